This design comes from an exercise in tuning for a short achievable clock period and few clock cycles on the open sky130 flow, not from production work.
At most, simulation tests tie the RTL to the original design; equivalence was not proved.
Order is by start time. A run may have started before the one above it ended, and the first run may already hold edits.
Some runs may be left out. An edit can pass the tests and still lose a function that they never use.
No functional check of the RTL was part of runs 4 and 5.
Power is estimated from default activity; no workload was simulated.

File: design/flow/config.mk
export PLATFORM = sky130hd
export DESIGN_NAME = mc_data_path
export DESIGN_NICKNAME = mc_data_path
export VERILOG_FILES = /design/flow/design.v
export SDC_FILE = /design/flow/constraint.sdc
export NUM_CORES = 4
export LEC_CHECK = 0
export CAP_MARGIN = 20
export CORE_MARGIN = 2
export CORE_UTILIZATION = 40
export SLEW_MARGIN = 20
File: design/flow/constraint.sdc
create_clock -name core_clock -period 9.0 [get_ports {clk}]
set_input_delay 1.8000 -clock core_clock [delete_from_list [all_inputs] [get_ports {clk}]]
set_output_delay 1.8000 -clock core_clock [all_outputs]
set_load 0.01 [all_outputs]
File: design/flow/design.v
package mc_data_path_pkg;
    typedef enum logic [2:0] {
        ST_BOOT,
        ST_FETCH,
        ST_DECODE,
        ST_EXEC,
        ST_MEM,
        ST_WB
    } state_t;
    localparam logic [6:0] OP_R      = 7'b0110011;
    localparam logic [6:0] OP_I      = 7'b0010011;
    localparam logic [6:0] OP_LOAD   = 7'b0000011;
    localparam logic [6:0] OP_STORE  = 7'b0100011;
    localparam logic [6:0] OP_BRANCH = 7'b1100011;
    localparam logic [3:0] ALU_AND  = 4'b0000;
    localparam logic [3:0] ALU_OR   = 4'b0001;
    localparam logic [3:0] ALU_ADD  = 4'b0010;
    localparam logic [3:0] ALU_XOR  = 4'b0011;
    localparam logic [3:0] ALU_SLL  = 4'b0100;
    localparam logic [3:0] ALU_SRL  = 4'b0101;
    localparam logic [3:0] ALU_SUB  = 4'b0110;
    localparam logic [3:0] ALU_SLT  = 4'b0111;
    localparam logic [3:0] ALU_SRA  = 4'b1000;
    localparam logic [3:0] ALU_SLTU = 4'b1001;
    localparam logic [3:0] ALU_NOR  = 4'b1100;
    function automatic logic [31:0] alu_32(input logic [31:0] a,
                                           input logic [31:0] b,
                                           input logic [3:0]  cc);
        logic [31:0] y;
        case (cc)
            ALU_AND:  y = a & b;
            ALU_OR:   y = a | b;
            ALU_ADD:  y = a + b;
            ALU_XOR:  y = a ^ b;
            ALU_SLL:  y = a << b[4:0];
            ALU_SRL:  y = a >> b[4:0];
            ALU_SUB:  y = a - b;
            ALU_SLT:  y = {31'b0, $signed(a) < $signed(b)};
            ALU_SRA:  y = $signed(a) >>> b[4:0];
            ALU_SLTU: y = {31'b0, a < b};
            ALU_NOR:  y = ~(a | b);
            default:  y = '0;
        endcase
        alu_32 = y;
    endfunction
    function automatic logic [31:0] imm_gen(input logic [31:0] ins);
        logic [31:0] imm;
        case (ins[6:0])
            OP_I, OP_LOAD: imm = {{20{ins[31]}}, ins[31:20]};
            OP_STORE:      imm = {{20{ins[31]}}, ins[31:25], ins[11:7]};
            OP_BRANCH:     imm = {{19{ins[31]}}, ins[31], ins[7], ins[30:25], ins[11:8], 1'b0};
            default:       imm = '0;
        endcase
        imm_gen = imm;
    endfunction
endpackage
module mc_regfile #(
    parameter int DATA_W     = 32,
    parameter int RF_ADDRESS = 5
) (
    input  logic                  clk,
    input  logic                  rst_n,
    input  logic                  we,
    input  logic [RF_ADDRESS-1:0] waddr,
    input  logic [DATA_W-1:0]     wdata,
    input  logic [RF_ADDRESS-1:0] raddr1,
    output logic [DATA_W-1:0]     rdata1,
    input  logic [RF_ADDRESS-1:0] raddr2,
    output logic [DATA_W-1:0]     rdata2
);
    localparam int NREG = 2 ** RF_ADDRESS;
    logic [DATA_W-1:0] regs_q [NREG];
    always_ff @(posedge clk or negedge rst_n) begin
        if (!rst_n) begin
            for (int i = 0; i < NREG; i++) begin
                regs_q[i] <= '0;
            end
        end else if (we && (waddr != '0)) begin
            regs_q[waddr] <= wdata;
        end
    end
    assign rdata1 = (raddr1 == '0) ? '0 : regs_q[raddr1];
    assign rdata2 = (raddr2 == '0) ? '0 : regs_q[raddr2];
endmodule
module mc_data_path #(
    parameter int              PC_W       = 10,
    parameter int              INS_W      = 32,
    parameter int              DATA_W     = 32,
    parameter int              RF_ADDRESS = 5,
    parameter int              DM_ADDRESS = 9,
    parameter int              ALU_CC_W   = 4,
    parameter logic [PC_W-1:0] RESET_PC   = '0
) (
    input  logic                  clk,
    input  logic                  reset,
    input  logic                  reg_write,
    input  logic                  mem2reg,
    input  logic                  alu_src,
    input  logic                  mem_write,
    input  logic                  mem_read,
    input  logic                  branch,
    input  logic [ALU_CC_W-1:0]   alu_cc,
    output logic                  imem_req,
    output logic [PC_W-1:0]       imem_addr,
    input  logic [INS_W-1:0]      imem_rdata,
    input  logic                  imem_valid,
    output logic                  dmem_req,
    output logic                  dmem_we,
    output logic [DM_ADDRESS-1:0] dmem_addr,
    output logic [DATA_W-1:0]     dmem_wdata,
    input  logic [DATA_W-1:0]     dmem_rdata,
    input  logic                  dmem_valid,
    output logic [6:0]            opcode,
    output logic [6:0]            funct7,
    output logic [2:0]            funct3,
    output logic [DATA_W-1:0]     alu_result,
    output logic [PC_W-1:0]       pc,
    output logic                  retire
);
    mc_data_path_pkg::state_t            state_q, state_d;
    logic [PC_W-1:0]   pc_q, pc_d;
    logic [INS_W-1:0]  ir_q, ir_d;
    logic [DATA_W-1:0] a_q, a_d, b_q, b_d, imm_q, imm_d;
    logic [DATA_W-1:0] aluout_q, aluout_d, mdr_q, mdr_d;
    logic              z_q, z_d;
    logic [DATA_W-1:0] rs1_data, rs2_data, alu_y, rf_wdata;
    logic              alu_zero, rf_we, take_branch;
    mc_regfile #(.DATA_W(DATA_W), .RF_ADDRESS(RF_ADDRESS)) u_rf (
        .clk    (clk),
        .rst_n  (reset),
        .we     (rf_we),
        .waddr  (ir_q[7 +: RF_ADDRESS]),
        .wdata  (rf_wdata),
        .raddr1 (ir_q[15 +: RF_ADDRESS]),
        .rdata1 (rs1_data),
        .raddr2 (ir_q[20 +: RF_ADDRESS]),
        .rdata2 (rs2_data)
    );
    assign alu_y    = mc_data_path_pkg::alu_32(a_q, alu_src ? imm_q : b_q, alu_cc);
    assign alu_zero = (alu_y == '0);
    assign rf_wdata = mem2reg ? mdr_q : aluout_q;
    assign take_branch = branch & ((state_q == mc_data_path_pkg::ST_EXEC) ? alu_zero : z_q);
    always_comb begin
        state_d  = state_q;
        pc_d     = pc_q;
        ir_d     = ir_q;
        a_d      = a_q;
        b_d      = b_q;
        imm_d    = imm_q;
        aluout_d = aluout_q;
        z_d      = z_q;
        mdr_d    = mdr_q;
        retire   = 1'b0;
        rf_we    = 1'b0;
        case (state_q)
            mc_data_path_pkg::ST_BOOT:  state_d = mc_data_path_pkg::ST_FETCH;
            mc_data_path_pkg::ST_FETCH: begin
                if (imem_valid) begin
                    ir_d    = imem_rdata;
                    state_d = mc_data_path_pkg::ST_DECODE;
                end
            end
            mc_data_path_pkg::ST_DECODE: begin
                a_d     = rs1_data;
                b_d     = rs2_data;
                imm_d   = mc_data_path_pkg::imm_gen(ir_q);
                state_d = mc_data_path_pkg::ST_EXEC;
            end
            mc_data_path_pkg::ST_EXEC: begin
                aluout_d = alu_y;
                z_d      = alu_zero;
                if (mem_read | mem_write) begin
                    state_d = mc_data_path_pkg::ST_MEM;
                end else if (reg_write) begin
                    state_d = mc_data_path_pkg::ST_WB;
                end else begin
                    state_d = mc_data_path_pkg::ST_FETCH;
                    retire  = 1'b1;
                end
            end
            mc_data_path_pkg::ST_MEM: begin
                if (dmem_valid) begin
                    if (mem_write) begin
                        state_d = mc_data_path_pkg::ST_FETCH;
                        retire  = 1'b1;
                    end else begin
                        mdr_d   = dmem_rdata;
                        state_d = mc_data_path_pkg::ST_WB;
                    end
                end
            end
            mc_data_path_pkg::ST_WB: begin
                rf_we   = reg_write;
                state_d = mc_data_path_pkg::ST_FETCH;
                retire  = 1'b1;
            end
            default: state_d = mc_data_path_pkg::ST_BOOT;
        endcase
        if (retire) begin
            pc_d = take_branch ? pc_q + imm_q[PC_W-1:0] : pc_q + PC_W'(4);
        end
    end
    always_ff @(posedge clk or negedge reset) begin
        if (!reset) begin
            state_q  <= mc_data_path_pkg::ST_BOOT;
            pc_q     <= RESET_PC;
            ir_q     <= '0;
            a_q      <= '0;
            b_q      <= '0;
            imm_q    <= '0;
            aluout_q <= '0;
            z_q      <= 1'b0;
            mdr_q    <= '0;
        end else begin
            state_q  <= state_d;
            pc_q     <= pc_d;
            ir_q     <= ir_d;
            a_q      <= a_d;
            b_q      <= b_d;
            imm_q    <= imm_d;
            aluout_q <= aluout_d;
            z_q      <= z_d;
            mdr_q    <= mdr_d;
        end
    end
    assign imem_req   = (state_q == mc_data_path_pkg::ST_FETCH);
    assign imem_addr  = pc_q;
    assign dmem_req   = (state_q == mc_data_path_pkg::ST_MEM);
    assign dmem_we    = dmem_req & mem_write;
    assign dmem_addr  = aluout_q[DM_ADDRESS-1:0];
    assign dmem_wdata = b_q;
    assign opcode     = ir_q[6:0];
    assign funct7     = ir_q[31:25];
    assign funct3     = ir_q[14:12];
    assign alu_result = aluout_q;
    assign pc         = pc_q;
endmodule
File: design/flow/run.sh
#!/bin/bash
# synth_recipe.tcl (not shown) runs the flow's synth.tcl, then flattens the netlist and writes it again
# the make line also repeats each setting of config.mk as NAME=value (left out here)
make -C /OpenROAD-flow-scripts/flow DESIGN_CONFIG=/design/flow/config.mk WORK_HOME=/design/flow/orfs CLKGATE_MAP_FILE= SYNTH_SCRIPT=/design/flow/synth_recipe.tcl finish
==> impl_summary.log, run 1 <==
INFO  metric postSynthCellCount = between 7,000 and 8,000
INFO  metric yosysWarningCount = 3
INFO  metric grt_pass1_wl = between 400,000 and 500,000 um
INFO  metric async_reset_ff_frac = 1.00
INFO  metric synth.most_common_cell = sky130_fd_sc_hd__dfrtp_1
INFO  metric globalplace.congestion = 1.06
INFO  metric max-cap-violations = 0
INFO  metric final_antenna_net_count = 0
INFO  metric fin_worst_skew = between 40 and 50 ps
INFO  metric path_max_fanout = 11
INFO  metric hold_path_class = reg2reg
INFO  metric clock_sinks = 1,179
INFO  metric cts-hold-fix-buffers = 0
INFO  metric wp_data_arrival = 8340 ps
INFO  metric design.final.nets = around 7,300
INFO  metric layout-area-overhead-vs-synth = 14.2%
INFO  metric initial_core_utilization = 0.403
INFO  metric die_h = 406 um
INFO  metric crit_type = in2reg
INFO  metric multi_input_area = 32,900 sq um
INFO  metric synth-seq-area-share = 0.456
INFO  metric data_required_time_of_the_worst_path = ~9700 ps
INFO  metric yosys.area.top_type_share = 0.456
INFO  metric root_buffer = sky130_fd_sc_hd__clkbuf_16
INFO  metric layout.filler_cells = roughly 15,000
INFO  metric finalMaxSlewViolations = 0
INFO  metric post_synth_net_total = 7,390
INFO  metric grt_antenna_before_repair = 20
INFO  metric yosys.cell_types.count = 94
INFO  metric vdd_drop_max = approximately 0.19 mV
INFO  metric dominant_register_cell_in_the_synthesized_netlist = sky130_fd_sc_hd__dfrtp_1
INFO  metric synth.ff_latch_count = approximately 1,200
INFO  metric rel_slew_slack = 0.130
INFO  metric fp.dieArea = between 150,000 and 200,000 sq um
INFO  metric placed_inst_area = ~69,000 sq um
INFO  metric die-width = 406 um
INFO  metric clock_insertion_delay_worst_skew = between 800 and 900 ps
INFO  metric max_freq = 131 MHz
INFO  metric gr-total-overflow = 0
INFO  metric synth_area_leaders = sky130_fd_sc_hd__dfrtp_1 46%, sky130_fd_sc_hd__o21ai_0 8.4%, sky130_fd_sc_hd__nand2_1 6.6%
INFO  metric layout_setup_ws = approximately 1300 ps
INFO  metric power.density_cell_area = around 330 nW/um^2
INFO  metric setup_viol_count_final = 0
INFO  metric number_of_hold_violations_in_the_final_report = 0
INFO  metric synth.cells.most_frequent = 1,179 x sky130_fd_sc_hd__dfrtp_1, 1,132 x sky130_fd_sc_hd__nand2_1, 1,085 x sky130_fd_sc_hd__o21ai_0
INFO  metric cts.repair.resized = 0
INFO  metric place_hpwl = 211,000 um
INFO  metric post-route-period-util = 0.851
INFO  metric critical_path.endpoint_type = register
INFO  metric number_of_flops_mapped_to_enable_cells_by_yosys = 0
INFO  metric wire_length_reported_by_the_detailed_router = ~350,000 um
INFO  metric synthesis.area_per_instance = ~9.0 sq um
INFO  metric first_pass_iters = 13
INFO  metric power.leakage = ~30 nW
INFO  metric clock_tree.buffer_depth = 3
INFO  metric clkTransAtPathRegs = roughly 60 ps
INFO  metric core.rowCount = approximately 150
INFO  metric first_global_vias = slightly above 60,000
INFO  metric syn_area = 64,700 sq um
INFO  metric pin_count_of_the_biggest_net_entering_global_routing = 161
INFO  metric cts_setup_buffers = 0
INFO  metric sequential_standard_cell_area = around 30,000 sq um
INFO  metric place_worst_setup_slack = about 670 ps
INFO  metric timing.final.crit_period = 7660 ps
INFO  metric core_area = approximately 160,000 sq um
INFO  metric num_vias = around 66,000
INFO  metric tritoncts.num_buffers = 132
INFO  metric cts_tree = built
INFO  metric ctsHtreeMaxLevel = 4
INFO  metric grt_use_met2 = 0.597
INFO  metric worstSetupStartpointType = input pin
INFO  metric drive_above_1_share = 0.105
INFO  metric run_status = complete, no violations
INFO  metric finish.instance_area = between 70,000 and 80,000 sq um
INFO  metric setup_repair_after_global_routing_missed_its_margin = no
INFO  metric grtUsageTotal = 0.412
INFO  metric netlist.top_cell.by_area = sky130_fd_sc_hd__dfrtp_1
INFO  metric remaining_drc_errors = 0
INFO  metric drtIter0Drc = between 10,000 and 15,000
INFO  metric drt-vias-per-instance = around 7
INFO  metric routedWlPerCell = approximately 37 um
INFO  metric timing.reg2reg.setup_slack = roughly 2700 ps
INFO  metric gr-max-usage-layer = met2
INFO  metric io_pins = between 150 and 200
INFO  metric use_met3 = 0.166
INFO  metric max_slew.worst_pin.slew = between 1000 and 1500 ps
INFO  metric setup-tns-final = 0 ps
INFO  metric globalRouteMet1Util = 0.509
INFO  metric place.port_buffers = ~190
==> cell type report <==
type                            count  area share
Multi-Input combinational cell   5209       0.446
Sequential cell                  1179       0.400
Clock buffer                      173      0.0509
Timing Repair Buffer              411      0.0505
Tap cell                         2160      0.0366
Clock inverter                     65      0.0104
Inverter                          117     0.00601
Antenna cell                       10    0.000339
==> flip-flops by register name (all words and copies together) (netlist names), 10 cells and up <==
name / cells
a_q: 32
ir_q: 32
pc_q: 10
b_q: 32
mdr_q: 32
aluout_q: 32
u_rf.regs_q: 992
imm_q: 13
==> kinds of logic after synthesis <==
family	after synthesis	share of synthesized area
adders and majority gates	122	0.0240
AOI/OAI and AO/OA	2718	0.277
muxes	245	0.0459
buffers and inverters	802	0.0505
DFF	1179	0.456
and+or+nand+nor	2093	0.142
xor gates and xnor gates	31	0.00420
==> layer usage <==
layer | up-vias | wire (um)
met2 | 5569 | 146000
met4 | 24 | 26400
met3 | 1628 | 50100
li1 | 26435 | -
met1 | 31915 | 124000
met5 | - | 525
==> critical path, cell delays in order <==
cell	delay, ps
sky130_fd_sc_hd__clkdlybuf4s50_1	460
sky130_fd_sc_hd__buf_4	280
sky130_fd_sc_hd__buf_4	290
sky130_fd_sc_hd__mux2i_4	340
sky130_fd_sc_hd__ha_1	320
sky130_fd_sc_hd__o21ba_1	220
sky130_fd_sc_hd__or4_1	530
sky130_fd_sc_hd__a211oi_1	910
sky130_fd_sc_hd__nor3_1	130
sky130_fd_sc_hd__mux2_2	270
sky130_fd_sc_hd__nand4b_1	130
sky130_fd_sc_hd__nor3_1	980
sky130_fd_sc_hd__nand4_1	450
sky130_fd_sc_hd__nor4_1	390
sky130_fd_sc_hd__nand3_1	450
sky130_fd_sc_hd__mux2i_1	280
sky130_fd_sc_hd__o21ai_1	90
==> path summary, 6_finish.rpt <==
kind / depth (start not counted) / from / to
setup / recovery: 17 / alu_src / pc_q[9]
hold / removal: 2 / u_rf.regs_q[1][31] / u_rf.regs_q[1][31]
setup reg to reg: 17 / b_q[0] / pc_q[9]
hold reg to reg: 2 / u_rf.regs_q[1][31] / u_rf.regs_q[1][31]
max in group asynchronous: 3 / reset / u_rf.regs_q[28][25]
min in group asynchronous: 1 / reset / u_rf.regs_q[6][7]
==> power by group <==
group | switching, mW | internal (mW)
combinational | 7.60 | 3.24
clock | 2.45 | 3.27
sequential | 1.36 | 6.19
total | 11.4 | 12.7
==> placed cells by master, fill, tap and decap left out, types with 22 or more instances in the layout <==
cell type and instances:
sky130_fd_sc_hd__a211oi_1 22, sky130_fd_sc_hd__a21oi_1 327, sky130_fd_sc_hd__a221oi_1 273, sky130_fd_sc_hd__a222oi_1 73
sky130_fd_sc_hd__a22o_1 275, sky130_fd_sc_hd__a22oi_1 381, sky130_fd_sc_hd__a31oi_1 28, sky130_fd_sc_hd__buf_4 211
sky130_fd_sc_hd__clkbuf_16 133, sky130_fd_sc_hd__clkbuf_8 28, sky130_fd_sc_hd__clkdlybuf4s50_1 188, sky130_fd_sc_hd__clkinv_2 31
sky130_fd_sc_hd__dfrtp_1 1179, sky130_fd_sc_hd__ha_1 119, sky130_fd_sc_hd__inv_1 112, sky130_fd_sc_hd__mux2_2 82
sky130_fd_sc_hd__mux2i_1 96, sky130_fd_sc_hd__mux2i_2 32, sky130_fd_sc_hd__mux4_2 30, sky130_fd_sc_hd__nand2_1 1111
sky130_fd_sc_hd__nand2b_1 25, sky130_fd_sc_hd__nand3_1 130, sky130_fd_sc_hd__nand4_1 161, sky130_fd_sc_hd__nor2_1 288
sky130_fd_sc_hd__nor2_4 68, sky130_fd_sc_hd__nor2b_1 29, sky130_fd_sc_hd__nor3_1 104, sky130_fd_sc_hd__nor4_1 29
sky130_fd_sc_hd__o211ai_1 23, sky130_fd_sc_hd__o21ai_0 1084, sky130_fd_sc_hd__o22a_1 23, sky130_fd_sc_hd__o22ai_1 25
sky130_fd_sc_hd__xnor2_1 27
==> metrics by stage <==
step            util  cells  power [mW]  hold WS [ps]
3_5_place_dp   0.431   9074        17.8           482
5_1_grt        0.460   9320        24.7           522
2_1_floorplan      -   7190        12.8           461
6_report       0.460   9324        24.1           493
3_3_place_gp   0.431   9072        17.8           474
4_1_cts        0.459   9312        23.5           495
Testbench counts, summed over its fixed seeds: cycles 103,271.
==> inputs of run 2 (changes only) <==
--- a/design/flow/design.v
+++ b/design/flow/design.v
@@ -1,10 +1,2 @@
 package mc_data_path_pkg;
-    typedef enum logic [2:0] {
-        ST_BOOT,
-        ST_FETCH,
-        ST_DECODE,
-        ST_EXEC,
-        ST_MEM,
-        ST_WB
-    } state_t;
     localparam logic [6:0] OP_R      = 7'b0110011;
@@ -44,2 +36,21 @@
         alu_32 = y;
+    endfunction
+    function automatic logic alu_zero(input logic [31:0] a,
+                                      input logic [31:0] b,
+                                      input logic [3:0]  cc);
+        logic z;
+        case (cc)
+            ALU_AND:          z = ~|(a & b);
+            ALU_OR:           z = ~|(a | b);
+            ALU_ADD:          z = ((a ^ b) == {a[30:0] | b[30:0], 1'b0});
+            ALU_XOR, ALU_SUB: z = (a == b);
+            ALU_SLL:          z = ~|(a << b[4:0]);
+            ALU_SRL:          z = ~|(a >> b[4:0]);
+            ALU_SLT:          z = ~($signed(a) < $signed(b));
+            ALU_SRA:          z = ~a[31] & ~|(a >> b[4:0]);
+            ALU_SLTU:         z = ~(a < b);
+            ALU_NOR:          z = &(a | b);
+            default:          z = 1'b1;
+        endcase
+        alu_zero = z;
     endfunction
@@ -81,4 +92,6 @@
     end
-    assign rdata1 = (raddr1 == '0) ? '0 : regs_q[raddr1];
-    assign rdata2 = (raddr2 == '0) ? '0 : regs_q[raddr2];
+    assign rdata1 = (raddr1 == '0) ? '0 :
+                    (we && (waddr == raddr1)) ? wdata : regs_q[raddr1];
+    assign rdata2 = (raddr2 == '0) ? '0 :
+                    (we && (waddr == raddr2)) ? wdata : regs_q[raddr2];
 endmodule
@@ -119,10 +132,26 @@
 );
-    mc_data_path_pkg::state_t            state_q, state_d;
-    logic [PC_W-1:0]   pc_q, pc_d;
-    logic [INS_W-1:0]  ir_q, ir_d;
-    logic [DATA_W-1:0] a_q, a_d, b_q, b_d, imm_q, imm_d;
-    logic [DATA_W-1:0] aluout_q, aluout_d, mdr_q, mdr_d;
-    logic              z_q, z_d;
-    logic [DATA_W-1:0] rs1_data, rs2_data, alu_y, rf_wdata;
-    logic              alu_zero, rf_we, take_branch;
+    logic              run_q, ex_q;
+    logic [PC_W-1:0]   pc_q, pc4_q, tgt_q;
+    logic [INS_W-1:0]  ir_q;
+    logic [DATA_W-1:0] a_q, b_q, imm_q, aluout_q;
+    logic [DATA_W-1:0] rs1_data, rs2_data, alu_y, rf_wdata, imm_f;
+    logic              take_branch, need_d, rf_we, fetch_hs;
+    logic [PC_W-1:0]   npc;
+    assign alu_y = alu_src ? mc_data_path_pkg::alu_32(a_q, imm_q, alu_cc)
+                           : mc_data_path_pkg::alu_32(a_q, b_q, alu_cc);
+    assign take_branch = branch & (alu_src ? mc_data_path_pkg::alu_zero(a_q, imm_q, alu_cc)
+                                           : mc_data_path_pkg::alu_zero(a_q, b_q, alu_cc));
+    assign npc      = take_branch ? tgt_q : pc4_q;
+    assign need_d   = mem_read | mem_write;
+    assign retire   = ex_q & (~need_d | dmem_valid);
+    assign rf_we    = retire & reg_write & ~mem_write;
+    assign rf_wdata = mem2reg ? dmem_rdata : alu_y;
+    assign dmem_req   = ex_q & need_d;
+    assign dmem_we    = ex_q & mem_write;
+    assign dmem_addr  = alu_y[DM_ADDRESS-1:0];
+    assign dmem_wdata = b_q;
+    assign imem_req  = ex_q ? retire : run_q;
+    assign imem_addr = ex_q ? npc : pc_q;
+    assign fetch_hs  = imem_req & imem_valid;
+    assign imm_f     = mc_data_path_pkg::imm_gen(imem_rdata);
     mc_regfile #(.DATA_W(DATA_W), .RF_ADDRESS(RF_ADDRESS)) u_rf (
@@ -133,75 +162,14 @@
         .wdata  (rf_wdata),
-        .raddr1 (ir_q[15 +: RF_ADDRESS]),
+        .raddr1 (imem_rdata[15 +: RF_ADDRESS]),
         .rdata1 (rs1_data),
-        .raddr2 (ir_q[20 +: RF_ADDRESS]),
+        .raddr2 (imem_rdata[20 +: RF_ADDRESS]),
         .rdata2 (rs2_data)
     );
-    assign alu_y    = mc_data_path_pkg::alu_32(a_q, alu_src ? imm_q : b_q, alu_cc);
-    assign alu_zero = (alu_y == '0);
-    assign rf_wdata = mem2reg ? mdr_q : aluout_q;
-    assign take_branch = branch & ((state_q == mc_data_path_pkg::ST_EXEC) ? alu_zero : z_q);
-    always_comb begin
-        state_d  = state_q;
-        pc_d     = pc_q;
-        ir_d     = ir_q;
-        a_d      = a_q;
-        b_d      = b_q;
-        imm_d    = imm_q;
-        aluout_d = aluout_q;
-        z_d      = z_q;
-        mdr_d    = mdr_q;
-        retire   = 1'b0;
-        rf_we    = 1'b0;
-        case (state_q)
-            mc_data_path_pkg::ST_BOOT:  state_d = mc_data_path_pkg::ST_FETCH;
-            mc_data_path_pkg::ST_FETCH: begin
-                if (imem_valid) begin
-                    ir_d    = imem_rdata;
-                    state_d = mc_data_path_pkg::ST_DECODE;
-                end
-            end
-            mc_data_path_pkg::ST_DECODE: begin
-                a_d     = rs1_data;
-                b_d     = rs2_data;
-                imm_d   = mc_data_path_pkg::imm_gen(ir_q);
-                state_d = mc_data_path_pkg::ST_EXEC;
-            end
-            mc_data_path_pkg::ST_EXEC: begin
-                aluout_d = alu_y;
-                z_d      = alu_zero;
-                if (mem_read | mem_write) begin
-                    state_d = mc_data_path_pkg::ST_MEM;
-                end else if (reg_write) begin
-                    state_d = mc_data_path_pkg::ST_WB;
-                end else begin
-                    state_d = mc_data_path_pkg::ST_FETCH;
-                    retire  = 1'b1;
-                end
-            end
-            mc_data_path_pkg::ST_MEM: begin
-                if (dmem_valid) begin
-                    if (mem_write) begin
-                        state_d = mc_data_path_pkg::ST_FETCH;
-                        retire  = 1'b1;
-                    end else begin
-                        mdr_d   = dmem_rdata;
-                        state_d = mc_data_path_pkg::ST_WB;
-                    end
-                end
-            end
-            mc_data_path_pkg::ST_WB: begin
-                rf_we   = reg_write;
-                state_d = mc_data_path_pkg::ST_FETCH;
-                retire  = 1'b1;
-            end
-            default: state_d = mc_data_path_pkg::ST_BOOT;
-        endcase
-        if (retire) begin
-            pc_d = take_branch ? pc_q + imm_q[PC_W-1:0] : pc_q + PC_W'(4);
-        end
-    end
     always_ff @(posedge clk or negedge reset) begin
         if (!reset) begin
-            state_q  <= mc_data_path_pkg::ST_BOOT;
+            run_q    <= 1'b0;
+            ex_q     <= 1'b0;
             pc_q     <= RESET_PC;
+            pc4_q    <= '0;
+            tgt_q    <= '0;
             ir_q     <= '0;
@@ -211,22 +179,21 @@
             aluout_q <= '0;
-            z_q      <= 1'b0;
-            mdr_q    <= '0;
         end else begin
-            state_q  <= state_d;
-            pc_q     <= pc_d;
-            ir_q     <= ir_d;
-            a_q      <= a_d;
-            b_q      <= b_d;
-            imm_q    <= imm_d;
-            aluout_q <= aluout_d;
-            z_q      <= z_d;
-            mdr_q    <= mdr_d;
+            run_q <= 1'b1;
+            if (retire) begin
+                pc_q     <= npc;
+                aluout_q <= alu_y;
+            end
+            if (fetch_hs) begin
+                ex_q  <= 1'b1;
+                ir_q  <= imem_rdata;
+                a_q   <= rs1_data;
+                b_q   <= rs2_data;
+                imm_q <= imm_f;
+                pc4_q <= imem_addr + PC_W'(4);
+                tgt_q <= imem_addr + imm_f[PC_W-1:0];
+            end else if (retire) begin
+                ex_q <= 1'b0;
+            end
         end
     end
-    assign imem_req   = (state_q == mc_data_path_pkg::ST_FETCH);
-    assign imem_addr  = pc_q;
-    assign dmem_req   = (state_q == mc_data_path_pkg::ST_MEM);
-    assign dmem_we    = dmem_req & mem_write;
-    assign dmem_addr  = aluout_q[DM_ADDRESS-1:0];
-    assign dmem_wdata = b_q;
     assign opcode     = ir_q[6:0];
==> impl_summary.log, run 2 <==
INFO  metric run_status = complete, no violations
INFO  metric critical_path.most_common_cell = sky130_fd_sc_hd__o21ai_0
INFO  metric grtUsageTotal = 0.470 (+0.0580)
INFO  metric setup-tns-final = 0 ps (unchanged)
INFO  metric initial_core_utilization = 0.403 (+0.000649)
INFO  metric place_worst_setup_slack = 939 ps (+271 ps)
INFO  metric drt-vias-per-instance = 7.43 (+5.7%)
INFO  metric cts_setup_buffers = 0 (unchanged)
INFO  metric placedCellCount = 10,930 (+20%)
INFO  metric worstPathCellList = inv_1 -> ha_1 -> nor4_1 -> o21ai_0 -> a31oi_1 -> nor3_1 -> o21a_1 -> xnor2_1 -> o2111a_1 -> o21ai_0 -> and2_1 -> a21oi_1 -> clkdlybuf4s50_1
INFO  metric worst_r2r_path_depth = 25 (+8)
INFO  metric layout-area-overhead-vs-synth = 13.5%
INFO  metric final_util = 0.458 (-0.00188)
INFO  metric leading_cell_types_in_the_layout_fill_and_taps_excluded = 1,143 x sky130_fd_sc_hd__dfrtp_1, 909 x sky130_fd_sc_hd__nand2_1, 903 x sky130_fd_sc_hd__a21oi_1, 885 x sky130_fd_sc_hd__nor2_1, 600 x sky130_fd_sc_hd__o21ai_0
INFO  metric switching_share = 0.403 (-0.0707)
INFO  metric number_of_flops_mapped_to_enable_cells_by_yosys = 0 (unchanged)
INFO  metric critPathSlowestCell = sky130_fd_sc_hd__o2111a_1
INFO  metric ff_to_ff_end = tgt_q[9]
INFO  metric synth_area_leaders = sky130_fd_sc_hd__dfrtp_1 38%, sky130_fd_sc_hd__a21oi_1 6.0%, sky130_fd_sc_hd__a221oi_1 4.8%
INFO  metric cts.repair.resized = 0 (unchanged)
INFO  metric die-width = 440 um (+8.3%)
INFO  metric synthesis.area_per_instance = 8.65 sq um (-3.8%)
INFO  metric num_vias = 83,357 (+27%)
INFO  metric clock_sinks = 1,155 (-2.0%)
INFO  metric holdCritStartpoint = ir_q[14]
INFO  metric syn_area = 75,900 sq um (+17%)
INFO  metric grt_pass1_wl = 639,000 um (+33%)
INFO  metric layout_setup_ws = 506 ps (-833 ps)
INFO  metric registers.top_by_ff_count = u_rf.regs_q
INFO  metric crit_type = reg2out
INFO  metric cts-hold-fix-buffers = 0 (unchanged)
INFO  metric max-cap-violations = 0 (unchanged)
INFO  metric timing.final.crit_period = 8490 ps (+833 ps)
INFO  metric drtIter0Drc = 16,677 (+38%)
INFO  metric dominant_register_cell_in_the_synthesized_netlist = sky130_fd_sc_hd__dfrtp_1
INFO  metric design.final.nets = 8,867 (+22%)
INFO  metric clock_insertion_delay_worst_skew = 840 ps (+30 ps)
INFO  metric combinationalPowerShare = 0.337 (-0.113)
INFO  metric placed_inst_area = 81,200 sq um (+17%)
INFO  metric post-route-period-util = 0.944 (+0.0925)
INFO  metric timing.reg2reg.setup_slack = 1570 ps (-1160 ps)
INFO  metric synth-seq-area-share = 0.381 (-0.0755)
INFO  metric fp.dieArea = 193,000 sq um (+17%)
INFO  metric timing.rr.start = b_q[1]
INFO  metric grt_antenna_before_repair = 40 (+100%)
INFO  metric slowest_delay = 610 ps (-370 ps)
INFO  metric core_area = 188,000 sq um (+17%)
INFO  metric place_hpwl = 306,000 um (+45%)
INFO  metric post_synth_net_total = 9,065 (+23%)
INFO  metric globalRouteMet1Util = 0.554 (+0.0456)
INFO  metric finish.cell_count_without_fillers = 11,218 (+20%)
INFO  metric async_reset_ff_frac = 1.00 (unchanged)
INFO  metric postSynthCellCount = 8,778 (+22%)
INFO  metric globalplace.congestion = 1.09 (+2.7%)
INFO  metric ctsHtreeMaxLevel = 4 (unchanged)
INFO  metric data_required_time_of_the_worst_path = 7200 ps (-2480 ps)
INFO  metric clock_tree.buffer_depth = 3 (unchanged)
INFO  metric fin_worst_skew = 51.7 ps (+9.38 ps)
INFO  metric io_pins = 192 (unchanged)
INFO  metric final_antenna_net_count = 0 (unchanged)
INFO  metric cell_internal_pwr = 11.8 mW (-7.2%)
INFO  metric finish.instance_area = 86,200 sq um (+17%)
INFO  metric vdd_drop_max = 0.206 mV (+7.4%)
INFO  metric path_max_fanout = 12 (+1)
INFO  metric cts_tree = built
INFO  metric gr-max-usage-layer = met2
INFO  metric pwr-share-clk = 0.304 (+0.067)
INFO  metric rel_slew_slack = 0.0571 (-0.0725)
INFO  metric max_slew.worst_pin.slew = 1410 ps (+119 ps)
INFO  metric wire_length_reported_by_the_detailed_router = 466,000 um (+34%)
INFO  metric setup_viol_count_final = 0 (unchanged)
INFO  metric power.density_cell_area = 229 nW/um^2 (-30%)
INFO  metric tritoncts.num_buffers = 136 (+3.0%)
INFO  metric worstSetupStartpointType = register
INFO  metric setup_repair_after_global_routing_missed_its_margin = no
INFO  metric gr-total-overflow = 0 (unchanged)
INFO  metric seqPwrFrac = 0.358 (+0.045)
INFO  metric clkTransAtPathRegs = 70 ps (about the same)
INFO  metric mostFrequentLayoutCell = sky130_fd_sc_hd__dfrtp_1
INFO  metric power.leakage = 35.7 nW (+16%)
INFO  metric place.port_buffers = 191 (unchanged)
INFO  metric hold_path_class = reg2reg
INFO  metric remaining_drc_errors = 0 (unchanged)
INFO  metric core.rowCount = 159 (+8.2%)
INFO  metric netSwitchingPower = 7.93 mW (-30%)
INFO  metric routedWlPerCell = 41.6 um (+12%)
INFO  metric yosysWarningCount = 3 (unchanged)
INFO  metric number_of_flip_flops_under_the_largest_register_name = 992 (unchanged)
INFO  metric synth.cells.most_frequent = 1,155 x sky130_fd_sc_hd__dfrtp_1, 962 x sky130_fd_sc_hd__nor2_1, 915 x sky130_fd_sc_hd__nand2_1
INFO  metric yosys.area.top_type_share = 0.381 (-0.0755)
INFO  metric max_freq = 118 MHz (-9.8%)
INFO  metric netlist.top_cell.by_area = sky130_fd_sc_hd__dfrtp_1
INFO  metric synth.ff_latch_count = 1,155 (-2.0%)
INFO  metric use_met3 = 0.168 (+0.00246)
INFO  metric first_global_vias = 77,173 (+25%)
INFO  metric pin_count_of_the_biggest_net_entering_global_routing = 159 (-1.2%)
INFO  metric root_buffer = sky130_fd_sc_hd__clkbuf_16
INFO  metric number_of_hold_violations_in_the_final_report = 0 (unchanged)
INFO  metric worstHoldPathCells = 2 (unchanged)
INFO  metric first_pass_iters = 12 (-1)
INFO  metric holdWs = 472 ps (-20.5 ps)
INFO  metric yosys.cell_types.count = 105 (+12%)
INFO  metric grt_use_met2 = 0.673 (+0.0766)
INFO  metric die_h = 440 um (+8.3%)
INFO  metric worstHoldEndpoint = ir_q[14]
INFO  metric power.total = 19.7 mW (-18%)
INFO  metric synth.most_common_cell = sky130_fd_sc_hd__dfrtp_1
INFO  metric drive_above_1_share = 0.123 (+0.0175)
INFO  metric finalMaxSlewViolations = 0 (unchanged)
INFO  metric critical_path.endpoint_type = primary output
INFO  metric layout.filler_cells = 18,412 (+20%)
INFO  metric wp_data_arrival = 6690 ps (-1650 ps)
==> run 2: cell types whose count changed after synthesis, sizes merged, moves of 56 or more <==
cell and delta:
inv +59, clkbuf +148, ha +85, nand2 -215, a22o +56, a21oi +581, mux4 +79, buf +59
nor2 +604, a221oi +142, o221ai +74, mux2 +79, a22oi -183, o21ai -477
==> run 2: worst max path at each step <==
stage               from      endpoint  depth (start not counted)
2_1_floorplan  alu_cc[0]      tgt_q[9]                         22
3_3_place_gp   alu_cc[3]  imem_addr[7]                         13
3_5_place_dp   alu_cc[1]  imem_addr[7]                         14
4_1_cts        imm_q[30]  imem_addr[9]                         14
5_1_grt         imm_q[2]  imem_addr[9]                         14
6_report          a_q[5]  imem_addr[9]                         13
==> run 2: worst max-delay path: cells and delay by family, from the launching register on <==
family	cells	cell delay, ps
buf+inv	2	920
xor+xnor	1	540
simple gates	3	930
fa+ha+maj	1	570
compound gates	6	2390
flops	1	530
==> run 2: layer usage <==
layer / vias up / share of wire
met1: 40061 / 0.34
li1: 32635 / -
met2: 7957 / 0.41
met4: 26 / 0.11
met5: - / 0.00051
met3: 2678 / 0.14
==> run 2: power by group through the flow <==
stage	logic, mW	clock network (mW)	registers (mW)
floorplan	3.65	0	6.74
global placement	6.30	0	7.05
detailed placement	6.31	0	7.07
CTS	6.33	6.00	6.99
global route	6.91	6.22	7.13
finish	6.65	5.99	7.06
==> run 2: final cells by class <==
| type | instances | area (sq um) | area share |
|---|---|---|---|
| antenna | 36 | 90.1 | 0.00105 |
| inverter | 182 | 683 | 0.00792 |
| clock buffer | 185 | 3880 | 0.0450 |
| sequential | 1155 | 28900 | 0.336 |
| multi-input combinational | 6549 | 43700 | 0.507 |
| timing repair buffer | 556 | 4930 | 0.0572 |
| tap | 2495 | 3120 | 0.0362 |
| clock inverter | 60 | 878 | 0.0102 |
==> run 2: logic make-up after synthesis <==
kind of cell / after synthesis / share of synthesized area
adders and majority gates: 209 / 0.0349
DFF: 1155 / 0.381
AOI/OAI and AO/OA: 3274 / 0.293
xor gates and xnor gates: 92 / 0.0106
muxes: 411 / 0.0755
buffers and inverters: 1074 / 0.0574
and+or+nand+nor: 2562 / 0.147
other: 1 / 0.0000494
Testbench counts for the RTL of run 2, summed over its fixed seeds: cycles 30,344.
==> inputs of run 3 (changes only) <==
--- a/design/flow/config.mk
+++ b/design/flow/config.mk
@@ -10,2 +10,4 @@
 export CORE_UTILIZATION = 40
+export SETUP_SLACK_MARGIN = 3.5
 export SLEW_MARGIN = 20
+export TNS_END_PERCENT = 100
==> impl_summary.log, run 3 <==
INFO  metric postSynthCellCount = 8,778 (unchanged)
INFO  metric tritoncts.num_buffers = 135 (-0.74%)
INFO  metric num_vias = 84,783 (+1.7%)
INFO  metric wp_data_arrival = 4950 ps (-1740 ps)
INFO  metric timing.final.crit_period = 6750 ps (-1740 ps)
INFO  metric max_freq = 148 MHz (+26%)
INFO  metric fin_worst_skew = 54.0 ps (+2.27 ps)
INFO  metric first_global_vias = 78,906 (+2.2%)
INFO  metric post_synth_net_total = 9,065 (unchanged)
INFO  metric dominant_register_cell_in_the_synthesized_netlist = sky130_fd_sc_hd__dfrtp_1
INFO  metric place.port_buffers = 191 (unchanged)
INFO  metric fp.dieArea = 193,000 sq um (unchanged)
INFO  metric leading_cell_types_in_the_layout_fill_and_taps_excluded = 1,123 x sky130_fd_sc_hd__dfrtp_1, 899 x sky130_fd_sc_hd__nand2_1, 878 x sky130_fd_sc_hd__nor2_1, 862 x sky130_fd_sc_hd__a21oi_1, 567 x sky130_fd_sc_hd__o21ai_0
INFO  metric path_max_fanout = 38 (+26)
INFO  metric clock_sinks = 1,155 (unchanged)
INFO  metric run_status = complete, no violations
INFO  metric critPathSlowestCell = sky130_fd_sc_hd__dfrtp_4
INFO  metric number_of_hold_violations_in_the_final_report = 0 (unchanged)
INFO  metric max_slew.worst_pin.slew = 1360 ps (-52.4 ps)
INFO  metric yosys.cell_types.count = 105 (unchanged)
INFO  metric cp_top_family = simple AND/OR/NAND/NOR gates
INFO  metric power.leakage = 37.4 nW (+4.6%)
INFO  metric root_buffer = sky130_fd_sc_hd__clkbuf_16
INFO  metric grt_pass1_wl = 645,000 um (+0.89%)
INFO  metric clock_insertion_delay_worst_skew = 860 ps (+20 ps)
INFO  metric synth-seq-area-share = 0.381 (unchanged)
INFO  metric synth.ff_latch_count = 1,155 (unchanged)
INFO  metric drtIter0Drc = 15,705 (-5.8%)
INFO  metric io_pins = 192 (unchanged)
INFO  metric synth_area_leaders = sky130_fd_sc_hd__dfrtp_1 38%, sky130_fd_sc_hd__a21oi_1 6.0%, sky130_fd_sc_hd__a221oi_1 4.8%
INFO  metric remaining_drc_errors = 0 (unchanged)
INFO  metric cts-hold-fix-buffers = 0 (unchanged)
INFO  metric die-width = 440 um (unchanged)
INFO  metric ctsHtreeMaxLevel = 4 (unchanged)
INFO  metric worstSetupStartpointType = register
INFO  metric hold_path_class = reg2reg
INFO  metric routedWlPerCell = 41.3 um (-0.71%)
INFO  metric vdd_drop_max = 0.175 mV (-15%)
INFO  metric pin_count_of_the_biggest_net_entering_global_routing = 167 (+5.0%)
INFO  metric cts_tree = built
INFO  metric data_required_time_of_the_worst_path = 7200 ps (about the same)
INFO  metric async_reset_ff_frac = 1.00 (unchanged)
INFO  metric worstPathCellList = buf_12 -> nor2_1 -> nand2_1 -> mux2i_2 -> nor2_1 -> nand4_1 -> a2111oi_2 -> buf_4 -> a32oi_1 -> buf_4 -> o21ai_4 -> buf_12 -> nand2_8 -> buf_6 -> mux2i_4 -> a21oi_2 -> buf_2
INFO  metric synthesis.area_per_instance = 8.65 sq um (unchanged)
INFO  metric grt_antenna_before_repair = 43 (+7.5%)
INFO  metric timing.critical_path.buf_inv = 6 (+4)
INFO  metric clock_tree.buffer_depth = 3 (unchanged)
INFO  metric die_h = 440 um (unchanged)
INFO  metric critical_path.endpoint_type = primary output
INFO  metric layout.filler_cells = 17,898 (-2.8%)
INFO  metric gr-total-overflow = 0 (unchanged)
INFO  metric wire_length_reported_by_the_detailed_router = 472,000 um (+1.3%)
INFO  metric drt-vias-per-instance = 7.41 (-0.27%)
INFO  metric post-route-period-util = 0.750 (-0.194)
INFO  metric setup-tns-final = 0 ps (unchanged)
INFO  metric grtUsageTotal = 0.474 (+0.00355)
INFO  metric core_area = 188,000 sq um (unchanged)
INFO  metric rel_slew_slack = 0.0851 (+0.0280)
INFO  metric finish.instance_area = 90,700 sq um (+5.2%)
INFO  metric layout-area-overhead-vs-synth = 19.5%
INFO  metric setup_repair_after_global_routing_missed_its_margin = yes
INFO  metric design.final.nets = 9,090 (+2.5%)
INFO  metric finalMaxSlewViolations = 0 (unchanged)
INFO  metric drive_above_1_share = 0.184 (+0.0610)
INFO  metric max-cap-violations = 0 (unchanged)
INFO  metric synth.most_common_cell = sky130_fd_sc_hd__dfrtp_1
INFO  metric yosysWarningCount = 3 (unchanged)
INFO  metric slowest_delay = 570 ps (-40 ps)
INFO  metric synth.cells.most_frequent = 1,155 x sky130_fd_sc_hd__dfrtp_1, 962 x sky130_fd_sc_hd__nor2_1, 915 x sky130_fd_sc_hd__nand2_1
INFO  metric place_hpwl = 305,000 um (-0.34%)
INFO  metric yosys.area.top_type_share = 0.381 (unchanged)
INFO  metric core.rowCount = 159 (unchanged)
INFO  metric syn_area = 75,900 sq um (unchanged)
INFO  metric first_pass_iters = 11 (-1)
INFO  metric placed_inst_area = 81,200 sq um (about the same)
INFO  metric crit_type = reg2out
INFO  metric clkTransAtPathRegs = 60 ps (about the same)
INFO  metric final_antenna_net_count = 0 (unchanged)
INFO  metric number_of_flops_mapped_to_enable_cells_by_yosys = 0 (unchanged)
INFO  metric setup_viol_count_final = 0 (unchanged)
INFO  metric number_of_flip_flops_under_the_largest_register_name = 992 (unchanged)
INFO  metric initial_core_utilization = 0.403 (unchanged)
INFO  metric netlist.top_cell.by_area = sky130_fd_sc_hd__dfrtp_1
INFO  metric globalplace.congestion = 1.10 (+1.1%)
INFO  metric power.density_cell_area = 224 nW/um^2 (-1.9%)
INFO  metric registers.top_by_ff_count = u_rf.regs_q
INFO  metric mostFrequentLayoutCell = sky130_fd_sc_hd__dfrtp_1
## run 3: cell counts after synthesis
No cell type changed its count.
## run 3: routing by layer
| metal | vias up | part of all wire | GRT usage |
|---|---|---|---|
| met2 | 8014 | 0.41 | 0.681 |
| met4 | 37 | 0.12 | 0.430 |
| met1 | 40849 | 0.33 | 0.550 |
| met3 | 2814 | 0.14 | 0.170 |
| li1 | 33069 | - | - |
| met5 | - | 0.00098 | 0.00546 |
## run 3: worst register-to-register path, delay by kind of cell, from the launching register on
kind | cells | cell delay, ps
multiplexers | 2 | 760
AO/OA/AOI/OAI | 13 | 1720
XOR/XNOR | 2 | 360
AND/OR/NAND/NOR | 5 | 1280
buffers and inverters | 6 | 1060
flip-flops | 1 | 570
adder cells (fa/ha/maj) | 1 | 230
## run 3: path summary, 6_finish.rpt
| path | endpoint | from | slack (ps) | depth (start not counted) |
|---|---|---|---|---|
| worst max-delay path | imem_addr[1] | b_q[1] | 2250 | 17 |
| worst min-delay path | aluout_q[26] | aluout_q[26] | 470 | 2 |
| worst max register to register | tgt_q[9] | b_q[1] | 2890 | 29 |
| worst min register to register | aluout_q[26] | aluout_q[26] | 470 | 2 |
| max in group asynchronous | imm_q[0] | reset | 5770 | 3 |
| min in group asynchronous | u_rf.regs_q[19][21] | reset | 1030 | 1 |
## run 3: cells by family (layout without fill, tap and decap cells)
kind of cell	count (synthesis)	after routing	synth area share
xor gates and xnor gates	92	92	0.0106
AOI/OAI and AO/OA	3274	3275	0.293
adders and majority gates	209	209	0.0349
and+or+nand+nor	2562	2563	0.147
muxes	411	411	0.0755
other	1	37	0.0000494
buffers and inverters	1074	1204	0.0574
DFF	1155	1155	0.381
## run 3: layout make-up
class / count / area, sq um / share of cell area
diodes: 36 / 90.1 / 0.000993
clock buffers: 200 / 3960 / 0.0437
clock inverters: 44 / 642 / 0.00708
inverters: 182 / 776 / 0.00855
multi-input cells: 6551 / 45700 / 0.503
flip-flops and latches: 1155 / 29000 / 0.319
well taps: 2495 / 3120 / 0.0344
repair buffers: 778 / 7480 / 0.0825
## run 3: power by group
group / switching (mW) / internal, mW / leakage [nW] / total (mW)
logic: 4.80 / 2.64 / 19.4 / 7.44
clock network: 2.48 / 3.37 / 2.27 / 5.85
registers: 0.958 / 6.08 / 15.7 / 7.04
total: 8.24 / 12.1 / 37.4 / 20.3
## run 3: repair_timing
item,CTS,global route
resized for setup,499,164
endpoints found under the setup margin,781,414
setup buffers,170,45
pin swaps,82,57
cloned,12,1
## run 3: stage by stage
stage / util / hold slack (ps) / setup slack (ps) / power (mW) / cells
final: 0.482 / 474 / 2250 / 20.3 / 11441
after floorplan: - / 442 / 3180 / 10.4 / 8778
after detailed placement: 0.432 / 466 / 815 / 13.4 / 10927
after global routing: 0.482 / 488 / 2190 / 20.8 / 11410
after global placement: 0.431 / 460 / 844 / 13.4 / 10926
after CTS: 0.475 / 481 / 2230 / 19.7 / 11353
==> inputs of run 4 (changes only) <==
--- a/design/flow/design.v
+++ b/design/flow/design.v
@@ -66,2 +66,21 @@
     endfunction
+    function automatic logic [32:0] ks_carry(input logic [31:0] g,
+                                             input logic [31:0] p,
+                                             input logic        cin);
+        logic [31:0] gg, pp, gn, pn;
+        gg    = g;
+        pp    = p;
+        gg[0] = g[0] | (p[0] & cin);
+        for (int d = 1; d < 32; d = d * 2) begin
+            gn = gg;
+            pn = pp;
+            for (int i = d; i < 32; i++) begin
+                gn[i] = gg[i] | (pp[i] & gg[i-d]);
+                pn[i] = pp[i] & pp[i-d];
+            end
+            gg = gn;
+            pp = pn;
+        end
+        ks_carry = {gg, cin};
+    endfunction
 endpackage
@@ -96,2 +115,75 @@
                     (we && (waddr == raddr2)) ? wdata : regs_q[raddr2];
+endmodule
+module mc_alu_pre (
+    input  logic [31:0] a,
+    input  logic [31:0] o,
+    output logic [31:0] g,      
+    output logic [31:0] p,      
+    output logic [31:0] orr,    
+    output logic [31:0] gs,     
+    output logic [31:0] zadd,   
+    output logic [31:0] ml,     
+    output logic [31:0] mr      
+);
+    assign g    = a & o;
+    assign p    = a ^ o;
+    assign orr  = a | o;
+    assign gs   = a & ~o;
+    assign zadd = ~(p ^ {orr[30:0], 1'b0});
+    assign ml   = a & (32'hFFFF_FFFF >> o[4:0]);
+    assign mr   = a & (32'hFFFF_FFFF << o[4:0]);
+endmodule
+module mc_alu_exec (
+    input  logic [31:0] a,
+    input  logic [31:0] o,
+    input  logic [31:0] g,
+    input  logic [31:0] p,
+    input  logic [31:0] orr,
+    input  logic [31:0] gs,
+    input  logic [31:0] zadd,
+    input  logic [31:0] ml,
+    input  logic [31:0] mr,
+    input  logic [3:0]  cc,
+    output logic [31:0] y,
+    output logic        z
+);
+    logic [32:0] c_add, c_sub;
+    logic [31:0] y_add, y_sub;
+    logic        ltu, lts;
+    assign c_add = mc_data_path_pkg::ks_carry(g, p, 1'b0);
+    assign c_sub = mc_data_path_pkg::ks_carry(gs, ~p, 1'b1);
+    assign y_add = p ^ c_add[31:0];
+    assign y_sub = ~p ^ c_sub[31:0];
+    assign ltu   = ~c_sub[32];
+    assign lts   = p[31] ? a[31] : ltu;
+    always_comb begin
+        case (cc)
+            mc_data_path_pkg::ALU_AND:  y = g;
+            mc_data_path_pkg::ALU_OR:   y = orr;
+            mc_data_path_pkg::ALU_ADD:  y = y_add;
+            mc_data_path_pkg::ALU_XOR:  y = p;
+            mc_data_path_pkg::ALU_SLL:  y = a << o[4:0];
+            mc_data_path_pkg::ALU_SRL:  y = a >> o[4:0];
+            mc_data_path_pkg::ALU_SUB:  y = y_sub;
+            mc_data_path_pkg::ALU_SLT:  y = {31'b0, lts};
+            mc_data_path_pkg::ALU_SRA:  y = $signed(a) >>> o[4:0];
+            mc_data_path_pkg::ALU_SLTU: y = {31'b0, ltu};
+            mc_data_path_pkg::ALU_NOR:  y = ~orr;
+            default:                    y = '0;
+        endcase
+        case (cc)
+            mc_data_path_pkg::ALU_AND:  z = ~|g;
+            mc_data_path_pkg::ALU_OR:   z = ~|orr;
+            mc_data_path_pkg::ALU_ADD:  z = &zadd;
+            mc_data_path_pkg::ALU_XOR,
+            mc_data_path_pkg::ALU_SUB:  z = ~|p;
+            mc_data_path_pkg::ALU_SLL:  z = ~|ml;
+            mc_data_path_pkg::ALU_SRL:  z = ~|mr;
+            mc_data_path_pkg::ALU_SLT:  z = ~lts;
+            mc_data_path_pkg::ALU_SRA:  z = ~a[31] & ~|mr;
+            mc_data_path_pkg::ALU_SLTU: z = ~ltu;
+            mc_data_path_pkg::ALU_NOR:  z = &orr;
+            default:                    z = 1'b1;
+        endcase
+    end
 endmodule
@@ -136,14 +228,24 @@
     logic [DATA_W-1:0] a_q, b_q, imm_q, aluout_q;
-    logic [DATA_W-1:0] rs1_data, rs2_data, alu_y, rf_wdata, imm_f;
-    logic              take_branch, need_d, rf_we, fetch_hs;
-    logic [PC_W-1:0]   npc;
-    assign alu_y = alu_src ? mc_data_path_pkg::alu_32(a_q, imm_q, alu_cc)
-                           : mc_data_path_pkg::alu_32(a_q, b_q, alu_cc);
-    assign take_branch = branch & (alu_src ? mc_data_path_pkg::alu_zero(a_q, imm_q, alu_cc)
-                                           : mc_data_path_pkg::alu_zero(a_q, b_q, alu_cc));
-    assign npc      = take_branch ? tgt_q : pc4_q;
-    assign need_d   = mem_read | mem_write;
-    assign retire   = ex_q & (~need_d | dmem_valid);
-    assign rf_we    = retire & reg_write & ~mem_write;
-    assign rf_wdata = mem2reg ? dmem_rdata : alu_y;
+    logic [31:0] g_bq, p_bq, or_bq, gs_bq, zadd_bq, ml_bq, mr_bq;
+    logic [31:0] g_iq, p_iq, or_iq, gs_iq, zadd_iq, ml_iq, mr_iq;
+    logic [31:0] g_bd, p_bd, or_bd, gs_bd, zadd_bd, ml_bd, mr_bd;
+    logic [31:0] g_id, p_id, or_id, gs_id, zadd_id, ml_id, mr_id;
+    logic [DATA_W-1:0] rs1_data, rs2_data, y_b, y_i, alu_y, rf_wdata, imm_f;
+    logic              z_b, z_i, take_branch, need_d, rf_we, fetch_hs;
+    logic [PC_W-1:0]   npc, pc4_f, tgt_f;
+    mc_alu_exec u_ex_b (
+        .a(a_q), .o(b_q), .g(g_bq), .p(p_bq), .orr(or_bq), .gs(gs_bq), .zadd(zadd_bq),
+        .ml(ml_bq), .mr(mr_bq), .cc(alu_cc), .y(y_b), .z(z_b)
+    );
+    mc_alu_exec u_ex_i (
+        .a(a_q), .o(imm_q), .g(g_iq), .p(p_iq), .orr(or_iq), .gs(gs_iq), .zadd(zadd_iq),
+        .ml(ml_iq), .mr(mr_iq), .cc(alu_cc), .y(y_i), .z(z_i)
+    );
+    assign alu_y       = alu_src ? y_i : y_b;
+    assign take_branch = branch & (alu_src ? z_i : z_b);
+    assign npc         = take_branch ? tgt_q : pc4_q;
+    assign need_d      = mem_read | mem_write;
+    assign retire      = ex_q & (~need_d | dmem_valid);
+    assign rf_we       = retire & reg_write & ~mem_write;
+    assign rf_wdata    = mem2reg ? dmem_rdata : alu_y;
     assign dmem_req   = ex_q & need_d;
@@ -156,2 +258,14 @@
     assign imm_f     = mc_data_path_pkg::imm_gen(imem_rdata);
+    always_comb begin
+        if (!ex_q) begin
+            pc4_f = pc_q + PC_W'(4);
+            tgt_f = pc_q + imm_f[PC_W-1:0];
+        end else if (take_branch) begin
+            pc4_f = tgt_q + PC_W'(4);
+            tgt_f = tgt_q + imm_f[PC_W-1:0];
+        end else begin
+            pc4_f = pc4_q + PC_W'(4);
+            tgt_f = pc4_q + imm_f[PC_W-1:0];
+        end
+    end
     mc_regfile #(.DATA_W(DATA_W), .RF_ADDRESS(RF_ADDRESS)) u_rf (
@@ -166,2 +280,10 @@
         .rdata2 (rs2_data)
+    );
+    mc_alu_pre u_pre_b (
+        .a(rs1_data), .o(rs2_data), .g(g_bd), .p(p_bd), .orr(or_bd), .gs(gs_bd),
+        .zadd(zadd_bd), .ml(ml_bd), .mr(mr_bd)
+    );
+    mc_alu_pre u_pre_i (
+        .a(rs1_data), .o(imm_f), .g(g_id), .p(p_id), .orr(or_id), .gs(gs_id),
+        .zadd(zadd_id), .ml(ml_id), .mr(mr_id)
     );
@@ -179,2 +301,16 @@
             aluout_q <= '0;
+            g_bq     <= '0;
+            p_bq     <= '0;
+            or_bq    <= '0;
+            gs_bq    <= '0;
+            zadd_bq  <= '0;
+            ml_bq    <= '0;
+            mr_bq    <= '0;
+            g_iq     <= '0;
+            p_iq     <= '0;
+            or_iq    <= '0;
+            gs_iq    <= '0;
+            zadd_iq  <= '0;
+            ml_iq    <= '0;
+            mr_iq    <= '0;
         end else begin
@@ -186,9 +322,23 @@
             if (fetch_hs) begin
-                ex_q  <= 1'b1;
-                ir_q  <= imem_rdata;
-                a_q   <= rs1_data;
-                b_q   <= rs2_data;
-                imm_q <= imm_f;
-                pc4_q <= imem_addr + PC_W'(4);
-                tgt_q <= imem_addr + imm_f[PC_W-1:0];
+                ex_q    <= 1'b1;
+                ir_q    <= imem_rdata;
+                a_q     <= rs1_data;
+                b_q     <= rs2_data;
+                imm_q   <= imm_f;
+                pc4_q   <= pc4_f;
+                tgt_q   <= tgt_f;
+                g_bq    <= g_bd;
+                p_bq    <= p_bd;
+                or_bq   <= or_bd;
+                gs_bq   <= gs_bd;
+                zadd_bq <= zadd_bd;
+                ml_bq   <= ml_bd;
+                mr_bq   <= mr_bd;
+                g_iq    <= g_id;
+                p_iq    <= p_id;
+                or_iq   <= or_id;
+                gs_iq   <= gs_id;
+                zadd_iq <= zadd_id;
+                ml_iq   <= ml_id;
+                mr_iq   <= mr_id;
             end else if (retire) begin
--- a/design/flow/config.mk
+++ b/design/flow/config.mk
@@ -10,3 +10,3 @@
 export CORE_UTILIZATION = 40
-export SETUP_SLACK_MARGIN = 3.5
+export SETUP_SLACK_MARGIN = 5
 export SLEW_MARGIN = 20
==> impl_summary.log, run 4 <==
INFO  metric timing.rr.start = b_q[4]
INFO  metric worstPathCellList = nand4_1 -> nor4_1 -> nand2_1 -> o41ai_4 -> nor3_2 -> a21oi_4 -> buf_12 -> buf_8 -> mux2i_4 -> a21o_1 -> inv_2 -> buf_6
INFO  metric wire_length_reported_by_the_detailed_router = 594,000 um (+26%)
INFO  metric final_antenna_net_count = 0 (unchanged)
INFO  metric max_freq = 162 MHz (+9.3%)
INFO  metric multi_input_area = 59,800 sq um (+31%)
INFO  metric fin_worst_skew = 55.4 ps (+1.38 ps)
INFO  metric core_area = 228,000 sq um (+21%)
INFO  metric synth.cells.most_frequent = 1,677 x sky130_fd_sc_hd__nand2_1, 1,591 x sky130_fd_sc_hd__dfrtp_1, 947 x sky130_fd_sc_hd__o21ai_0
INFO  metric setup-tns-final = 0 ps (unchanged)
INFO  metric cts_tree = built
INFO  metric synth_simple_gate_area_share = 0.164 (+0.0169)
INFO  metric worstHoldEndpoint = ir_q[0]
INFO  metric routedWlPerCell = 41.3 um (about the same)
INFO  metric fp.dieArea = 233,000 sq um (+21%)
INFO  metric place_hpwl = 358,000 um (+17%)
INFO  metric holdWs = 474 ps (-0.245 ps)
INFO  metric pin_count_of_the_biggest_net_entering_global_routing = 181 (+8.4%)
INFO  metric drtIter0Drc = 18,968 (+21%)
INFO  metric layout.filler_cells = 19,137 (+6.9%)
INFO  metric io_pins = 192 (unchanged)
INFO  metric hold_path_class = reg2reg
INFO  metric setup_repair_after_global_routing_missed_its_margin = yes
INFO  metric root_buffer = sky130_fd_sc_hd__clkbuf_16
INFO  metric postSynthCellCount = 10,366 (+18%)
INFO  metric grt_pass1_wl = 791,000 um (+23%)
INFO  metric clock_insertion_delay_worst_skew = 920 ps (+60 ps)
INFO  metric check-failures = max-capacitance violations, max-slew violations
INFO  metric async_reset_ff_frac = 1.00 (unchanged)
INFO  metric die-width = 483 um (+9.8%)
INFO  metric dominant_register_cell_in_the_synthesized_netlist = sky130_fd_sc_hd__dfrtp_1
INFO  metric finalMaxSlewViolations = 28 (+28)
INFO  metric core.rowCount = 175 (+10%)
INFO  metric slowest_delay = 630 ps (+60 ps)
INFO  metric synthesis.area_per_instance = 8.85 sq um (+2.3%)
INFO  metric gr-total-overflow = 0 (unchanged)
INFO  metric finish.cell_count_without_fillers = 14,396 (+26%)
INFO  metric power.density_cell_area = 224 nW/um^2 (-0.25%)
INFO  metric power.leakage = 54.8 nW (+47%)
INFO  metric synth-compound-area-share = 0.250 (-0.0438)
INFO  metric synth.ff_latch_count = 1,591 (+38%)
INFO  metric synth_area_leaders = sky130_fd_sc_hd__dfrtp_1 43%, sky130_fd_sc_hd__nand2_1 6.9%, sky130_fd_sc_hd__a22oi_1 5.5%
INFO  metric clock_tree.buffer_depth = 3 (unchanged)
INFO  metric max_slew.worst_pin.slew = 1530 ps (+167 ps)
INFO  metric yosys.area.top_type_share = 0.434 (+0.0532)
INFO  metric synth-seq-area-share = 0.434 (+0.0532)
INFO  metric syn_area = 91,800 sq um (+21%)
INFO  metric setup_viol_count_final = 0 (unchanged)
INFO  metric combinational_family_with_the_most_area_after_synthesis = compound AO/OA/AOI/OAI gates
INFO  metric vdd_drop_max = 0.271 mV (+55%)
INFO  metric path_max_fanout = 4 (-89%)
INFO  metric first_global_vias = 96,806 (+23%)
INFO  metric ff_to_ff_end = zadd_bq[12]
INFO  metric clock_sinks = 1,591 (+38%)
INFO  metric yosysWarningCount = 4 (+1)
INFO  metric synthAdderAreaFrac = 0.0283 (-0.00663)
INFO  metric die_h = 483 um (+9.8%)
INFO  metric run_status = failed layout checks
INFO  metric ctsHtreeMaxLevel = 4 (unchanged)
INFO  metric layout-area-overhead-vs-synth = 41.4%
INFO  metric drive_above_1_share = 0.351 (+0.167)
INFO  metric registers.top_by_ff_count = u_rf.regs_q
INFO  metric cts-hold-fix-buffers = 0 (unchanged)
INFO  metric number_of_flops_mapped_to_enable_cells_by_yosys = 0 (unchanged)
INFO  metric post_synth_mux_area_share = 0.0628 (-0.0127)
INFO  metric drt-vias-per-instance = 7.29 (-1.6%)
INFO  metric globalplace.congestion = 1.11 (+0.79%)
INFO  metric worst_r2r_path_depth = 29 (unchanged)
INFO  metric netlist.top_cell.by_area = sky130_fd_sc_hd__dfrtp_1
INFO  metric yosys.cell_types.count = 121 (+15%)
INFO  metric mostFrequentLayoutCell = sky130_fd_sc_hd__dfrtp_1
INFO  metric num_vias = 104,983 (+24%)
INFO  metric final_util = 0.570 (+0.0879)
INFO  metric timing.critical_path.buf_inv = 4 (-2)
INFO  metric cp_top_family = simple AND/OR/NAND/NOR gates
INFO  metric timing.reg2reg.setup_slack = 3410 ps (+520 ps)
INFO  metric layout_setup_ws = 2830 ps (+577 ps)
INFO  metric leading_cell_types_in_the_layout_fill_and_taps_excluded = 1,538 x sky130_fd_sc_hd__dfrtp_1, 1,486 x sky130_fd_sc_hd__nand2_1, 790 x sky130_fd_sc_hd__nor2_1, 681 x sky130_fd_sc_hd__buf_4, 666 x sky130_fd_sc_hd__a22oi_1
INFO  metric place_worst_setup_slack = 442 ps (-373 ps)
INFO  metric data_required_time_of_the_worst_path = 7200 ps (about the same)
INFO  metric yosys.area_share.xor_xnor = 0.0109 (+0.000269)
INFO  metric first_pass_iters = 10 (-1)
INFO  metric place.port_buffers = 191 (unchanged)
INFO  metric critical_path.endpoint_type = primary output
INFO  metric power.total = 29.0 mW (+43%)
INFO  metric max-cap-violations = 2 (+2)
INFO  metric holdCritStartpoint = ir_q[0]
INFO  metric number_of_hold_violations_in_the_final_report = 0 (unchanged)
INFO  metric worstSetupStartpointType = register
INFO  metric worstHoldPathCells = 2 (unchanged)
INFO  metric placedCellCount = 12,968 (+19%)
INFO  metric rel_slew_slack = -0.0228 (-0.108)
INFO  metric timing.final.crit_period = 6170 ps (-577 ps)
INFO  metric tritoncts.num_buffers = 177 (+31%)
INFO  metric sequential_standard_cell_area = 39,900 sq um (+38%)
INFO  metric clkTransAtPathRegs = 50 ps (about the same)
INFO  metric finish.instance_area = 130,000 sq um (+43%)
INFO  metric crit_type = reg2out
INFO  metric post-route-period-util = 0.686 (-0.0641)
INFO  metric design.final.nets = 11,491 (+26%)
INFO  metric post_synth_net_total = 10,651 (+17%)
INFO  metric placed_inst_area = 99,400 sq um (+22%)
INFO  metric grt_antenna_before_repair = 44 (+2.3%)
INFO  metric synth.most_common_cell = sky130_fd_sc_hd__nand2_1
INFO  metric initial_core_utilization = 0.403 (-0.000497)
INFO  metric grtUsageTotal = 0.485 (+0.0112)
INFO  metric number_of_flip_flops_under_the_largest_register_name = 992 (unchanged)
INFO  metric remaining_drc_errors = 0 (unchanged)
INFO  metric critPathSlowestCell = sky130_fd_sc_hd__dfrtp_1
INFO  metric wp_data_arrival = 4370 ps (-580 ps)
==> run 4: cell types whose count changed after synthesis, moves of 56 or more <==
cell,before,now
sky130_fd_sc_hd__dfrtp_1,1155,1591
sky130_fd_sc_hd__a21oi_1,908,748
sky130_fd_sc_hd__nand2_1,915,1677
sky130_fd_sc_hd__a221oi_1,416,175
sky130_fd_sc_hd__o21ai_0,601,947
sky130_fd_sc_hd__a22o_1,331,153
sky130_fd_sc_hd__o221ai_1,88,32
sky130_fd_sc_hd__a22oi_1,198,678
==> run 4: worst max path at each step <==
stage | from | endpoint | slack, ps | cells past startpoint
floorplan | alu_cc[0] | imem_addr[5] | 3220 | 11
global placement | alu_cc[2] | dmem_addr[7] | 470 | 10
detailed placement | alu_cc[2] | dmem_addr[7] | 440 | 10
CTS | alu_cc[1] | imem_addr[5] | 2990 | 13
global route | alu_cc[3] | imem_addr[5] | 2880 | 13
finish | zadd_iq[1] | imem_addr[5] | 2830 | 12
==> run 4: logic make-up after synthesis <==
| logic type | after synthesis |
|---|---|
| other | 1 |
| muxes | 391 |
| xor gates and xnor gates | 114 |
| and+or+nand+nor | 3454 |
| buffers and inverters | 1136 |
| DFF | 1591 |
| adders and majority gates | 207 |
| AOI/OAI and AO/OA | 3472 |
==> run 4: routing by layer <==
layer / GRT usage / wire (um)
met5: 0.0106 / 1120
met4: 0.459 / 75500
met3: 0.213 / 88800
met2: 0.677 / 237000
met1: 0.548 / 192000
==> run 4: worst reg2reg max path, delay by kind of cell, from the launching register on <==
| family | cells | cell delay (ps) |
|---|---|---|
| AO/OA/AOI/OAI | 6 | 1250 |
| XOR/XNOR | 1 | 130 |
| adder cells (fa/ha/maj) | 1 | 230 |
| buffers and inverters | 19 | 2680 |
| flip-flops | 1 | 600 |
| multiplexers | 1 | 180 |
| AND/OR/NAND/NOR | 1 | 370 |
==> run 4: timing repair <==
action	CTS	global route
resized for setup	2394	1141
setup buffers	696	261
endpoints found under the setup margin	1594	1401
cloned	80	27
pin swaps	465	528
==> run 4: area by class of cell <==
cell class | instances | share of cell area
multi-input cells | 7651 | 0.461
diodes | 32 | 0.000617
inverters | 173 | 0.00704
repair buffers | 1611 | 0.147
well taps | 3009 | 0.0290
clock inverters | 72 | 0.00726
flip-flops and latches | 1591 | 0.308
clock buffers | 256 | 0.0402
repair inverters | 1 | 0.0000579
==> run 4: power by group <==
| part | internal (mW) | switching (mW) |
|---|---|---|
| Sequential | 8.43 | 1.91 |
| Combinational | 4.45 | 6.38 |
| Clock | 4.51 | 3.35 |
==> inputs of run 5 (changes only) <==
--- a/design/flow/design.v
+++ b/design/flow/design.v
@@ -95,2 +95,3 @@
     input  logic [DATA_W-1:0]     wdata,
+    input  logic                  byp_en,
     input  logic [RF_ADDRESS-1:0] raddr1,
@@ -112,77 +113,53 @@
     assign rdata1 = (raddr1 == '0) ? '0 :
-                    (we && (waddr == raddr1)) ? wdata : regs_q[raddr1];
+                    (byp_en && (waddr == raddr1)) ? wdata : regs_q[raddr1];
     assign rdata2 = (raddr2 == '0) ? '0 :
-                    (we && (waddr == raddr2)) ? wdata : regs_q[raddr2];
+                    (byp_en && (waddr == raddr2)) ? wdata : regs_q[raddr2];
 endmodule
-module mc_alu_pre (
-    input  logic [31:0] a,
-    input  logic [31:0] o,
-    output logic [31:0] g,      
-    output logic [31:0] p,      
-    output logic [31:0] orr,    
-    output logic [31:0] gs,     
-    output logic [31:0] zadd,   
-    output logic [31:0] ml,     
-    output logic [31:0] mr      
-);
-    assign g    = a & o;
-    assign p    = a ^ o;
-    assign orr  = a | o;
-    assign gs   = a & ~o;
-    assign zadd = ~(p ^ {orr[30:0], 1'b0});
-    assign ml   = a & (32'hFFFF_FFFF >> o[4:0]);
-    assign mr   = a & (32'hFFFF_FFFF << o[4:0]);
-endmodule
-module mc_alu_exec (
-    input  logic [31:0] a,
-    input  logic [31:0] o,
-    input  logic [31:0] g,
-    input  logic [31:0] p,
-    input  logic [31:0] orr,
-    input  logic [31:0] gs,
-    input  logic [31:0] zadd,
-    input  logic [31:0] ml,
-    input  logic [31:0] mr,
-    input  logic [3:0]  cc,
-    output logic [31:0] y,
-    output logic        z
+module mc_alu_all (
+    input  logic [31:0]       a,
+    input  logic [31:0]       o,
+    output logic [15:0][31:0] y,
+    output logic [15:0]       z
 );
+    logic [31:0] g, p, orr, gs, ml, mr;
     logic [32:0] c_add, c_sub;
-    logic [31:0] y_add, y_sub;
-    logic        ltu, lts;
+    logic        ltu, lts, zsrl;
+    assign g     = a & o;
+    assign p     = a ^ o;
+    assign orr   = a | o;
+    assign gs    = a & ~o;
+    assign ml    = a & (32'hFFFF_FFFF >> o[4:0]);
+    assign mr    = a & (32'hFFFF_FFFF << o[4:0]);
     assign c_add = mc_data_path_pkg::ks_carry(g, p, 1'b0);
     assign c_sub = mc_data_path_pkg::ks_carry(gs, ~p, 1'b1);
-    assign y_add = p ^ c_add[31:0];
-    assign y_sub = ~p ^ c_sub[31:0];
     assign ltu   = ~c_sub[32];
     assign lts   = p[31] ? a[31] : ltu;
+    assign zsrl  = ~|mr;
     always_comb begin
-        case (cc)
-            mc_data_path_pkg::ALU_AND:  y = g;
-            mc_data_path_pkg::ALU_OR:   y = orr;
-            mc_data_path_pkg::ALU_ADD:  y = y_add;
-            mc_data_path_pkg::ALU_XOR:  y = p;
-            mc_data_path_pkg::ALU_SLL:  y = a << o[4:0];
-            mc_data_path_pkg::ALU_SRL:  y = a >> o[4:0];
-            mc_data_path_pkg::ALU_SUB:  y = y_sub;
-            mc_data_path_pkg::ALU_SLT:  y = {31'b0, lts};
-            mc_data_path_pkg::ALU_SRA:  y = $signed(a) >>> o[4:0];
-            mc_data_path_pkg::ALU_SLTU: y = {31'b0, ltu};
-            mc_data_path_pkg::ALU_NOR:  y = ~orr;
-            default:                    y = '0;
-        endcase
-        case (cc)
-            mc_data_path_pkg::ALU_AND:  z = ~|g;
-            mc_data_path_pkg::ALU_OR:   z = ~|orr;
-            mc_data_path_pkg::ALU_ADD:  z = &zadd;
-            mc_data_path_pkg::ALU_XOR,
-            mc_data_path_pkg::ALU_SUB:  z = ~|p;
-            mc_data_path_pkg::ALU_SLL:  z = ~|ml;
-            mc_data_path_pkg::ALU_SRL:  z = ~|mr;
-            mc_data_path_pkg::ALU_SLT:  z = ~lts;
-            mc_data_path_pkg::ALU_SRA:  z = ~a[31] & ~|mr;
-            mc_data_path_pkg::ALU_SLTU: z = ~ltu;
-            mc_data_path_pkg::ALU_NOR:  z = &orr;
-            default:                    z = 1'b1;
-        endcase
+        for (int k = 0; k < 16; k++) begin
+            y[k] = '0;
+            z[k] = 1'b1;
+        end
+        y[mc_data_path_pkg::ALU_AND]  = g;
+        y[mc_data_path_pkg::ALU_OR]   = orr;
+        y[mc_data_path_pkg::ALU_ADD]  = p ^ c_add[31:0];
+        y[mc_data_path_pkg::ALU_XOR]  = p;
+        y[mc_data_path_pkg::ALU_SLL]  = a << o[4:0];
+        y[mc_data_path_pkg::ALU_SRL]  = a >> o[4:0];
+        y[mc_data_path_pkg::ALU_SUB]  = ~p ^ c_sub[31:0];
+        y[mc_data_path_pkg::ALU_SLT]  = {31'b0, lts};
+        y[mc_data_path_pkg::ALU_SRA]  = $signed(a) >>> o[4:0];
+        y[mc_data_path_pkg::ALU_SLTU] = {31'b0, ltu};
+        y[mc_data_path_pkg::ALU_NOR]  = ~orr;
+        z[mc_data_path_pkg::ALU_AND]  = ~|g;
+        z[mc_data_path_pkg::ALU_OR]   = ~|orr;
+        z[mc_data_path_pkg::ALU_ADD]  = (p == {orr[30:0], 1'b0});
+        z[mc_data_path_pkg::ALU_XOR]  = ~|p;
+        z[mc_data_path_pkg::ALU_SLL]  = ~|ml;
+        z[mc_data_path_pkg::ALU_SRL]  = zsrl;
+        z[mc_data_path_pkg::ALU_SUB]  = ~|p;
+        z[mc_data_path_pkg::ALU_SLT]  = ~lts;
+        z[mc_data_path_pkg::ALU_SRA]  = ~a[31] & zsrl;
+        z[mc_data_path_pkg::ALU_SLTU] = ~ltu;
+        z[mc_data_path_pkg::ALU_NOR]  = &orr;
     end
@@ -224,2 +201,4 @@
 );
+    localparam int CW   = 6 + ALU_CC_W;    
+    localparam int NPRE = 256;             
     logic              run_q, ex_q;
@@ -227,27 +206,36 @@
     logic [INS_W-1:0]  ir_q;
-    logic [DATA_W-1:0] a_q, b_q, imm_q, aluout_q;
-    logic [31:0] g_bq, p_bq, or_bq, gs_bq, zadd_bq, ml_bq, mr_bq;
-    logic [31:0] g_iq, p_iq, or_iq, gs_iq, zadd_iq, ml_iq, mr_iq;
-    logic [31:0] g_bd, p_bd, or_bd, gs_bd, zadd_bd, ml_bd, mr_bd;
-    logic [31:0] g_id, p_id, or_id, gs_id, zadd_id, ml_id, mr_id;
-    logic [DATA_W-1:0] rs1_data, rs2_data, y_b, y_i, alu_y, rf_wdata, imm_f;
-    logic              z_b, z_i, take_branch, need_d, rf_we, fetch_hs;
+    logic [DATA_W-1:0] b_q, aluout_q;
+    logic [31:0][DATA_W-1:0] y_q, y_d;
+    logic [31:0]             z_q, z_d;
+    logic [31:0][PC_W-1:0]   bpc_q, bpc_d;
+    logic [CW-1:0]           cw_q, cw_in, cw_f;
+    logic [NPRE-1:0][CW-1:0] cwt_q;
+    logic [31:0]             sel_q, bsel_q;
+    logic                    nbr_q;
+    logic              c_reg_write, c_mem2reg, c_alu_src, c_mem_write, c_mem_read, c_branch;
+    logic [3:0]        c_alu_cc;
+    logic [DATA_W-1:0] rs1_data, rs2_data, alu_y, rf_wdata, imm_f;
+    logic              cw_ok, need_d, rf_we, byp_en, fetch_hs;
+    logic              take;
     logic [PC_W-1:0]   npc, pc4_f, tgt_f;
-    mc_alu_exec u_ex_b (
-        .a(a_q), .o(b_q), .g(g_bq), .p(p_bq), .orr(or_bq), .gs(gs_bq), .zadd(zadd_bq),
-        .ml(ml_bq), .mr(mr_bq), .cc(alu_cc), .y(y_b), .z(z_b)
-    );
-    mc_alu_exec u_ex_i (
-        .a(a_q), .o(imm_q), .g(g_iq), .p(p_iq), .orr(or_iq), .gs(gs_iq), .zadd(zadd_iq),
-        .ml(ml_iq), .mr(mr_iq), .cc(alu_cc), .y(y_i), .z(z_i)
-    );
-    assign alu_y       = alu_src ? y_i : y_b;
-    assign take_branch = branch & (alu_src ? z_i : z_b);
-    assign npc         = take_branch ? tgt_q : pc4_q;
-    assign need_d      = mem_read | mem_write;
-    assign retire      = ex_q & (~need_d | dmem_valid);
-    assign rf_we       = retire & reg_write & ~mem_write;
-    assign rf_wdata    = mem2reg ? dmem_rdata : alu_y;
-    assign dmem_req   = ex_q & need_d;
-    assign dmem_we    = ex_q & mem_write;
+    assign cw_in = {reg_write, mem2reg, alu_src, mem_write, mem_read, branch, alu_cc};
+    assign {c_reg_write, c_mem2reg, c_alu_src, c_mem_write, c_mem_read, c_branch, c_alu_cc} = cw_q;
+    assign cw_ok = (cw_in == cw_q);
+    always_comb begin
+        alu_y = '0;
+        npc   = nbr_q ? pc4_q : '0;
+        take  = 1'b0;
+        for (int k = 0; k < 32; k++) begin
+            alu_y = alu_y | ({DATA_W{sel_q[k]}} & y_q[k]);
+            npc   = npc | ({PC_W{bsel_q[k]}} & bpc_q[k]);
+            take  = take | (bsel_q[k] & z_q[k]);
+        end
+    end
+    assign need_d   = c_mem_read | c_mem_write;
+    assign retire   = ex_q & cw_ok & (~need_d | dmem_valid);
+    assign rf_we    = retire & c_reg_write & ~c_mem_write;
+    assign byp_en   = ex_q & c_reg_write & ~c_mem_write;
+    assign rf_wdata = c_mem2reg ? dmem_rdata : alu_y;
+    assign dmem_req   = ex_q & cw_ok & need_d;
+    assign dmem_we    = ex_q & c_mem_write;
     assign dmem_addr  = alu_y[DM_ADDRESS-1:0];
@@ -262,3 +250,3 @@
             tgt_f = pc_q + imm_f[PC_W-1:0];
-        end else if (take_branch) begin
+        end else if (take) begin
             pc4_f = tgt_q + PC_W'(4);
@@ -270,2 +258,3 @@
     end
+    assign cw_f = cwt_q[imem_addr[9:2]];
     mc_regfile #(.DATA_W(DATA_W), .RF_ADDRESS(RF_ADDRESS)) u_rf (
@@ -276,2 +265,3 @@
         .wdata  (rf_wdata),
+        .byp_en (byp_en),
         .raddr1 (imem_rdata[15 +: RF_ADDRESS]),
@@ -281,10 +271,9 @@
     );
-    mc_alu_pre u_pre_b (
-        .a(rs1_data), .o(rs2_data), .g(g_bd), .p(p_bd), .orr(or_bd), .gs(gs_bd),
-        .zadd(zadd_bd), .ml(ml_bd), .mr(mr_bd)
-    );
-    mc_alu_pre u_pre_i (
-        .a(rs1_data), .o(imm_f), .g(g_id), .p(p_id), .orr(or_id), .gs(gs_id),
-        .zadd(zadd_id), .ml(ml_id), .mr(mr_id)
-    );
+    mc_alu_all u_alu_b (.a(rs1_data), .o(rs2_data), .y(y_d[15:0]),  .z(z_d[15:0]));
+    mc_alu_all u_alu_i (.a(rs1_data), .o(imm_f),    .y(y_d[31:16]), .z(z_d[31:16]));
+    always_comb begin
+        for (int k = 0; k < 32; k++) begin
+            bpc_d[k] = z_d[k] ? tgt_f : pc4_f;
+        end
+    end
     always_ff @(posedge clk or negedge reset) begin
@@ -297,22 +286,21 @@
             ir_q     <= '0;
-            a_q      <= '0;
             b_q      <= '0;
-            imm_q    <= '0;
             aluout_q <= '0;
-            g_bq     <= '0;
-            p_bq     <= '0;
-            or_bq    <= '0;
-            gs_bq    <= '0;
-            zadd_bq  <= '0;
-            ml_bq    <= '0;
-            mr_bq    <= '0;
-            g_iq     <= '0;
-            p_iq     <= '0;
-            or_iq    <= '0;
-            gs_iq    <= '0;
-            zadd_iq  <= '0;
-            ml_iq    <= '0;
-            mr_iq    <= '0;
+            y_q      <= '0;
+            z_q      <= '0;
+            bpc_q    <= '0;
+            cw_q     <= '0;
+            cwt_q    <= '0;
+            sel_q    <= '0;
+            bsel_q   <= '0;
+            nbr_q    <= 1'b0;
         end else begin
             run_q <= 1'b1;
+            if (ex_q && !cw_ok) begin
+                cw_q             <= cw_in;
+                cwt_q[pc_q[9:2]] <= cw_in;
+                sel_q            <= 32'b1 << {alu_src, alu_cc};
+                bsel_q           <= branch ? (32'b1 << {alu_src, alu_cc}) : '0;
+                nbr_q            <= ~branch;
+            end
             if (retire) begin
@@ -322,23 +310,14 @@
             if (fetch_hs) begin
-                ex_q    <= 1'b1;
-                ir_q    <= imem_rdata;
-                a_q     <= rs1_data;
-                b_q     <= rs2_data;
-                imm_q   <= imm_f;
-                pc4_q   <= pc4_f;
-                tgt_q   <= tgt_f;
-                g_bq    <= g_bd;
-                p_bq    <= p_bd;
-                or_bq   <= or_bd;
-                gs_bq   <= gs_bd;
-                zadd_bq <= zadd_bd;
-                ml_bq   <= ml_bd;
-                mr_bq   <= mr_bd;
-                g_iq    <= g_id;
-                p_iq    <= p_id;
-                or_iq   <= or_id;
-                gs_iq   <= gs_id;
-                zadd_iq <= zadd_id;
-                ml_iq   <= ml_id;
-                mr_iq   <= mr_id;
+                ex_q  <= 1'b1;
+                ir_q  <= imem_rdata;
+                b_q   <= rs2_data;
+                pc4_q <= pc4_f;
+                tgt_q <= tgt_f;
+                y_q   <= y_d;
+                z_q   <= z_d;
+                bpc_q <= bpc_d;
+                cw_q   <= cw_f;
+                sel_q  <= 32'b1 << {cw_f[7], cw_f[3:0]};
+                bsel_q <= cw_f[4] ? (32'b1 << {cw_f[7], cw_f[3:0]}) : '0;
+                nbr_q  <= ~cw_f[4];
             end else if (retire) begin
==> impl_summary.log, run 5 <==
INFO  metric pin_count_of_the_biggest_net_entering_global_routing = between 150 and 200
INFO  metric post_synth_net_total = 25,612 (+140%)
INFO  metric die-width = 763 um (+58%)
INFO  metric grtUsageTotal = 0.616
INFO  metric number_of_flops_mapped_to_enable_cells_by_yosys = 0 (unchanged)
INFO  metric last_stage_reached = global routing (5_1_grt)
INFO  metric syn_area = 231,000 sq um (+150%)
INFO  metric cts-hold-fix-buffers = 0 (unchanged)
INFO  metric yosysWarningCount = 4 (unchanged)
INFO  metric synth_area_leaders = sky130_fd_sc_hd__dfrtp_1 49%, sky130_fd_sc_hd__nand2_1 9.1%, sky130_fd_sc_hd__a22o_1 8.9%
INFO  metric die_h = 763 um (+58%)
INFO  metric synthesis.area_per_instance = 9.11 sq um (+2.9%)
INFO  metric synth.cells.most_frequent = 5,618 x sky130_fd_sc_hd__nand2_1, 4,529 x sky130_fd_sc_hd__dfrtp_1, 2,348 x sky130_fd_sc_hd__a22o_1
INFO  metric synth.ff_latch_count = 4,529 (+180%)
INFO  metric synth-seq-area-share = 0.492 (+0.0577)
INFO  metric clock_tree.buffer_depth = 4 (+1)
INFO  metric stop_error = [ERROR GRT-0232] Routing congestion too high. Check the congestion heatmap in the GUI.
INFO  metric dominant_register_cell_in_the_synthesized_netlist = sky130_fd_sc_hd__dfrtp_1
INFO  metric synth.most_common_cell = sky130_fd_sc_hd__nand2_1
INFO  metric io_pins = 192 (unchanged)
INFO  metric run_status = aborted with a tool error
INFO  metric netlist.top_cell.by_area = sky130_fd_sc_hd__dfrtp_1
INFO  metric ctsHtreeMaxLevel = 6 (+2)
INFO  metric globalplace.congestion = 1.08 (-2.6%)
INFO  metric clock_sinks = 4,529 (+180%)
INFO  metric place.port_buffers = 191 (unchanged)
INFO  metric async_reset_ff_frac = 1.00 (unchanged)
INFO  metric placedCellCount = 31,858 (+150%)
INFO  metric place_hpwl = 979,000 um (+170%)
INFO  metric postSynthCellCount = 25,310 (+140%)
INFO  metric tritoncts.num_buffers = 536 (+200%)
INFO  metric root_buffer = sky130_fd_sc_hd__clkbuf_16
INFO  metric core.rowCount = 278 (+59%)
INFO  metric yosys.area.top_type_share = 0.492 (+0.0577)
INFO  metric gr-total-overflow = 2
INFO  metric placed_inst_area = 250,000 sq um (+150%)
INFO  metric initial_core_utilization = 0.402 (-0.000966)
INFO  metric yosys.cell_types.count = 118 (-2.5%)
-- run 5: how the worst min path moves through the flow --
| stage | startpoint | endpoint | slack [ps] | cells after the start |
|---|---|---|---|---|
| global placement | bpc_q[65] | bpc_q[65] | 450 | 2 |
| CTS | y_q[797] | y_q[797] | 470 | 2 |
| floorplan | z_q[27] | z_q[27] | 440 | 1 |
| detailed placement | y_q[797] | y_q[797] | 460 | 2 |
-- run 5: what timing repair did --
action | in CTS
setup endpoints to repair | 4540
setup buffers | 2018
gates resized for setup | 5836
cloned | 794
pin swaps | 1533
-- run 5: kinds of logic after synthesis --
family | Yosys count | share of synthesized area
mux | 636 | 0.0283
flops | 4529 | 0.492
buf+inv | 2684 | 0.0477
compound gates | 7544 | 0.233
other cells | 1 | 0.0000163
simple gates | 9460 | 0.178
xor+xnor | 231 | 0.00878
fa+ha+maj | 225 | 0.0124
-- run 5: metrics by stage --
stage	hold WS [ps]	utilization	worst slack, ps
2_1_floorplan	436	-	2270
4_1_cts	469	0.572	2690
3_3_place_gp	455	0.436	30.5
3_5_place_dp	457	0.436	61.7
-- run 5: layer usage --
layer | global-route usage | GRT overflow
met3 | 0.466 | 0
met2 | 0.726 | 1
met5 | 0.282 | 0
met4 | 0.494 | 0
met1 | 0.698 | 1
==> inputs of run 6 (changes only) <==
--- a/design/flow/design.v
+++ b/design/flow/design.v
@@ -95,3 +95,2 @@
     input  logic [DATA_W-1:0]     wdata,
-    input  logic                  byp_en,
     input  logic [RF_ADDRESS-1:0] raddr1,
@@ -113,26 +112,112 @@
     assign rdata1 = (raddr1 == '0) ? '0 :
-                    (byp_en && (waddr == raddr1)) ? wdata : regs_q[raddr1];
+                    (we && (waddr == raddr1)) ? wdata : regs_q[raddr1];
     assign rdata2 = (raddr2 == '0) ? '0 :
-                    (byp_en && (waddr == raddr2)) ? wdata : regs_q[raddr2];
+                    (we && (waddr == raddr2)) ? wdata : regs_q[raddr2];
 endmodule
-module mc_alu_all (
-    input  logic [31:0]       a,
-    input  logic [31:0]       o,
-    output logic [15:0][31:0] y,
-    output logic [15:0]       z
+module mc_alu_s1 (
+    input  logic [31:0] a,
+    input  logic [31:0] o,
+    output logic [31:0] r_and,
+    output logic [31:0] r_or,
+    output logic [31:0] r_xor,
+    output logic [31:0] sa0,      
+    output logic [31:0] sa1,      
+    output logic [3:0]  ga0,      
+    output logic [3:0]  ga1,      
+    output logic [31:0] ss0,      
+    output logic [31:0] ss1,      
+    output logic [3:0]  gs0,
+    output logic [3:0]  gs1,
+    output logic [31:0] sh_l,     
+    output logic [31:0] sh_r,     
+    output logic [31:0] sh_a,     
+    output logic [1:0]  sh_n,     
+    output logic        sgn,      
+    output logic        a31,
+    output logic        z_and,
+    output logic        z_or,
+    output logic        z_add,
+    output logic        z_eq,
+    output logic        z_sll,
+    output logic        z_srl,
+    output logic        z_nor
 );
-    logic [31:0] g, p, orr, gs, ml, mr;
-    logic [32:0] c_add, c_sub;
-    logic        ltu, lts, zsrl;
-    assign g     = a & o;
-    assign p     = a ^ o;
-    assign orr   = a | o;
-    assign gs    = a & ~o;
+    logic [31:0] ml, mr;
+    assign r_and = a & o;
+    assign r_or  = a | o;
+    assign r_xor = a ^ o;
+    always_comb begin
+        for (int b = 0; b < 4; b++) begin
+            {ga0[b], sa0[8*b +: 8]} = {1'b0, a[8*b +: 8]} + {1'b0, o[8*b +: 8]};
+            {ga1[b], sa1[8*b +: 8]} = {1'b0, a[8*b +: 8]} + {1'b0, o[8*b +: 8]} + 9'd1;
+            {gs0[b], ss0[8*b +: 8]} = {1'b0, a[8*b +: 8]} + {1'b0, ~o[8*b +: 8]};
+            {gs1[b], ss1[8*b +: 8]} = {1'b0, a[8*b +: 8]} + {1'b0, ~o[8*b +: 8]} + 9'd1;
+        end
+    end
+    assign sh_l = a << {o[4:2], 2'b00};
+    assign sh_r = a >> {o[4:2], 2'b00};
+    assign sh_a = $signed(a) >>> {o[4:2], 2'b00};
+    assign sh_n = o[1:0];
+    assign sgn  = a[31] ^ o[31];
+    assign a31  = a[31];
     assign ml    = a & (32'hFFFF_FFFF >> o[4:0]);
     assign mr    = a & (32'hFFFF_FFFF << o[4:0]);
-    assign c_add = mc_data_path_pkg::ks_carry(g, p, 1'b0);
-    assign c_sub = mc_data_path_pkg::ks_carry(gs, ~p, 1'b1);
-    assign ltu   = ~c_sub[32];
-    assign lts   = p[31] ? a[31] : ltu;
-    assign zsrl  = ~|mr;
+    assign z_and = ~|r_and;
+    assign z_or  = ~|r_or;
+    assign z_add = (r_xor == {r_or[30:0], 1'b0});
+    assign z_eq  = ~|r_xor;
+    assign z_sll = ~|ml;
+    assign z_srl = ~|mr;
+    assign z_nor = &r_or;
+endmodule
+module mc_alu_s2 (
+    input  logic [31:0]       r_and,
+    input  logic [31:0]       r_or,
+    input  logic [31:0]       r_xor,
+    input  logic [31:0]       sa0,
+    input  logic [31:0]       sa1,
+    input  logic [3:0]        ga0,
+    input  logic [3:0]        ga1,
+    input  logic [31:0]       ss0,
+    input  logic [31:0]       ss1,
+    input  logic [3:0]        gs0,
+    input  logic [3:0]        gs1,
+    input  logic [31:0]       sh_l,
+    input  logic [31:0]       sh_r,
+    input  logic [31:0]       sh_a,
+    input  logic [1:0]        sh_n,
+    input  logic              sgn,
+    input  logic              a31,
+    input  logic              z_and,
+    input  logic              z_or,
+    input  logic              z_add,
+    input  logic              z_eq,
+    input  logic              z_sll,
+    input  logic              z_srl,
+    input  logic              z_nor,
+    output logic [15:0][31:0] y,
+    output logic [15:0]       z
+);
+    logic [4:0]  ca, cs;      
+    logic [31:0] y_add, y_sub;
+    logic        ltu, lts;
+    assign ca[0] = 1'b0;
+    assign ca[1] = ga0[0];
+    assign ca[2] = ga0[1] | (ga1[1] & ga0[0]);
+    assign ca[3] = ga0[2] | (ga1[2] & ga0[1]) | (ga1[2] & ga1[1] & ga0[0]);
+    assign ca[4] = 1'b0;
+    assign cs[0] = 1'b1;
+    assign cs[1] = gs1[0];
+    assign cs[2] = gs0[1] | (gs1[1] & gs1[0]);
+    assign cs[3] = gs0[2] | (gs1[2] & gs0[1]) | (gs1[2] & gs1[1] & gs1[0]);
+    assign cs[4] = gs0[3] | (gs1[3] & gs0[2]) | (gs1[3] & gs1[2] & gs0[1])
+                 | (gs1[3] & gs1[2] & gs1[1] & gs1[0]);
+    always_comb begin
+        for (int b = 0; b < 4; b++) begin
+            y_add[8*b +: 8] = ca[b] ? sa1[8*b +: 8] : sa0[8*b +: 8];
+            y_sub[8*b +: 8] = cs[b] ? ss1[8*b +: 8] : ss0[8*b +: 8];
+        end
+    end
+    assign ltu = ~cs[4];
+    assign lts = sgn ? a31 : ltu;
     always_comb begin
@@ -142,24 +227,24 @@
         end
-        y[mc_data_path_pkg::ALU_AND]  = g;
-        y[mc_data_path_pkg::ALU_OR]   = orr;
-        y[mc_data_path_pkg::ALU_ADD]  = p ^ c_add[31:0];
-        y[mc_data_path_pkg::ALU_XOR]  = p;
-        y[mc_data_path_pkg::ALU_SLL]  = a << o[4:0];
-        y[mc_data_path_pkg::ALU_SRL]  = a >> o[4:0];
-        y[mc_data_path_pkg::ALU_SUB]  = ~p ^ c_sub[31:0];
+        y[mc_data_path_pkg::ALU_AND]  = r_and;
+        y[mc_data_path_pkg::ALU_OR]   = r_or;
+        y[mc_data_path_pkg::ALU_ADD]  = y_add;
+        y[mc_data_path_pkg::ALU_XOR]  = r_xor;
+        y[mc_data_path_pkg::ALU_SLL]  = sh_l << sh_n;
+        y[mc_data_path_pkg::ALU_SRL]  = sh_r >> sh_n;
+        y[mc_data_path_pkg::ALU_SUB]  = y_sub;
         y[mc_data_path_pkg::ALU_SLT]  = {31'b0, lts};
-        y[mc_data_path_pkg::ALU_SRA]  = $signed(a) >>> o[4:0];
+        y[mc_data_path_pkg::ALU_SRA]  = $signed(sh_a) >>> sh_n;
         y[mc_data_path_pkg::ALU_SLTU] = {31'b0, ltu};
-        y[mc_data_path_pkg::ALU_NOR]  = ~orr;
-        z[mc_data_path_pkg::ALU_AND]  = ~|g;
-        z[mc_data_path_pkg::ALU_OR]   = ~|orr;
-        z[mc_data_path_pkg::ALU_ADD]  = (p == {orr[30:0], 1'b0});
-        z[mc_data_path_pkg::ALU_XOR]  = ~|p;
-        z[mc_data_path_pkg::ALU_SLL]  = ~|ml;
-        z[mc_data_path_pkg::ALU_SRL]  = zsrl;
-        z[mc_data_path_pkg::ALU_SUB]  = ~|p;
+        y[mc_data_path_pkg::ALU_NOR]  = ~r_or;
+        z[mc_data_path_pkg::ALU_AND]  = z_and;
+        z[mc_data_path_pkg::ALU_OR]   = z_or;
+        z[mc_data_path_pkg::ALU_ADD]  = z_add;
+        z[mc_data_path_pkg::ALU_XOR]  = z_eq;
+        z[mc_data_path_pkg::ALU_SLL]  = z_sll;
+        z[mc_data_path_pkg::ALU_SRL]  = z_srl;
+        z[mc_data_path_pkg::ALU_SUB]  = z_eq;
         z[mc_data_path_pkg::ALU_SLT]  = ~lts;
-        z[mc_data_path_pkg::ALU_SRA]  = ~a[31] & zsrl;
+        z[mc_data_path_pkg::ALU_SRA]  = ~a31 & z_srl;
         z[mc_data_path_pkg::ALU_SLTU] = ~ltu;
-        z[mc_data_path_pkg::ALU_NOR]  = &orr;
+        z[mc_data_path_pkg::ALU_NOR]  = z_nor;
     end
@@ -201,41 +286,72 @@
 );
-    localparam int CW   = 6 + ALU_CC_W;    
-    localparam int NPRE = 256;             
-    logic              run_q, ex_q;
-    logic [PC_W-1:0]   pc_q, pc4_q, tgt_q;
+    logic              run_q, ex_q, ex_d;
+    logic [PC_W-1:0]   pc_q, pc_d, pc4_q, tgt_q, base_q, base_d;
     logic [INS_W-1:0]  ir_q;
     logic [DATA_W-1:0] b_q, aluout_q;
-    logic [31:0][DATA_W-1:0] y_q, y_d;
-    logic [31:0]             z_q, z_d;
-    logic [31:0][PC_W-1:0]   bpc_q, bpc_d;
-    logic [CW-1:0]           cw_q, cw_in, cw_f;
-    logic [NPRE-1:0][CW-1:0] cwt_q;
-    logic [31:0]             sel_q, bsel_q;
-    logic                    nbr_q;
-    logic              c_reg_write, c_mem2reg, c_alu_src, c_mem_write, c_mem_read, c_branch;
-    logic [3:0]        c_alu_cc;
-    logic [DATA_W-1:0] rs1_data, rs2_data, alu_y, rf_wdata, imm_f;
-    logic              cw_ok, need_d, rf_we, byp_en, fetch_hs;
-    logic              take;
-    logic [PC_W-1:0]   npc, pc4_f, tgt_f;
-    assign cw_in = {reg_write, mem2reg, alu_src, mem_write, mem_read, branch, alu_cc};
-    assign {c_reg_write, c_mem2reg, c_alu_src, c_mem_write, c_mem_read, c_branch, c_alu_cc} = cw_q;
-    assign cw_ok = (cw_in == cw_q);
-    always_comb begin
-        alu_y = '0;
-        npc   = nbr_q ? pc4_q : '0;
-        take  = 1'b0;
-        for (int k = 0; k < 32; k++) begin
-            alu_y = alu_y | ({DATA_W{sel_q[k]}} & y_q[k]);
-            npc   = npc | ({PC_W{bsel_q[k]}} & bpc_q[k]);
-            take  = take | (bsel_q[k] & z_q[k]);
-        end
-    end
-    assign need_d   = c_mem_read | c_mem_write;
-    assign retire   = ex_q & cw_ok & (~need_d | dmem_valid);
-    assign rf_we    = retire & c_reg_write & ~c_mem_write;
-    assign byp_en   = ex_q & c_reg_write & ~c_mem_write;
-    assign rf_wdata = c_mem2reg ? dmem_rdata : alu_y;
-    assign dmem_req   = ex_q & cw_ok & need_d;
-    assign dmem_we    = ex_q & c_mem_write;
+    logic [31:0] r_and_b_d, r_and_b_q;
+    logic [31:0] r_or_b_d, r_or_b_q;
+    logic [31:0] r_xor_b_d, r_xor_b_q;
+    logic [31:0] sa0_b_d, sa0_b_q;
+    logic [31:0] sa1_b_d, sa1_b_q;
+    logic [3:0] ga0_b_d, ga0_b_q;
+    logic [3:0] ga1_b_d, ga1_b_q;
+    logic [31:0] ss0_b_d, ss0_b_q;
+    logic [31:0] ss1_b_d, ss1_b_q;
+    logic [3:0] gs0_b_d, gs0_b_q;
+    logic [3:0] gs1_b_d, gs1_b_q;
+    logic [31:0] sh_l_b_d, sh_l_b_q;
+    logic [31:0] sh_r_b_d, sh_r_b_q;
+    logic [31:0] sh_a_b_d, sh_a_b_q;
+    logic [1:0] sh_n_b_d, sh_n_b_q;
+    logic sgn_b_d, sgn_b_q;
+    logic a31_b_d, a31_b_q;
+    logic z_and_b_d, z_and_b_q;
+    logic z_or_b_d, z_or_b_q;
+    logic z_add_b_d, z_add_b_q;
+    logic z_eq_b_d, z_eq_b_q;
+    logic z_sll_b_d, z_sll_b_q;
+    logic z_srl_b_d, z_srl_b_q;
+    logic z_nor_b_d, z_nor_b_q;
+    logic [31:0] r_and_i_d, r_and_i_q;
+    logic [31:0] r_or_i_d, r_or_i_q;
+    logic [31:0] r_xor_i_d, r_xor_i_q;
+    logic [31:0] sa0_i_d, sa0_i_q;
+    logic [31:0] sa1_i_d, sa1_i_q;
+    logic [3:0] ga0_i_d, ga0_i_q;
+    logic [3:0] ga1_i_d, ga1_i_q;
+    logic [31:0] ss0_i_d, ss0_i_q;
+    logic [31:0] ss1_i_d, ss1_i_q;
+    logic [3:0] gs0_i_d, gs0_i_q;
+    logic [3:0] gs1_i_d, gs1_i_q;
+    logic [31:0] sh_l_i_d, sh_l_i_q;
+    logic [31:0] sh_r_i_d, sh_r_i_q;
+    logic [31:0] sh_a_i_d, sh_a_i_q;
+    logic [1:0] sh_n_i_d, sh_n_i_q;
+    logic sgn_i_d, sgn_i_q;
+    logic a31_i_d, a31_i_q;
+    logic z_and_i_d, z_and_i_q;
+    logic z_or_i_d, z_or_i_q;
+    logic z_add_i_d, z_add_i_q;
+    logic z_eq_i_d, z_eq_i_q;
+    logic z_sll_i_d, z_sll_i_q;
+    logic z_srl_i_d, z_srl_i_q;
+    logic z_nor_i_d, z_nor_i_q;
+    logic [DATA_W-1:0]       rs1_data, rs2_data, alu_y, rf_wdata, imm_f;
+    logic [31:0][DATA_W-1:0] y_all;
+    logic [31:0]             z_all;
+    logic [4:0]              op;
+    logic                    take, need_d, rf_we, fetch_hs;
+    logic [PC_W-1:0]         npc, pc4_f, tgt_f;
+    mc_alu_s2 u_ex_b (.y(y_all[15:0]), .z(z_all[15:0]), .r_and(r_and_b_q), .r_or(r_or_b_q), .r_xor(r_xor_b_q), .sa0(sa0_b_q), .sa1(sa1_b_q), .ga0(ga0_b_q), .ga1(ga1_b_q), .ss0(ss0_b_q), .ss1(ss1_b_q), .gs0(gs0_b_q), .gs1(gs1_b_q), .sh_l(sh_l_b_q), .sh_r(sh_r_b_q), .sh_a(sh_a_b_q), .sh_n(sh_n_b_q), .sgn(sgn_b_q), .a31(a31_b_q), .z_and(z_and_b_q), .z_or(z_or_b_q), .z_add(z_add_b_q), .z_eq(z_eq_b_q), .z_sll(z_sll_b_q), .z_srl(z_srl_b_q), .z_nor(z_nor_b_q));
+    mc_alu_s2 u_ex_i (.y(y_all[31:16]), .z(z_all[31:16]), .r_and(r_and_i_q), .r_or(r_or_i_q), .r_xor(r_xor_i_q), .sa0(sa0_i_q), .sa1(sa1_i_q), .ga0(ga0_i_q), .ga1(ga1_i_q), .ss0(ss0_i_q), .ss1(ss1_i_q), .gs0(gs0_i_q), .gs1(gs1_i_q), .sh_l(sh_l_i_q), .sh_r(sh_r_i_q), .sh_a(sh_a_i_q), .sh_n(sh_n_i_q), .sgn(sgn_i_q), .a31(a31_i_q), .z_and(z_and_i_q), .z_or(z_or_i_q), .z_add(z_add_i_q), .z_eq(z_eq_i_q), .z_sll(z_sll_i_q), .z_srl(z_srl_i_q), .z_nor(z_nor_i_q));
+    assign op       = {alu_src, alu_cc};
+    assign alu_y    = y_all[op];
+    assign take     = branch & z_all[op];
+    assign npc      = take ? tgt_q : pc4_q;
+    assign need_d   = mem_read | mem_write;
+    assign retire   = ex_q & (~need_d | dmem_valid);
+    assign rf_we    = retire & reg_write & ~mem_write;
+    assign rf_wdata = mem2reg ? dmem_rdata : alu_y;
+    assign dmem_req   = ex_q & need_d;
+    assign dmem_we    = ex_q & mem_write;
     assign dmem_addr  = alu_y[DM_ADDRESS-1:0];
@@ -243,3 +359,3 @@
     assign imem_req  = ex_q ? retire : run_q;
-    assign imem_addr = ex_q ? npc : pc_q;
+    assign imem_addr = (ex_q & take) ? tgt_q : base_q;
     assign fetch_hs  = imem_req & imem_valid;
@@ -258,3 +374,2 @@
     end
-    assign cw_f = cwt_q[imem_addr[9:2]];
     mc_regfile #(.DATA_W(DATA_W), .RF_ADDRESS(RF_ADDRESS)) u_rf (
@@ -265,3 +380,2 @@
         .wdata  (rf_wdata),
-        .byp_en (byp_en),
         .raddr1 (imem_rdata[15 +: RF_ADDRESS]),
@@ -271,9 +385,7 @@
     );
-    mc_alu_all u_alu_b (.a(rs1_data), .o(rs2_data), .y(y_d[15:0]),  .z(z_d[15:0]));
-    mc_alu_all u_alu_i (.a(rs1_data), .o(imm_f),    .y(y_d[31:16]), .z(z_d[31:16]));
-    always_comb begin
-        for (int k = 0; k < 32; k++) begin
-            bpc_d[k] = z_d[k] ? tgt_f : pc4_f;
-        end
-    end
+    mc_alu_s1 u_f_b (.a(rs1_data), .o(rs2_data), .r_and(r_and_b_d), .r_or(r_or_b_d), .r_xor(r_xor_b_d), .sa0(sa0_b_d), .sa1(sa1_b_d), .ga0(ga0_b_d), .ga1(ga1_b_d), .ss0(ss0_b_d), .ss1(ss1_b_d), .gs0(gs0_b_d), .gs1(gs1_b_d), .sh_l(sh_l_b_d), .sh_r(sh_r_b_d), .sh_a(sh_a_b_d), .sh_n(sh_n_b_d), .sgn(sgn_b_d), .a31(a31_b_d), .z_and(z_and_b_d), .z_or(z_or_b_d), .z_add(z_add_b_d), .z_eq(z_eq_b_d), .z_sll(z_sll_b_d), .z_srl(z_srl_b_d), .z_nor(z_nor_b_d));
+    mc_alu_s1 u_f_i (.a(rs1_data), .o(imm_f), .r_and(r_and_i_d), .r_or(r_or_i_d), .r_xor(r_xor_i_d), .sa0(sa0_i_d), .sa1(sa1_i_d), .ga0(ga0_i_d), .ga1(ga1_i_d), .ss0(ss0_i_d), .ss1(ss1_i_d), .gs0(gs0_i_d), .gs1(gs1_i_d), .sh_l(sh_l_i_d), .sh_r(sh_r_i_d), .sh_a(sh_a_i_d), .sh_n(sh_n_i_d), .sgn(sgn_i_d), .a31(a31_i_d), .z_and(z_and_i_d), .z_or(z_or_i_d), .z_add(z_add_i_d), .z_eq(z_eq_i_d), .z_sll(z_sll_i_d), .z_srl(z_srl_i_d), .z_nor(z_nor_i_d));
+    assign ex_d   = fetch_hs | (ex_q & ~retire);
+    assign pc_d   = retire ? npc : pc_q;
+    assign base_d = ex_d ? (fetch_hs ? pc4_f : pc4_q) : pc_d;
     always_ff @(posedge clk or negedge reset) begin
@@ -283,2 +395,3 @@
             pc_q     <= RESET_PC;
+            base_q   <= RESET_PC;
             pc4_q    <= '0;
@@ -288,21 +401,56 @@
             aluout_q <= '0;
-            y_q      <= '0;
-            z_q      <= '0;
-            bpc_q    <= '0;
-            cw_q     <= '0;
-            cwt_q    <= '0;
-            sel_q    <= '0;
-            bsel_q   <= '0;
-            nbr_q    <= 1'b0;
+            r_and_b_q <= '0;
+            r_or_b_q <= '0;
+            r_xor_b_q <= '0;
+            sa0_b_q <= '0;
+            sa1_b_q <= '0;
+            ga0_b_q <= '0;
+            ga1_b_q <= '0;
+            ss0_b_q <= '0;
+            ss1_b_q <= '0;
+            gs0_b_q <= '0;
+            gs1_b_q <= '0;
+            sh_l_b_q <= '0;
+            sh_r_b_q <= '0;
+            sh_a_b_q <= '0;
+            sh_n_b_q <= '0;
+            sgn_b_q <= '0;
+            a31_b_q <= '0;
+            z_and_b_q <= '0;
+            z_or_b_q <= '0;
+            z_add_b_q <= '0;
+            z_eq_b_q <= '0;
+            z_sll_b_q <= '0;
+            z_srl_b_q <= '0;
+            z_nor_b_q <= '0;
+            r_and_i_q <= '0;
+            r_or_i_q <= '0;
+            r_xor_i_q <= '0;
+            sa0_i_q <= '0;
+            sa1_i_q <= '0;
+            ga0_i_q <= '0;
+            ga1_i_q <= '0;
+            ss0_i_q <= '0;
+            ss1_i_q <= '0;
+            gs0_i_q <= '0;
+            gs1_i_q <= '0;
+            sh_l_i_q <= '0;
+            sh_r_i_q <= '0;
+            sh_a_i_q <= '0;
+            sh_n_i_q <= '0;
+            sgn_i_q <= '0;
+            a31_i_q <= '0;
+            z_and_i_q <= '0;
+            z_or_i_q <= '0;
+            z_add_i_q <= '0;
+            z_eq_i_q <= '0;
+            z_sll_i_q <= '0;
+            z_srl_i_q <= '0;
+            z_nor_i_q <= '0;
         end else begin
-            run_q <= 1'b1;
-            if (ex_q && !cw_ok) begin
-                cw_q             <= cw_in;
-                cwt_q[pc_q[9:2]] <= cw_in;
-                sel_q            <= 32'b1 << {alu_src, alu_cc};
-                bsel_q           <= branch ? (32'b1 << {alu_src, alu_cc}) : '0;
-                nbr_q            <= ~branch;
-            end
+            run_q  <= 1'b1;
+            ex_q   <= ex_d;
+            pc_q   <= pc_d;
+            base_q <= base_d;
             if (retire) begin
-                pc_q     <= npc;
                 aluout_q <= alu_y;
@@ -310,3 +458,2 @@
             if (fetch_hs) begin
-                ex_q  <= 1'b1;
                 ir_q  <= imem_rdata;
@@ -315,11 +462,50 @@
                 tgt_q <= tgt_f;
-                y_q   <= y_d;
-                z_q   <= z_d;
-                bpc_q <= bpc_d;
-                cw_q   <= cw_f;
-                sel_q  <= 32'b1 << {cw_f[7], cw_f[3:0]};
-                bsel_q <= cw_f[4] ? (32'b1 << {cw_f[7], cw_f[3:0]}) : '0;
-                nbr_q  <= ~cw_f[4];
-            end else if (retire) begin
-                ex_q <= 1'b0;
+                r_and_b_q <= r_and_b_d;
+                r_or_b_q <= r_or_b_d;
+                r_xor_b_q <= r_xor_b_d;
+                sa0_b_q <= sa0_b_d;
+                sa1_b_q <= sa1_b_d;
+                ga0_b_q <= ga0_b_d;
+                ga1_b_q <= ga1_b_d;
+                ss0_b_q <= ss0_b_d;
+                ss1_b_q <= ss1_b_d;
+                gs0_b_q <= gs0_b_d;
+                gs1_b_q <= gs1_b_d;
+                sh_l_b_q <= sh_l_b_d;
+                sh_r_b_q <= sh_r_b_d;
+                sh_a_b_q <= sh_a_b_d;
+                sh_n_b_q <= sh_n_b_d;
+                sgn_b_q <= sgn_b_d;
+                a31_b_q <= a31_b_d;
+                z_and_b_q <= z_and_b_d;
+                z_or_b_q <= z_or_b_d;
+                z_add_b_q <= z_add_b_d;
+                z_eq_b_q <= z_eq_b_d;
+                z_sll_b_q <= z_sll_b_d;
+                z_srl_b_q <= z_srl_b_d;
+                z_nor_b_q <= z_nor_b_d;
+                r_and_i_q <= r_and_i_d;
+                r_or_i_q <= r_or_i_d;
+                r_xor_i_q <= r_xor_i_d;
+                sa0_i_q <= sa0_i_d;
+                sa1_i_q <= sa1_i_d;
+                ga0_i_q <= ga0_i_d;
+                ga1_i_q <= ga1_i_d;
+                ss0_i_q <= ss0_i_d;
+                ss1_i_q <= ss1_i_d;
+                gs0_i_q <= gs0_i_d;
+                gs1_i_q <= gs1_i_d;
+                sh_l_i_q <= sh_l_i_d;
+                sh_r_i_q <= sh_r_i_d;
+                sh_a_i_q <= sh_a_i_d;
+                sh_n_i_q <= sh_n_i_d;
+                sgn_i_q <= sgn_i_d;
+                a31_i_q <= a31_i_d;
+                z_and_i_q <= z_and_i_d;
+                z_or_i_q <= z_or_i_d;
+                z_add_i_q <= z_add_i_d;
+                z_eq_i_q <= z_eq_i_d;
+                z_sll_i_q <= z_sll_i_d;
+                z_srl_i_q <= z_srl_i_d;
+                z_nor_i_q <= z_nor_i_d;
             end
--- a/design/flow/config.mk
+++ b/design/flow/config.mk
@@ -7,3 +7,3 @@
 export LEC_CHECK = 0
-export CAP_MARGIN = 20
+export CAP_MARGIN = 40
 export CORE_MARGIN = 2
@@ -11,3 +11,3 @@
 export SETUP_SLACK_MARGIN = 5
-export SLEW_MARGIN = 20
+export SLEW_MARGIN = 40
 export TNS_END_PERCENT = 100
==> impl_summary.log, run 6 <==
INFO  metric run_status = complete, no violations
INFO  metric die_h = 506 um (-34%)
INFO  metric holdWs = between 400 and 500 ps
INFO  metric switching_share = 0.389
INFO  metric num_vias = 112,615
INFO  metric number_of_flops_mapped_to_enable_cells_by_yosys = 0 (unchanged)
INFO  metric setup-tns-final = 0 ps
INFO  metric grt_pass1_wl = roughly 900,000 um
INFO  metric number_of_flip_flops_under_the_largest_register_name = around 990
INFO  metric wp_data_arrival = about 4300 ps
INFO  metric synth.ff_latch_count = 1,739 (-62%)
INFO  metric dominant_register_cell_in_the_synthesized_netlist = sky130_fd_sc_hd__dfrtp_1
INFO  metric post-route-period-util = 0.682
INFO  metric max-cap-violations = 0
INFO  metric timing.final.crit_period = 6140 ps
INFO  metric place.port_buffers = 191 (unchanged)
INFO  metric clkTransAtPathRegs = about 60 ps
INFO  metric cts_tree = built
INFO  metric yosys.area.top_type_share = 0.431 (-0.0601)
INFO  metric setup_viol_count_final = 0
INFO  metric tritoncts.num_buffers = 202 (-62%)
INFO  metric data_required_time_of_the_worst_path = roughly 7200 ps
INFO  metric io_pins = 192 (unchanged)
INFO  metric initial_core_utilization = 0.402 (about the same)
INFO  metric worstPathCellList = buf_16 -> buf_12 -> buf_16 -> buf_8 -> mux4_2 -> a221oi_2 -> o21ai_2 -> a21oi_4 -> a21oi_4 -> buf_6
INFO  metric clock_insertion_delay_worst_skew = around 970 ps
INFO  metric finalMaxSlewViolations = 0
INFO  metric cell_internal_pwr = 20.0 mW
INFO  metric power.leakage = about 63 nW
INFO  metric seqPwrFrac = 0.329
INFO  metric clock_tree.buffer_depth = 3 (-1)
INFO  metric worstSetupStartpointType = input pin
INFO  metric grt_antenna_before_repair = between 40 and 50
INFO  metric pin_count_of_the_biggest_net_entering_global_routing = 198
INFO  metric crit_type = in2out
INFO  metric hold_path_class = reg2reg
INFO  metric clock_sinks = 1,739 (-62%)
INFO  metric critical_path.endpoint_type = primary output
INFO  metric routedWlPerCell = between 40 and 50 um
INFO  metric vdd_drop_max = approximately 0.23 mV
INFO  metric first_pass_iters = 11
INFO  metric rel_slew_slack = 0.315
INFO  metric cts-hold-fix-buffers = 0 (unchanged)
INFO  metric globalplace.congestion = 1.07 (-0.62%)
INFO  metric setup_repair_after_global_routing_missed_its_margin = yes
INFO  metric core.rowCount = 184 (-34%)
INFO  metric place_hpwl = 450,000 um (-54%)
INFO  metric yosys.cell_types.count = 122 (+3.4%)
INFO  metric grtUsageTotal = 0.511
INFO  metric post_synth_net_total = 11,784 (-54%)
INFO  metric postSynthCellCount = 11,471 (-55%)
INFO  metric first_global_vias = ~100k
INFO  metric path_max_fanout = 6
INFO  metric gr-total-overflow = 0
INFO  metric netlist.top_cell.by_area = sky130_fd_sc_hd__dfrtp_1
INFO  metric pwr-share-clk = 0.278
INFO  metric registers.top_by_ff_count = u_rf.regs_q
INFO  metric synth.cells.most_frequent = 2,272 x sky130_fd_sc_hd__nand2_1, 1,739 x sky130_fd_sc_hd__dfrtp_1, 1,575 x sky130_fd_sc_hd__o21ai_0
INFO  metric design.final.nets = between 10,000 and 15,000
INFO  metric fp.dieArea = 256,000 sq um
INFO  metric final_antenna_net_count = 0
INFO  metric netSwitchingPower = about 13 mW
INFO  metric leading_cell_types_in_the_layout_fill_and_taps_excluded = 2,142 x sky130_fd_sc_hd__nand2_1, 1,734 x sky130_fd_sc_hd__dfrtp_1, 1,108 x sky130_fd_sc_hd__buf_4, 903 x sky130_fd_sc_hd__o21ai_0, 592 x sky130_fd_sc_hd__a22oi_1
INFO  metric fin_worst_skew = around 110 ps
INFO  metric critPathSlowestCell = sky130_fd_sc_hd__a21oi_4
INFO  metric layout-area-overhead-vs-synth = 46.6%
INFO  metric syn_area = 101,000 sq um (-56%)
INFO  metric max_slew.worst_pin.slew = between 1000 and 1500 ps
INFO  metric core_area = between 200,000 and 300,000 sq um
INFO  metric mostFrequentLayoutCell = sky130_fd_sc_hd__nand2_1
INFO  metric synth_area_leaders = sky130_fd_sc_hd__dfrtp_1 43%, sky130_fd_sc_hd__nand2_1 8.5%, sky130_fd_sc_hd__o21ai_0 7.8%
INFO  metric ctsHtreeMaxLevel = 4 (-2)
INFO  metric drive_above_1_share = 0.359
INFO  metric yosysWarningCount = 5 (+1)
INFO  metric combinationalPowerShare = 0.393
INFO  metric slowest_delay = about 650 ps
INFO  metric drt-vias-per-instance = roughly 6.8
INFO  metric power.density_cell_area = 221 nW/um^2
INFO  metric synthesis.area_per_instance = 8.79 sq um (-3.5%)
INFO  metric wire_length_reported_by_the_detailed_router = around 680,000 um
INFO  metric timing.critical_path.buf_inv = 5
INFO  metric max_freq = 163 MHz
INFO  metric root_buffer = sky130_fd_sc_hd__clkbuf_16
INFO  metric synth-seq-area-share = 0.431 (-0.0601)
INFO  metric synth.most_common_cell = sky130_fd_sc_hd__nand2_1
INFO  metric die-width = 506 um (-34%)
INFO  metric async_reset_ff_frac = 1.00 (unchanged)
INFO  metric number_of_hold_violations_in_the_final_report = 0
INFO  metric drtIter0Drc = 18,185
INFO  metric remaining_drc_errors = 0
INFO  metric cp_top_family = compound AO/OA/AOI/OAI gates
run 6: cell count changes after synthesis, sizes merged, moves of 265 or more:
cell    before   now
nand2     5618  2274
mux2i      549   238
dfrtp     4529  1739
buf        558   293
nand3     1635   347
nor2       853   553
o21ai     2257  1594
clkbuf    1903   751
a22o      2348    62
run 6: path summary, 6_finish.rpt:
path | start | to | slack, ps | cells past startpoint
min in group asynchronous | reset | ex_q | 840 | 1
max in group asynchronous | reset | u_rf.regs_q[4][15] | 5950 | 4
min reg2reg | r_xor_b_q[26] | r_xor_b_q[26] | 460 | 2
max reg2reg | ga0_i_q[0] | sa1_i_q[31] | 2990 | 23
min | r_xor_b_q[26] | r_xor_b_q[26] | 460 | 2
max | alu_cc[0] | dmem_addr[5] | 2860 | 10
run 6: per-layer routing:
metal	global-route usage	vias up	part of all wire
met3	0.183	3390	0.13
met5	0.000741	-	0.00043
met1	0.591	55275	0.34
li1	-	44453	-
met2	0.731	9463	0.41
met4	0.482	34	0.12
run 6: cell type report:
cell class	instances	area, sq um
Timing Repair Buffer	2288	25900
Clock buffer	283	5750
Multi-Input combinational cell	8523	65600
Inverter	179	1330
Sequential cell	1739	43500
Tap cell	3348	4190
Timing Repair inverter	2	17.5
Clock inverter	89	1490
Antenna cell	41	103
Fill cell	21356	103000
run 6: power by group through the flow:
stage | Combinational [mW] | Sequential [mW] | Clock, mW
global route | 13.2 | 10.8 | 9.43
finish | 12.9 | 10.8 | 9.10
CTS | 10.8 | 10.6 | 9.11
detailed placement | 8.59 | 10.8 | 0
global placement | 8.49 | 10.7 | 0
floorplan | 5.21 | 10.0 | 0
run 6: stage by stage:
step                      area [sq um]  instances  total power, mW   util  worst slack (ps)
after floorplan                 108000      11471             15.3      -              3120
after global placement          113000      14652             19.2  0.451               369
after detailed placement        114000      14676             19.3  0.454               982
after CTS                       139000      16024             30.5  0.553              2970
after global routing            148000      16458             33.5  0.589              2910
final                           148000      16492             32.8  0.589              2860
run 6: logic make-up after synthesis:
group / Yosys count / share of synthesized area
DFF: 1739 / 0.431
xor gates and xnor gates: 279 / 0.0244
other: 1 / 0.0000372
adders and majority gates: 235 / 0.0304
and+or+nand+nor: 3971 / 0.174
muxes: 480 / 0.0668
AOI/OAI and AO/OA: 3543 / 0.221
buffers and inverters: 1223 / 0.0522
run 6: tightest hold or removal path, delay by kind of cell (launching register included):
kind             cells  cell delay, ps
flip-flops           1             340
AND/OR/NAND/NOR      2              90
run 6: what timing repair did:
action / in CTS / in global routing
setup buffers: 924 / 398
endpoints found under the setup margin: 1717 / 1218
gates cloned: 52 / 24
resized for setup: 1986 / 1377
pin swaps: 503 / 643
Testbench counts for the RTL of run 6, summed over its fixed seeds: cycles 30,344.
==> inputs of run 7 (changes only) <==
--- a/design/flow/design.v
+++ b/design/flow/design.v
@@ -85,2 +85,39 @@
     endfunction
+    function automatic logic blk_carry(input logic [7:0] g0,
+                                       input logic [7:0] g1,
+                                       input logic       cin,
+                                       input int         b);
+        logic c, p;
+        c = 1'b0;
+        for (int j = 0; j < b; j++) begin
+            p = 1'b1;
+            for (int m = j + 1; m < b; m++) begin
+                p = p & g1[m];
+            end
+            c = c | (g0[j] & p);
+        end
+        p = cin;
+        for (int m = 0; m < b; m++) begin
+            p = p & g1[m];
+        end
+        blk_carry = c | p;
+    endfunction
+    function automatic logic blk_carry8(input logic [7:0] g0,
+                                        input logic [7:0] g1,
+                                        input logic       cin);
+        logic c, p;
+        c = 1'b0;
+        for (int j = 0; j < 8; j++) begin
+            p = 1'b1;
+            for (int m = j + 1; m < 8; m++) begin
+                p = p & g1[m];
+            end
+            c = c | (g0[j] & p);
+        end
+        p = cin;
+        for (int m = 0; m < 8; m++) begin
+            p = p & g1[m];
+        end
+        blk_carry8 = c | p;
+    endfunction
 endpackage
@@ -95,2 +132,3 @@
     input  logic [DATA_W-1:0]     wdata,
+    input  logic                  byp_en,
     input  logic [RF_ADDRESS-1:0] raddr1,
@@ -112,5 +150,5 @@
     assign rdata1 = (raddr1 == '0) ? '0 :
-                    (we && (waddr == raddr1)) ? wdata : regs_q[raddr1];
+                    (byp_en && (waddr == raddr1)) ? wdata : regs_q[raddr1];
     assign rdata2 = (raddr2 == '0) ? '0 :
-                    (we && (waddr == raddr2)) ? wdata : regs_q[raddr2];
+                    (byp_en && (waddr == raddr2)) ? wdata : regs_q[raddr2];
 endmodule
@@ -124,8 +162,8 @@
     output logic [31:0] sa1,      
-    output logic [3:0]  ga0,      
-    output logic [3:0]  ga1,      
+    output logic [7:0]  ga0,      
+    output logic [7:0]  ga1,      
     output logic [31:0] ss0,      
     output logic [31:0] ss1,      
-    output logic [3:0]  gs0,
-    output logic [3:0]  gs1,
+    output logic [7:0]  gs0,
+    output logic [7:0]  gs1,
     output logic [31:0] sh_l,     
@@ -134,13 +172,8 @@
     output logic [1:0]  sh_n,     
-    output logic        sgn,      
-    output logic        a31,
-    output logic        z_and,
-    output logic        z_or,
-    output logic        z_add,
-    output logic        z_eq,
-    output logic        z_sll,
-    output logic        z_srl,
-    output logic        z_nor
+    output logic        ltu,
+    output logic        lts,
+    output logic [15:0] z         
 );
     logic [31:0] ml, mr;
+    logic        zsrl;
     assign r_and = a & o;
@@ -149,9 +182,11 @@
     always_comb begin
-        for (int b = 0; b < 4; b++) begin
-            {ga0[b], sa0[8*b +: 8]} = {1'b0, a[8*b +: 8]} + {1'b0, o[8*b +: 8]};
-            {ga1[b], sa1[8*b +: 8]} = {1'b0, a[8*b +: 8]} + {1'b0, o[8*b +: 8]} + 9'd1;
-            {gs0[b], ss0[8*b +: 8]} = {1'b0, a[8*b +: 8]} + {1'b0, ~o[8*b +: 8]};
-            {gs1[b], ss1[8*b +: 8]} = {1'b0, a[8*b +: 8]} + {1'b0, ~o[8*b +: 8]} + 9'd1;
+        for (int b = 0; b < 8; b++) begin
+            {ga0[b], sa0[4*b +: 4]} = {1'b0, a[4*b +: 4]} + {1'b0, o[4*b +: 4]};
+            {ga1[b], sa1[4*b +: 4]} = {1'b0, a[4*b +: 4]} + {1'b0, o[4*b +: 4]} + 5'd1;
+            {gs0[b], ss0[4*b +: 4]} = {1'b0, a[4*b +: 4]} + {1'b0, ~o[4*b +: 4]};
+            {gs1[b], ss1[4*b +: 4]} = {1'b0, a[4*b +: 4]} + {1'b0, ~o[4*b +: 4]} + 5'd1;
         end
     end
+    assign ltu = ~mc_data_path_pkg::blk_carry8(gs0, gs1, 1'b1);
+    assign lts = (a[31] ^ o[31]) ? a[31] : ltu;
     assign sh_l = a << {o[4:2], 2'b00};
@@ -160,13 +195,19 @@
     assign sh_n = o[1:0];
-    assign sgn  = a[31] ^ o[31];
-    assign a31  = a[31];
-    assign ml    = a & (32'hFFFF_FFFF >> o[4:0]);
-    assign mr    = a & (32'hFFFF_FFFF << o[4:0]);
-    assign z_and = ~|r_and;
-    assign z_or  = ~|r_or;
-    assign z_add = (r_xor == {r_or[30:0], 1'b0});
-    assign z_eq  = ~|r_xor;
-    assign z_sll = ~|ml;
-    assign z_srl = ~|mr;
-    assign z_nor = &r_or;
+    assign ml   = a & (32'hFFFF_FFFF >> o[4:0]);
+    assign mr   = a & (32'hFFFF_FFFF << o[4:0]);
+    assign zsrl = ~|mr;
+    always_comb begin
+        z = '1;
+        z[mc_data_path_pkg::ALU_AND]  = ~|r_and;
+        z[mc_data_path_pkg::ALU_OR]   = ~|r_or;
+        z[mc_data_path_pkg::ALU_ADD]  = (r_xor == {r_or[30:0], 1'b0});
+        z[mc_data_path_pkg::ALU_XOR]  = ~|r_xor;
+        z[mc_data_path_pkg::ALU_SLL]  = ~|ml;
+        z[mc_data_path_pkg::ALU_SRL]  = zsrl;
+        z[mc_data_path_pkg::ALU_SUB]  = ~|r_xor;
+        z[mc_data_path_pkg::ALU_SLT]  = ~lts;
+        z[mc_data_path_pkg::ALU_SRA]  = ~a[31] & zsrl;
+        z[mc_data_path_pkg::ALU_SLTU] = ~ltu;
+        z[mc_data_path_pkg::ALU_NOR]  = &r_or;
+    end
 endmodule
@@ -178,8 +219,8 @@
     input  logic [31:0]       sa1,
-    input  logic [3:0]        ga0,
-    input  logic [3:0]        ga1,
+    input  logic [7:0]        ga0,
+    input  logic [7:0]        ga1,
     input  logic [31:0]       ss0,
     input  logic [31:0]       ss1,
-    input  logic [3:0]        gs0,
-    input  logic [3:0]        gs1,
+    input  logic [7:0]        gs0,
+    input  logic [7:0]        gs1,
     input  logic [31:0]       sh_l,
@@ -188,36 +229,16 @@
     input  logic [1:0]        sh_n,
-    input  logic              sgn,
-    input  logic              a31,
-    input  logic              z_and,
-    input  logic              z_or,
-    input  logic              z_add,
-    input  logic              z_eq,
-    input  logic              z_sll,
-    input  logic              z_srl,
-    input  logic              z_nor,
-    output logic [15:0][31:0] y,
-    output logic [15:0]       z
+    input  logic              ltu,
+    input  logic              lts,
+    output logic [15:0][31:0] y
 );
-    logic [4:0]  ca, cs;      
+    logic [7:0]  ca, cs;      
     logic [31:0] y_add, y_sub;
-    logic        ltu, lts;
-    assign ca[0] = 1'b0;
-    assign ca[1] = ga0[0];
-    assign ca[2] = ga0[1] | (ga1[1] & ga0[0]);
-    assign ca[3] = ga0[2] | (ga1[2] & ga0[1]) | (ga1[2] & ga1[1] & ga0[0]);
-    assign ca[4] = 1'b0;
-    assign cs[0] = 1'b1;
-    assign cs[1] = gs1[0];
-    assign cs[2] = gs0[1] | (gs1[1] & gs1[0]);
-    assign cs[3] = gs0[2] | (gs1[2] & gs0[1]) | (gs1[2] & gs1[1] & gs1[0]);
-    assign cs[4] = gs0[3] | (gs1[3] & gs0[2]) | (gs1[3] & gs1[2] & gs0[1])
-                 | (gs1[3] & gs1[2] & gs1[1] & gs1[0]);
     always_comb begin
-        for (int b = 0; b < 4; b++) begin
-            y_add[8*b +: 8] = ca[b] ? sa1[8*b +: 8] : sa0[8*b +: 8];
-            y_sub[8*b +: 8] = cs[b] ? ss1[8*b +: 8] : ss0[8*b +: 8];
+        for (int b = 0; b < 8; b++) begin
+            ca[b] = mc_data_path_pkg::blk_carry(ga0, ga1, 1'b0, b);
+            cs[b] = mc_data_path_pkg::blk_carry(gs0, gs1, 1'b1, b);
+            y_add[4*b +: 4] = ca[b] ? sa1[4*b +: 4] : sa0[4*b +: 4];
+            y_sub[4*b +: 4] = cs[b] ? ss1[4*b +: 4] : ss0[4*b +: 4];
         end
     end
-    assign ltu = ~cs[4];
-    assign lts = sgn ? a31 : ltu;
     always_comb begin
@@ -225,3 +246,2 @@
             y[k] = '0;
-            z[k] = 1'b1;
         end
@@ -238,13 +258,2 @@
         y[mc_data_path_pkg::ALU_NOR]  = ~r_or;
-        z[mc_data_path_pkg::ALU_AND]  = z_and;
-        z[mc_data_path_pkg::ALU_OR]   = z_or;
-        z[mc_data_path_pkg::ALU_ADD]  = z_add;
-        z[mc_data_path_pkg::ALU_XOR]  = z_eq;
-        z[mc_data_path_pkg::ALU_SLL]  = z_sll;
-        z[mc_data_path_pkg::ALU_SRL]  = z_srl;
-        z[mc_data_path_pkg::ALU_SUB]  = z_eq;
-        z[mc_data_path_pkg::ALU_SLT]  = ~lts;
-        z[mc_data_path_pkg::ALU_SRA]  = ~a31 & z_srl;
-        z[mc_data_path_pkg::ALU_SLTU] = ~ltu;
-        z[mc_data_path_pkg::ALU_NOR]  = z_nor;
     end
@@ -286,2 +295,4 @@
 );
+    localparam int CW   = 6 + ALU_CC_W;    
+    localparam int NKEY = 128;             
     logic              run_q, ex_q, ex_d;
@@ -295,8 +306,8 @@
     logic [31:0] sa1_b_d, sa1_b_q;
-    logic [3:0] ga0_b_d, ga0_b_q;
-    logic [3:0] ga1_b_d, ga1_b_q;
+    logic [7:0] ga0_b_d, ga0_b_q;
+    logic [7:0] ga1_b_d, ga1_b_q;
     logic [31:0] ss0_b_d, ss0_b_q;
     logic [31:0] ss1_b_d, ss1_b_q;
-    logic [3:0] gs0_b_d, gs0_b_q;
-    logic [3:0] gs1_b_d, gs1_b_q;
+    logic [7:0] gs0_b_d, gs0_b_q;
+    logic [7:0] gs1_b_d, gs1_b_q;
     logic [31:0] sh_l_b_d, sh_l_b_q;
@@ -305,11 +316,4 @@
     logic [1:0] sh_n_b_d, sh_n_b_q;
-    logic sgn_b_d, sgn_b_q;
-    logic a31_b_d, a31_b_q;
-    logic z_and_b_d, z_and_b_q;
-    logic z_or_b_d, z_or_b_q;
-    logic z_add_b_d, z_add_b_q;
-    logic z_eq_b_d, z_eq_b_q;
-    logic z_sll_b_d, z_sll_b_q;
-    logic z_srl_b_d, z_srl_b_q;
-    logic z_nor_b_d, z_nor_b_q;
+    logic ltu_b_d, ltu_b_q;
+    logic lts_b_d, lts_b_q;
     logic [31:0] r_and_i_d, r_and_i_q;
@@ -319,8 +323,8 @@
     logic [31:0] sa1_i_d, sa1_i_q;
-    logic [3:0] ga0_i_d, ga0_i_q;
-    logic [3:0] ga1_i_d, ga1_i_q;
+    logic [7:0] ga0_i_d, ga0_i_q;
+    logic [7:0] ga1_i_d, ga1_i_q;
     logic [31:0] ss0_i_d, ss0_i_q;
     logic [31:0] ss1_i_d, ss1_i_q;
-    logic [3:0] gs0_i_d, gs0_i_q;
-    logic [3:0] gs1_i_d, gs1_i_q;
+    logic [7:0] gs0_i_d, gs0_i_q;
+    logic [7:0] gs1_i_d, gs1_i_q;
     logic [31:0] sh_l_i_d, sh_l_i_q;
@@ -329,29 +333,36 @@
     logic [1:0] sh_n_i_d, sh_n_i_q;
-    logic sgn_i_d, sgn_i_q;
-    logic a31_i_d, a31_i_q;
-    logic z_and_i_d, z_and_i_q;
-    logic z_or_i_d, z_or_i_q;
-    logic z_add_i_d, z_add_i_q;
-    logic z_eq_i_d, z_eq_i_q;
-    logic z_sll_i_d, z_sll_i_q;
-    logic z_srl_i_d, z_srl_i_q;
-    logic z_nor_i_d, z_nor_i_q;
+    logic ltu_i_d, ltu_i_q;
+    logic lts_i_d, lts_i_q;
+    logic [31:0]       z_d, z_q;
+    logic [CW-1:0]           cw_q, cw_in, cw_f;
+    logic [31:0]             sel_q;
+    logic [NKEY-1:0][CW-1:0] cwt_q;
+    logic [6:0]              key_f, key_q;
+    logic                    c_reg_write, c_mem2reg, c_alu_src, c_mem_write, c_mem_read, c_branch;
+    logic [3:0]              c_alu_cc;
     logic [DATA_W-1:0]       rs1_data, rs2_data, alu_y, rf_wdata, imm_f;
     logic [31:0][DATA_W-1:0] y_all;
-    logic [31:0]             z_all;
-    logic [4:0]              op;
-    logic                    take, need_d, rf_we, fetch_hs;
+    logic                    cw_ok, zsel, take, need_d, rf_we, byp_en, fetch_hs;
     logic [PC_W-1:0]         npc, pc4_f, tgt_f;
-    mc_alu_s2 u_ex_b (.y(y_all[15:0]), .z(z_all[15:0]), .r_and(r_and_b_q), .r_or(r_or_b_q), .r_xor(r_xor_b_q), .sa0(sa0_b_q), .sa1(sa1_b_q), .ga0(ga0_b_q), .ga1(ga1_b_q), .ss0(ss0_b_q), .ss1(ss1_b_q), .gs0(gs0_b_q), .gs1(gs1_b_q), .sh_l(sh_l_b_q), .sh_r(sh_r_b_q), .sh_a(sh_a_b_q), .sh_n(sh_n_b_q), .sgn(sgn_b_q), .a31(a31_b_q), .z_and(z_and_b_q), .z_or(z_or_b_q), .z_add(z_add_b_q), .z_eq(z_eq_b_q), .z_sll(z_sll_b_q), .z_srl(z_srl_b_q), .z_nor(z_nor_b_q));
-    mc_alu_s2 u_ex_i (.y(y_all[31:16]), .z(z_all[31:16]), .r_and(r_and_i_q), .r_or(r_or_i_q), .r_xor(r_xor_i_q), .sa0(sa0_i_q), .sa1(sa1_i_q), .ga0(ga0_i_q), .ga1(ga1_i_q), .ss0(ss0_i_q), .ss1(ss1_i_q), .gs0(gs0_i_q), .gs1(gs1_i_q), .sh_l(sh_l_i_q), .sh_r(sh_r_i_q), .sh_a(sh_a_i_q), .sh_n(sh_n_i_q), .sgn(sgn_i_q), .a31(a31_i_q), .z_and(z_and_i_q), .z_or(z_or_i_q), .z_add(z_add_i_q), .z_eq(z_eq_i_q), .z_sll(z_sll_i_q), .z_srl(z_srl_i_q), .z_nor(z_nor_i_q));
-    assign op       = {alu_src, alu_cc};
-    assign alu_y    = y_all[op];
-    assign take     = branch & z_all[op];
+    mc_alu_s2 u_ex_b (.y(y_all[15:0]), .r_and(r_and_b_q), .r_or(r_or_b_q), .r_xor(r_xor_b_q), .sa0(sa0_b_q), .sa1(sa1_b_q), .ga0(ga0_b_q), .ga1(ga1_b_q), .ss0(ss0_b_q), .ss1(ss1_b_q), .gs0(gs0_b_q), .gs1(gs1_b_q), .sh_l(sh_l_b_q), .sh_r(sh_r_b_q), .sh_a(sh_a_b_q), .sh_n(sh_n_b_q), .ltu(ltu_b_q), .lts(lts_b_q));
+    mc_alu_s2 u_ex_i (.y(y_all[31:16]), .r_and(r_and_i_q), .r_or(r_or_i_q), .r_xor(r_xor_i_q), .sa0(sa0_i_q), .sa1(sa1_i_q), .ga0(ga0_i_q), .ga1(ga1_i_q), .ss0(ss0_i_q), .ss1(ss1_i_q), .gs0(gs0_i_q), .gs1(gs1_i_q), .sh_l(sh_l_i_q), .sh_r(sh_r_i_q), .sh_a(sh_a_i_q), .sh_n(sh_n_i_q), .ltu(ltu_i_q), .lts(lts_i_q));
+    assign cw_in = {reg_write, mem2reg, alu_src, mem_write, mem_read, branch, alu_cc};
+    assign {c_reg_write, c_mem2reg, c_alu_src, c_mem_write, c_mem_read, c_branch, c_alu_cc} = cw_q;
+    assign cw_ok = (cw_in == cw_q);
+    always_comb begin
+        alu_y = '0;
+        for (int k = 0; k < 32; k++) begin
+            alu_y = alu_y | ({DATA_W{sel_q[k]}} & y_all[k]);
+        end
+    end
+    assign zsel     = |(sel_q & z_q);
+    assign take     = c_branch & zsel;
     assign npc      = take ? tgt_q : pc4_q;
-    assign need_d   = mem_read | mem_write;
-    assign retire   = ex_q & (~need_d | dmem_valid);
-    assign rf_we    = retire & reg_write & ~mem_write;
-    assign rf_wdata = mem2reg ? dmem_rdata : alu_y;
-    assign dmem_req   = ex_q & need_d;
-    assign dmem_we    = ex_q & mem_write;
+    assign need_d   = c_mem_read | c_mem_write;
+    assign retire   = ex_q & cw_ok & (~need_d | dmem_valid);
+    assign rf_we    = retire & c_reg_write & ~c_mem_write;
+    assign byp_en   = ex_q & c_reg_write & ~c_mem_write;
+    assign rf_wdata = c_mem2reg ? dmem_rdata : alu_y;
+    assign dmem_req   = ex_q & cw_ok & need_d;
+    assign dmem_we    = ex_q & c_mem_write;
     assign dmem_addr  = alu_y[DM_ADDRESS-1:0];
@@ -362,2 +373,5 @@
     assign imm_f     = mc_data_path_pkg::imm_gen(imem_rdata);
+    assign key_f     = {imem_rdata[30], imem_rdata[6:4] ^ imem_rdata[3:1], imem_rdata[14:12]};
+    assign key_q     = {ir_q[30], ir_q[6:4] ^ ir_q[3:1], ir_q[14:12]};
+    assign cw_f      = cwt_q[key_f];
     always_comb begin
@@ -380,2 +394,3 @@
         .wdata  (rf_wdata),
+        .byp_en (byp_en),
         .raddr1 (imem_rdata[15 +: RF_ADDRESS]),
@@ -385,4 +400,4 @@
     );
-    mc_alu_s1 u_f_b (.a(rs1_data), .o(rs2_data), .r_and(r_and_b_d), .r_or(r_or_b_d), .r_xor(r_xor_b_d), .sa0(sa0_b_d), .sa1(sa1_b_d), .ga0(ga0_b_d), .ga1(ga1_b_d), .ss0(ss0_b_d), .ss1(ss1_b_d), .gs0(gs0_b_d), .gs1(gs1_b_d), .sh_l(sh_l_b_d), .sh_r(sh_r_b_d), .sh_a(sh_a_b_d), .sh_n(sh_n_b_d), .sgn(sgn_b_d), .a31(a31_b_d), .z_and(z_and_b_d), .z_or(z_or_b_d), .z_add(z_add_b_d), .z_eq(z_eq_b_d), .z_sll(z_sll_b_d), .z_srl(z_srl_b_d), .z_nor(z_nor_b_d));
-    mc_alu_s1 u_f_i (.a(rs1_data), .o(imm_f), .r_and(r_and_i_d), .r_or(r_or_i_d), .r_xor(r_xor_i_d), .sa0(sa0_i_d), .sa1(sa1_i_d), .ga0(ga0_i_d), .ga1(ga1_i_d), .ss0(ss0_i_d), .ss1(ss1_i_d), .gs0(gs0_i_d), .gs1(gs1_i_d), .sh_l(sh_l_i_d), .sh_r(sh_r_i_d), .sh_a(sh_a_i_d), .sh_n(sh_n_i_d), .sgn(sgn_i_d), .a31(a31_i_d), .z_and(z_and_i_d), .z_or(z_or_i_d), .z_add(z_add_i_d), .z_eq(z_eq_i_d), .z_sll(z_sll_i_d), .z_srl(z_srl_i_d), .z_nor(z_nor_i_d));
+    mc_alu_s1 u_f_b (.a(rs1_data), .o(rs2_data), .z(z_d[15:0]), .r_and(r_and_b_d), .r_or(r_or_b_d), .r_xor(r_xor_b_d), .sa0(sa0_b_d), .sa1(sa1_b_d), .ga0(ga0_b_d), .ga1(ga1_b_d), .ss0(ss0_b_d), .ss1(ss1_b_d), .gs0(gs0_b_d), .gs1(gs1_b_d), .sh_l(sh_l_b_d), .sh_r(sh_r_b_d), .sh_a(sh_a_b_d), .sh_n(sh_n_b_d), .ltu(ltu_b_d), .lts(lts_b_d));
+    mc_alu_s1 u_f_i (.a(rs1_data), .o(imm_f), .z(z_d[31:16]), .r_and(r_and_i_d), .r_or(r_or_i_d), .r_xor(r_xor_i_d), .sa0(sa0_i_d), .sa1(sa1_i_d), .ga0(ga0_i_d), .ga1(ga1_i_d), .ss0(ss0_i_d), .ss1(ss1_i_d), .gs0(gs0_i_d), .gs1(gs1_i_d), .sh_l(sh_l_i_d), .sh_r(sh_r_i_d), .sh_a(sh_a_i_d), .sh_n(sh_n_i_d), .ltu(ltu_i_d), .lts(lts_i_d));
     assign ex_d   = fetch_hs | (ex_q & ~retire);
@@ -401,2 +416,6 @@
             aluout_q <= '0;
+            z_q      <= '0;
+            cw_q     <= '0;
+            sel_q    <= '0;
+            cwt_q    <= '0;
             r_and_b_q <= '0;
@@ -416,11 +435,4 @@
             sh_n_b_q <= '0;
-            sgn_b_q <= '0;
-            a31_b_q <= '0;
-            z_and_b_q <= '0;
-            z_or_b_q <= '0;
-            z_add_b_q <= '0;
-            z_eq_b_q <= '0;
-            z_sll_b_q <= '0;
-            z_srl_b_q <= '0;
-            z_nor_b_q <= '0;
+            ltu_b_q <= '0;
+            lts_b_q <= '0;
             r_and_i_q <= '0;
@@ -440,11 +452,4 @@
             sh_n_i_q <= '0;
-            sgn_i_q <= '0;
-            a31_i_q <= '0;
-            z_and_i_q <= '0;
-            z_or_i_q <= '0;
-            z_add_i_q <= '0;
-            z_eq_i_q <= '0;
-            z_sll_i_q <= '0;
-            z_srl_i_q <= '0;
-            z_nor_i_q <= '0;
+            ltu_i_q <= '0;
+            lts_i_q <= '0;
         end else begin
@@ -457,2 +462,7 @@
             end
+            if (ex_q && !cw_ok) begin
+                cw_q         <= cw_in;
+                sel_q        <= 32'b1 << {alu_src, alu_cc};
+                cwt_q[key_q] <= cw_in;
+            end
             if (fetch_hs) begin
@@ -462,2 +472,5 @@
                 tgt_q <= tgt_f;
+                z_q   <= z_d;
+                cw_q  <= cw_f;
+                sel_q <= 32'b1 << {cw_f[7], cw_f[3:0]};
                 r_and_b_q <= r_and_b_d;
@@ -477,11 +490,4 @@
                 sh_n_b_q <= sh_n_b_d;
-                sgn_b_q <= sgn_b_d;
-                a31_b_q <= a31_b_d;
-                z_and_b_q <= z_and_b_d;
-                z_or_b_q <= z_or_b_d;
-                z_add_b_q <= z_add_b_d;
-                z_eq_b_q <= z_eq_b_d;
-                z_sll_b_q <= z_sll_b_d;
-                z_srl_b_q <= z_srl_b_d;
-                z_nor_b_q <= z_nor_b_d;
+                ltu_b_q <= ltu_b_d;
+                lts_b_q <= lts_b_d;
                 r_and_i_q <= r_and_i_d;
@@ -501,11 +507,4 @@
                 sh_n_i_q <= sh_n_i_d;
-                sgn_i_q <= sgn_i_d;
-                a31_i_q <= a31_i_d;
-                z_and_i_q <= z_and_i_d;
-                z_or_i_q <= z_or_i_d;
-                z_add_i_q <= z_add_i_d;
-                z_eq_i_q <= z_eq_i_d;
-                z_sll_i_q <= z_sll_i_d;
-                z_srl_i_q <= z_srl_i_d;
-                z_nor_i_q <= z_nor_i_d;
+                ltu_i_q <= ltu_i_d;
+                lts_i_q <= lts_i_d;
             end
==> impl_summary.log, run 7 <==
INFO  metric dominant_register_cell_in_the_synthesized_netlist = sky130_fd_sc_hd__dfrtp_1
INFO  metric cts-hold-fix-buffers = 0 (unchanged)
INFO  metric run_status = aborted with a tool error
INFO  metric clock_tree.buffer_depth = 4 (+1)
INFO  metric place.port_buffers = 191 (unchanged)
INFO  metric io_pins = 192 (unchanged)
INFO  metric yosys.cell_types.count = 126 (+3.3%)
INFO  metric ctsHtreeMaxLevel = 5 (+1)
INFO  metric initial_core_utilization = 0.402 (+0.000426)
INFO  metric last_stage_reached = global routing (5_1_grt)
INFO  metric post_synth_net_total = 17,033 (+45%)
INFO  metric gr-total-overflow = 10
INFO  metric stop_error = [ERROR GRT-0232] Routing congestion too high. Check the congestion heatmap in the GUI.
INFO  metric synth-seq-area-share = 0.477 (+0.0459)
INFO  metric place_worst_setup_slack = 788 ps (-194 ps)
INFO  metric synth_area_leaders = sky130_fd_sc_hd__dfrtp_1 48%, sky130_fd_sc_hd__o21ai_0 11%, sky130_fd_sc_hd__nand2_1 6.2%
INFO  metric synthesis.area_per_instance = 9.72 sq um (+11%)
INFO  metric core.rowCount = 233 (+27%)
INFO  metric globalplace.congestion = 1.05 (-2.0%)
INFO  metric place_hpwl = 615,000 um (+37%)
INFO  metric tritoncts.num_buffers = 355 (+76%)
INFO  metric netlist.top_cell.by_area = sky130_fd_sc_hd__dfrtp_1
INFO  metric yosys.area.top_type_share = 0.477 (+0.0459)
INFO  metric postSynthCellCount = 16,677 (+45%)
INFO  metric synth.ff_latch_count = 3,092 (+78%)
INFO  metric die_h = 641 um (+27%)
INFO  metric pin_count_of_the_biggest_net_entering_global_routing = around 150
INFO  metric syn_area = 162,000 sq um (+61%)
INFO  metric async_reset_ff_frac = 1.00 (unchanged)
INFO  metric root_buffer = sky130_fd_sc_hd__clkbuf_16
INFO  metric synth.most_common_cell = sky130_fd_sc_hd__o21ai_0
INFO  metric grtUsageTotal = 0.633
INFO  metric yosysWarningCount = 5 (unchanged)
INFO  metric number_of_flops_mapped_to_enable_cells_by_yosys = 0 (unchanged)
INFO  metric die-width = 641 um (+27%)
INFO  metric synth.cells.most_frequent = 3,426 x sky130_fd_sc_hd__o21ai_0, 3,092 x sky130_fd_sc_hd__dfrtp_1, 2,691 x sky130_fd_sc_hd__nand2_1
INFO  metric clock_sinks = 3,092 (+78%)
==> run 7: changes by cell type after synthesis, moves of 112 or more <==
| cell | previous run | this run |
|---|---|---|
| sky130_fd_sc_hd__a22o_1 | 62 | 245 |
| sky130_fd_sc_hd__clkbuf_1 | 751 | 1166 |
| sky130_fd_sc_hd__dfrtp_1 | 1739 | 3092 |
| sky130_fd_sc_hd__mux2_2 | 94 | 359 |
| sky130_fd_sc_hd__mux2i_1 | 232 | 405 |
| sky130_fd_sc_hd__mux4_2 | 141 | 431 |
| sky130_fd_sc_hd__nand2_1 | 2272 | 2691 |
| sky130_fd_sc_hd__o21ai_0 | 1575 | 3426 |
| sky130_fd_sc_hd__o22ai_1 | 48 | 160 |
==> run 7: logic make-up after synthesis <==
logic type / share of synthesized area
compound gates: 0.207
simple gates: 0.123
flops: 0.477
buf+inv: 0.0436
mux: 0.110
fa+ha+maj: 0.0230
xor+xnor: 0.0147
other cells: 0.0000231
==> run 7: layer usage <==
layer | GRT overflow | track usage
met1 | 1 | 0.657
met2 | 2 | 0.759
met3 | 2 | 0.500
met4 | 4 | 0.583
met5 | 1 | 0.327
==> run 7: timing repair <==
action                     4_1_cts
setup buffers                 1855
pin swaps                     1334
gates cloned                   383
resized for setup             5923
setup endpoints to repair     3106
==> run 7: stage by stage <==
step / area [sq um] / cells
3_5_place_dp: 176000 / 21446
4_1_cts: 236000 / 24313
2_1_floorplan: 171000 / 16677
3_3_place_gp: 174000 / 21401
==> run 7: worst max path at each step <==
stage / from / endpoint / slack, ps / depth (start not counted)
after floorplan: imem_rdata[17] / z_q[7] / 3540 / 20
after global placement: imem_rdata[23] / z_q[7] / 680 / 22
after detailed placement: imem_rdata[17] / z_q[23] / 790 / 20
after CTS: sel_q[31] / imem_addr[8] / 3440 / 9
Testbench counts for the RTL of run 7, summed over its fixed seeds: cycles 31,585.
==> inputs of run 8 (changes only) <==
--- a/design/flow/design.v
+++ b/design/flow/design.v
@@ -296,3 +296,3 @@
     localparam int CW   = 6 + ALU_CC_W;    
-    localparam int NKEY = 128;             
+    localparam int NKEY = 256;             
     logic              run_q, ex_q, ex_d;
@@ -338,4 +338,5 @@
     logic [31:0]             sel_q;
+    logic                    br_q;
     logic [NKEY-1:0][CW-1:0] cwt_q;
-    logic [6:0]              key_f, key_q;
+    logic [7:0]              key_f, key_q;
     logic                    c_reg_write, c_mem2reg, c_alu_src, c_mem_write, c_mem_read, c_branch;
@@ -358,3 +359,3 @@
     assign zsel     = |(sel_q & z_q);
-    assign take     = c_branch & zsel;
+    assign take     = br_q & zsel;
     assign npc      = take ? tgt_q : pc4_q;
@@ -370,7 +371,8 @@
     assign imem_req  = ex_q ? retire : run_q;
-    assign imem_addr = (ex_q & take) ? tgt_q : base_q;
+    assign imem_addr = take ? tgt_q : base_q;
     assign fetch_hs  = imem_req & imem_valid;
     assign imm_f     = mc_data_path_pkg::imm_gen(imem_rdata);
-    assign key_f     = {imem_rdata[30], imem_rdata[6:4] ^ imem_rdata[3:1], imem_rdata[14:12]};
-    assign key_q     = {ir_q[30], ir_q[6:4] ^ ir_q[3:1], ir_q[14:12]};
+    assign key_f     = {imem_rdata[30], imem_rdata[6:4] ^ imem_rdata[3:1], imem_rdata[2] ^ imem_rdata[0],
+                        imem_rdata[14:12]};
+    assign key_q     = {ir_q[30], ir_q[6:4] ^ ir_q[3:1], ir_q[2] ^ ir_q[0], ir_q[14:12]};
     assign cw_f      = cwt_q[key_f];
@@ -419,2 +421,3 @@
             sel_q    <= '0;
+            br_q     <= 1'b0;
             cwt_q    <= '0;
@@ -462,3 +465,7 @@
             end
+            if (!ex_d) begin
+                br_q <= 1'b0;
+            end
             if (ex_q && !cw_ok) begin
+                br_q         <= branch;
                 cw_q         <= cw_in;
@@ -474,2 +481,3 @@
                 cw_q  <= cw_f;
+                br_q  <= cw_f[4];
                 sel_q <= 32'b1 << {cw_f[7], cw_f[3:0]};
--- a/design/flow/config.mk
+++ b/design/flow/config.mk
@@ -9,5 +9,5 @@
 export CORE_MARGIN = 2
-export CORE_UTILIZATION = 40
-export SETUP_SLACK_MARGIN = 5
+export CORE_UTILIZATION = 30
+export SETUP_SLACK_MARGIN = 4
 export SLEW_MARGIN = 40
-export TNS_END_PERCENT = 100
+export TNS_END_PERCENT = 20
==> impl_summary.log, run 8 <==
INFO  metric first_global_vias = a little under 200k
INFO  metric reg.largest.list = cwt_q x2560, u_rf.regs_q x992
INFO  metric place_worst_setup_slack = 629 ps (-159 ps)
INFO  metric ff_to_ff_end = z_q[25]
INFO  metric num_vias = roughly 220k
INFO  metric timing.reg2reg.setup_slack = ~3400 ps
INFO  metric finalMaxSlewViolations = 0
INFO  metric async_reset_ff_frac = 1.00 (unchanged)
INFO  metric gr-total-overflow = 0
INFO  metric yosys.cell_types.count = 126 (unchanged)
INFO  metric wp_data_arrival = 6670 ps
INFO  metric grt_pass1_wl = ~1,800,000 um
INFO  metric design.final.nets = ~23,000
INFO  metric synthesis.area_per_instance = 10.3 sq um (+5.5%)
INFO  metric fp.dieArea = approximately 740,000 sq um
INFO  metric root_buffer = sky130_fd_sc_hd__clkbuf_16
INFO  metric grtUsageTotal = 0.356
INFO  metric clock_tree.buffer_depth = 4 (unchanged)
INFO  metric synth_area_leaders = sky130_fd_sc_hd__dfrtp_1 50%, sky130_fd_sc_hd__o21ai_0 9.6%, sky130_fd_sc_hd__mux4_2 8.6%
INFO  metric yosysWarningCount = 5 (unchanged)
INFO  metric dominant_register_cell_in_the_synthesized_netlist = sky130_fd_sc_hd__dfrtp_1
INFO  metric timing.final.crit_period = 5680 ps
INFO  metric routedWlPerCell = 43.0 um
INFO  metric syn_area = 221,000 sq um (+36%)
INFO  metric io_pins = 192 (unchanged)
INFO  metric pin_count_of_the_biggest_net_entering_global_routing = around 160
INFO  metric max_freq = between 150 and 200 MHz
INFO  metric die-width = 861 um (+34%)
INFO  metric first_pass_iters = 10
INFO  metric worstSetupStartpointType = input pin
INFO  metric cp_top_family = compound AO/OA/AOI/OAI gates
INFO  metric initial_core_utilization = 0.301 (-0.101)
INFO  metric max-cap-violations = 0
INFO  metric synth-seq-area-share = 0.496 (+0.0187)
INFO  metric check-failures = antenna violations
INFO  metric slowest_delay = a little under 800 ps
INFO  metric core_area = 732,000 sq um
INFO  metric post_synth_net_total = 21,870 (+28%)
INFO  metric clock_sinks = 4,373 (+41%)
INFO  metric grt_antenna_before_repair = between 200 and 250
INFO  metric yosys.area.top_type_share = 0.496 (+0.0187)
INFO  metric postSynthCellCount = 21,512 (+29%)
INFO  metric netlist.top_cell.by_area = sky130_fd_sc_hd__dfrtp_1
INFO  metric worst_r2r_path_depth = 20
INFO  metric setup_viol_count_final = 0
INFO  metric globalplace.congestion = 1.07 (+1.7%)
INFO  metric leading_cell_types_in_the_layout_fill_and_taps_excluded = 4,351 x sky130_fd_sc_hd__dfrtp_1, 4,153 x sky130_fd_sc_hd__o21ai_0, 2,995 x sky130_fd_sc_hd__nand2_1, 1,451 x sky130_fd_sc_hd__buf_4, 847 x sky130_fd_sc_hd__mux4_2
INFO  metric max_slew.worst_pin.slew = between 1000 and 1500 ps
INFO  metric number_of_hold_violations_in_the_final_report = 0
INFO  metric clock_insertion_delay_worst_skew = around 1300 ps
INFO  metric synth.ff_latch_count = 4,373 (+41%)
INFO  metric number_of_flip_flops_under_the_largest_register_name = ~2,600
INFO  metric timing.rr.start = cw_q[8]
INFO  metric drtIter0Drc = around 37,000
INFO  metric die_h = 861 um (+34%)
INFO  metric path_max_fanout = 11
INFO  metric critPathSlowestCell = sky130_fd_sc_hd__nor4_4
INFO  metric ctsHtreeMaxLevel = 5 (unchanged)
INFO  metric crit_type = in2reg
INFO  metric post-route-period-util = 0.631
INFO  metric clkTransAtPathRegs = roughly 60 ps
INFO  metric data_required_time_of_the_worst_path = approximately 10000 ps
INFO  metric remaining_drc_errors = 0
INFO  metric drive_above_1_share = 0.260
INFO  metric worstHoldPathCells = 2
INFO  metric hold_path_class = reg2reg
INFO  metric synth.most_common_cell = sky130_fd_sc_hd__dfrtp_1
INFO  metric final_antenna_net_count = 2
INFO  metric tritoncts.num_buffers = 483 (+36%)
INFO  metric run_status = failed layout checks
INFO  metric rel_slew_slack = 0.306
INFO  metric core.rowCount = 314 (+35%)
INFO  metric place_hpwl = 929,000 um (+51%)
INFO  metric worstHoldEndpoint = z_q[27]
INFO  metric number_of_flops_mapped_to_enable_cells_by_yosys = 0 (unchanged)
INFO  metric holdCritStartpoint = z_q[27]
INFO  metric registers.top_by_ff_count = cwt_q
INFO  metric setup_repair_after_global_routing_missed_its_margin = yes
INFO  metric layout-area-overhead-vs-synth = 27.4%
INFO  metric synth.cells.most_frequent = 4,373 x sky130_fd_sc_hd__dfrtp_1, 4,248 x sky130_fd_sc_hd__o21ai_0, 3,193 x sky130_fd_sc_hd__nand2_1
INFO  metric critical_path.endpoint_type = register
INFO  metric mostFrequentLayoutCell = sky130_fd_sc_hd__dfrtp_1
INFO  metric wire_length_reported_by_the_detailed_router = between 1,000,000 and 1,500,000 um
INFO  metric drt-vias-per-instance = between 6 and 7
INFO  metric timing.critical_path.buf_inv = 10
INFO  metric place.port_buffers = 191 (unchanged)
INFO  metric cts_tree = built
INFO  metric fin_worst_skew = between 200 and 250 ps
INFO  metric layout_setup_ws = 3320 ps
==> run 8: worst max path at each step <==
| stage | depth (start not counted) | from | slack [ps] | end |
|---|---|---|---|---|
| after global placement | 25 | imem_rdata[15] | -20 | lts_b_q |
| after global routing | 22 | imem_rdata[15] | 3290 | z_q[23] |
| after CTS | 9 | sel_q[16] | 3370 | imem_addr[1] |
| final | 25 | imem_rdata[15] | 3320 | z_q[25] |
| after detailed placement | 21 | imem_rdata[22] | 630 | lts_b_q |
| after floorplan | 24 | imem_rdata[19] | 3310 | z_q[23] |
==> run 8: metrics by stage <==
step	setup TNS [ps]	hold WS, ps	instance area (sq um)	std cells	utilization
2_1_floorplan	0	414	222000	21512	-
3_3_place_gp	-19.9	435	239000	30623	0.327
3_5_place_dp	0	441	241000	30692	0.330
4_1_cts	0	456	269000	32113	0.368
5_1_grt	0	492	280000	32744	0.383
6_report	0	452	281000	33053	0.384
==> run 8: timing repair <==
action	CTS	global route
setup endpoints to repair	3990	2742
hold buffers	0	0
setup buffers	486	436
resized for setup	1368	1083
cloned	41	93
pin swaps	244	300
==> run 8: worst register-to-register path, cell delays in order (launching register included) <==
cell,delay (ps)
sky130_fd_sc_hd__dfrtp_2,530
sky130_fd_sc_hd__inv_2,490
sky130_fd_sc_hd__buf_4,700
sky130_fd_sc_hd__nor2_2,370
sky130_fd_sc_hd__a41oi_4,500
sky130_fd_sc_hd__nand2_1,220
sky130_fd_sc_hd__nand2_2,150
sky130_fd_sc_hd__inv_4,100
sky130_fd_sc_hd__ha_1,320
sky130_fd_sc_hd__inv_1,70
sky130_fd_sc_hd__a21oi_2,210
sky130_fd_sc_hd__xor2_2,270
sky130_fd_sc_hd__o2111ai_4,190
sky130_fd_sc_hd__a211o_1,380
sky130_fd_sc_hd__a21oi_2,160
sky130_fd_sc_hd__o21ai_1,70
sky130_fd_sc_hd__a22o_1,250
sky130_fd_sc_hd__buf_4,150
sky130_fd_sc_hd__buf_6,110
sky130_fd_sc_hd__nand2_4,60
sky130_fd_sc_hd__o21a_1,120
==> run 8: area by class of cell <==
class | count | area [sq um]
tap | 9796 | 12300
sequential | 4373 | 109000
inverter | 210 | 902
timing repair buffer | 2483 | 28000
antenna | 398 | 996
multi-input combinational | 14899 | 113000
clock inverter | 199 | 2860
clock buffer | 695 | 14200
fill | 71107 | 451000
==> run 8: cells by family (layout without fill, tap and decap cells) <==
family,after synthesis,in the layout,synth area share
flip-flops,4373,4373,0.496
XOR/XNOR,280,280,0.0112
AND/OR/NAND/NOR,5261,5281,0.104
adder cells (fa/ha/maj),280,280,0.0170
multiplexers,1633,1633,0.124
other,1,399,0.0000170
AO/OA/AOI/OAI,7424,7424,0.206
buffers and inverters,2260,3587,0.0415
==> run 8: metal layers <==
| metal | vias to the layer above | global-route usage | wire [um] |
|---|---|---|---|
| met3 | 6377 | 0.149 | 211000 |
| met5 | - | 0.00224 | 1340 |
| met1 | 110306 | 0.423 | 486000 |
| met4 | 86 | 0.309 | 162000 |
| li1 | 81397 | - | - |
| met2 | 20977 | 0.492 | 561000 |
Testbench counts for the RTL of run 8, summed over its fixed seeds: cycles 31,111.
Power of run 8 is not shown: the default activity estimate is doubtful for this run.
==> inputs of run 9 (changes only) <==
--- a/design/flow/design.v
+++ b/design/flow/design.v
@@ -296,3 +296,3 @@
     localparam int CW   = 6 + ALU_CC_W;    
-    localparam int NKEY = 256;             
+    localparam int NKEY = 128;             
     logic              run_q, ex_q, ex_d;
@@ -338,5 +338,4 @@
     logic [31:0]             sel_q;
-    logic                    br_q;
     logic [NKEY-1:0][CW-1:0] cwt_q;
-    logic [7:0]              key_f, key_q;
+    logic [6:0]              key_f, key_q;
     logic                    c_reg_write, c_mem2reg, c_alu_src, c_mem_write, c_mem_read, c_branch;
@@ -359,3 +358,3 @@
     assign zsel     = |(sel_q & z_q);
-    assign take     = br_q & zsel;
+    assign take     = c_branch & zsel;
     assign npc      = take ? tgt_q : pc4_q;
@@ -371,8 +370,7 @@
     assign imem_req  = ex_q ? retire : run_q;
-    assign imem_addr = take ? tgt_q : base_q;
+    assign imem_addr = (ex_q & take) ? tgt_q : base_q;
     assign fetch_hs  = imem_req & imem_valid;
     assign imm_f     = mc_data_path_pkg::imm_gen(imem_rdata);
-    assign key_f     = {imem_rdata[30], imem_rdata[6:4] ^ imem_rdata[3:1], imem_rdata[2] ^ imem_rdata[0],
-                        imem_rdata[14:12]};
-    assign key_q     = {ir_q[30], ir_q[6:4] ^ ir_q[3:1], ir_q[2] ^ ir_q[0], ir_q[14:12]};
+    assign key_f     = {imem_rdata[30], imem_rdata[6:4] ^ imem_rdata[3:1], imem_rdata[14:12]};
+    assign key_q     = {ir_q[30], ir_q[6:4] ^ ir_q[3:1], ir_q[14:12]};
     assign cw_f      = cwt_q[key_f];
@@ -421,3 +419,2 @@
             sel_q    <= '0;
-            br_q     <= 1'b0;
             cwt_q    <= '0;
@@ -465,7 +462,3 @@
             end
-            if (!ex_d) begin
-                br_q <= 1'b0;
-            end
             if (ex_q && !cw_ok) begin
-                br_q         <= branch;
                 cw_q         <= cw_in;
@@ -481,3 +474,2 @@
                 cw_q  <= cw_f;
-                br_q  <= cw_f[4];
                 sel_q <= 32'b1 << {cw_f[7], cw_f[3:0]};
==> impl_summary.log, run 9 <==
INFO  metric cts-hold-fix-buffers = 0 (unchanged)
INFO  metric globalplace.congestion = 1.08 (+0.74%)
INFO  metric die_h = 739 um (-14%)
INFO  metric yosys.area.top_type_share = 0.477 (-0.0187)
INFO  metric combinational_family_with_the_most_area_after_synthesis = compound AO/OA/AOI/OAI gates
INFO  metric max_freq = 174 MHz (-1.0%)
INFO  metric synth-compound-area-share = 0.207 (+0.00125)
INFO  metric async_reset_ff_frac = 1.00 (unchanged)
INFO  metric layout-area-overhead-vs-synth = 26.7%
INFO  metric worstSetupStartpointType = register
INFO  metric registers.top_by_ff_count = cwt_q
INFO  metric worst_setup_path_startpoint = b_q[0]
INFO  metric setup_repair_after_global_routing_missed_its_margin = yes
INFO  metric first_pass_iters = 12 (+2)
INFO  metric first_global_vias = 146,903 (-25%)
INFO  metric drive_above_1_share = 0.242 (-0.0180)
INFO  metric layout.filler_cells = 52,958 (-26%)
INFO  metric place.port_buffers = 191 (unchanged)
INFO  metric design.final.nets = 17,680 (-22%)
INFO  metric drt-vias-per-instance = 6.34 (-4.3%)
INFO  metric synth-seq-area-share = 0.477 (-0.0187)
INFO  metric synthesis.area_per_instance = 9.72 sq um (-5.2%)
INFO  metric synth.ff_latch_count = 3,092 (-29%)
INFO  metric timing.rr.start = b_q[0]
INFO  metric yosys.cell_types.count = 126 (unchanged)
INFO  metric remaining_drc_errors = 0 (unchanged)
INFO  metric post-route-period-util = 0.638 (+0.00664)
INFO  metric initial_core_utilization = 0.302 (about the same)
INFO  metric crit_type = reg2reg
INFO  metric io_pins = 192 (unchanged)
INFO  metric wire_length_reported_by_the_detailed_router = 972,000 um (-32%)
INFO  metric synth.cells.most_frequent = 3,426 x sky130_fd_sc_hd__o21ai_0, 3,092 x sky130_fd_sc_hd__dfrtp_1, 2,691 x sky130_fd_sc_hd__nand2_1
INFO  metric fp.dieArea = 546,000 sq um (-26%)
INFO  metric setup_viol_count_final = 0 (unchanged)
INFO  metric clkTransAtPathRegs = 60 ps (about the same)
INFO  metric postSynthCellCount = 16,677 (-22%)
INFO  metric grt_antenna_before_repair = 98 (-55%)
INFO  metric run_status = complete, no violations
INFO  metric clock_tree.buffer_depth = 4 (unchanged)
INFO  metric mostFrequentLayoutCell = sky130_fd_sc_hd__o21ai_0
INFO  metric leading_cell_types_in_the_layout_fill_and_taps_excluded = 3,334 x sky130_fd_sc_hd__o21ai_0, 3,068 x sky130_fd_sc_hd__dfrtp_1, 2,557 x sky130_fd_sc_hd__nand2_1, 1,041 x sky130_fd_sc_hd__buf_4, 601 x sky130_fd_sc_hd__a22oi_1
INFO  metric timing.final.crit_period = 5740 ps (+59.7 ps)
INFO  metric core_area = 538,000 sq um (-27%)
INFO  metric holdWs = 472 ps (+20.8 ps)
INFO  metric core.rowCount = 269 (-14%)
INFO  metric max-cap-violations = 0 (unchanged)
INFO  metric wp_data_arrival = 6660 ps (about the same)
INFO  metric dominant_register_cell_in_the_synthesized_netlist = sky130_fd_sc_hd__dfrtp_1
INFO  metric synthAdderAreaFrac = 0.0230 (+0.00600)
INFO  metric drtIter0Drc = 25,043 (-33%)
INFO  metric post_synth_mux_area_share = 0.110 (-0.0140)
INFO  metric clock_sinks = 3,092 (-29%)
INFO  metric clock_insertion_delay_worst_skew = 1060 ps (-210 ps)
INFO  metric number_of_hold_violations_in_the_final_report = 0 (unchanged)
INFO  metric number_of_flip_flops_under_the_largest_register_name = 1,280 (-50%)
INFO  metric synth.most_common_cell = sky130_fd_sc_hd__o21ai_0
INFO  metric number_of_flops_mapped_to_enable_cells_by_yosys = 0 (unchanged)
INFO  metric place_hpwl = 661,000 um (-29%)
INFO  metric grtUsageTotal = 0.338 (-0.0174)
INFO  metric synth_area_leaders = sky130_fd_sc_hd__dfrtp_1 48%, sky130_fd_sc_hd__o21ai_0 11%, sky130_fd_sc_hd__nand2_1 6.2%
INFO  metric netlist.top_cell.by_area = sky130_fd_sc_hd__dfrtp_1
INFO  metric grt_pass1_wl = 1,290,000 um (-29%)
INFO  metric synth_simple_gate_area_share = 0.123 (+0.0199)
INFO  metric syn_area = 162,000 sq um (-27%)
INFO  metric rel_slew_slack = 0.344 (+0.0387)
INFO  metric cts_tree = built
INFO  metric routedWlPerCell = 39.1 um (-9.1%)
INFO  metric fin_worst_skew = 115 ps (-86.2 ps)
INFO  metric ctsHtreeMaxLevel = 5 (unchanged)
INFO  metric yosys.area_share.xor_xnor = 0.0147 (+0.00348)
INFO  metric data_required_time_of_the_worst_path = 9920 ps (-70 ps)
INFO  metric post_synth_net_total = 17,033 (-22%)
INFO  metric finalMaxSlewViolations = 0 (unchanged)
INFO  metric hold_path_class = reg2reg
INFO  metric gr-total-overflow = 0 (unchanged)
INFO  metric root_buffer = sky130_fd_sc_hd__clkbuf_16
INFO  metric num_vias = 157,740 (-28%)
INFO  metric reg.largest.list = cwt_q x1280, u_rf.regs_q x992
INFO  metric holdCritStartpoint = sa1_i_q[17]
INFO  metric tritoncts.num_buffers = 360 (-25%)
INFO  metric max_slew.worst_pin.slew = 984 ps (-58.1 ps)
INFO  metric yosysWarningCount = 5 (unchanged)
INFO  metric critical_path.endpoint_type = register
INFO  metric final_antenna_net_count = 0 (-2)
INFO  metric path_max_fanout = 8 (-3)
INFO  metric die-width = 739 um (-14%)
INFO  metric setup-tns-final = 0 ps (unchanged)
INFO  metric pin_count_of_the_biggest_net_entering_global_routing = 168 (+3.7%)
==> run 9: cell count changes after synthesis, sizes merged, moves of 109 or more <==
cell     before   now
nand2      3193  2692
nor2        799   553
dfrtp      4373  3092
a22o        652   245
a22oi       753   644
o2bb2ai     205    26
clkbuf     1662  1167
mux4        847   431
o21ai      4351  3449
==> run 9: per-layer routing <==
metal / wire length, um / share of wire / GRT usage
met3: 131000 / 0.13 / 0.121
met1: 363000 / 0.37 / 0.435
met4: 86400 / 0.089 / 0.232
met2: 391000 / 0.40 / 0.474
met5: 548 / 0.00056 / 0
==> run 9: worst max-delay path: stages (launching register included) <==
cell	delay [ps]
sky130_fd_sc_hd__dfrtp_4	500
sky130_fd_sc_hd__buf_12	170
sky130_fd_sc_hd__buf_8	150
sky130_fd_sc_hd__mux2_4	310
sky130_fd_sc_hd__a22oi_2	510
sky130_fd_sc_hd__nand4_1	630
sky130_fd_sc_hd__nor4_4	360
sky130_fd_sc_hd__buf_6	240
sky130_fd_sc_hd__o221ai_4	170
sky130_fd_sc_hd__o41ai_4	330
sky130_fd_sc_hd__buf_12	200
sky130_fd_sc_hd__o22a_4	210
sky130_fd_sc_hd__inv_1	120
sky130_fd_sc_hd__buf_4	200
sky130_fd_sc_hd__ha_1	230
sky130_fd_sc_hd__nor2_2	150
sky130_fd_sc_hd__xnor2_1	140
sky130_fd_sc_hd__nand3b_1	170
sky130_fd_sc_hd__nand2_2	100
sky130_fd_sc_hd__a41oi_4	330
sky130_fd_sc_hd__o21ai_4	110
sky130_fd_sc_hd__a22o_1	200
==> run 9: per-stage QoR <==
| stage | instances | utilization | setup WS (ps) | area (sq um) |
|---|---|---|---|---|
| finish | 24867 | 0.382 | 3260 | 205000 |
| floorplan | 16677 | - | 3540 | 163000 |
| global route | 24809 | 0.382 | 3360 | 205000 |
| CTS | 24524 | 0.371 | 3420 | 199000 |
| detailed placement | 23361 | 0.328 | 791 | 176000 |
| global placement | 23324 | 0.326 | 436 | 175000 |
==> run 9: path summary, 6_finish.rpt <==
kind | end | slack (ps) | cells after the start
worst max-delay path | z_q[23] | 3260 | 21
worst min-delay path | sa1_i_q[17] | 470 | 2
worst max register to register | z_q[23] | 3260 | 21
worst min register to register | sa1_i_q[17] | 470 | 2
max in group asynchronous | cwt_q[208] | 6120 | 5
min in group asynchronous | cwt_q[1265] | 700 | 1
==> run 9: layout make-up <==
cell class	instances	area (sq um)	share of cell area
multi-input combinational	11887	86200	0.420
sequential	3092	77400	0.377
timing repair buffer	1783	19300	0.0942
clock buffer	518	10400	0.0508
tap	7181	8980	0.0438
clock inverter	132	1910	0.00929
inverter	200	886	0.00431
antenna	74	185	0.000902
==> run 9: cells by family (layout without fill, tap and decap cells) <==
| logic type | after synthesis | count (layout) |
|---|---|---|
| other cells | 1 | 75 |
| buf+inv | 1710 | 2633 |
| simple gates | 4539 | 4550 |
| flops | 3092 | 3092 |
| compound gates | 5586 | 5587 |
| xor+xnor | 270 | 270 |
| fa+ha+maj | 278 | 278 |
| mux | 1201 | 1201 |
==> run 9: what timing repair did <==
| item | CTS | global route |
|---|---|---|
| gates cloned | 28 | 33 |
| setup buffers | 485 | 226 |
| pin swaps | 254 | 249 |
| endpoints found under the setup margin | 2718 | 1491 |
| gates resized for setup | 1373 | 714 |
Testbench counts for the RTL of run 9, summed over its fixed seeds: cycles 31,585.
Power of run 9 is not shown: the default activity estimate is doubtful for this run.
==> inputs of run 10 (changes only) <==
==> design/flow/design.v: back to that of run 6 <==
==> impl_summary.log, run 10 <==
INFO  metric wp_data_arrival = 4300 ps (-2360 ps)
INFO  metric layout-area-overhead-vs-synth = 29.9%
INFO  metric postSynthCellCount = 11,471 (-31%)
INFO  metric number_of_flip_flops_under_the_largest_register_name = 992 (-23%)
INFO  metric core.rowCount = 212 (-21%)
INFO  metric first_pass_iters = 14 (+2)
INFO  metric first_global_vias = 99,256 (-32%)
INFO  metric die-width = 584 um (-21%)
INFO  metric worstPathCellList = buf_16 -> buf_16 -> mux4_2 -> a221o_2 -> a32oi_2 -> buf_6 -> nor2b_4 -> and2_4 -> buf_6 -> mux2_4 -> buf_6
INFO  metric post-route-period-util = 0.678 (+0.0398)
INFO  metric cp_top_family = multiplexers
INFO  metric clock_sinks = 1,739 (-44%)
INFO  metric drt-vias-per-instance = 6.35 (about the same)
INFO  metric core_area = 334,000 sq um (-38%)
INFO  metric worst_setup_path_startpoint = alu_cc[0]
INFO  metric netSwitchingPower = 11.2 mW
INFO  metric ff_to_ff_end = ss1_b_q[23]
INFO  metric io_pins = 192 (unchanged)
INFO  metric power.density_cell_area = approximately 230 nW/um^2
INFO  metric critical_path.endpoint_type = primary output
INFO  metric worst_setup_path_endpoint = imem_addr[0]
INFO  metric timing.reg2reg.setup_slack = 3370 ps (+110 ps)
INFO  metric gr-total-overflow = 0 (unchanged)
INFO  metric synth.cells.most_frequent = 2,272 x sky130_fd_sc_hd__nand2_1, 1,739 x sky130_fd_sc_hd__dfrtp_1, 1,575 x sky130_fd_sc_hd__o21ai_0
INFO  metric timing.critical_path.buf_inv = 5 (-1)
INFO  metric synth.most_common_cell = sky130_fd_sc_hd__nand2_1
INFO  metric setup-tns-final = 0 ps (unchanged)
INFO  metric critical_path.most_common_cell = sky130_fd_sc_hd__buf_6
INFO  metric power.leakage = ~56 nW
INFO  metric globalplace.congestion = 1.05 (-3.1%)
INFO  metric timing.final.crit_period = 6100 ps (+358 ps)
INFO  metric max-cap-violations = 0 (unchanged)
INFO  metric vdd_drop_max = 0.177 mV
INFO  metric synthesis.area_per_instance = 8.79 sq um (-9.5%)
INFO  metric cell_internal_pwr = 18.5 mW
INFO  metric number_of_hold_violations_in_the_final_report = 0 (unchanged)
INFO  metric dominant_register_cell_in_the_synthesized_netlist = sky130_fd_sc_hd__dfrtp_1
INFO  metric switching_share = 0.376
INFO  metric data_required_time_of_the_worst_path = 7200 ps (-2720 ps)
INFO  metric grt_pass1_wl = 815,000 um (-37%)
INFO  metric place_hpwl = 404,000 um (-39%)
INFO  metric clkTransAtPathRegs = 60 ps (about the same)
INFO  metric async_reset_ff_frac = 1.00 (unchanged)
INFO  metric yosys.area.top_type_share = 0.431 (-0.0459)
INFO  metric place.port_buffers = 191 (unchanged)
INFO  metric cts-hold-fix-buffers = 0 (unchanged)
INFO  metric mostFrequentLayoutCell = sky130_fd_sc_hd__nand2_1
INFO  metric num_vias = 105,823 (-33%)
INFO  metric slowest_delay = 510 ps (-120 ps)
INFO  metric netlist.top_cell.by_area = sky130_fd_sc_hd__dfrtp_1
INFO  metric hold_path_class = reg2reg
INFO  metric synth.ff_latch_count = 1,739 (-44%)
INFO  metric run_status = complete, no violations
INFO  metric setup_viol_count_final = 0 (unchanged)
INFO  metric design.final.nets = 12,395 (-30%)
INFO  metric clock_insertion_delay_worst_skew = 980 ps (-80 ps)
INFO  metric cp_num_cells = 11 (-48%)
INFO  metric setup_repair_after_global_routing_missed_its_margin = yes
INFO  metric max_slew.worst_pin.slew = 1030 ps (+45.8 ps)
INFO  metric tritoncts.num_buffers = 206 (-43%)
INFO  metric synth_area_leaders = sky130_fd_sc_hd__dfrtp_1 43%, sky130_fd_sc_hd__nand2_1 8.5%, sky130_fd_sc_hd__o21ai_0 7.8%
INFO  metric remaining_drc_errors = 0 (unchanged)
INFO  metric initial_core_utilization = 0.302 (+0.000486)
INFO  metric critPathSlowestCell = sky130_fd_sc_hd__mux4_2
INFO  metric yosys.cell_types.count = 122 (-3.2%)
INFO  metric yosysWarningCount = 5 (unchanged)
INFO  metric wire_length_reported_by_the_detailed_router = 599,000 um (-38%)
INFO  metric number_of_flops_mapped_to_enable_cells_by_yosys = 0 (unchanged)
INFO  metric drtIter0Drc = 18,030 (-28%)
INFO  metric grt_antenna_before_repair = 53 (-46%)
INFO  metric worst_r2r_path_depth = 22 (+4.8%)
INFO  metric final_antenna_net_count = 0 (unchanged)
INFO  metric synth-seq-area-share = 0.431 (-0.0459)
INFO  metric leading_cell_types_in_the_layout_fill_and_taps_excluded = 2,216 x sky130_fd_sc_hd__nand2_1, 1,735 x sky130_fd_sc_hd__dfrtp_1, 1,486 x sky130_fd_sc_hd__o21ai_0, 887 x sky130_fd_sc_hd__buf_4, 614 x sky130_fd_sc_hd__a22oi_1
INFO  metric rel_slew_slack = 0.309 (-0.0352)
INFO  metric max_freq = 164 MHz (-5.9%)
INFO  metric grtUsageTotal = 0.339 (+0.000641)
INFO  metric worstSetupStartpointType = input pin
INFO  metric registers.top_by_ff_count = u_rf.regs_q
INFO  metric pwr-share-clk = 0.311
INFO  metric combinationalPowerShare = 0.329
INFO  metric root_buffer = sky130_fd_sc_hd__clkbuf_16
INFO  metric drive_above_1_share = 0.235 (-0.00614)
INFO  metric syn_area = 101,000 sq um (-38%)
INFO  metric seqPwrFrac = 0.360
INFO  metric ctsHtreeMaxLevel = 4 (-1)
INFO  metric crit_type = in2out
INFO  metric path_max_fanout = 6 (-2)
INFO  metric pin_count_of_the_biggest_net_entering_global_routing = 181 (+7.7%)
INFO  metric die_h = 584 um (-21%)
INFO  metric finalMaxSlewViolations = 0 (unchanged)
INFO  metric post_synth_net_total = 11,784 (-31%)
INFO  metric routedWlPerCell = 35.9 um (-8.1%)
INFO  metric layout.filler_cells = 33,033 (-38%)
INFO  metric cts_tree = built
INFO  metric clock_tree.buffer_depth = 4 (unchanged)
INFO  metric fin_worst_skew = 108 ps (-6.71 ps)
INFO  metric timing.rr.start = sh_n_i_q[0]
INFO  metric fp.dieArea = 341,000 sq um (-38%)
INFO  metric final_util = 0.392 (+0.0104)
## run 10: cell count changes after synthesis, moves of 173 or more
cell,previous run,this run
sky130_fd_sc_hd__o21ai_0,3426,1575
sky130_fd_sc_hd__dfrtp_1,3092,1739
sky130_fd_sc_hd__nand2_1,2691,2272
sky130_fd_sc_hd__clkbuf_1,1166,751
sky130_fd_sc_hd__mux4_2,431,141
sky130_fd_sc_hd__mux2_2,359,94
sky130_fd_sc_hd__a22o_1,245,62
sky130_fd_sc_hd__mux2i_1,405,232
## run 10: power groups by stage
stage,clock network (mW),registers [mW],logic [mW]
after CTS,9.25,10.6,8.95
after global placement,0,10.7,7.47
after floorplan,0,10.0,4.59
final,9.23,10.7,9.76
after global routing,9.56,10.7,10.2
after detailed placement,0,10.7,7.54
## run 10: what timing repair did
action / CTS / global route
pin swaps: 355 / 237
setup endpoints to repair: 685 / 358
resized for setup: 1141 / 265
setup buffers: 568 / 95
cloned: 30 / 3
## run 10: cells by family after synthesis
logic type | after synthesis | synth area share
AOI/OAI and AO/OA | 3543 | 0.221
muxes | 480 | 0.0668
and+or+nand+nor | 3971 | 0.174
buffers and inverters | 1223 | 0.0522
adders and majority gates | 235 | 0.0304
DFF | 1739 | 0.431
other | 1 | 0.0000372
xor gates and xnor gates | 279 | 0.0244
## run 10: worst min-delay path, stage by stage, from the launching register on
cell and delay (ps):
sky130_fd_sc_hd__dfrtp_1 330, sky130_fd_sc_hd__nand2_1 50, sky130_fd_sc_hd__nand2_1 50
## run 10: cell type report
type	count	area, sq um	area share
Tap cell	4387	5490	0.0419
Timing Repair inverter	2	13.8	0.000105
Antenna cell	29	72.6	0.000554
Sequential cell	1739	43500	0.332
Clock buffer	290	5990	0.0457
Inverter	179	873	0.00666
Timing Repair Buffer	1439	15100	0.115
Clock inverter	89	1260	0.00959
Multi-Input combinational cell	8515	58700	0.448
## run 10: through the flow
step                instances  setup WS (ps)  hold WS, ps  power, mW  instance area, sq um
floorplan               11471           3110          433       14.6                103000
global placement        15532            653          452       18.2                110000
detailed placement      15563           1020          457       18.2                111000
CTS                     16540           2870          472       28.7                129000
global route            16649           2910          482       30.4                131000
finish                  16669           2900          469       29.7                131000
## run 10: worst min-delay path by stage
stage,slack [ps],start,depth (start not counted),endpoint
3_5_place_dp,460,r_and_i_q[15],2,r_and_i_q[15]
2_1_floorplan,430,z_add_b_q,2,z_add_b_q
3_3_place_gp,450,sa0_b_q[26],2,sa0_b_q[26]
4_1_cts,470,r_and_i_q[15],2,r_and_i_q[15]
5_1_grt,480,r_and_i_q[15],2,r_and_i_q[15]
6_report,470,sa0_b_q[14],2,sa0_b_q[14]
## run 10: layer usage
| layer | share of wire | track usage | wire length, um |
|---|---|---|---|
| met5 | 0.0010 | 0.00808 | 597 |
| met4 | 0.10 | 0.277 | 62800 |
| met2 | 0.40 | 0.481 | 242000 |
| met3 | 0.14 | 0.144 | 85000 |
| met1 | 0.35 | 0.396 | 208000 |
Testbench counts for the RTL of run 10, summed over its fixed seeds: cycles 30,344.
==> inputs of run 11 (changes only) <==
==> design/flow/design.v: back to that of run 7 <==
--- a/design/flow/config.mk
+++ b/design/flow/config.mk
@@ -10,4 +10,4 @@
 export CORE_UTILIZATION = 30
-export SETUP_SLACK_MARGIN = 4
+export SETUP_SLACK_MARGIN = 5
 export SLEW_MARGIN = 40
-export TNS_END_PERCENT = 20
+export TNS_END_PERCENT = 40
==> impl_summary.log, run 11 <==
INFO  metric fp.dieArea = 546,000 sq um (+60%)
INFO  metric ctsHtreeMaxLevel = 5 (+1)
INFO  metric critical_path.endpoint_type = primary output
INFO  metric yosysWarningCount = 5 (unchanged)
INFO  metric hold_path_class = reg2reg
INFO  metric drtIter0Drc = 29,716 (+65%)
INFO  metric number_of_flops_mapped_to_enable_cells_by_yosys = 0 (unchanged)
INFO  metric multi_input_area = 97,500 sq um (+66%)
INFO  metric run_status = failed layout checks
INFO  metric grt_antenna_before_repair = 134 (+150%)
INFO  metric first_pass_iters = 14 (unchanged)
INFO  metric reg.largest.list = cwt_q x1280, u_rf.regs_q x992
INFO  metric worstSetupStartpointType = register
INFO  metric path_max_fanout = 4 (-2)
INFO  metric core_area = 538,000 sq um (+61%)
INFO  metric drive_above_1_share = 0.388 (+0.153)
INFO  metric grtUsageTotal = 0.376 (+0.0364)
INFO  metric synth.cells.most_frequent = 3,426 x sky130_fd_sc_hd__o21ai_0, 3,092 x sky130_fd_sc_hd__dfrtp_1, 2,691 x sky130_fd_sc_hd__nand2_1
INFO  metric cts-hold-fix-buffers = 0 (unchanged)
INFO  metric layout-area-overhead-vs-synth = 45.4%
INFO  metric synth-seq-area-share = 0.477 (+0.0459)
INFO  metric core.rowCount = 269 (+27%)
INFO  metric worstHoldPathCells = 2 (unchanged)
INFO  metric clock_tree.buffer_depth = 4 (unchanged)
INFO  metric registers.top_by_ff_count = cwt_q
INFO  metric cts_tree = built
INFO  metric data_required_time_of_the_worst_path = 7200 ps (about the same)
INFO  metric leading_cell_types_in_the_layout_fill_and_taps_excluded = 3,066 x sky130_fd_sc_hd__dfrtp_1, 2,407 x sky130_fd_sc_hd__nand2_1, 1,352 x sky130_fd_sc_hd__o21ai_0, 1,309 x sky130_fd_sc_hd__buf_4, 1,113 x sky130_fd_sc_hd__o21ai_2
INFO  metric post_synth_net_total = 17,033 (+45%)
INFO  metric setup_repair_after_global_routing_missed_its_margin = yes
INFO  metric yosys.area.top_type_share = 0.477 (+0.0459)
INFO  metric synth_area_leaders = sky130_fd_sc_hd__dfrtp_1 48%, sky130_fd_sc_hd__o21ai_0 11%, sky130_fd_sc_hd__nand2_1 6.2%
INFO  metric gr-total-overflow = 0 (unchanged)
INFO  metric layout.filler_cells = 49,112 (+49%)
INFO  metric worst_r2r_path_depth = 25 (+14%)
INFO  metric clock_sinks = 3,092 (+78%)
INFO  metric mostFrequentLayoutCell = sky130_fd_sc_hd__dfrtp_1
INFO  metric fin_worst_skew = 154 ps (+45.3 ps)
INFO  metric synthesis.area_per_instance = 9.72 sq um (+11%)
INFO  metric holdWs = 469 ps (-0.825 ps)
INFO  metric place_hpwl = 643,000 um (+59%)
INFO  metric postSynthCellCount = 16,677 (+45%)
INFO  metric syn_area = 162,000 sq um (+61%)
INFO  metric post-route-period-util = 0.636 (-0.0419)
INFO  metric root_buffer = sky130_fd_sc_hd__clkbuf_16
INFO  metric die_h = 739 um (+27%)
INFO  metric globalplace.congestion = 1.05 (+0.29%)
INFO  metric setup_viol_count_final = 0 (unchanged)
INFO  metric max-cap-violations = 2 (+2)
INFO  metric tritoncts.num_buffers = 359 (+74%)
INFO  metric num_vias = 175,180 (+66%)
INFO  metric netlist.top_cell.by_area = sky130_fd_sc_hd__dfrtp_1
INFO  metric timing.reg2reg.setup_slack = 3340 ps (-30 ps)
INFO  metric finalMaxSlewViolations = 19 (+19)
INFO  metric wire_length_reported_by_the_detailed_router = 1,110,000 um (+86%)
INFO  metric async_reset_ff_frac = 1.00 (unchanged)
INFO  metric sequential_standard_cell_area = 77,400 sq um (+78%)
INFO  metric max_slew.worst_pin.slew = 1890 ps (+860 ps)
INFO  metric die-width = 739 um (+27%)
INFO  metric number_of_hold_violations_in_the_final_report = 0 (unchanged)
INFO  metric pin_count_of_the_biggest_net_entering_global_routing = 168 (-7.2%)
INFO  metric first_global_vias = 158,696 (+60%)
INFO  metric remaining_drc_errors = 0 (unchanged)
INFO  metric dominant_register_cell_in_the_synthesized_netlist = sky130_fd_sc_hd__dfrtp_1
INFO  metric synth.most_common_cell = sky130_fd_sc_hd__o21ai_0
INFO  metric yosys.cell_types.count = 126 (+3.3%)
INFO  metric crit_type = reg2out
INFO  metric design.final.nets = 18,847 (+52%)
INFO  metric grt_pass1_wl = 1,420,000 um (+74%)
INFO  metric setup-tns-final = 0 ps (unchanged)
INFO  metric rel_slew_slack = -0.265 (-0.574)
INFO  metric final_antenna_net_count = 0 (unchanged)
INFO  metric max_freq = 175 MHz (+6.6%)
INFO  metric wp_data_arrival = 3920 ps (-380 ps)
INFO  metric timing.final.crit_period = 5720 ps (-377 ps)
INFO  metric number_of_flip_flops_under_the_largest_register_name = 1,280 (+29%)
INFO  metric clkTransAtPathRegs = 60 ps (about the same)
INFO  metric check-failures = max-capacitance violations, max-slew violations
INFO  metric io_pins = 192 (unchanged)
INFO  metric routedWlPerCell = 42.6 um (+19%)
INFO  metric synth.ff_latch_count = 3,092 (+78%)
INFO  metric drt-vias-per-instance = 6.71 (+5.7%)
INFO  metric initial_core_utilization = 0.302 (-0.000486)
INFO  metric clock_insertion_delay_worst_skew = 1160 ps (+180 ps)
INFO  metric place.port_buffers = 191 (unchanged)
run 11: cell types whose count changed after synthesis, sizes merged, moves of 112 or more:
cell,change
dfrtp,+1353
mux4,+290
mux2,+259
clkbuf,+416
nand2,+418
o21ai,+1855
mux2i,+172
a22o,+183
o22ai,+112
run 11: what timing repair did:
action	4_1_cts	5_1_grt
gates resized for setup	4451	2049
endpoints found under the setup margin	3104	3065
setup buffers	1242	427
pin swaps	1145	839
gates cloned	259	70
run 11: area by class of cell:
class                      instances  area share
timing repair buffer            2923       0.162
multi-input combinational      11913       0.414
timing repair inverter             2   0.0000849
clock buffer                     522      0.0440
antenna                          132     0.00140
tap                             7181      0.0381
clock inverter                   130     0.00783
inverter                         200     0.00420
sequential                      3092       0.328
run 11: layer usage:
metal | part of all wire | wire, um | global-route usage | vias up
met5 | 0.0035 | 3850 | 0.0171 | -
li1 | - | - | - | 65100
met2 | 0.38 | 422000 | 0.502 | 16916
met4 | 0.12 | 130000 | 0.318 | 131
met3 | 0.16 | 179000 | 0.182 | 6137
met1 | 0.34 | 378000 | 0.447 | 86896
run 11: final timing paths:
path                                 start                  end
worst min-delay path            sa0_i_q[9]           sa0_i_q[9]
min in group asynchronous            reset  u_rf.regs_q[29][14]
worst max register to register      b_q[0]               z_q[7]
worst max-delay path             sel_q[31]         imem_addr[3]
max in group asynchronous            reset  u_rf.regs_q[22][12]
worst min register to register  sa0_i_q[9]           sa0_i_q[9]
run 11: metrics by stage:
step                area [sq um]  setup WS (ps)  utilization  instances
CTS                       223000           3260        0.415      25458
floorplan                 168000           3540            -      16677
global route              235000           3260        0.438      25994
global placement          177000            936        0.329      23249
detailed placement        178000           1140        0.331      23305
finish                    236000           3280        0.439      26095
run 11: cell families (layout without fill, tap and decap cells):
logic type      after synthesis  in the layout  share of synthesized area
xor+xnor                    270            270                     0.0147
fa+ha+maj                   278            278                     0.0230
flops                      3092           3092                      0.477
other cells                   1            133                  0.0000231
mux                        1201           1201                      0.110
compound gates             5586           5589                      0.207
buf+inv                    1710           3777                     0.0436
simple gates               4539           4574                      0.123
run 11: critical path, stage by stage (launching register included):
cell                      delay (ps)
sky130_fd_sc_hd__dfrtp_1         370
sky130_fd_sc_hd__or4_4           540
sky130_fd_sc_hd__o41ai_4         510
sky130_fd_sc_hd__nand4_1         300
sky130_fd_sc_hd__o21a_4          300
sky130_fd_sc_hd__and2_4          190
sky130_fd_sc_hd__buf_12          140
sky130_fd_sc_hd__mux2_2          290
sky130_fd_sc_hd__buf_2           150
Testbench counts for the RTL of run 11, summed over its fixed seeds: cycles 31,585.
Power of run 11 is not shown: the default activity estimate is doubtful for this run.

[separate check: timing with driven ports]
Ports are ideal in the flow. The routed layouts listed here were re-timed in OpenROAD. Step 1 (the two cells are an assumption about what drives the block):
set clk [get_ports {clk}]
set_driving_cell -lib_cell sky130_fd_sc_hd__clkbuf_16 $clk
set_driving_cell -lib_cell sky130_fd_sc_hd__buf_2 [delete_from_list [all_inputs] $clk]
Step 2 also shifts input and output timing later by t, the mid clock arrival at the registers, as if the neighbouring blocks saw the same clock. a / b / c = ideal ports / drivers / drivers and shift; a / b = the first two.
| run | t, ns | setup slack, ns | latest minus earliest clock arrival (ns) | worst slew at a driven data input, ns | cell pins on the clock port's net |
|---|---|---|---|---|---|
| run 1 | 0.877 | 1.339 / 1.397 / 0.520 | 0.051 / 0.051 | 0.11 | 1 |
| run 2 | 0.913 | 0.506 / 0.411 / 0.769 | 0.051 / 0.052 | 0.27 | 1 |
| run 3 | 0.936 | 2.251 / 2.145 / 2.142 | 0.054 / 0.054 | 0.34 | 1 |
| run 4 | 0.976 | 2.828 / 2.680 / 1.823 | 0.056 / 0.056 | 0.41 | 1 |
| run 6 | 1.008 | 2.859 / 2.558 / 1.764 | 0.114 / 0.114 | 0.33 | 1 |
| run 8 | 1.296 | 3.320 / 3.097 / 1.801 | 0.203 / 0.204 | 0.46 | 1 |
| run 9 | 1.163 | 3.260 / 3.170 / 2.007 | 0.168 / 0.168 | 0.42 | 1 |
| run 10 | 1.028 | 2.902 / 2.542 / 1.785 | 0.114 / 0.114 | 0.40 | 1 |
| run 11 | 1.236 | 3.279 / 3.136 / 2.111 | 0.177 / 0.177 | 0.36 | 1 |
The setup slack of run 8, which loses most, moves by -0.223 ns with the drivers and by -1.519 ns with both steps.
